This is an optimization exercise on Yosys and OpenROAD, whose aim is small area, not a production implementation.
In this exercise RTL edits were held to simulation tests only and were not proved equivalent to the original.
Order is by start time. A run may have started before the one above it ended, and the first run may already hold edits.
Some runs may be left out. An edit can pass the tests and still lose a function that they never use.

`config.mk`:
```
export PLATFORM = sky130hd
export DESIGN_NAME = sha1_channel_sched
export DESIGN_NICKNAME = sha1_channel_sched
export VERILOG_FILES = /design/flow/design.v
export SDC_FILE = /design/flow/constraint.sdc
export NUM_CORES = 4
export LEC_CHECK = 0
export CAP_MARGIN = 20
export CORE_MARGIN = 2
export CORE_UTILIZATION = 40
export SLEW_MARGIN = 20
```
`constraint.sdc`:
```
create_clock -name core_clock -period 9.0 [get_ports {sys_clk}]
set_input_delay 1.8000 -clock core_clock [delete_from_list [all_inputs] [get_ports {sys_clk}]]
set_output_delay 1.8000 -clock core_clock [all_outputs]
set_load 0.01 [all_outputs]
```
`design.v`:
```
module sha1_channel_sched #(
    parameter int CHANNEL_NUM_TOTAL = 64,
    parameter int CHANNEL_NUM_WIDTH = $clog2(CHANNEL_NUM_TOTAL),
    parameter int TAG_DATA_WIDTH    = 14,
    parameter int CNT_WIDTH         = $clog2(CHANNEL_NUM_TOTAL + 1)
) (
    input  logic                         sys_clk,
    input  logic                         sys_rst,
    input  logic                         alloc_req,
    input  logic [TAG_DATA_WIDTH-1:0]    alloc_tag,
    output logic                         alloc_ready,
    output logic                         alloc_gnt,
    output logic [CHANNEL_NUM_WIDTH-1:0] alloc_ch,
    input  logic                         rel_val,
    input  logic [CHANNEL_NUM_WIDTH-1:0] rel_ch,
    output logic                         rel_tag_val,
    output logic [TAG_DATA_WIDTH-1:0]    rel_tag,
    output logic [CNT_WIDTH-1:0]         free_cnt,
    output logic                         err_double_free
);
    localparam int SUM_WIDTH = CHANNEL_NUM_WIDTH + 1;
    typedef enum logic {INIT, RUN} state_e;
    state_e                         state_q, state_d;
    logic [CHANNEL_NUM_WIDTH-1:0]   init_cnt_q;
    logic [CHANNEL_NUM_TOTAL-1:0]   bitmap_q;        
    logic [CHANNEL_NUM_WIDTH-1:0]   rr_ptr_q;
    logic [CNT_WIDTH-1:0]           free_cnt_q;
    logic                           alloc_gnt_q;
    logic [CHANNEL_NUM_WIDTH-1:0]   alloc_ch_q;
    logic                           rel_tag_val_q;
    logic [TAG_DATA_WIDTH-1:0]      rel_tag_q;
    logic                           err_q;
    logic [TAG_DATA_WIDTH-1:0]      tag_mem [0:CHANNEL_NUM_TOTAL-1];
    logic                           in_init;
    logic                           init_last;
    logic                           sel_found;
    logic [CHANNEL_NUM_WIDTH-1:0]   sel_ch;
    logic                           accept;
    logic                           rel_in_range;
    logic                           rel_ok;
    logic                           rel_bad;
    function automatic logic [CHANNEL_NUM_WIDTH-1:0] wrap_add(
        input logic [CHANNEL_NUM_WIDTH-1:0] base,
        input int                           off
    );
        logic [CHANNEL_NUM_WIDTH:0] sum;
        sum = {1'b0, base} + SUM_WIDTH'(off);
        if (sum >= SUM_WIDTH'(CHANNEL_NUM_TOTAL))
            sum = sum - SUM_WIDTH'(CHANNEL_NUM_TOTAL);
        wrap_add = sum[CHANNEL_NUM_WIDTH-1:0];
    endfunction
    always_ff @(posedge sys_clk) begin
        if (sys_rst) state_q <= INIT;
        else         state_q <= state_d;
    end
    always_comb begin
        state_d = state_q;
        case (state_q)
            INIT:    if (init_last) state_d = RUN;
            RUN:     state_d = RUN;
            default: state_d = INIT;
        endcase
    end
    always_comb begin
        in_init     = (state_q == INIT);
        alloc_ready = (state_q == RUN) && (free_cnt_q != '0);
    end
    assign init_last = (init_cnt_q == CHANNEL_NUM_WIDTH'(CHANNEL_NUM_TOTAL - 1));
    always_comb begin
        sel_found = |bitmap_q;
        sel_ch    = '0;
        for (int i = CHANNEL_NUM_TOTAL - 1; i >= 0; i--) begin
            if (bitmap_q[wrap_add(rr_ptr_q, i)])
                sel_ch = wrap_add(rr_ptr_q, i);
        end
    end
    generate
        if (CHANNEL_NUM_TOTAL == (1 << CHANNEL_NUM_WIDTH)) begin : g_full_range
            assign rel_in_range = 1'b1;
        end else begin : g_part_range
            assign rel_in_range = (rel_ch < CHANNEL_NUM_WIDTH'(CHANNEL_NUM_TOTAL));
        end
    endgenerate
    assign accept  = alloc_req && alloc_ready && sel_found;
    assign rel_ok  = !in_init && rel_val && rel_in_range && !bitmap_q[rel_ch];
    assign rel_bad = !in_init && rel_val && !(rel_in_range && !bitmap_q[rel_ch]);
    always_ff @(posedge sys_clk) begin
        if (sys_rst) begin
            init_cnt_q    <= '0;
            bitmap_q      <= '1;
            rr_ptr_q      <= '0;
            free_cnt_q    <= '0;
            alloc_gnt_q   <= 1'b0;
            alloc_ch_q    <= '0;
            rel_tag_val_q <= 1'b0;
            rel_tag_q     <= '0;
            err_q         <= 1'b0;
        end else begin
            alloc_gnt_q   <= 1'b0;
            rel_tag_val_q <= 1'b0;
            if (in_init) begin
                init_cnt_q <= init_cnt_q + 1'b1;
                bitmap_q   <= '1;
                if (init_last)
                    free_cnt_q <= CNT_WIDTH'(CHANNEL_NUM_TOTAL);
            end else begin
                if (accept) begin
                    bitmap_q[sel_ch] <= 1'b0;
                    alloc_gnt_q      <= 1'b1;
                    alloc_ch_q       <= sel_ch;
                    rr_ptr_q         <= wrap_add(sel_ch, 1);
                end
                if (rel_ok) begin
                    bitmap_q[rel_ch] <= 1'b1;
                    rel_tag_val_q    <= 1'b1;
                    rel_tag_q        <= tag_mem[rel_ch];
                end
                if (rel_bad)
                    err_q <= 1'b1;
                free_cnt_q <= free_cnt_q + CNT_WIDTH'(rel_ok) - CNT_WIDTH'(accept);
            end
        end
    end
    always_ff @(posedge sys_clk) begin
        if (!sys_rst) begin
            if (in_init)
                tag_mem[init_cnt_q] <= '0;
            else if (accept)
                tag_mem[sel_ch] <= alloc_tag;
        end
    end
    assign alloc_gnt       = alloc_gnt_q;
    assign alloc_ch        = alloc_ch_q;
    assign rel_tag_val     = rel_tag_val_q;
    assign rel_tag         = rel_tag_q;
    assign free_cnt        = free_cnt_q;
    assign err_double_free = err_q;
endmodule
```
`run.sh`:
```
#!/bin/bash
# synth_recipe.tcl (not shown) runs the flow's synth.tcl, then flattens the netlist and writes it again
# the make line also repeats each setting of config.mk as NAME=value (left out here)
make -C /OpenROAD-flow-scripts/flow DESIGN_CONFIG=/design/flow/config.mk WORK_HOME=/design/flow/orfs CLKGATE_MAP_FILE= SYNTH_SCRIPT=/design/flow/synth_recipe.tcl finish
```
==> results of run 1 <==
[final cells by class]
class / count / area [sq um]
antenna: 6 / 15.01
fill: 11650 / 71790
multi-input combinational: 2409 / 22970
timing repair buffer: 337 / 3248
tap: 1768 / 2212
sequential: 1003 / 29060
clock inverter: 60 / 774.5
inverter: 117 / 439.2
clock buffer: 114 / 2449
[critical path, delay by kind of cell, from the launching register on]
kind | cells | cell delay (ns)
AO/OA/AOI/OAI | 5 | 2.38
AND/OR/NAND/NOR | 6 | 2.10
adder cells (fa/ha/maj) | 1 | 0.90
flip-flops | 1 | 0.57
buffers and inverters | 4 | 1.29
multiplexers | 1 | 0.82
[cells in the final DEF, fill, tap and decap left out, types with 80 or more instances in the layout]
| master | instances |
|---|---|
| a21oi_1 | 145 |
| a31oi_1 | 80 |
| buf_4 | 238 |
| clkbuf_16 | 95 |
| dfxtp_1 | 101 |
| edfxtp_1 | 896 |
| inv_1 | 110 |
| mux2i_1 | 152 |
| mux4_2 | 448 |
| nand2_1 | 212 |
| nand3_1 | 105 |
| nor2_1 | 255 |
| o21ai_0 | 165 |
[metal layers]
metal | track usage | routed length, microns
met5 | 0 | 66
met2 | 0.4016 | 83410
met3 | 0.07654 | 23520
met4 | 0.09451 | 7056
met1 | 0.4361 | 84920
[flip-flops by register name (all words and copies together) (netlist names)]
name	count
init_cnt_q	6
err_q	1
alloc_ch_q	6
rel_tag_val_q	1
tag_mem	896
rr_ptr_q	6
alloc_gnt_q	1
free_cnt_q	7
rel_tag_q	14
bitmap_q	64
state_q	1
[metrics by stage]
stage | util | instance area (sq um)
global placement | 0.4356 | 57920
floorplan | - | 53410
CTS | 0.4599 | 61150
detailed placement | 0.4357 | 57920
finish | 0.4601 | 61170
global route | 0.4600 | 61150
[path summary, 6_finish.rpt]
check	slack, ns	endpoint	depth (start not counted)	from
hold reg to reg	0.47	err_q	2	err_q
hold / removal	0.47	err_q	2	err_q
setup / recovery	0.56	tag_mem[19][13]	17	rr_ptr_q[1]
setup reg to reg	0.56	tag_mem[19][13]	17	rr_ptr_q[1]
[cell families after synthesis]
family / synth area share
muxes: 0.2311
AOI/OAI and AO/OA: 0.09570
adders and majority gates: 0.009043
buffers and inverters: 0.02788
DFF: 0.5439
and+or+nand+nor: 0.07612
xor gates and xnor gates: 0.01628
==> summary.md, run 1 <==
| Metric | Value |
|---|---|
| H-tree Lvls | `3` |
| Status | `timing/DRC/antenna clean` |
| MaxCap Viol Count | `0` |
| Commonest cells post-synth | `edfxtp_1, mux4_2, nor2_1` |
| Post-Route Setup TNS | `0 ns` |
| Initial antenna violation count | `14` |
| Mapped Area | `0.05341 sq mm` |
| Num CTS Buffers | `between 90 and 100` |
| Root buffer cell | `clkbuf_16` |
| CTS clock-pin slew for the worst setup and hold paths | `approximately 0.080 ns` |
| Peak Freq | `approximately 120 MHz` |
| Fin. max-slew vios | `0` |
| Initial DRC count | `about 5900` |
| Worst Path Required | `9.39 ns` |
| Crit path max fanout | `18` |
| Netlist cell types | `between 100 and 150` |
| Largest net degree at the start of global routing | `85` |
| Hold buffers post-CTS | `0` |
| Syn avg cell area | `about 14 sq um` |
| Pre-CTS setup slack | `between 0.9 and 1 ns` |
| Final Cycle Share | `0.9380` |
| Final WL | `approximately 200000 microns` |
| Count leader, synth | `edfxtp_1` |
| Area leader, netlist | `edfxtp_1` |
| Post-synth top flop | `edfxtp_1` |
| Area grow syn2layout | `14.54%` |
| PortBufs | `54` |
| Post-synth top area share | `0.5038` |
| Tmin final | `8.442 ns` |
| Vias | `38340` |
| I/O pin count | `between 50 and 60` |
| Worst skew pair latency | `0.72 ns` |
| Number of non-filler instances in the completed layout | `5814` |
| Dpl hpwl | `about 140000 microns` |
| Slew margin rel. | `0.2317` |
| Syn Inst Count | `about 3800` |
| First-pass GRT wire length | `between 200000 and 300000 microns` |
| Worst Tran Pin Value | `roughly 1.2 ns` |
| Dpl cells | `~5600` |
| Hold Path Class | `register to register` |
| Die W | `between 300 and 400 microns` |
| Final hold vios | `0` |
| Setup Crit Path Kind | `register to register` |
| Nets | `4025` |
| Critical-path top delay cell | `a221oi_1` |
| Die Y | `between 300 and 400 microns` |
| Share of cells above drive strength 1 | `0.2537` |
| Post-Syn Nets | `3826` |
| Asr flop ratio synth | `0` |
| Crit path DAT | `8.83 ns` |
| Top post-synthesis cells by area | `edfxtp_1, mux4_2, dfxtp_1, mux2i_1, nor2_1` |
| Vias in the first global route | `about 36000` |
| Post-CTS setup buffers | `0` |
| Crit-path max cell delay | `about 1.1 ns` |
| Seq/Total Area, Yosys | `0.5439` |
| # setup viols final | `0` |
| Drt wl/cell | `34.22 microns` |
| Residual DRC | `0` |
| Post-CTS sizing | `0` |
| Total Routing Usage GR | `0.2889` |
| CTS tree | `built` |
| Standard-cell rows | `134` |
| Clock Sinks | `between 1000 and 1500` |
| Post-route antenna net violation count | `0` |
| Min Hold Slack | `between 0.4 and 0.5 ns` |
| Type of origin of the critical path | `register` |
| CP endpoint kind | `register` |
| Grt ovf | `0` |
| Pre-antenna DRT Iters | `6` |
| Drt via density | `approximately 6.6` |
| Maximum root-to-sink buffer count | `3` |
| Setup ws final | `0.5579 ns` |
| Placer Congestion | `~1.0` |
| Synthesis-stage register bit count | `about 1000` |
| Crit-path cells | `inv_1 -> buf_4 -> ha_1 -> inv_1 -> nand3_1 -> nand4_1 -> mux4_2 -> a221oi_1 -> o211ai_1 -> or4_4 -> a2111oi_4 -> o31ai_2 -> and2_4 -> a21boi_0 -> nand3_1 -> nor2_1 -> buf_4` |
| Clock Skew | `0.03805 ns` |
| Placeable Area | `0.1330 sq mm` |
| EDFF count, synth | `~900` |
| Yosys warning count | `1` |
| Die area | `about 0.14 sq mm` |
| RSZ-0062 raised after global routing | `false` |
| Initial Util | `0.4017` |
Power of run 1 is not shown: the default activity estimate is doubtful for this run.
==> inputs of run 2 (changes only) <==
==> design.v (replaced) <==
module sha1_channel_sched #(
    parameter int CHANNEL_NUM_TOTAL = 64,
    parameter int CHANNEL_NUM_WIDTH = $clog2(CHANNEL_NUM_TOTAL),
    parameter int TAG_DATA_WIDTH    = 14,
    parameter int CNT_WIDTH         = $clog2(CHANNEL_NUM_TOTAL + 1)
) (
    input  logic                         sys_clk,
    input  logic                         sys_rst,
    input  logic                         alloc_req,
    input  logic [TAG_DATA_WIDTH-1:0]    alloc_tag,
    output logic                         alloc_ready,
    output logic                         alloc_gnt,
    output logic [CHANNEL_NUM_WIDTH-1:0] alloc_ch,
    input  logic                         rel_val,
    input  logic [CHANNEL_NUM_WIDTH-1:0] rel_ch,
    output logic                         rel_tag_val,
    output logic [TAG_DATA_WIDTH-1:0]    rel_tag,
    output logic [CNT_WIDTH-1:0]         free_cnt,
    output logic                         err_double_free
);
    localparam int N = CHANNEL_NUM_TOTAL;
    localparam int W = CHANNEL_NUM_WIDTH;
    logic                       init_q;      
    logic [W-1:0]               last_q;      
    logic [N-1:0]               free_q;      
    logic [CNT_WIDTH-1:0]       free_cnt_q;
    logic                       gnt_q;
    logic                       rtv_q;
    logic                       err_q;
    logic [W-1:0]               rel_ch_q;
    logic [TAG_DATA_WIDTH-1:0]  tag_mem [0:N-1];
    logic                       accept;
    logic                       rel_free;
    logic                       rel_ok;
    logic                       rel_bad;
    logic [W-1:0]               sel_ch;
    logic [N-1:0]               hi;
    always_comb begin
        for (int i = 0; i < N; i++)
            hi[i] = free_q[i] && (W'(i) > last_q);
        sel_ch = '0;
        if (|hi) begin
            for (int i = N - 1; i >= 0; i--)
                if (hi[i]) sel_ch = W'(i);
        end else begin
            for (int i = N - 1; i >= 0; i--)
                if (free_q[i]) sel_ch = W'(i);
        end
    end
    assign alloc_ready = (free_cnt_q != '0);
    assign accept      = alloc_req && alloc_ready;
    assign rel_free    = free_q[rel_ch];
    assign rel_ok      = !init_q && rel_val && !rel_free;
    assign rel_bad     = !init_q && rel_val && rel_free;
    always_ff @(posedge sys_clk) begin
        if (sys_rst) begin
            init_q     <= 1'b1;
            last_q     <= W'(N - 1);
            free_q     <= '1;
            free_cnt_q <= '0;
            gnt_q      <= 1'b0;
            rtv_q      <= 1'b0;
            err_q      <= 1'b0;
        end else begin
            gnt_q <= accept;
            rtv_q <= rel_ok;
            if (init_q) begin
                last_q <= last_q + 1'b1;
                if (last_q == W'(N - 2)) begin
                    init_q     <= 1'b0;
                    free_cnt_q <= CNT_WIDTH'(N);
                end
            end else begin
                if (accept) begin
                    free_q[sel_ch] <= 1'b0;
                    last_q         <= sel_ch;
                end
                if (rel_ok)
                    free_q[rel_ch] <= 1'b1;
                if (rel_bad)
                    err_q <= 1'b1;
                free_cnt_q <= free_cnt_q + CNT_WIDTH'(rel_ok) - CNT_WIDTH'(accept);
            end
        end
    end
    always_ff @(posedge sys_clk)
        rel_ch_q <= rel_ch;
    always_ff @(posedge sys_clk)
        if (accept)
            tag_mem[sel_ch] <= alloc_tag;
    assign alloc_gnt       = gnt_q;
    assign alloc_ch        = last_q;
    assign rel_tag_val     = rtv_q;
    assign rel_tag         = tag_mem[rel_ch_q];
    assign free_cnt        = free_cnt_q;
    assign err_double_free = err_q;
endmodule
==> run 2 against run 1 <==
Compared with the run above:
- worst hold slack improved by 0.013 ns
- die area decreased by 20%
- clock skew decreased by 0.011 ns
==> summary.md, run 2 <==
| Metric | Value |
|---|---|
| Tmin final | `6.374 ns (-2.068 ns)` |
| Count leader, synth | `edfxtp_1` |
| Post-CTS setup buffers | `0 (unchanged)` |
| Initial antenna violation count | `8 (-6)` |
| CTS clock-pin slew for the worst setup and hold paths | `0.06 ns (-0.02 ns)` |
| RSZ-0062 raised after global routing | `false` |
| Commonest cells post-synth | `edfxtp_1, mux4_2, nor2_1` |
| Residual DRC | `0 (unchanged)` |
| Type of origin of the critical path | `register` |
| Clock Skew | `0.02666 ns (-0.01139 ns)` |
| Seq/Total Area, Yosys | `0.6739 (+0.1300)` |
| Slew margin rel. | `0.2156 (-0.01609)` |
| Fill cells | `9010 (-23%)` |
| Num CTS Buffers | `97 (+2.1%)` |
| Final WL | `122700 microns (-38%)` |
| Combinational family with the most area after synthesis | `multiplexers` |
| Vias in the first global route | `24530 (-32%)` |
| Final Util | `0.4554 (-0.004708)` |
| EDFF count, synth | `896 (unchanged)` |
| Post-synthesis adder-cell area fraction | `0.006358 (-0.002685)` |
| Post-CTS sizing | `0 (unchanged)` |
| Largest Register | `tag_mem` |
| Die area | `0.1089 sq mm (-20%)` |
| Share of cells above drive strength 1 | `0.2377 (-0.01602)` |
| Simple-gate share of the synthesized area | `0.05922 (-0.01689)` |
| Pre-antenna DRT Iters | `17 (+11)` |
| Initial DRC count | `2954 (-50%)` |
| Asr flop ratio synth | `0 (unchanged)` |
| R2R setup slack | `2.72 ns (+2.16 ns)` |
| Post-route antenna net violation count | `0 (unchanged)` |
| Placeable Area | `0.1054 sq mm (-21%)` |
| Initial Util | `0.4032 (+0.001544)` |
| Yosys warning count | `1 (unchanged)` |
| Die Y | `330.0 microns (-11%)` |
| Area grow syn2layout | `12.93%` |
| Post-synth top flop | `edfxtp_1` |
| Placer Congestion | `0.9892 (-4.7%)` |
| Top post-synthesis cells by area | `edfxtp_1, mux4_2, dfxtp_1, nor2_1, a21oi_1` |
| Largest regs | `tag_mem (896), free_q (64), free_cnt_q (7)` |
| Vias | `24750 (-35%)` |
| Pre-CTS setup slack | `2.217 ns (+1.302 ns)` |
| Root buffer cell | `clkbuf_16` |
| Status | `timing/DRC/antenna clean` |
| Area leader, netlist | `edfxtp_1` |
| First-pass GRT wire length | `176400 microns (-37%)` |
| Worst Path Required | `7.20 ns (-2.19 ns)` |
| CTS tree | `built` |
| Drt wl/cell | `30.55 microns (-11%)` |
| Hold path start | `err_q` |
| Die W | `330.0 microns (-11%)` |
| Hold Path Cell Cnt | `2 (unchanged)` |
| Final hold vios | `0 (unchanged)` |
| Grt ovf | `0 (unchanged)` |
| # setup viols final | `0 (unchanged)` |
| Clock Sinks | `983 (-2.0%)` |
| Netlist cell types | `98 (-4.9%)` |
| Synthesis-stage register bit count | `983 (-2.0%)` |
| Max FFs per register | `896 (unchanged)` |
| Crit path max fanout | `39 (+21)` |
| MaxCap Viol Count | `0 (unchanged)` |
| H-tree Lvls | `3 (unchanged)` |
| Hold Path End | `err_q` |
| Dpl hpwl | `79250 microns (-44%)` |
| Syn avg cell area | `17.34 sq um (+22%)` |
| Setup Crit Path Kind | `register to output pin` |
| PortBufs | `54 (unchanged)` |
| Reg2reg start | `last_q[3]` |
| Final Cycle Share | `0.7082 (-0.2298)` |
| Compound-Gate Fraction of Synth Area | `0.07109 (-0.02462)` |
| Largest net degree at the start of global routing | `130 (+53%)` |
| Hold buffers post-CTS | `0 (unchanged)` |
| Crit path DAT | `4.57 ns (-4.26 ns)` |
| Post-Syn Nets | `2497 (-35%)` |
| Hold Path Class | `register to register` |
| Post-synth top area share | `0.6330 (+0.1292)` |
| Nets | `2582 (-36%)` |
| Most common cell after layout, fill and taps aside | `edfxtp_1` |
| Worst Tran Pin Value | `1.177 ns (+0.02413 ns)` |
| Syn Inst Count | `2452 (-35%)` |
| Peak Freq | `156.9 MHz (+32%)` |
| Post-Route Setup TNS | `0 ns (unchanged)` |
| Setup ws final | `2.626 ns (+2.068 ns)` |
| Reg2reg end | `free_q[17]` |
| Reg2Reg Depth | `12 (-5)` |
| Worst skew pair latency | `0.67 ns (-0.05 ns)` |
| Most frequent cells in the layout | `edfxtp_1, mux4_2, nor2_1, clkbuf_16, a21oi_1` |
| I/O pin count | `55 (unchanged)` |
| Area share of xor/xnor cells in the synthesized design | `0.002885 (-0.01340)` |
| Standard-cell rows | `119 (-11%)` |
| Mapped Area | `0.04251 sq mm (-20%)` |
| Fin. max-slew vios | `0 (unchanged)` |
| Maximum root-to-sink buffer count | `3 (unchanged)` |
| Drt via density | `6.164 (-6.5%)` |
| Post-synthesis mux area share | `0.1659 (-0.06517)` |
| Total Routing Usage GR | `0.2248 (-0.06413)` |
| CP endpoint kind | `output pin` |
[run 2: worst max path at each step]
stage / from / end / slack (ns) / cells past startpoint
after floorplan: rel_ch[0] / free_cnt_q[6] / 3.22 / 20
after global placement: rel_ch[0] / free_cnt_q[6] / 2.10 / 19
after detailed placement: rel_ch[0] / free_cnt_q[6] / 2.22 / 19
after CTS: register / rel_tag[9] / 2.49 / 5
after global routing: register / rel_tag[9] / 2.37 / 5
final: register / rel_tag[12] / 2.63 / 5
[run 2: logic make-up after synthesis]
group | after synthesis
flops | 983
simple gates | 485
compound gates | 429
mux | 319
buf+inv | 201
fa+ha+maj | 21
xor+xnor | 14
[run 2: per-layer routing]
layer / track usage / wire length (microns)
met1: 0.3180 / 52410
met2: 0.3562 / 58090
met3: 0.04210 / 8498
met4: 0.06630 / 3660
met5: 0 / 13
[run 2: cell type report]
type                    instances  area [sq um]  area share
clock inverters                72         633.1     0.01319
clock buffers                 111          2532     0.05276
inverters                      50         190.2    0.003962
repair buffers                137          1186     0.02471
flip-flops and latches        983         28660      0.5970
well taps                    1391          1740     0.03626
multi-input cells            1268         13050      0.2719
diodes                          4         10.01   0.0002085
[run 2: critical path: stages (launching register included)]
cell and delay, ns:
dfxtp_4 0.81, buf_4 0.75, mux4_2 0.63, mux4_2 0.53, mux4_2 0.55, clkdlybuf4s50_1 0.51
[run 2: per-stage QoR]
stage / cells / hold slack (ns) / area [sq um]
floorplan: 2452 / 0.4779 / 42510
global placement: 3825 / 0.4614 / 44750
detailed placement: 3829 / 0.4698 / 44800
CTS: 4012 / 0.4940 / 47970
global route: 4014 / 0.5262 / 48000
finish: 4016 / 0.4790 / 48000
Power of run 2 is not shown: the default activity estimate is doubtful for this run.
==> inputs of run 3 (changes only) <==
==> design.v (replaced) <==
module sha1_sched_rdmux #(
    parameter int N  = 64,
    parameter int TW = 14
) (
    input  logic [N-1:0]    sel,
    input  logic [N*TW-1:0] rows,
    output logic [TW-1:0]   out
);
    always_comb begin
        out = '0;
        for (int i = 0; i < N; i++)
            out = out | ({TW{sel[i]}} & rows[i*TW +: TW]);
    end
endmodule
module sha1_sched_tagnext #(
    parameter int N  = 64,
    parameter int TW = 14
) (
    input  logic [N-1:0]    we,
    input  logic [N-1:0]    nwe,
    input  logic [TW-1:0]   d,
    input  logic [N*TW-1:0] q,
    output logic [N*TW-1:0] nxt
);
    always_comb begin
        for (int i = 0; i < N; i++)
            nxt[i*TW +: TW] = ({TW{we[i]}} & d) | ({TW{nwe[i]}} & q[i*TW +: TW]);
    end
endmodule
module sha1_channel_sched #(
    parameter int CHANNEL_NUM_TOTAL = 64,
    parameter int CHANNEL_NUM_WIDTH = $clog2(CHANNEL_NUM_TOTAL),
    parameter int TAG_DATA_WIDTH    = 14,
    parameter int CNT_WIDTH         = $clog2(CHANNEL_NUM_TOTAL + 1)
) (
    input  logic                         sys_clk,
    input  logic                         sys_rst,
    input  logic                         alloc_req,
    input  logic [TAG_DATA_WIDTH-1:0]    alloc_tag,
    output logic                         alloc_ready,
    output logic                         alloc_gnt,
    output logic [CHANNEL_NUM_WIDTH-1:0] alloc_ch,
    input  logic                         rel_val,
    input  logic [CHANNEL_NUM_WIDTH-1:0] rel_ch,
    output logic                         rel_tag_val,
    output logic [TAG_DATA_WIDTH-1:0]    rel_tag,
    output logic [CNT_WIDTH-1:0]         free_cnt,
    output logic                         err_double_free
);
    localparam int N  = CHANNEL_NUM_TOTAL;
    localparam int W  = CHANNEL_NUM_WIDTH;
    localparam int TW = TAG_DATA_WIDTH;
    localparam int GW = 3;                   
    localparam int GS = 1 << GW;
    localparam int NG = N / GS;              
    localparam int HW = W - GW;              
    logic              init_q;       
    logic [W-1:0]      last_q;       
    logic [N-1:0]      free_q;       
    logic [CNT_WIDTH-1:0] free_cnt_q;
    logic              gnt_q;
    logic              rtv_q;
    logic              err_q;
    logic [W-1:0]      rel_ch_q;
    logic [N*TW-1:0]   tag_q;        
    logic              accept;
    logic              rel_free;
    logic              rel_ok;
    logic              rel_bad;
    logic [W-1:0]      sel_ch;
    logic [N-1:0]      sel_oh;
    logic [N-1:0]      rel_oh;
    logic [N-1:0]      rd_oh;
    logic [N-1:0]      we;
    logic [N*TW-1:0]   tag_d;
    logic [HW-1:0]     lg;
    logic [GW-1:0]     lo;
    logic [GS-1:0]     above;        
    logic [NG-1:0]     any_free, any_hi, grp_gt, grp_eq;
    logic [2*NG-1:0]   cand;
    logic [HW:0]       pick;
    logic [HW-1:0]     grp;
    logic [GS-1:0]     vec;
    logic [GW-1:0]     off;
    assign lg = last_q[W-1:GW];
    assign lo = last_q[GW-1:0];
    always_comb begin
        for (int j = 0; j < GS; j++) above[j]  = GW'(j) > lo;
        for (int k = 0; k < NG; k++) begin
            grp_gt[k]   = HW'(k) > lg;
            grp_eq[k]   = HW'(k) == lg;
            any_free[k] = |free_q[k*GS +: GS];
            any_hi[k]   = (grp_gt[k] && any_free[k]) ||
                          (grp_eq[k] && |(free_q[k*GS +: GS] & above));
        end
        cand = {any_free, any_hi};
        pick = '0;
        for (int i = 2 * NG - 1; i >= 0; i--)
            if (cand[i]) pick = (HW + 1)'(i);
        grp = pick[HW-1:0];
        vec = free_q[grp*GS +: GS];
        if (!pick[HW] && grp == lg)
            vec = vec & above;
        off = '0;
        for (int j = GS - 1; j >= 0; j--)
            if (vec[j]) off = GW'(j);
        sel_ch = {grp, off};
    end
    always_comb begin
        for (int i = 0; i < N; i++) begin
            sel_oh[i] = (sel_ch == W'(i));
            rel_oh[i] = (rel_ch == W'(i));
            rd_oh[i]  = (rel_ch_q == W'(i));
        end
    end
    assign alloc_ready = (free_cnt_q != '0);
    assign accept      = alloc_req && alloc_ready;
    assign rel_free    = |(free_q & rel_oh);
    assign rel_ok      = !init_q && rel_val && !rel_free;
    assign rel_bad     = !init_q && rel_val && rel_free;
    assign we          = accept ? sel_oh : '0;
    always_ff @(posedge sys_clk) begin
        if (sys_rst) begin
            init_q     <= 1'b1;
            last_q     <= W'(N - 1);
            free_q     <= '1;
            free_cnt_q <= '0;
            gnt_q      <= 1'b0;
            rtv_q      <= 1'b0;
            err_q      <= 1'b0;
        end else begin
            gnt_q <= accept;
            rtv_q <= rel_ok;
            if (init_q) begin
                last_q <= last_q + 1'b1;
                if (last_q == W'(N - 2)) begin
                    init_q     <= 1'b0;
                    free_cnt_q <= CNT_WIDTH'(N);
                end
            end else begin
                if (accept)
                    last_q <= sel_ch;
                free_q <= (free_q & ~we) | (rel_ok ? rel_oh : '0);
                if (rel_bad)
                    err_q <= 1'b1;
                free_cnt_q <= free_cnt_q + CNT_WIDTH'(rel_ok) - CNT_WIDTH'(accept);
            end
        end
    end
    always_ff @(posedge sys_clk)
        rel_ch_q <= rel_ch;
    sha1_sched_tagnext #(.N(N), .TW(TW)) u_tagnext (
        .we(we), .nwe(~we), .d(alloc_tag), .q(tag_q), .nxt(tag_d)
    );
    always_ff @(posedge sys_clk)
        tag_q <= tag_d;
    sha1_sched_rdmux #(.N(N), .TW(TW)) u_rdmux (
        .sel(rd_oh), .rows(tag_q), .out(rel_tag)
    );
    assign alloc_gnt       = gnt_q;
    assign alloc_ch        = last_q;
    assign rel_tag_val     = rtv_q;
    assign free_cnt        = free_cnt_q;
    assign err_double_free = err_q;
endmodule
--- a/config.mk
+++ b/config.mk
@@ -10,2 +10,3 @@
 export CORE_UTILIZATION = 40
 export SLEW_MARGIN = 20
+export SYNTH_HIERARCHICAL = 1
==> run 3 against run 2 <==
Compared with the run above:
- core utilization shrank 1.4 points
- cell area shrank 9.8%
- sequential cell count is the same
- synthesized cell count grew 47%
- largest cell class unchanged
==> summary.md, run 3 <==
| Metric | Value |
|---|---|
| Crit-path max cell delay | `0.76 ns (-0.05 ns)` |
| Root buffer cell | `clkbuf_16` |
| Largest regs | `tag_q (896), free_q (64), free_cnt_q (7)` |
| Post-route antenna net violation count | `0 (unchanged)` |
| Area grow syn2layout | `9.622%` |
| Placeable Area | `0.09813 sq mm (-6.9%)` |
| Maximum root-to-sink buffer count | `3 (unchanged)` |
| PortBufs | `54 (unchanged)` |
| Seq/Total Area, Yosys | `0.4980 (-0.1760)` |
| Top post-synthesis cells by area | `dfxtp_1, a22o_1, a221oi_1, buf_6, buf_2` |
| Tmin final | `7.188 ns (+0.8137 ns)` |
| Post-CTS sizing | `0 (unchanged)` |
| Hold Path Class | `register to register` |
| Nets | `3520 (+36%)` |
| Count leader, synth | `a22o_1` |
| MaxCap Viol Count | `0 (unchanged)` |
| Die Y | `318.3 microns (-3.5%)` |
| Worst Path Required | `9.63 ns (+2.43 ns)` |
| Clock Sinks | `983 (unchanged)` |
| Worst skew pair latency | `0.69 ns (+0.02 ns)` |
| Post-Route Setup TNS | `0 ns (unchanged)` |
| Worst Tran Pin Value | `1.245 ns (+0.06855 ns)` |
| Final Cycle Share | `0.7986 (+0.09041)` |
| Placer Congestion | `0.9972 (+0.81%)` |
| Yosys warning count | `9 (+8)` |
| Initial antenna violation count | `4 (-4)` |
| Reg2Reg Depth | `16 (+4)` |
| Drt wl/cell | `29.08 microns (-4.8%)` |
| WL met1 | `61460 microns (+17%)` |
| Pre-antenna DRT Iters | `6 (-11)` |
| # setup viols final | `0 (unchanged)` |
| Slew margin rel. | `0.1635 (-0.05209)` |
| Total Routing Usage GR | `0.2659 (+0.04118)` |
| Dpl hpwl | `89100 microns (+12%)` |
| Vias in the first global route | `30100 (+23%)` |
| Drt via density | `6.670 (+8.2%)` |
| Hold Path Cell Cnt | `1 (-1)` |
| Type of origin of the critical path | `register` |
| Die area | `0.1013 sq mm (-6.9%)` |
| Largest net degree at the start of global routing | `78 (-40%)` |
| Asr flop ratio synth | `0 (unchanged)` |
| Crit path max fanout | `29 (-26%)` |
| Syn avg cell area | `10.95 sq um (-37%)` |
| Die W | `318.3 microns (-3.5%)` |
| Initial Util | `0.4027 (-0.0005277)` |
| Share of cells above drive strength 1 | `0.08744 (-0.1503)` |
| CP endpoint kind | `register` |
| Post-synth top area share | `0.4980 (-0.1350)` |
| Syn Inst Count | `3609 (+47%)` |
| Post-CTS setup buffers | `0 (unchanged)` |
| Standard-cell rows | `115 (-3.4%)` |
| Crit-path cells | `inv_1 -> ha_1 -> a21oi_1 -> a21oi_1 -> o2111ai_1 -> a22o_1 -> o21ai_2 -> o31a_2 -> a221oi_2 -> nand2_2 -> o211ai_4 -> o211ai_2 -> nor3_2 -> nand4_1 -> inv_1 -> a22o_1` |
| Mapped Area | `0.03952 sq mm (-7.0%)` |
| Synthesis-stage register bit count | `983 (unchanged)` |
| Max FFs per register | `896 (unchanged)` |
| Post-synth top flop | `dfxtp_1` |
| Fin. max-slew vios | `0 (unchanged)` |
| First-pass GRT wire length | `207300 microns (+18%)` |
| Final hold vios | `0 (unchanged)` |
| Post-Syn Nets | `3647 (+46%)` |
| Commonest cells post-synth | `a22o_1, dfxtp_1, a221oi_1` |
| Peak Freq | `139.1 MHz (-11%)` |
| EDFF count, synth | `0 (-100%)` |
| H-tree Lvls | `3 (unchanged)` |
| Initial DRC count | `4157 (+41%)` |
| CTS clock-pin slew for the worst setup and hold paths | `0.06 ns (about the same)` |
| Setup Crit Path Kind | `register to register` |
| Crit path DAT | `7.82 ns (+3.25 ns)` |
| Area leader, netlist | `dfxtp_1` |
| WL met3 | `13260 microns (+56%)` |
| Num CTS Buffers | `100 (+3.1%)` |
| Vias | `32390 (+31%)` |
| Met2 Wirelength | `60200 microns (+3.6%)` |
| Largest Register | `tag_q` |
| CTS tree | `built` |
| Max Used Layer | `met5` |
| Status | `timing/DRC/antenna clean` |
| Residual DRC | `0 (unchanged)` |
| Final WL | `141200 microns (+15%)` |
| Critical-path top delay cell | `nand4_1` |
| Netlist cell types | `91 (-7.1%)` |
| Most frequent cells in the layout | `a22o_1, dfxtp_1, a221oi_1, nand2_1, nor2_1` |
| RSZ-0062 raised after global routing | `false` |
| Clock Skew | `0.04942 ns (+0.02275 ns)` |
| Grt ovf | `0 (unchanged)` |
| I/O pin count | `55 (unchanged)` |
| Most common cell after layout, fill and taps aside | `a22o_1` |
| Hold buffers post-CTS | `0 (unchanged)` |
run 3: cell families after synthesis:
| logic type | Yosys count | share of synthesized area |
|---|---|---|
| muxes | 12 | 0.003135 |
| adders and majority gates | 14 | 0.004623 |
| AOI/OAI and AO/OA | 1624 | 0.3556 |
| buffers and inverters | 426 | 0.06798 |
| xor gates and xnor gates | 9 | 0.001995 |
| DFF | 983 | 0.4980 |
| and+or+nand+nor | 541 | 0.06867 |
run 3: metal layers:
layer  vias to the layer above  track usage
met5                         -            0
met4                         6       0.1101
met3                       310      0.05279
met2                      1842       0.3871
met1                     16080       0.3819
li1                      14160            -
run 3: worst paths after layout:
| check | from | end | slack (ns) |
|---|---|---|---|
| worst max-delay path | last_q[0] | tag_q[111] | 1.81 |
| worst min-delay path | tag_q[21] | tag_q[21] | 0.47 |
| worst max register to register | last_q[0] | tag_q[111] | 1.81 |
| worst min register to register | tag_q[21] | tag_q[21] | 0.47 |
run 3: stage by stage:
step	instances	hold WS (ns)	instance area [sq um]	utilization	setup WS, ns
finish	4856	0.4714	43320	0.4415	1.812
floorplan	3609	0.4392	39520	-	3.442
global route	4855	0.4820	43320	0.4414	1.479
global placement	4665	0.4521	39770	0.4053	2.201
CTS	4854	0.4727	43280	0.4411	2.069
detailed placement	4666	0.4529	39780	0.4053	2.067
run 3: area by class of cell:
class	instances	area [sq um]
diodes	1	2.502
clock inverters	42	550.5
flip-flops and latches	983	19680
fillers	9210	54810
multi-input cells	2200	17230
clock buffers	146	2957
repair buffers	121	1003
inverters	76	285.3
well taps	1287	1610
run 3: critical path: cells and delay by family, from the launching register on:
family                   cells  cell delay [ns]
AO/OA/AOI/OAI               10             3.61
AND/OR/NAND/NOR              3             1.67
buffers and inverters        2             0.82
flip-flops                   1             0.65
adder cells (fa/ha/maj)      1             0.37
Power of run 3 is not shown: the default activity estimate is doubtful for this run.
==> inputs of run 4 (changes only) <==
--- a/config.mk
+++ b/config.mk
@@ -9,4 +9,7 @@
 export CORE_MARGIN = 2
 export CORE_UTILIZATION = 40
+export CTS_BUF_LIST = sky130_fd_sc_hd__clkbuf_16
+export CTS_CLUSTER_DIAMETER = 60
+export CTS_CLUSTER_SIZE = 22
 export SLEW_MARGIN = 20
 export SYNTH_HIERARCHICAL = 1
==> run 4 against run 3 <==
Compared with the run above:
- still clean
- synthesized area stayed put
- non-clock buffer count stayed put
- critical path depth stayed put
- cell count is 0.89% lower
- wire length is 0.35% lower
- maximum frequency hardly changed
- cell area is 1.4% lower
- via count is 0.65% lower
==> summary.md, run 4 <==
| Metric | Value |
|---|---|
| Die Y | `318.3 microns (unchanged)` |
| Reg2reg end | `tag_q[111]` |
| Drt via density | `6.686 (+0.23%)` |
| Crit path max fanout | `29 (unchanged)` |
| Hold Path Class | `register to register` |
| Largest Register | `tag_q` |
| Pre-antenna DRT Iters | `6 (unchanged)` |
| Post-Syn Nets | `3647 (unchanged)` |
| Total Routing Usage GR | `0.2651 (-0.0008632)` |
| Most common cell after layout, fill and taps aside | `a22o_1` |
| RSZ-0062 raised after global routing | `false` |
| R2R setup slack | `1.81 ns (about the same)` |
| Hold path start | `tag_q[754]` |
| Crit path DAT | `7.82 ns (about the same)` |
| Area leader, netlist | `dfxtp_1` |
| Post-CTS setup buffers | `0 (unchanged)` |
| I/O pin count | `55 (unchanged)` |
| Area share of xor/xnor cells in the synthesized design | `0.001995 (unchanged)` |
| Hold buffers post-CTS | `0 (unchanged)` |
| Root buffer cell | `clkbuf_16` |
| Initial DRC count | `4166 (+0.22%)` |
| Combinational family with the most area after synthesis | `compound AO/OA/AOI/OAI gates` |
| Seq/Total Area, Yosys | `0.4980 (unchanged)` |
| Vias in the first global route | `29810 (-0.96%)` |
| Share of cells above drive strength 1 | `0.08083 (-0.006616)` |
| MaxCap Viol Count | `0 (unchanged)` |
| Dpl cells | `4666 (unchanged)` |
| Type of origin of the critical path | `register` |
| Clock Sinks | `983 (unchanged)` |
| Maximum root-to-sink buffer count | `3 (unchanged)` |
| Commonest cells post-synth | `a22o_1, dfxtp_1, a221oi_1` |
| Largest regs | `tag_q (896), free_q (64), free_cnt_q (7)` |
| Peak Freq | `139.1 MHz (about the same)` |
| Largest net degree at the start of global routing | `78 (unchanged)` |
| Post-CTS sizing | `0 (unchanged)` |
| Count leader, synth | `a22o_1` |
| Num CTS Buffers | `79 (-21%)` |
| CTS tree | `built` |
| Compound-Gate Fraction of Synth Area | `0.3556 (unchanged)` |
| Min Hold Slack | `0.4765 ns (+0.005034 ns)` |
| Drt wl/cell | `29.23 microns (+0.54%)` |
| Post-synth top flop | `dfxtp_1` |
| Clock Skew | `0.05778 ns (+0.008365 ns)` |
| Post-synthesis mux area share | `0.003134 (unchanged)` |
| Final WL | `140700 microns (-0.35%)` |
| Dpl hpwl | `89100 microns (unchanged)` |
| Setup Crit Path Kind | `register to register` |
| Worst skew pair latency | `0.70 ns (about the same)` |
| Max FFs per register | `896 (unchanged)` |
| Final Cycle Share | `0.7991 (about the same)` |
| CTS clock-pin slew for the worst setup and hold paths | `0.08 ns (+0.02 ns)` |
| Die W | `318.3 microns (unchanged)` |
| Synthesis-stage register bit count | `983 (unchanged)` |
| Post-synth top area share | `0.4980 (unchanged)` |
| Status | `timing/DRC/antenna clean` |
| Syn avg cell area | `10.95 sq um (unchanged)` |
| Mapped Area | `0.03952 sq mm (unchanged)` |
| Tmin final | `7.192 ns (+0.003910 ns)` |
| Reg2reg start | `last_q[0]` |
| Nets | `3499 (-0.60%)` |
| Area grow syn2layout | `8.083%` |
| Netlist cell types | `91 (unchanged)` |
| Die area | `0.1013 sq mm (unchanged)` |
| Placer Congestion | `0.9972 (unchanged)` |
| Hold Path End | `tag_q[754]` |
| Grt ovf | `0 (unchanged)` |
| Placeable Area | `0.09813 sq mm (unchanged)` |
| PortBufs | `54 (unchanged)` |
| CP endpoint kind | `register` |
| Most frequent cells in the layout | `a22o_1, dfxtp_1, a221oi_1, nand2_1, nor2_1` |
| Placed Area | `0.03978 sq mm (unchanged)` |
| Worst Tran Pin Value | `1.304 ns (+0.05887 ns)` |
| Post-route cell area | `0.04271 sq mm (-1.4%)` |
| Reg2Reg Depth | `16 (unchanged)` |
| Final hold vios | `0 (unchanged)` |
| Slew margin rel. | `0.1240 (-0.03955)` |
| Simple-gate share of the synthesized area | `0.06867 (unchanged)` |
| Residual DRC | `0 (unchanged)` |
| Asr flop ratio synth | `0 (unchanged)` |
| Fin. max-slew vios | `0 (unchanged)` |
| Initial antenna violation count | `5 (+1)` |
| Top post-synthesis cells by area | `dfxtp_1, a22o_1, a221oi_1, buf_6, buf_2` |
| EDFF count, synth | `0 (unchanged)` |
| First-pass GRT wire length | `206600 microns (-0.38%)` |
| Number of non-filler instances in the completed layout | `4813 (-0.89%)` |
| Hold Path Cell Cnt | `1 (unchanged)` |
| Initial Util | `0.4027 (unchanged)` |
| Post-Route Setup TNS | `0 ns (unchanged)` |
| Post-route antenna net violation count | `0 (unchanged)` |
| Standard-cell rows | `115 (unchanged)` |
| Yosys warning count | `9 (unchanged)` |
| Syn Inst Count | `3609 (unchanged)` |
| # setup viols final | `0 (unchanged)` |
| H-tree Lvls | `3 (unchanged)` |
| Vias | `32180 (-0.65%)` |
| Inserted Diodes | `0 (-1)` |
| Worst Path Required | `9.63 ns (about the same)` |
| Post-synthesis adder-cell area fraction | `0.004623 (unchanged)` |
## run 4: cell counts after synthesis
Identical to the previous run, type by type.
## run 4: through the flow
stage               worst slack [ns]  utilization
finish                         1.808       0.4353
global route                   1.468       0.4353
CTS                            2.032       0.4349
detailed placement             2.067       0.4053
global placement               2.201       0.4053
floorplan                      3.442            -
## run 4: layout make-up
| type | count | area [sq um] |
|---|---|---|
| Clock inverter | 65 | 874.6 |
| Tap cell | 1287 | 1610 |
| Multi-Input combinational cell | 2200 | 17230 |
| Sequential cell | 983 | 19680 |
| Fill cell | 9260 | 55420 |
| Inverter | 76 | 285.3 |
| Clock buffer | 81 | 2027 |
| Timing Repair Buffer | 121 | 1003 |
## run 4: worst max-delay path by stage
stage	cells past startpoint	slack [ns]	endpoint	startpoint
6_report	16	1.81	tag_q[111]	last_q[0]
5_1_grt	16	1.47	tag_q[111]	last_q[0]
4_1_cts	16	2.03	tag_q[111]	last_q[0]
3_5_place_dp	15	2.07	tag_q[111]	last_q[0]
3_3_place_gp	21	2.20	free_cnt_q[6]	rel_ch[1]
2_1_floorplan	21	3.44	free_cnt_q[6]	rel_ch[3]
## run 4: metal layers
metal  global-route usage  vias to the layer above  part of all wire
met5                    0                        -           0.00041
met4               0.1103                        8             0.044
met3              0.05247                      308             0.090
met2               0.3872                     1720              0.43
met1               0.3794                    16030              0.44
li1                     -                    14110                 -
## run 4: cell families after synthesis
| kind of cell | Yosys count |
|---|---|
| and+or+nand+nor | 541 |
| DFF | 983 |
| buffers and inverters | 426 |
| AOI/OAI and AO/OA | 1624 |
| xor gates and xnor gates | 9 |
| adders and majority gates | 14 |
| muxes | 12 |
## run 4: worst max-delay path: stages, from the launching register on
cell	delay (ns)
dfxtp_1	0.65
inv_1	0.16
ha_1	0.36
a21oi_1	0.43
a21oi_1	0.13
o2111ai_1	0.27
a22o_1	0.32
o21ai_2	0.14
o31a_2	0.64
a221oi_2	0.43
nand2_2	0.24
o211ai_4	0.73
o211ai_2	0.27
nor3_2	0.67
nand4_1	0.76
inv_1	0.67
a22o_1	0.24
Power of run 4 is not shown: the default activity estimate is doubtful for this run.
==> inputs of run 5 (changes only) <==
--- a/config.mk
+++ b/config.mk
@@ -9,7 +9,7 @@
 export CORE_MARGIN = 2
 export CORE_UTILIZATION = 40
-export CTS_BUF_LIST = sky130_fd_sc_hd__clkbuf_16
-export CTS_CLUSTER_DIAMETER = 60
-export CTS_CLUSTER_SIZE = 22
+export CTS_BUF_LIST = sky130_fd_sc_hd__clkbuf_8
+export CTS_CLUSTER_DIAMETER = 50
+export CTS_CLUSTER_SIZE = 15
 export SLEW_MARGIN = 20
 export SYNTH_HIERARCHICAL = 1
==> run 5 against run 4 <==
Compared with the run above:
- still clean
- via count increased by 0.39%
- core utilization decreased by 0.65 points
- sequential share of layout area increased by 0.70 points
- setup slack got worse by 0.046 ns
- global-route usage about the same
- critical path type unchanged
- critical endpoint unchanged
- largest cell class unchanged
==> summary.md, run 5 <==
| Metric | Value |
|---|---|
| Largest net degree at the start of global routing | `78 (unchanged)` |
| Clock Sinks | `983 (unchanged)` |
| Post-CTS setup buffers | `0 (unchanged)` |
| Die area | `0.1013 sq mm (unchanged)` |
| Status | `timing/DRC/antenna clean` |
| Tmin final | `7.238 ns (+0.04613 ns)` |
| MaxCap Viol Count | `0 (unchanged)` |
| Critical-path top delay cell | `nand4_1` |
| Crit path DAT | `7.97 ns (+0.15 ns)` |
| Post-route antenna net violation count | `0 (unchanged)` |
| Reg2reg start | `last_q[0]` |
| Most common cell after layout, fill and taps aside | `a22o_1` |
| PortBufs | `54 (unchanged)` |
| Max Used Layer | `met5` |
| Largest Register | `tag_q` |
| Die Y | `318.3 microns (unchanged)` |
| Fin. max-slew vios | `0 (unchanged)` |
| Vias in the first global route | `30000 (+0.63%)` |
| Largest regs | `tag_q (896), free_q (64), free_cnt_q (7)` |
| Total Routing Usage GR | `0.2649 (about the same)` |
| Final Util | `0.4288 (-0.006489)` |
| Post-synth top flop | `dfxtp_1` |
| CP endpoint kind | `register` |
| Initial antenna violation count | `6 (+1)` |
| Reg2reg end | `tag_q[111]` |
| Post-Route Setup TNS | `0 ns (unchanged)` |
| First-pass GRT wire length | `206700 microns (about the same)` |
| WP buf/inv | `2 (unchanged)` |
| Hold path start | `tag_q[306]` |
| Most frequent cells in the layout | `a22o_1, dfxtp_1, a221oi_1, nand2_1, nor2_1` |
| Syn Inst Count | `3609 (unchanged)` |
| Maximum root-to-sink buffer count | `3 (unchanged)` |
| RSZ-0062 raised after global routing | `false` |
| Hold Path Class | `register to register` |
| Yosys warning count | `9 (unchanged)` |
| Final hold vios | `0 (unchanged)` |
| Area grow syn2layout | `6.472%` |
| Worst Tran Pin Value | `1.273 ns (-0.03070 ns)` |
| WL met3 | `12750 microns (+1.2%)` |
| Placer Congestion | `0.9972 (unchanged)` |
| Hold buffers post-CTS | `0 (unchanged)` |
| I/O pin count | `55 (unchanged)` |
| # setup viols final | `0 (unchanged)` |
| Area leader, netlist | `dfxtp_1` |
| Setup Crit Path Kind | `register to register` |
| Drt wl/cell | `29.09 microns (-0.49%)` |
| Hold Path Cell Cnt | `1 (unchanged)` |
| Die W | `318.3 microns (unchanged)` |
| Post-CTS sizing | `0 (unchanged)` |
| Post-Syn Nets | `3647 (unchanged)` |
| Root buffer cell | `clkbuf_8` |
| Asr flop ratio synth | `0 (unchanged)` |
| Crit path max fanout | `29 (unchanged)` |
| Fill cells | `9333 (+0.79%)` |
| Initial DRC count | `4258 (+2.2%)` |
| Drt via density | `6.657 (-0.44%)` |
| Vias | `32300 (+0.39%)` |
| Worst Path Required | `9.74 ns (+0.11 ns)` |
| Worst skew pair latency | `0.81 ns (+0.11 ns)` |
| Commonest cells post-synth | `a22o_1, dfxtp_1, a221oi_1` |
| CTS clock-pin slew for the worst setup and hold paths | `0.09 ns (about the same)` |
| Crit-path max cell delay | `0.78 ns (+0.02 ns)` |
| Clock Skew | `0.1037 ns (+0.04587 ns)` |
| Residual DRC | `0 (unchanged)` |
| CTS tree | `built` |
| Max FFs per register | `896 (unchanged)` |
| Num CTS Buffers | `101 (+28%)` |
| Type of origin of the critical path | `register` |
| Peak Freq | `138.2 MHz (-0.64%)` |
| Syn avg cell area | `10.95 sq um (unchanged)` |
| Seq/Total Area, Yosys | `0.4980 (unchanged)` |
| Standard-cell rows | `115 (unchanged)` |
| Synthesis-stage register bit count | `983 (unchanged)` |
| Top post-synthesis cells by area | `dfxtp_1, a22o_1, a221oi_1, buf_6, buf_2` |
| H-tree Lvls | `3 (unchanged)` |
| Netlist cell types | `91 (unchanged)` |
| Share of cells above drive strength 1 | `0.09007 (+0.009239)` |
| Hold Path End | `tag_q[306]` |
| Dpl hpwl | `89100 microns (unchanged)` |
| Post-synth top area share | `0.4980 (unchanged)` |
| Placeable Area | `0.09813 sq mm (unchanged)` |
| Grt ovf | `0 (unchanged)` |
| Crit-path leading delay family | `compound AO/OA/AOI/OAI gates` |
| Slew margin rel. | `0.1446 (+0.02063)` |
| Met2 Wirelength | `59950 microns (-0.58%)` |
| Final WL | `141200 microns (+0.34%)` |
| Final Cycle Share | `0.8042 (+0.005126)` |
| Pre-antenna DRT Iters | `9 (+3)` |
| Nets | `3521 (+0.63%)` |
| R2R setup slack | `1.76 ns (-0.05 ns)` |
| EDFF count, synth | `0 (unchanged)` |
| Count leader, synth | `a22o_1` |
| Initial Util | `0.4027 (unchanged)` |
| Reg2Reg Depth | `16 (unchanged)` |
| WL met1 | `61930 microns (+0.63%)` |
| Mapped Area | `0.03952 sq mm (unchanged)` |
| Crit-path cells | `inv_1 -> ha_1 -> a21oi_1 -> a21oi_1 -> o2111ai_1 -> a22o_1 -> o21ai_2 -> o31a_2 -> a221oi_2 -> nand2_2 -> o211ai_4 -> o211ai_2 -> nor3_2 -> nand4_1 -> inv_1 -> a22o_1` |
[run 5: cell types whose count changed in the layout (fill, tap and decap cells not counted), moves of 5 or more]
cell / before / now
clkbuf_8: 0 / 116
clkbuf_16: 81 / 0
inv_8: 14 / 4
inv_1: 76 / 81
clkinv_4: 4 / 14
clkinvlp_4: 3 / 15
clkinv_2: 3 / 10
clkinv_8: 16 / 3
[run 5: layer usage]
metal  vias to the layer above  track usage
met4                         6       0.1117
met5                         -            0
met2                      1756       0.3868
met3                       335      0.05298
li1                      14140            -
met1                     16070       0.3784
[run 5: area by class of cell]
cell class / count / area (sq um) / share of cell area
clock buffer: 116 / 1597 / 0.03794
tap: 1287 / 1610 / 0.03827
timing repair buffer: 121 / 1003 / 0.02385
antenna: 2 / 5.005 / 0.0001189
clock inverter: 68 / 663.1 / 0.01576
multi-input combinational: 2200 / 17230 / 0.4096
inverter: 76 / 285.3 / 0.006780
sequential: 983 / 19680 / 0.4677
[run 5: worst max-delay path by stage]
stage | from | end | slack (ns) | cells past startpoint
after global routing | last_q[0] | tag_q[111] | 1.51 | 16
after CTS | last_q[0] | tag_q[111] | 2.08 | 16
after floorplan | rel_ch[3] | free_cnt_q[6] | 3.44 | 21
after detailed placement | last_q[0] | tag_q[111] | 2.07 | 15
final | last_q[0] | tag_q[111] | 1.76 | 16
after global placement | rel_ch[1] | free_cnt_q[6] | 2.20 | 21
[run 5: cells by family (layout without fill, tap and decap cells)]
logic type      count (synthesis)  after routing  synth area share
compound gates               1624           1624            0.3556
flops                         983            983            0.4980
simple gates                  541            541           0.06867
buf+inv                       426            381           0.06798
fa+ha+maj                      14             14          0.004623
mux                            12             12          0.003135
xor+xnor                        9              9          0.001995
other cells                     0              2                 0
[run 5: per-stage QoR]
stage                     setup slack [ns]  std cells  cell area, sq um  hold slack [ns]
final                                1.762       4853             42080           0.4775
after global routing                 1.510       4852             42070           0.4869
after detailed placement             2.067       4666             39780           0.4529
after global placement               2.201       4665             39770           0.4521
after CTS                            2.078       4850             42040           0.4785
after floorplan                      3.442       3609             39520           0.4392
Power of run 5 is not shown: the default activity estimate is doubtful for this run.
==> inputs of run 6 (changes only) <==
==> design.v (replaced) <==
module sha1_sched_ao22 (
    input  logic a0, b0, a1, b1,
    output logic y
);
    assign y = (a0 & b0) | (a1 & b1);
endmodule
module sha1_sched_aoi222 (
    input  logic a0, b0, a1, b1, a2, b2,
    output logic y
);
    assign y = ~((a0 & b0) | (a1 & b1) | (a2 & b2));
endmodule
module sha1_sched_rdmux #(
    parameter int N  = 64,
    parameter int TW = 14
) (
    input  logic [N-1:0]    sel,
    input  logic [N*TW-1:0] rows,
    output logic [TW-1:0]   out
);
    localparam int NT = N / 3;           
    localparam int NR = N - 3 * NT;      
    for (genvar b = 0; b < TW; b++) begin : g_bit
        logic [NT-1:0] t;                
        logic          r;
        for (genvar k = 0; k < NT; k++) begin : g_t
            sha1_sched_aoi222 u_t (
                .a0(sel[3*k]),   .b0(rows[(3*k)*TW + b]),
                .a1(sel[3*k+1]), .b1(rows[(3*k+1)*TW + b]),
                .a2(sel[3*k+2]), .b2(rows[(3*k+2)*TW + b]),
                .y(t[k])
            );
        end
        always_comb begin
            r = 1'b0;
            for (int i = 3 * NT; i < N; i++)
                r = r | (sel[i] & rows[i*TW + b]);
        end
        assign out[b] = ~&t | r;
    end
endmodule
module sha1_channel_sched #(
    parameter int CHANNEL_NUM_TOTAL = 64,
    parameter int CHANNEL_NUM_WIDTH = $clog2(CHANNEL_NUM_TOTAL),
    parameter int TAG_DATA_WIDTH    = 14,
    parameter int CNT_WIDTH         = $clog2(CHANNEL_NUM_TOTAL + 1)
) (
    input  logic                         sys_clk,
    input  logic                         sys_rst,
    input  logic                         alloc_req,
    input  logic [TAG_DATA_WIDTH-1:0]    alloc_tag,
    output logic                         alloc_ready,
    output logic                         alloc_gnt,
    output logic [CHANNEL_NUM_WIDTH-1:0] alloc_ch,
    input  logic                         rel_val,
    input  logic [CHANNEL_NUM_WIDTH-1:0] rel_ch,
    output logic                         rel_tag_val,
    output logic [TAG_DATA_WIDTH-1:0]    rel_tag,
    output logic [CNT_WIDTH-1:0]         free_cnt,
    output logic                         err_double_free
);
    localparam int N  = CHANNEL_NUM_TOTAL;
    localparam int W  = CHANNEL_NUM_WIDTH;
    localparam int TW = TAG_DATA_WIDTH;
    localparam int GW = W / 2;               
    localparam int GS = 1 << GW;             
    localparam int HW = W - GW;              
    localparam int NG = 1 << HW;             
    logic              init_q;       
    logic [W-1:0]      last_q;       
    logic [N-1:0]      free_q;       
    logic [CNT_WIDTH-1:0] free_cnt_q;
    logic              gnt_q;
    logic              rtv_q;
    logic              err_q;
    logic [W-1:0]      rel_ch_q;
    logic [N*TW-1:0]   tag_q;        
    logic              accept;
    logic              rel_free;
    logic              rel_ok;
    logic              rel_bad;
    logic [HW-1:0]     lg;
    logic [GW-1:0]     lo;
    logic [GS-1:0]     above;        
    logic [NG-1:0]     grp_gt, grp_eq;
    logic [NG-1:0]     any_free, any_hi;
    logic [2*NG-1:0]   cand, cand_pick;
    logic [NG-1:0]     grp_oh;       
    logic              use_above;    
    logic [GS-1:0]     vec;
    logic [GS-1:0]     off_oh;       
    logic [HW-1:0]     grp_bin;
    logic [GW-1:0]     off_bin;
    assign lg = last_q[W-1:GW];
    assign lo = last_q[GW-1:0];
    always_comb begin
        for (int j = 0; j < GS; j++)
            above[j] = GW'(j) > lo;
        for (int k = 0; k < NG; k++) begin
            grp_gt[k]   = HW'(k) > lg;
            grp_eq[k]   = HW'(k) == lg;
            any_free[k] = |free_q[k*GS +: GS];
            any_hi[k]   = (grp_gt[k] && any_free[k]) ||
                          (grp_eq[k] && |(free_q[k*GS +: GS] & above));
        end
        cand = {any_free, any_hi};
        for (int i = 0; i < 2 * NG; i++) begin
            cand_pick[i] = cand[i];
            for (int m = 0; m < i; m++)
                if (cand[m]) cand_pick[i] = 1'b0;
        end
        grp_oh    = cand_pick[NG-1:0] | cand_pick[2*NG-1:NG];
        use_above = |(cand_pick[NG-1:0] & grp_eq);
        vec = '0;
        for (int k = 0; k < NG; k++)
            if (grp_oh[k]) vec = vec | free_q[k*GS +: GS];
        if (use_above)
            vec = vec & above;
        for (int j = 0; j < GS; j++) begin
            off_oh[j] = vec[j];
            for (int m = 0; m < j; m++)
                if (vec[m]) off_oh[j] = 1'b0;
        end
        grp_bin = '0;
        for (int k = 0; k < NG; k++)
            if (grp_oh[k]) grp_bin = grp_bin | HW'(k);
        off_bin = '0;
        for (int j = 0; j < GS; j++)
            if (off_oh[j]) off_bin = off_bin | GW'(j);
    end
    assign alloc_ready = (free_cnt_q != '0);
    assign accept      = alloc_req && alloc_ready;
    logic [NG-1:0]     grp_acc;
    logic [N-1:0]      we, nwe;
    assign grp_acc = accept ? grp_oh : '0;
    always_comb begin
        for (int i = 0; i < N; i++) begin
            we[i]  = grp_acc[i / GS] & off_oh[i % GS];
            nwe[i] = ~we[i];
        end
    end
    logic [NG-1:0]     rel_grp;
    logic [GS-1:0]     rel_off;
    logic [NG-1:0]     set_grp;      
    logic [GS-1:0]     set_off;
    always_comb begin
        for (int k = 0; k < NG; k++) rel_grp[k] = (rel_ch[W-1:GW] == HW'(k));
        for (int j = 0; j < GS; j++) rel_off[j] = (rel_ch[GW-1:0] == GW'(j));
    end
    assign rel_free = free_q[rel_ch];
    assign rel_ok   = !init_q && rel_val && !rel_free;
    assign rel_bad  = !init_q && rel_val && rel_free;
    assign set_grp  = sys_rst ? '1 : (rel_ok ? rel_grp : '0);
    assign set_off  = sys_rst ? '1 : rel_off;
    logic [N-1:0]      free_d;
    for (genvar i = 0; i < N; i++) begin : g_free
        sha1_sched_ao22 u_free (
            .a0(free_q[i]), .b0(nwe[i]),
            .a1(set_grp[i / GS]), .b1(set_off[i % GS]),
            .y(free_d[i])
        );
    end
    always_ff @(posedge sys_clk)
        free_q <= free_d;
    always_ff @(posedge sys_clk) begin
        if (sys_rst) begin
            init_q     <= 1'b1;
            last_q     <= W'(N - 1);
            free_cnt_q <= '0;
            gnt_q      <= 1'b0;
            rtv_q      <= 1'b0;
            err_q      <= 1'b0;
        end else begin
            gnt_q <= accept;
            rtv_q <= rel_ok;
            if (init_q) begin
                last_q <= last_q + 1'b1;
                if (last_q == W'(N - 2)) begin
                    init_q     <= 1'b0;
                    free_cnt_q <= CNT_WIDTH'(N);
                end
            end else begin
                if (accept)
                    last_q <= {grp_bin, off_bin};
                if (rel_bad)
                    err_q <= 1'b1;
                free_cnt_q <= free_cnt_q + CNT_WIDTH'(rel_ok) - CNT_WIDTH'(accept);
            end
        end
    end
    always_ff @(posedge sys_clk)
        rel_ch_q <= rel_ch;
    logic [N*TW-1:0]   tag_d;
    for (genvar i = 0; i < N; i++) begin : g_row
        for (genvar b = 0; b < TW; b++) begin : g_bit
            sha1_sched_ao22 u_hold (
                .a0(we[i]),  .b0(alloc_tag[b]),
                .a1(nwe[i]), .b1(tag_q[i*TW + b]),
                .y(tag_d[i*TW + b])
            );
        end
    end
    always_ff @(posedge sys_clk)
        tag_q <= tag_d;
    logic [N-1:0]      rd_oh;
    always_comb
        for (int i = 0; i < N; i++)
            rd_oh[i] = (rel_ch_q == W'(i));
    sha1_sched_rdmux #(.N(N), .TW(TW)) u_rdmux (
        .sel(rd_oh), .rows(tag_q), .out(rel_tag)
    );
    assign alloc_gnt       = gnt_q;
    assign alloc_ch        = last_q;
    assign rel_tag_val     = rtv_q;
    assign free_cnt        = free_cnt_q;
    assign err_double_free = err_q;
endmodule
==> run 6 against run 5 <==
Compared with the run above:
- via count fell by 1.2%
- die area fell by 7.1%
- global-route usage rose by 2.7 points
- largest cell class unchanged
==> summary.md, run 6 <==
| Metric | Value |
|---|---|
| Count leader, synth | `dfxtp_1` |
| Post-Syn Nets | `3180 (-13%)` |
| Number of non-filler instances in the completed layout | `4624 (-4.7%)` |
| Post-CTS sizing | `0 (unchanged)` |
| Num CTS Buffers | `101 (unchanged)` |
| Placeable Area | `0.09125 sq mm (-7.0%)` |
| Share of cells above drive strength 1 | `0.1194 (+0.02929)` |
| CTS tree | `built` |
| Largest Register | `tag_q` |
| Hold buffers post-CTS | `0 (unchanged)` |
| EDFF count, synth | `0 (unchanged)` |
| Largest net degree at the start of global routing | `65 (-17%)` |
| Tmin final | `6.946 ns (-0.2916 ns)` |
| Setup Crit Path Kind | `register to register` |
| Final Cycle Share | `0.7718 (-0.03240)` |
| Die Y | `306.8 microns (-3.6%)` |
| Worst Tran Pin Value | `1.239 ns (-0.03451 ns)` |
| Most common cell after layout, fill and taps aside | `dfxtp_1` |
| Maximum root-to-sink buffer count | `3 (unchanged)` |
| CP endpoint kind | `register` |
| Die W | `306.8 microns (-3.6%)` |
| # setup viols final | `0 (unchanged)` |
| Area leader, netlist | `dfxtp_1` |
| Residual DRC | `0 (unchanged)` |
| Clock Sinks | `983 (unchanged)` |
| Fin. max-slew vios | `0 (unchanged)` |
| Synthesis-stage register bit count | `983 (unchanged)` |
| Hold Path Class | `register to register` |
| CTS clock-pin slew for the worst setup and hold paths | `0.08 ns (about the same)` |
| Top post-synthesis cells by area | `dfxtp_1, a22o_1, a222oi_1, nor2_1, nand2_1` |
| Status | `timing/DRC/antenna clean` |
| Drt wl/cell | `30.84 microns (+6.0%)` |
| Final hold vios | `0 (unchanged)` |
| Netlist cell types | `97 (+6.6%)` |
| Register Area | `0.01968 sq mm (unchanged)` |
| Post-route antenna net violation count | `0 (unchanged)` |
| Post-CTS setup buffers | `0 (unchanged)` |
| Crit path DAT | `7.67 ns (-0.30 ns)` |
| Hold Path Cell Cnt | `1 (unchanged)` |
| Most frequent cells in the layout | `dfxtp_1, a22o_1, a222oi_1, nand2_1, nor2_1` |
| Pre-CTS setup slack | `1.922 ns (-0.1452 ns)` |
| PortBufs | `54 (unchanged)` |
| Grt ovf | `0 (unchanged)` |
| Crit-path cells | `inv_2 -> ha_1 -> nor3_4 -> o21ai_1 -> and4_1 -> o211a_2 -> and4b_1 -> and3_1 -> a2111oi_4 -> a41oi_4 -> or2_1 -> or4b_1 -> nor2_2 -> a22o_1` |
| Total Routing Usage GR | `0.2916 (+0.02672)` |
| Peak Freq | `144.0 MHz (+4.2%)` |
| Pre-antenna DRT Iters | `7 (-2)` |
| Syn avg cell area | `11.67 sq um (+6.6%)` |
| Initial antenna violation count | `6 (unchanged)` |
| Vias | `31920 (-1.2%)` |
| Reg2Reg Depth | `14 (-2)` |
| MaxCap Viol Count | `0 (unchanged)` |
| Slew margin rel. | `0.1686 (+0.02400)` |
| Seq/Total Area, Yosys | `0.5365 (+0.03856)` |
| Mapped Area | `0.03668 sq mm (-7.2%)` |
| Initial DRC count | `4928 (+16%)` |
| Dpl cells | `4433 (-5.0%)` |
| Vias in the first global route | `29880 (-0.40%)` |
| Critical-path top delay cell | `or4b_1` |
| Crit-path max cell delay | `1.12 ns (+0.34 ns)` |
| Crit path max fanout | `20 (-31%)` |
| Initial Util | `0.4020 (-0.0007394)` |
| Root buffer cell | `clkbuf_8` |
| Type of origin of the critical path | `register` |
| Post-Route Setup TNS | `0 ns (unchanged)` |
| H-tree Lvls | `3 (unchanged)` |
| First-pass GRT wire length | `207000 microns (+0.12%)` |
| Commonest cells post-synth | `dfxtp_1, a22o_1, a222oi_1` |
| Worst skew pair latency | `0.79 ns (-0.02 ns)` |
| RSZ-0062 raised after global routing | `false` |
| Setup ws final | `2.054 ns (+0.2916 ns)` |
| Post-synth top flop | `dfxtp_1` |
| Area grow syn2layout | `13.51%` |
| Post-synth top area share | `0.5365 (+0.03856)` |
| Fill cells | `8400 (-10%)` |
| Clock Skew | `0.03791 ns (-0.06574 ns)` |
| Drt via density | `6.904 (+3.7%)` |
| Largest regs | `tag_q (896), free_q (64), free_cnt_q (7)` |
| Yosys warning count | `8 (-1)` |
| Worst Path Required | `9.72 ns (-0.02 ns)` |
| Standard-cell rows | `111 (-3.5%)` |
| Placer Congestion | `0.9887 (-0.85%)` |
| Max FFs per register | `896 (unchanged)` |
| Die area | `0.09413 sq mm (-7.1%)` |
| Multi-input gate area | `0.01662 sq mm (-3.6%)` |
| I/O pin count | `55 (unchanged)` |
| Syn Inst Count | `3142 (-13%)` |
| Nets | `3392 (-3.7%)` |
| Dpl hpwl | `90070 microns (+1.1%)` |
| Asr flop ratio synth | `0 (unchanged)` |
| Min Hold Slack | `0.4715 ns (-0.006066 ns)` |
| Final WL | `142600 microns (+1.0%)` |
run 6: cell count changes in the layout (fill, tap and decap cells not counted), sizes merged, moves of 10 or more:
| cell | change |
|---|---|
| a211oi | +19 |
| a21o | -17 |
| a21oi | -10 |
| a221o | -49 |
| a221oi | -244 |
| a222oi | +294 |
| a22o | -158 |
| buf | +41 |
| inv | -22 |
| mux4 | +20 |
| nand4 | -11 |
| nor2 | +22 |
| nor4 | +12 |
| or4 | -12 |
run 6: logic make-up after synthesis:
group / count (synthesis) / share of synthesized area
simple gates: 544 / 0.07573
xor+xnor: 5 / 0.001194
mux: 22 / 0.01283
buf+inv: 102 / 0.01245
fa+ha+maj: 14 / 0.004981
compound gates: 1472 / 0.3563
flops: 983 / 0.5365
run 6: critical path: cells and delay by family, from the launching register on:
kind / cells / cell delay [ns]
adders and majority gates: 1 / 0.35
DFF: 1 / 0.70
and+or+nand+nor: 7 / 3.95
AOI/OAI and AO/OA: 5 / 1.58
buffers and inverters: 1 / 0.27
run 6: per-layer routing:
metal  vias to the layer above  wire [microns]  GRT usage
met5                         -              38          0
met4                         6            7233     0.1424
met3                       336           13000    0.05252
met2                      1860           62000     0.4329
met1                     15920           60340     0.4077
li1                      13800               -          -
run 6: through the flow:
step | util | instance area, sq um
after floorplan | - | 36680
after global placement | 0.4291 | 39160
after detailed placement | 0.4294 | 39190
after CTS | 0.4552 | 41540
after global routing | 0.4563 | 41630
final | 0.4563 | 41630
run 6: modules after synthesis (local to each module, per instance), a selection:
module / cells inside / cell area [sq um]
sha1_channel_sched: 1761 / 24520
sha1_sched_aoi222: 1 / 10.01
sha1_sched_ao22: 1 / 8.758
run 6: final timing paths:
kind	slack (ns)	startpoint	endpoint
setup / recovery	2.05	last_q[0]	tag_q[86]
hold / removal	0.47	tag_q[304]	tag_q[304]
setup reg to reg	2.05	last_q[0]	tag_q[86]
hold reg to reg	0.47	tag_q[304]	tag_q[304]
run 6: area by class of cell:
class	instances	area share
clock buffers	113	0.03736
clock inverters	71	0.01911
repair buffers	163	0.03153
well taps	1186	0.03564
inverters	48	0.004328
multi-input cells	2057	0.3992
flip-flops and latches	983	0.4727
diodes	3	0.0001803
Power of run 6 is not shown: the default activity estimate is doubtful for this run.
==> inputs of run 7 (changes only) <==
--- a/config.mk
+++ b/config.mk
@@ -11,5 +11,5 @@
 export CTS_BUF_LIST = sky130_fd_sc_hd__clkbuf_8
 export CTS_CLUSTER_DIAMETER = 50
-export CTS_CLUSTER_SIZE = 15
+export CTS_CLUSTER_SIZE = 18
 export SLEW_MARGIN = 20
 export SYNTH_HIERARCHICAL = 1
==> run 7 against run 6 <==
Compared with the run above:
- sequential cell count unchanged
- count of clock-buffer cells in the layout fell by 6
- critical path type is now register to output pin
- die area did not move
- via count barely moved
- setup slack worse by 0.063 ns
- first-iteration DRC count grew 8.6%
- cell area rose by 0.13%
- still clean on timing, DRC and antenna
==> summary.md, run 7 <==
| Metric | Value |
|---|---|
| Asr flop ratio synth | `0 (unchanged)` |
| Reg2Reg Depth | `14 (unchanged)` |
| Register Area | `0.01968 sq mm (unchanged)` |
| Dpl hpwl | `90070 microns (unchanged)` |
| Netlist cell types | `97 (unchanged)` |
| Count leader, synth | `dfxtp_1` |
| Crit path DAT | `5.21 ns (-2.46 ns)` |
| Min Hold Slack | `0.4749 ns (+0.003398 ns)` |
| Commonest cells post-synth | `dfxtp_1, a22o_1, a222oi_1` |
| CTS clock-pin slew for the worst setup and hold paths | `0.09 ns (about the same)` |
| Hold Path Class | `register to register` |
| Post-CTS setup buffers | `0 (unchanged)` |
| Maximum root-to-sink buffer count | `3 (unchanged)` |
| Nets | `3388 (-0.12%)` |
| Hold buffers post-CTS | `0 (unchanged)` |
| Status | `timing/DRC/antenna clean` |
| Vias | `31910 (-0.028%)` |
| Area grow syn2layout | `13.66%` |
| Syn avg cell area | `11.67 sq um (unchanged)` |
| CP endpoint kind | `output pin` |
| Most common cell after layout, fill and taps aside | `dfxtp_1` |
| Post-synth top flop | `dfxtp_1` |
| Drt via density | `6.905 (about the same)` |
| Grt ovf | `0 (unchanged)` |
| Worst skew pair latency | `0.79 ns (about the same)` |
| Crit-path max cell delay | `1.04 ns (-0.08 ns)` |
| Pre-antenna DRT Iters | `9 (+2)` |
| Share of cells above drive strength 1 | `0.1197 (+0.0003608)` |
| I/O pin count | `55 (unchanged)` |
| Final Cycle Share | `0.7788 (+0.007053)` |
| Initial antenna violation count | `5 (-1)` |
| Fill cells | `8386 (-0.17%)` |
| Multi-input gate area | `0.01661 sq mm (about the same)` |
| Seq/Total Area, Yosys | `0.5365 (unchanged)` |
| Post-synth top area share | `0.5365 (unchanged)` |
| Worst Tran Pin Value | `1.284 ns (+0.04529 ns)` |
| Post-Route Setup TNS | `0 ns (unchanged)` |
| Vias in the first global route | `29660 (-0.75%)` |
| Max FFs per register | `896 (unchanged)` |
| Setup Crit Path Kind | `register to output pin` |
| R2R setup slack | `2.05 ns (about the same)` |
| Tmin final | `7.010 ns (+0.06348 ns)` |
| Final WL | `142600 microns (about the same)` |
| Post-Syn Nets | `3180 (unchanged)` |
| RSZ-0062 raised after global routing | `false` |
| Clock Sinks | `983 (unchanged)` |
| Drt wl/cell | `30.85 microns (about the same)` |
| Num CTS Buffers | `97 (-4.0%)` |
| WP buf/inv | `1 (unchanged)` |
| Die W | `306.8 microns (unchanged)` |
| Clock Skew | `0.05891 ns (+0.02099 ns)` |
| Synthesis-stage register bit count | `983 (unchanged)` |
| Residual DRC | `0 (unchanged)` |
| Total Routing Usage GR | `0.2909 (-0.0007448)` |
| Critical-path top delay cell | `nor4_1` |
| Reg2reg end | `tag_q[86]` |
| Die area | `0.09413 sq mm (unchanged)` |
| WP depth | `7 (-7)` |
| Initial DRC count | `5353 (+8.6%)` |
| Area leader, netlist | `dfxtp_1` |
| Top post-synthesis cells by area | `dfxtp_1, a22o_1, a222oi_1, nor2_1, nand2_1` |
| Crit path max fanout | `16 (-20%)` |
| Root buffer cell | `clkbuf_8` |
| First-pass GRT wire length | `206400 microns (-0.26%)` |
| CTS tree | `built` |
| # setup viols final | `0 (unchanged)` |
| Largest regs | `tag_q (896), free_q (64), free_cnt_q (7)` |
| Post-CTS sizing | `0 (unchanged)` |
| H-tree Lvls | `3 (unchanged)` |
| Largest Register | `tag_q` |
| Slew margin rel. | `0.1408 (-0.02782)` |
| Worst Path Required | `7.20 ns (-2.52 ns)` |
| Largest net degree at the start of global routing | `65 (unchanged)` |
| Placer Congestion | `0.9887 (unchanged)` |
| Type of origin of the critical path | `register` |
| Worst Setup SP | `rel_ch_q[5]` |
| Final hold vios | `0 (unchanged)` |
| Yosys warning count | `8 (unchanged)` |
| Die Y | `306.8 microns (unchanged)` |
| Crit-path cells | `nand2b_1 -> nor2_2 -> a222oi_1 -> nand4_1 -> nor4_1 -> nand2_1 -> clkdlybuf4s50_1` |
| Initial Util | `0.4020 (unchanged)` |
| Fin. max-slew vios | `0 (unchanged)` |
| Worst Setup EP | `rel_tag[12]` |
| Mapped Area | `0.03668 sq mm (unchanged)` |
| Placeable Area | `0.09125 sq mm (unchanged)` |
| Post-route antenna net violation count | `0 (unchanged)` |
| Crit-path leading delay family | `simple AND/OR/NAND/NOR gates` |
| Reg2reg start | `last_q[0]` |
| PortBufs | `54 (unchanged)` |
| Most frequent cells in the layout | `dfxtp_1, a22o_1, a222oi_1, nand2_1, nor2_1` |
| Syn Inst Count | `3142 (unchanged)` |
| MaxCap Viol Count | `0 (unchanged)` |
| EDFF count, synth | `0 (unchanged)` |
| Standard-cell rows | `111 (unchanged)` |
| Peak Freq | `142.7 MHz (-0.91%)` |
run 7: worst min-delay path by stage:
stage / start / endpoint / slack (ns) / cells past startpoint
6_report: tag_q[440] / tag_q[440] / 0.47 / 1
5_1_grt: tag_q[593] / tag_q[593] / 0.49 / 1
4_1_cts: tag_q[147] / tag_q[147] / 0.48 / 1
3_5_place_dp: tag_q[413] / tag_q[413] / 0.45 / 1
3_3_place_gp: tag_q[430] / tag_q[430] / 0.45 / 1
2_1_floorplan: tag_q[0] / tag_q[0] / 0.44 / 1
run 7: stage by stage:
step	utilization	std cells	setup slack (ns)	area, sq um
floorplan	-	3142	2.658	36680
global placement	0.4291	4431	1.950	39160
detailed placement	0.4294	4433	1.922	39190
CTS	0.4559	4615	2.038	41600
global route	0.4568	4620	1.832	41680
finish	0.4569	4622	1.990	41690
run 7: cells by family after synthesis:
kind of cell,synth area share
buffers and inverters,0.01245
XOR/XNOR,0.001194
adder cells (fa/ha/maj),0.004981
AND/OR/NAND/NOR,0.07573
flip-flops,0.5365
AO/OA/AOI/OAI,0.3563
multiplexers,0.01283
run 7: layout make-up:
| type | instances | share of cell area |
|---|---|---|
| well taps | 1186 | 0.03560 |
| flip-flops and latches | 983 | 0.4721 |
| multi-input cells | 2057 | 0.3984 |
| clock buffers | 107 | 0.03533 |
| repair buffers | 163 | 0.03149 |
| clock inverters | 75 | 0.02260 |
| inverters | 48 | 0.004322 |
| diodes | 3 | 0.0001801 |
run 7: Yosys stat by module (local to each module, per instance), a selection:
module | cell area [sq um] | cells
sha1_channel_sched | 24520 | 1761
sha1_sched_ao22 | 8.758 | 1
sha1_sched_aoi222 | 10.01 | 1
run 7: per-layer routing:
layer	wire, microns	GRT usage	vias up	part of all wire
met1	60530	0.4091	15890	0.42
met2	61940	0.4382	1884	0.43
met3	13200	0.04914	330	0.093
met4	6871	0.1270	4	0.048
li1	-	-	13810	-
met5	23	0	-	0.00016
Power of run 7 is not shown: the default activity estimate is doubtful for this run.
==> inputs of run 8 (changes only) <==
--- a/config.mk
+++ b/config.mk
@@ -6,10 +6,10 @@
 export NUM_CORES = 4
 export LEC_CHECK = 0
-export CAP_MARGIN = 20
+export CAP_MARGIN = 0
 export CORE_MARGIN = 2
-export CORE_UTILIZATION = 40
+export CORE_UTILIZATION = 60
 export CTS_BUF_LIST = sky130_fd_sc_hd__clkbuf_8
 export CTS_CLUSTER_DIAMETER = 50
-export CTS_CLUSTER_SIZE = 18
-export SLEW_MARGIN = 20
+export CTS_CLUSTER_SIZE = 15
+export SLEW_MARGIN = 0
 export SYNTH_HIERARCHICAL = 1
==> run 8 against run 7 <==
Compared with the run above:
- still clean on timing, DRC and antenna
- setup slack lost 0.33 ns
- sequential share of layout area is 1.8 points higher
- die area shrank 33%
- sequential cell count did not move
- critical path type unchanged
- largest cell class unchanged
==> summary.md, run 8 <==
| Metric | Value |
|---|---|
| Placeable Area | `0.06036 sq mm (-34%)` |
| Hold Path Class | `register to register` |
| EDFF count, synth | `0 (unchanged)` |
| Asr flop ratio synth | `0 (unchanged)` |
| Largest Register | `tag_q` |
| Final hold vios | `0 (unchanged)` |
| Post-synth top flop | `dfxtp_1` |
| Reg2reg end | `tag_q[83]` |
| Yosys warning count | `8 (unchanged)` |
| CTS clock-pin slew for the worst setup and hold paths | `0.09 ns (about the same)` |
| Most common cell after layout, fill and taps aside | `dfxtp_1` |
| Number of non-filler instances in the completed layout | `4129 (-11%)` |
| Post-route antenna net violation count | `0 (unchanged)` |
| Dpl cells | `3990 (-10%)` |
| Die W | `251.2 microns (-18%)` |
| Register Area | `0.01968 sq mm (unchanged)` |
| Dpl hpwl | `89670 microns (-0.44%)` |
| Grt ovf | `0 (unchanged)` |
| Syn avg cell area | `11.67 sq um (unchanged)` |
| Crit path DAT | `5.54 ns (+0.33 ns)` |
| Vias | `33260 (+4.2%)` |
| Peak Freq | `136.2 MHz (-4.5%)` |
| Crit path max fanout | `14 (-2)` |
| Reg2reg start | `last_q[0]` |
| RSZ-0062 raised after global routing | `false` |
| Setup Crit Path Kind | `register to output pin` |
| Worst Setup SP | `rel_ch_q[0]` |
| Synthesis-stage register bit count | `983 (unchanged)` |
| Clock Skew | `0.06567 ns (+0.006768 ns)` |
| Post-Route Setup TNS | `0 ns (unchanged)` |
| Worst skew pair latency | `0.75 ns (-0.04 ns)` |
| Final Cycle Share | `0.8156 (+0.03674)` |
| Drt wl/cell | `34.03 microns (+10%)` |
| Reg2Reg Depth | `15 (+1)` |
| Syn Inst Count | `3142 (unchanged)` |
| Min Hold Slack | `0.4740 ns (-0.0008120 ns)` |
| Area leader, netlist | `dfxtp_1` |
| Maximum root-to-sink buffer count | `3 (unchanged)` |
| Hold buffers post-CTS | `0 (unchanged)` |
| Fill cells | `4597 (-45%)` |
| Crit-path cells | `nor2b_1 -> nand2_1 -> nor2_1 -> a222oi_1 -> nand4_1 -> nor4_1 -> nand2_1 -> clkdlybuf4s50_1` |
| Standard-cell rows | `90 (-19%)` |
| Drt via density | `8.055 (+17%)` |
| Area grow syn2layout | `9.388%` |
| R2R setup slack | `1.94 ns (-0.11 ns)` |
| MaxCap Viol Count | `0 (unchanged)` |
| Total Routing Usage GR | `0.4297 (+0.1388)` |
| Most frequent cells in the layout | `dfxtp_1, a22o_1, a222oi_1, nor2_1, nand2_1` |
| Status | `timing/DRC/antenna clean` |
| Top post-synthesis cells by area | `dfxtp_1, a22o_1, a222oi_1, nor2_1, nand2_1` |
| Tmin final | `7.340 ns (+0.3307 ns)` |
| Post-CTS setup buffers | `0 (unchanged)` |
| Worst Path Required | `7.20 ns (about the same)` |
| # setup viols final | `0 (unchanged)` |
| Initial antenna violation count | `4 (-1)` |
| Worst Tran Pin Value | `1.373 ns (+0.08879 ns)` |
| Residual DRC | `0 (unchanged)` |
| Netlist cell types | `97 (unchanged)` |
| Final Util | `0.6647 (+0.2079)` |
| Max FFs per register | `896 (unchanged)` |
| Post-CTS sizing | `0 (unchanged)` |
| I/O pin count | `55 (unchanged)` |
| Num CTS Buffers | `86 (-11%)` |
| Share of cells above drive strength 1 | `0.08860 (-0.03112)` |
| Final WL | `140500 microns (-1.4%)` |
| First-pass GRT wire length | `205900 microns (-0.27%)` |
| Nets | `3334 (-1.6%)` |
| Post-Syn Nets | `3180 (unchanged)` |
| Post-synth top area share | `0.5365 (unchanged)` |
| Clock Sinks | `983 (unchanged)` |
| Placer Congestion | `1.025 (+3.7%)` |
| Vias in the first global route | `31170 (+5.1%)` |
| Count leader, synth | `dfxtp_1` |
| CP endpoint kind | `output pin` |
| Largest regs | `tag_q (896), free_q (64), free_cnt_q (7)` |
| Commonest cells post-synth | `dfxtp_1, a22o_1, a222oi_1` |
| Initial DRC count | `6403 (+20%)` |
| Slew margin rel. | `0.08139 (-0.05941)` |
| CTS tree | `built` |
| Critical-path top delay cell | `nor4_1` |
| H-tree Lvls | `3 (unchanged)` |
| Worst Setup EP | `rel_tag[9]` |
| Type of origin of the critical path | `register` |
| PortBufs | `54 (unchanged)` |
| Fin. max-slew vios | `0 (unchanged)` |
| Multi-input gate area | `0.01655 sq mm (-0.36%)` |
| Mapped Area | `0.03668 sq mm (unchanged)` |
| Largest net degree at the start of global routing | `65 (unchanged)` |
| Pre-antenna DRT Iters | `11 (+2)` |
| Die Y | `251.2 microns (-18%)` |
| Root buffer cell | `clkbuf_8` |
| Die area | `0.06312 sq mm (-33%)` |
| Initial Util | `0.6077 (+0.2057)` |
| Seq/Total Area, Yosys | `0.5365 (unchanged)` |
| Cell repeated most along the worst path | `nand2_1` |
| Crit-path max cell delay | `0.98 ns (-0.06 ns)` |
run 8: cell counts after synthesis:
No cell type changed its count.
run 8: layout make-up:
class,instances,area share
antenna,6,0.0003742
inverter,48,0.004491
tap,782,0.02439
clock inverter,38,0.01113
sequential,983,0.4905
clock buffer,95,0.03259
timing repair buffer,120,0.02408
multi-input combinational,2057,0.4125
run 8: per-stage QoR:
step,setup WS [ns],instance area [sq um]
2_1_floorplan,2.658,36680
3_3_place_gp,1.721,38350
3_5_place_dp,1.632,38350
4_1_cts,2.178,40110
5_1_grt,1.828,40110
6_report,1.660,40120
run 8: layer usage:
layer / GRT usage / part of all wire
met2: 0.6236 / 0.42
met3: 0.1393 / 0.14
met4: 0.2376 / 0.065
met5: 0 / 0.00019
met1: 0.5664 / 0.37
run 8: modules after synthesis, one instance, submodules excluded, excerpt:
module	cells	cell area (sq um)	flops+latches
sha1_sched_aoi222	1	10.01	0
sha1_sched_ao22	1	8.758	0
sha1_channel_sched	1761	24520	983
run 8: worst min-delay path by stage:
stage | from | to | slack (ns) | cells past startpoint
after CTS | tag_q[239] | tag_q[239] | 0.48 | 1
after floorplan | tag_q[0] | tag_q[0] | 0.44 | 1
final | tag_q[250] | tag_q[250] | 0.47 | 1
after global placement | tag_q[679] | tag_q[679] | 0.45 | 1
after detailed placement | tag_q[38] | tag_q[38] | 0.45 | 1
after global routing | tag_q[660] | tag_q[660] | 0.49 | 1
run 8: logic make-up after synthesis:
| kind of cell | count (synthesis) | synth area share |
|---|---|---|
| adders and majority gates | 14 | 0.004981 |
| muxes | 22 | 0.01283 |
| and+or+nand+nor | 544 | 0.07573 |
| DFF | 983 | 0.5365 |
| buffers and inverters | 102 | 0.01245 |
| AOI/OAI and AO/OA | 1472 | 0.3563 |
| xor gates and xnor gates | 5 | 0.001194 |
run 8: worst max-delay path, delay by kind of cell, from the launching register on:
kind | cells | cell delay (ns)
flops | 1 | 0.49
simple gates | 6 | 2.96
buf+inv | 1 | 0.59
compound gates | 1 | 0.73
Power of run 8 is not shown: the default activity estimate is doubtful for this run.
==> inputs of run 9 (changes only) <==
--- a/config.mk
+++ b/config.mk
@@ -8,7 +8,7 @@
 export CAP_MARGIN = 0
 export CORE_MARGIN = 2
-export CORE_UTILIZATION = 60
+export CORE_UTILIZATION = 40
 export CTS_BUF_LIST = sky130_fd_sc_hd__clkbuf_8
-export CTS_CLUSTER_DIAMETER = 50
+export CTS_CLUSTER_DIAMETER = 80
 export CTS_CLUSTER_SIZE = 15
 export SLEW_MARGIN = 0
==> run 9 against run 8 <==
Compared with the run above:
- still clean
- count of clock-buffer cells in the layout decreased by 18
- non-clock buffer count increased by 37
- worst hold slack gained 0.0010 ns
- sequential cell count did not move
- critical path type unchanged
- critical endpoint is now rel_tag[3]
- largest cell class unchanged
==> summary.md, run 9 <==
| Metric | Value |
|---|---|
| Initial DRC count | `5127 (-20%)` |
| Largest Register | `tag_q` |
| Min Hold Slack | `0.4751 ns (+0.001014 ns)` |
| Drt via density | `6.946 (-14%)` |
| Maximum root-to-sink buffer count | `3 (unchanged)` |
| Crit path DAT | `5.28 ns (-0.26 ns)` |
| MaxCap Viol Count | `0 (unchanged)` |
| Clock Skew | `0.04713 ns (-0.01854 ns)` |
| Worst Tran Pin Value | `1.372 ns (-0.0007690 ns)` |
| Initial Util | `0.4020 (-0.2057)` |
| Initial antenna violation count | `2 (-2)` |
| Post-CTS sizing | `0 (unchanged)` |
| Multi-input gate area | `0.01655 sq mm (unchanged)` |
| Synthesis-stage register bit count | `983 (unchanged)` |
| PortBufs | `54 (unchanged)` |
| Setup ws final | `1.916 ns (+0.2562 ns)` |
| Syn Inst Count | `3142 (unchanged)` |
| Final Util | `0.4416 (-0.2232)` |
| Crit path max fanout | `16 (+2)` |
| Die Y | `306.8 microns (+22%)` |
| CP endpoint kind | `output pin` |
| WL met1 | `60380 microns (+17%)` |
| Most common cell after layout, fill and taps aside | `dfxtp_1` |
| Reg2reg start | `last_q[0]` |
| Vias | `31370 (-5.7%)` |
| Post-Route Setup TNS | `0 ns (unchanged)` |
| Top post-synthesis cells by area | `dfxtp_1, a22o_1, a222oi_1, nor2_1, nand2_1` |
| Setup Crit Path Kind | `register to output pin` |
| Largest regs | `tag_q (896), free_q (64), free_cnt_q (7)` |
| CTS clock-pin slew for the worst setup and hold paths | `0.10 ns (about the same)` |
| Netlist cell types | `97 (unchanged)` |
| Slew margin rel. | `0.07685 (-0.004541)` |
| Hold buffers post-CTS | `0 (unchanged)` |
| Placer Congestion | `0.9887 (-3.6%)` |
| Met2 Wirelength | `62120 microns (+4.5%)` |
| Most frequent cells in the layout | `dfxtp_1, a22o_1, a222oi_1, nor2_1, nand2_1` |
| Hold Path Class | `register to register` |
| Post-synth top flop | `dfxtp_1` |
| Num CTS Buffers | `76 (-12%)` |
| Max Used Layer | `met4` |
| Standard-cell rows | `111 (+23%)` |
| Final hold vios | `0 (unchanged)` |
| Drt wl/cell | `31.38 microns (-7.8%)` |
| Dpl hpwl | `90150 microns (+0.53%)` |
| Yosys warning count | `8 (unchanged)` |
| Final WL | `141700 microns (+0.87%)` |
| Fill cells | `8512 (+85%)` |
| Final Cycle Share | `0.7871 (-0.02847)` |
| H-tree Lvls | `3 (unchanged)` |
| Seq/Total Area, Yosys | `0.5365 (unchanged)` |
| Peak Freq | `141.2 MHz (+3.6%)` |
| Worst Path Required | `7.20 ns (about the same)` |
| Worst Setup SP | `rel_ch_q[5]` |
| Die area | `0.09413 sq mm (+49%)` |
| EDFF count, synth | `0 (unchanged)` |
| Max FFs per register | `896 (unchanged)` |
| Post-Syn Nets | `3180 (unchanged)` |
| Pre-CTS setup slack | `1.912 ns (+0.2793 ns)` |
| Nets | `3361 (+0.81%)` |
| Hold path start | `tag_q[188]` |
| Clock Sinks | `983 (unchanged)` |
| WL met3 | `12730 microns (-37%)` |
| Placeable Area | `0.09125 sq mm (+51%)` |
| RSZ-0062 raised after global routing | `false` |
| Die W | `306.8 microns (+22%)` |
| Post-synth top area share | `0.5365 (unchanged)` |
| Post-route antenna net violation count | `0 (unchanged)` |
| Area grow syn2layout | `9.852%` |
| Syn avg cell area | `11.67 sq um (unchanged)` |
| Status | `timing/DRC/antenna clean` |
| Asr flop ratio synth | `0 (unchanged)` |
| Area leader, netlist | `dfxtp_1` |
| Type of origin of the critical path | `register` |
| Fin. max-slew vios | `0 (unchanged)` |
| Count leader, synth | `dfxtp_1` |
| Vias in the first global route | `29410 (-5.6%)` |
| # setup viols final | `0 (unchanged)` |
| I/O pin count | `55 (unchanged)` |
| Post-CTS setup buffers | `0 (unchanged)` |
| Grt ovf | `0 (unchanged)` |
| Total Routing Usage GR | `0.2899 (-0.1398)` |
| CTS tree | `built` |
| Register Area | `0.01968 sq mm (unchanged)` |
| Share of cells above drive strength 1 | `0.08679 (-0.001809)` |
| Root buffer cell | `clkbuf_8` |
| Commonest cells post-synth | `dfxtp_1, a22o_1, a222oi_1` |
| Residual DRC | `0 (unchanged)` |
| Largest net degree at the start of global routing | `65 (unchanged)` |
| Tmin final | `7.084 ns (-0.2562 ns)` |
| Pre-antenna DRT Iters | `6 (-5)` |
| Worst skew pair latency | `0.75 ns (about the same)` |
| Mapped Area | `0.03668 sq mm (unchanged)` |
| First-pass GRT wire length | `205700 microns (about the same)` |
==> run 9: routing by layer <==
layer | GRT usage | up-vias
li1 | - | 13660
met1 | 0.4069 | 15650
met2 | 0.4398 | 1755
met3 | 0.04831 | 307
met4 | 0.1235 | 0
met5 | 0 | -
==> run 9: worst paths after layout <==
path,endpoint,depth (start not counted),slack (ns)
worst max-delay path,rel_tag[3],7,1.92
worst min register to register,tag_q[188],1,0.48
worst min-delay path,tag_q[188],1,0.48
worst max register to register,tag_q[261],14,1.94
==> run 9: critical path, cell delays in order (launching register included) <==
cell             delay, ns
dfxtp_1               0.38
nand2b_1              0.71
nor2_1                0.52
a222oi_1              0.60
nand4_1               0.28
nor4_1                1.20
nand2_1               0.24
clkdlybuf4s50_1       0.57
==> run 9: logic make-up after synthesis <==
kind of cell | Yosys count | share of synthesized area
buf+inv | 102 | 0.01245
fa+ha+maj | 14 | 0.004981
compound gates | 1472 | 0.3563
flops | 983 | 0.5365
xor+xnor | 5 | 0.001194
simple gates | 544 | 0.07573
mux | 22 | 0.01283
==> run 9: area by class of cell <==
cell class / instances / area share
Antenna cell: 1 / 0.00006211
Clock buffer: 77 / 0.02630
Clock inverter: 8 / 0.001770
Inverter: 48 / 0.004472
Multi-Input combinational cell: 2057 / 0.4107
Sequential cell: 983 / 0.4884
Tap cell: 1186 / 0.03683
Timing Repair Buffer: 157 / 0.03143
==> run 9: metrics by stage <==
stage | std cells | cell area (sq um)
after detailed placement | 4431 | 39160
after floorplan | 3142 | 36680
final | 4517 | 40290
after global placement | 4431 | 39160
after global routing | 4517 | 40290
after CTS | 4516 | 40290
==> run 9: per-module statistics from Yosys, one instance, submodules excluded, excerpt <==
module	copies in the design	flops+latches	cell area, sq um
sha1_channel_sched	1	983	24520
sha1_sched_ao22	960	0	8.758
sha1_sched_aoi222	294	0	10.01
Power of run 9 is not shown: the default activity estimate is doubtful for this run.
==> inputs of run 10 (changes only) <==
--- a/design.v
+++ b/design.v
@@ -10,4 +10,21 @@
 );
     assign y = ~((a0 & b0) | (a1 & b1) | (a2 & b2));
+endmodule
+module sha1_sched_aoi22 (
+    input  logic a0, b0, a1, b1,
+    output logic y
+);
+    assign y = ~((a0 & b0) | (a1 & b1));
+endmodule
+module sha1_sched_andor8 (
+    input  logic [7:0] a,
+    input  logic [7:0] b,
+    output logic       y
+);
+    logic [2:0] t;
+    sha1_sched_aoi222 u_t0 (.a0(a[0]), .b0(b[0]), .a1(a[1]), .b1(b[1]), .a2(a[2]), .b2(b[2]), .y(t[0]));
+    sha1_sched_aoi222 u_t1 (.a0(a[3]), .b0(b[3]), .a1(a[4]), .b1(b[4]), .a2(a[5]), .b2(b[5]), .y(t[1]));
+    sha1_sched_aoi22  u_t2 (.a0(a[6]), .b0(b[6]), .a1(a[7]), .b1(b[7]), .y(t[2]));
+    assign y = ~&t;
 endmodule
 module sha1_sched_rdmux #(
@@ -101,7 +118,16 @@
             grp_eq[k]   = HW'(k) == lg;
             any_free[k] = |free_q[k*GS +: GS];
-            any_hi[k]   = (grp_gt[k] && any_free[k]) ||
-                          (grp_eq[k] && |(free_q[k*GS +: GS] & above));
-        end
+        end
+    end
+    logic [NG-1:0]     hi_free;
+    for (genvar k = 0; k < NG; k++) begin : g_hi
+        sha1_sched_andor8 u_hi (.a(free_q[k*GS +: GS]), .b(above), .y(hi_free[k]));
+        sha1_sched_ao22 u_any_hi (
+            .a0(grp_gt[k]), .b0(any_free[k]), .a1(grp_eq[k]), .b1(hi_free[k]),
+            .y(any_hi[k])
+        );
+    end
+    sha1_sched_andor8 u_use_above (.a(grp_eq), .b(hi_free), .y(use_above));
+    always_comb begin
         cand = {any_free, any_hi};
         for (int i = 0; i < 2 * NG; i++) begin
@@ -110,11 +136,16 @@
                 if (cand[m]) cand_pick[i] = 1'b0;
         end
-        grp_oh    = cand_pick[NG-1:0] | cand_pick[2*NG-1:NG];
-        use_above = |(cand_pick[NG-1:0] & grp_eq);
-        vec = '0;
-        for (int k = 0; k < NG; k++)
-            if (grp_oh[k]) vec = vec | free_q[k*GS +: GS];
-        if (use_above)
-            vec = vec & above;
+        grp_oh = cand_pick[NG-1:0] | cand_pick[2*NG-1:NG];
+    end
+    logic [GS-1:0]     grp_free;
+    for (genvar j = 0; j < GS; j++) begin : g_vec
+        logic [NG-1:0] col;
+        for (genvar k = 0; k < NG; k++) begin : g_col
+            assign col[k] = free_q[k*GS + j];
+        end
+        sha1_sched_andor8 u_vec (.a(grp_oh), .b(col), .y(grp_free[j]));
+    end
+    always_comb begin
+        vec = grp_free & (use_above ? above : '1);
         for (int j = 0; j < GS; j++) begin
             off_oh[j] = vec[j];
@@ -148,5 +179,9 @@
         for (int j = 0; j < GS; j++) rel_off[j] = (rel_ch[GW-1:0] == GW'(j));
     end
-    assign rel_free = free_q[rel_ch];
+    logic [NG-1:0]     rel_grp_free;
+    for (genvar k = 0; k < NG; k++) begin : g_relf
+        sha1_sched_andor8 u_relf (.a(rel_off), .b(free_q[k*GS +: GS]), .y(rel_grp_free[k]));
+    end
+    sha1_sched_andor8 u_rel_free (.a(rel_grp), .b(rel_grp_free), .y(rel_free));
     assign rel_ok   = !init_q && rel_val && !rel_free;
     assign rel_bad  = !init_q && rel_val && rel_free;
==> flow/run.sh (new file) <==
#!/bin/bash
set -euo pipefail
CTS="-sink_clustering_enable -repair_clock_nets -dont_use_dummy_load"
CTS="$CTS -sink_clustering_size 15 -sink_clustering_max_diameter 80"
CTS="$CTS -buf_list sky130_fd_sc_hd__clkbuf_8"
bash standard.sh "CTS_ARGS=$CTS" finish > standard.log 2>&1
==> standard.sh (new file) <==
#!/bin/bash
# synth_recipe.tcl (not shown) runs the flow's synth.tcl, then flattens the netlist and writes it again
# the make line also repeats each setting of config.mk as NAME=value (left out here)
make -C /OpenROAD-flow-scripts/flow DESIGN_CONFIG=/design/flow/config.mk WORK_HOME=/design/flow/orfs CLKGATE_MAP_FILE= SYNTH_SCRIPT=/design/flow/synth_recipe.tcl "${@:-finish}"
==> config.mk (replaced) <==
export PLATFORM = sky130hd
export DESIGN_NAME = sha1_channel_sched
export DESIGN_NICKNAME = sha1_channel_sched
export VERILOG_FILES = /design/flow/design.v
export SDC_FILE = /design/flow/constraint.sdc
export NUM_CORES = 4
export LEC_CHECK = 0
export CAP_MARGIN = 10
export CORE_MARGIN = 2
export CORE_UTILIZATION = 40
export GPL_TIMING_DRIVEN = 0
export SLEW_MARGIN = 10
export SYNTH_HIERARCHICAL = 1
removed: run.sh
==> run 10 against run 9 <==
Compared with the run above:
- maximum frequency shrank 13%
- register-to-register slack worse by 1.1 ns
- cell count is 3.8% lower
- critical path type is now register to register
- die area is 2.5% lower
- sequential share of layout area is 1.4 points higher
- worst hold slack worse by 0.0076 ns
- sequential cell count unchanged
- non-clock buffer count fell by 50
- synthesized area down 2.5%
==> summary.md, run 10 <==
| Metric | Value |
|---|---|
| Status | `timing/DRC/antenna clean` |
| Reg2reg start | `last_q[1]` |
| Yosys warning count | `8 (unchanged)` |
| Dpl hpwl | `92450 microns (+2.5%)` |
| Num CTS Buffers | `77 (+1.3%)` |
| Hold buffers post-CTS | `0 (unchanged)` |
| Type of origin of the critical path | `register` |
| Initial antenna violation count | `5 (+3)` |
| CTS tree | `built` |
| Vias in the first global route | `29620 (+0.71%)` |
| Largest net degree at the start of global routing | `65 (unchanged)` |
| Die area | `0.09177 sq mm (-2.5%)` |
| Placer Congestion | `0.9582 (-3.1%)` |
| Placeable Area | `0.08851 sq mm (-3.0%)` |
| Tmin final | `8.181 ns (+1.097 ns)` |
| PortBufs | `54 (unchanged)` |
| Worst Tran Pin Value | `1.373 ns (+0.0004868 ns)` |
| Crit path max fanout | `16 (unchanged)` |
| Largest regs | `tag_q (896), free_q (64), free_cnt_q (7)` |
| Max FFs per register | `896 (unchanged)` |
| Post-route cell area | `0.03918 sq mm (-2.8%)` |
| Hold Path Cell Cnt | `1 (unchanged)` |
| R2R setup slack | `0.82 ns (-1.12 ns)` |
| Total Routing Usage GR | `0.2959 (+0.005918)` |
| Final Util | `0.4426 (+0.001078)` |
| Hold Path End | `tag_q[300]` |
| Largest Register | `tag_q` |
| Synthesis-stage register bit count | `983 (unchanged)` |
| Multi-input gate area | `0.01585 sq mm (-4.2%)` |
| Count leader, synth | `dfxtp_1` |
| H-tree Lvls | `3 (unchanged)` |
| Mapped Area | `0.03575 sq mm (-2.5%)` |
| Slew margin rel. | `0.08158 (+0.004730)` |
| Post-Syn Nets | `3067 (-3.6%)` |
| Vias | `31630 (+0.81%)` |
| Post-route antenna net violation count | `0 (unchanged)` |
| Clock Skew | `0.1052 ns (+0.05805 ns)` |
| Clock Sinks | `983 (unchanged)` |
| Crit path DAT | `8.84 ns (+3.56 ns)` |
| Drt wl/cell | `32.47 microns (+3.5%)` |
| Reg2Reg Depth | `22 (+8)` |
| Pre-CTS setup slack | `0.8816 ns (-1.030 ns)` |
| Top post-synthesis cells by area | `dfxtp_1, a22o_1, a222oi_1, nor2_1, nand2_1` |
| Commonest cells post-synth | `dfxtp_1, a22o_1, a222oi_1` |
| Dpl cells | `4265 (-3.7%)` |
| I/O pin count | `55 (unchanged)` |
| Final Cycle Share | `0.9090 (+0.1219)` |
| Setup Crit Path Kind | `register to register` |
| Nets | `3218 (-4.3%)` |
| # setup viols final | `0 (unchanged)` |
| Maximum root-to-sink buffer count | `3 (unchanged)` |
| RSZ-0062 raised after global routing | `false` |
| Die Y | `302.9 microns (-1.3%)` |
| Worst Path Required | `9.66 ns (+2.46 ns)` |
| Grt ovf | `0 (unchanged)` |
| Reg2reg end | `tag_q[65]` |
| Netlist cell types | `70 (-28%)` |
| Root buffer cell | `clkbuf_8` |
| Register Area | `0.01968 sq mm (unchanged)` |
| Area grow syn2layout | `9.605%` |
| Area leader, netlist | `dfxtp_1` |
| Pre-antenna DRT Iters | `21 (+15)` |
| Seq/Total Area, Yosys | `0.5505 (+0.01399)` |
| Standard-cell rows | `109 (-1.8%)` |
| Initial Util | `0.4039 (+0.001890)` |
| Fill cells | `8116 (-4.7%)` |
| MaxCap Viol Count | `0 (unchanged)` |
| Drt via density | `7.277 (+4.8%)` |
| Post-CTS sizing | `0 (unchanged)` |
| Syn Inst Count | `3029 (-3.6%)` |
| Most frequent cells in the layout | `dfxtp_1, a22o_1, a222oi_1, nand2_1, nor2_1` |
| Final hold vios | `0 (unchanged)` |
| Die W | `302.9 microns (-1.3%)` |
| CP endpoint kind | `register` |
| CTS clock-pin slew for the worst setup and hold paths | `0.09 ns (about the same)` |
| Number of non-filler instances in the completed layout | `4346 (-3.8%)` |
| Placed Area | `0.03807 sq mm (-2.8%)` |
| Post-CTS setup buffers | `0 (unchanged)` |
| Worst skew pair latency | `0.78 ns (+0.03 ns)` |
| Final WL | `141100 microns (-0.45%)` |
| Share of cells above drive strength 1 | `0.06986 (-0.01693)` |
| First-pass GRT wire length | `203700 microns (-0.97%)` |
| Hold Path Class | `register to register` |
| Peak Freq | `122.2 MHz (-13%)` |
| Residual DRC | `0 (unchanged)` |
| Post-synth top flop | `dfxtp_1` |
| Post-synth top area share | `0.5505 (+0.01399)` |
| Initial DRC count | `6287 (+23%)` |
| Most common cell after layout, fill and taps aside | `dfxtp_1` |
| Fin. max-slew vios | `0 (unchanged)` |
| Syn avg cell area | `11.80 sq um (+1.1%)` |
| Setup ws final | `0.8191 ns (-1.097 ns)` |
| Hold path start | `tag_q[300]` |
| Asr flop ratio synth | `0 (unchanged)` |
| EDFF count, synth | `0 (unchanged)` |
## run 10: changes by cell type after synthesis, moves of 13 or more
| cell | change |
|---|---|
| nor2b_1 | -18 |
| nand2_1 | +14 |
| mux4_2 | -20 |
| a22oi_2 | +26 |
| a21oi_1 | -13 |
| o21ai_0 | -30 |
| nand3_1 | +22 |
| a222oi_1 | +48 |
## run 10: final cells by class
| class | instances | share of cell area |
|---|---|---|
| tap | 1165 | 0.03721 |
| timing repair buffer | 72 | 0.02127 |
| buffer | 35 | 0.004088 |
| multi-input combinational | 1976 | 0.4046 |
| clock buffer | 77 | 0.02705 |
| antenna | 3 | 0.0001916 |
| sequential | 983 | 0.5023 |
| inverter | 35 | 0.003353 |
## run 10: how the worst max path moves through the flow
stage	startpoint	endpoint	slack [ns]	cells past startpoint
finish	last_q[1]	tag_q[65]	0.82	22
global placement	last_q[1]	tag_q[532]	-0.39	21
CTS	last_q[1]	tag_q[88]	0.86	21
floorplan	last_q[1]	tag_q[420]	3.60	21
global route	last_q[1]	tag_q[65]	0.69	22
detailed placement	last_q[1]	tag_q[88]	0.88	21
## run 10: Yosys stat by module (local to each module, per instance), a selection
module	times used	flops+latches	cells	area (sq um)
sha1_channel_sched	1	983	1536	22540
sha1_sched_andor8	26	0	1	5.005
sha1_sched_ao22	968	0	1	8.758
sha1_sched_aoi22	26	0	1	12.51
sha1_sched_aoi222	346	0	1	10.01
## run 10: kinds of logic after synthesis
family,count (synthesis),synth area share
adders and majority gates,14,0.005111
buffers and inverters,70,0.008156
AOI/OAI and AO/OA,1426,0.3618
xor gates and xnor gates,6,0.001470
other,1,0.0001049
DFF,983,0.5505
and+or+nand+nor,529,0.07284
## run 10: through the flow
step	TNS, ns	hold slack, ns
2_1_floorplan	0	0.4383
3_3_place_gp	-32.86	0.4504
4_1_cts	0	0.4685
3_5_place_dp	0	0.4525
5_1_grt	0	0.4856
6_report	0	0.4675
## run 10: routing by layer
| metal | global-route usage | part of all wire |
|---|---|---|
| met5 | 0 | 0.00033 |
| met4 | 0.1226 | 0.046 |
| met3 | 0.06932 | 0.11 |
| met2 | 0.4314 | 0.42 |
| met1 | 0.4187 | 0.42 |
## run 10: critical path: stages (launching register included)
cell and delay, ns:
dfxtp_1 0.42, buf_2 0.21, inv_1 0.08, ha_1 0.24, nor4_2 0.54, buf_2 0.36
a222oi_1 0.16, nand3_1 0.31, a22o_1 0.30, nor4_4 0.10, nand4_2 0.15, nor4_4 0.09
a22oi_1 0.55, inv_2 0.25, a222oi_1 0.54, nand3_1 0.32, a21boi_0 0.22, o21ai_1 0.28
o21ai_1 0.26, nor2_1 0.85, nand2_1 0.87, inv_1 0.75, a22o_1 0.23
Power of run 10 is not shown: the default activity estimate is doubtful for this run.
==> inputs of run 11 (changes only) <==
==> run.sh (new file) <==
#!/bin/bash
# synth_recipe.tcl (not shown) runs the flow's synth.tcl, then flattens the netlist and writes it again
# the make line also repeats each setting of config.mk as NAME=value (left out here)
make -C /OpenROAD-flow-scripts/flow DESIGN_CONFIG=/design/flow/config.mk WORK_HOME=/design/flow/orfs CLKGATE_MAP_FILE= SYNTH_SCRIPT=/design/flow/synth_recipe.tcl finish
--- a/config.mk
+++ b/config.mk
@@ -9,4 +9,7 @@
 export CORE_MARGIN = 2
 export CORE_UTILIZATION = 40
+export CTS_BUF_LIST = sky130_fd_sc_hd__clkbuf_8
+export CTS_CLUSTER_DIAMETER = 80
+export CTS_CLUSTER_SIZE = 15
 export GPL_TIMING_DRIVEN = 0
 export SLEW_MARGIN = 10
removed: flow/run.sh
removed: standard.sh
==> run 11 against run 10 <==
Compared with the run above:
- still clean
- worst hold slack better by 0.0064 ns
- critical path depth down 2
- wire length about the same
- cell area up 0.34%
- critical path type unchanged
- highest routed layer unchanged
==> summary.md, run 11 <==
| Metric | Value |
|---|---|
| Status | `timing/DRC/antenna clean` |
| Hold buffers post-CTS | `0 (unchanged)` |
| Count leader, synth | `dfxtp_1` |
| Initial DRC count | `6196 (-1.4%)` |
| Largest Register | `tag_q` |
| Post-route antenna net violation count | `0 (unchanged)` |
| Hold Path Cell Cnt | `1 (unchanged)` |
| Maximum root-to-sink buffer count | `3 (unchanged)` |
| Final hold vios | `0 (unchanged)` |
| PortBufs | `54 (unchanged)` |
| Root buffer cell | `clkbuf_8` |
| Clock Sinks | `983 (unchanged)` |
| H-tree Lvls | `3 (unchanged)` |
| # setup viols final | `0 (unchanged)` |
| Post-synth top flop | `dfxtp_1` |
| Final WL | `141200 microns (about the same)` |
| Syn Inst Count | `3029 (unchanged)` |
| EDFF count, synth | `0 (unchanged)` |
| Initial antenna violation count | `6 (+1)` |
| Min Hold Slack | `0.4739 ns (+0.006435 ns)` |
| Area leader, netlist | `dfxtp_1` |
| Standard-cell rows | `109 (unchanged)` |
| Netlist cell types | `70 (unchanged)` |
| Fill cells | `8107 (-0.11%)` |
| Crit-path cells | `buf_2 -> clkbuf_1 -> a21oi_1 -> a222oi_1 -> nand3_1 -> a22o_1 -> nor4_4 -> nand4_2 -> nor2_1 -> a21oi_1 -> inv_1 -> a222oi_1 -> nand3_1 -> a21boi_0 -> o21ai_1 -> o21ai_1 -> nor2_1 -> nand2_1 -> inv_1 -> a22o_1` |
| Die area | `0.09177 sq mm (unchanged)` |
| Worst Setup SP | `last_q[1]` |
| Worst skew pair latency | `0.77 ns (about the same)` |
| CTS clock-pin slew for the worst setup and hold paths | `0.09 ns (about the same)` |
| Die W | `302.9 microns (unchanged)` |
| Reg2Reg Depth | `20 (-9.1%)` |
| Drt via density | `7.257 (-0.28%)` |
| Setup Crit Path Kind | `register to register` |
| Grt ovf | `0 (unchanged)` |
| CP endpoint kind | `register` |
| Clock Skew | `0.05564 ns (-0.04954 ns)` |
| Worst Tran Pin Value | `1.354 ns (-0.01858 ns)` |
| Total Routing Usage GR | `0.2959 (unchanged)` |
| Vias | `31630 (+0.022%)` |
| Reg2reg start | `last_q[1]` |
| Top post-synthesis cells by area | `dfxtp_1, a22o_1, a222oi_1, nor2_1, nand2_1` |
| Dpl hpwl | `92450 microns (unchanged)` |
| Initial Util | `0.4039 (unchanged)` |
| Max FFs per register | `896 (unchanged)` |
| Commonest cells post-synth | `dfxtp_1, a22o_1, a222oi_1` |
| Worst Path Required | `9.68 ns (+0.02 ns)` |
| R2R setup slack | `0.71 ns (-0.10 ns)` |
| Most frequent cells in the layout | `dfxtp_1, a22o_1, a222oi_1, nand2_1, nor2_1` |
| Post-synth top area share | `0.5505 (unchanged)` |
| Placeable Area | `0.08851 sq mm (unchanged)` |
| First-pass GRT wire length | `203700 microns (about the same)` |
| Nets | `3218 (unchanged)` |
| Multi-input gate area | `0.01585 sq mm (unchanged)` |
| Crit path DAT | `8.96 ns (+0.12 ns)` |
| Crit path max fanout | `16 (unchanged)` |
| Syn avg cell area | `11.80 sq um (unchanged)` |
| Tmin final | `8.285 ns (+0.1046 ns)` |
| Share of cells above drive strength 1 | `0.07364 (+0.003789)` |
| Die Y | `302.9 microns (unchanged)` |
| Hold Path Class | `register to register` |
| Final Util | `0.4442 (+0.001512)` |
| Post-Syn Nets | `3067 (unchanged)` |
| Type of origin of the critical path | `register` |
| Crit-path max cell delay | `1.02 ns (+0.15 ns)` |
| Placed Area | `0.03807 sq mm (unchanged)` |
| Seq/Total Area, Yosys | `0.5505 (unchanged)` |
| Post-route cell area | `0.03931 sq mm (+0.34%)` |
| Placer Congestion | `0.9582 (unchanged)` |
| Pre-antenna DRT Iters | `21 (unchanged)` |
| Post-CTS setup buffers | `0 (unchanged)` |
| Drt wl/cell | `32.39 microns (-0.24%)` |
| Synthesis-stage register bit count | `983 (unchanged)` |
| RSZ-0062 raised after global routing | `false` |
| Mapped Area | `0.03575 sq mm (unchanged)` |
| Final Cycle Share | `0.9206 (+0.01162)` |
| Area grow syn2layout | `9.979%` |
| Yosys warning count | `8 (unchanged)` |
| Largest regs | `tag_q (896), free_q (64), free_cnt_q (7)` |
| I/O pin count | `55 (unchanged)` |
| Register Area | `0.01968 sq mm (unchanged)` |
| Peak Freq | `120.7 MHz (-1.3%)` |
| Setup ws final | `0.7146 ns (-0.1046 ns)` |
| CTS tree | `built` |
| Largest net degree at the start of global routing | `65 (unchanged)` |
| Pre-CTS setup slack | `0.8816 ns (unchanged)` |
| Most common cell after layout, fill and taps aside | `dfxtp_1` |
| Slew margin rel. | `0.09468 (+0.01311)` |
| Asr flop ratio synth | `0 (unchanged)` |
| Critical-path top delay cell | `a21oi_1` |
| Hold path start | `tag_q[26]` |
| MaxCap Viol Count | `0 (unchanged)` |
| Vias in the first global route | `29610 (-0.047%)` |
| Num CTS Buffers | `77 (unchanged)` |
| Post-CTS sizing | `0 (unchanged)` |
| Fin. max-slew vios | `0 (unchanged)` |
| Residual DRC | `0 (unchanged)` |
-- run 11: metal layers --
metal / routed length (microns) / up-vias / global-route usage / share of wire
met5: 94 / - / 0 / 0.00067
met3: 15990 / 320 / 0.06824 / 0.11
met1: 58910 / 15890 / 0.4198 / 0.42
li1: - / 13240 / - / -
met4: 6317 / 8 / 0.1208 / 0.045
met2: 59880 / 2175 / 0.4317 / 0.42
-- run 11: cell type report --
class	instances	area share
well taps	1165	0.03708
diodes	3	0.0001910
inverters	35	0.003342
multi-input cells	1976	0.4032
plain buffers	35	0.004074
flip-flops and latches	983	0.5006
clock buffers	79	0.02766
repair buffers	72	0.02120
clock inverters	11	0.002705
-- run 11: cell families after synthesis --
| logic type | share of synthesized area |
|---|---|
| AOI/OAI and AO/OA | 0.3618 |
| xor gates and xnor gates | 0.001470 |
| adders and majority gates | 0.005111 |
| buffers and inverters | 0.008156 |
| DFF | 0.5505 |
| other | 0.0001049 |
| and+or+nand+nor | 0.07284 |
-- run 11: worst max-delay path: cells and delay by family (launching register included) --
kind                   cells  cell delay [ns]
AND/OR/NAND/NOR            7             2.69
flip-flops                 1             0.36
AO/OA/AOI/OAI              9             3.64
buffers and inverters      4             1.51
-- run 11: path summary, 6_finish.rpt --
path | to
worst max register to register | tag_q[65]
worst min-delay path | tag_q[26]
worst min register to register | tag_q[26]
worst max-delay path | tag_q[65]
-- run 11: per-module statistics from Yosys, one instance, submodules excluded, a selection --
module | flip-flops and latches | cells
sha1_sched_andor8 | 0 | 1
sha1_sched_aoi222 | 0 | 1
sha1_sched_aoi22 | 0 | 1
sha1_channel_sched | 983 | 1536
sha1_sched_ao22 | 0 | 1
-- run 11: stage by stage --
stage               setup TNS [ns]  cells
floorplan                        0   3029
global placement            -32.86   4248
detailed placement               0   4265
CTS                              0   4355
global route                     0   4357
finish                           0   4359
Power of run 11 is not shown: the default activity estimate is doubtful for this run.
==> inputs of run 12 (changes only) <==
--- a/design.v
+++ b/design.v
@@ -10,10 +10,4 @@
 );
     assign y = ~((a0 & b0) | (a1 & b1) | (a2 & b2));
-endmodule
-module sha1_sched_aoi22 (
-    input  logic a0, b0, a1, b1,
-    output logic y
-);
-    assign y = ~((a0 & b0) | (a1 & b1));
 endmodule
 module sha1_sched_andor8 (
@@ -22,9 +16,8 @@
     output logic       y
 );
-    logic [2:0] t;
+    logic [1:0] t;
     sha1_sched_aoi222 u_t0 (.a0(a[0]), .b0(b[0]), .a1(a[1]), .b1(b[1]), .a2(a[2]), .b2(b[2]), .y(t[0]));
     sha1_sched_aoi222 u_t1 (.a0(a[3]), .b0(b[3]), .a1(a[4]), .b1(b[4]), .a2(a[5]), .b2(b[5]), .y(t[1]));
-    sha1_sched_aoi22  u_t2 (.a0(a[6]), .b0(b[6]), .a1(a[7]), .b1(b[7]), .y(t[2]));
-    assign y = ~&t;
+    assign y = ~&t | (a[6] & b[6]) | (a[7] & b[7]);
 endmodule
 module sha1_sched_rdmux #(
==> flow/run.sh (new file) <==
#!/bin/bash
set -euo pipefail
CTS="-sink_clustering_enable -repair_clock_nets -dont_use_dummy_load"
CTS="$CTS -sink_clustering_size 15 -sink_clustering_max_diameter 80"
CTS="$CTS -buf_list sky130_fd_sc_hd__clkbuf_8"
bash standard.sh "CTS_ARGS=$CTS" \
    "BUFFER_PORTS_ARGS=-buffer_cell sky130_fd_sc_hd__buf_1" \
    finish > standard.log 2>&1
==> standard.sh (new file) <==
#!/bin/bash
# synth_recipe.tcl (not shown) runs the flow's synth.tcl, then flattens the netlist and writes it again
# the make line also repeats each setting of config.mk as NAME=value (left out here)
make -C /OpenROAD-flow-scripts/flow DESIGN_CONFIG=/design/flow/config.mk WORK_HOME=/design/flow/orfs CLKGATE_MAP_FILE= SYNTH_SCRIPT=/design/flow/synth_recipe.tcl "${@:-finish}"
--- a/config.mk
+++ b/config.mk
@@ -9,8 +9,6 @@
 export CORE_MARGIN = 2
 export CORE_UTILIZATION = 40
-export CTS_BUF_LIST = sky130_fd_sc_hd__clkbuf_8
-export CTS_CLUSTER_DIAMETER = 80
-export CTS_CLUSTER_SIZE = 15
 export GPL_TIMING_DRIVEN = 0
+export SETUP_SLACK_MARGIN = 0.2
 export SLEW_MARGIN = 10
 export SYNTH_HIERARCHICAL = 1
removed: run.sh
==> run 12 against run 11 <==
Compared with the run above:
- still clean on timing, DRC and antenna
- count of clock-buffer cells in the layout is 2 lower
- via count is 0.23% lower
- sequential cell count stayed put
- synthesized area is 0.36% lower
- maximum frequency is 1.6% lower
- register-to-register slack worse by 0.14 ns
- setup slack worse by 0.14 ns
- die area is 0.36% lower
- largest cell class unchanged
==> summary.md, run 12 <==
| Metric | Value |
|---|---|
| First-pass GRT wire length | `206000 microns (+1.1%)` |
| Post-Route Setup TNS | `0 ns (unchanged)` |
| Mapped Area | `0.03562 sq mm (-0.36%)` |
| Die area | `0.09144 sq mm (-0.36%)` |
| Synthesis-stage register bit count | `983 (unchanged)` |
| Final hold vios | `0 (unchanged)` |
| Post-Syn Nets | `3067 (unchanged)` |
| Drt via density | `7.249 (-0.11%)` |
| Peak Freq | `118.7 MHz (-1.6%)` |
| Post-route antenna net violation count | `0 (unchanged)` |
| Reg2reg start | `last_q[1]` |
| Maximum root-to-sink buffer count | `3 (unchanged)` |
| Dpl hpwl | `96600 microns (+4.5%)` |
| I/O pin count | `55 (unchanged)` |
| Slew margin rel. | `0.05532 (-0.03936)` |
| CTS tree | `built` |
| Seq/Total Area, Yosys | `0.5525 (+0.002011)` |
| Pre-antenna DRT Iters | `10 (-52%)` |
| Crit-path cells | `buf_2 -> clkbuf_1 -> nor3_1 -> a222oi_1 -> nand3_1 -> a22o_1 -> nor4_2 -> nand4_2 -> nor2_1 -> a21oi_1 -> inv_1 -> a222oi_1 -> nand3_1 -> a21boi_0 -> o21ai_1 -> o21ai_1 -> nor2b_1 -> nand4_1 -> nor2_1 -> a22o_1` |
| Placeable Area | `0.08837 sq mm (-0.15%)` |
| Num CTS Buffers | `77 (unchanged)` |
| Commonest cells post-synth | `dfxtp_1, a22o_1, a222oi_1` |
| Hold Path End | `tag_q[185]` |
| Standard-cell rows | `109 (unchanged)` |
| Most common cell after layout, fill and taps aside | `dfxtp_1` |
| Yosys warning count | `8 (unchanged)` |
| PortBufs | `54 (unchanged)` |
| Hold path start | `tag_q[185]` |
| Largest net degree at the start of global routing | `41 (-37%)` |
| Max FFs per register | `896 (unchanged)` |
| CTS clock-pin slew for the worst setup and hold paths | `0.09 ns (about the same)` |
| Area leader, netlist | `dfxtp_1` |
| Final Cycle Share | `0.9357 (+0.01511)` |
| Setup Crit Path Kind | `register to register` |
| Syn Inst Count | `3029 (unchanged)` |
| Status | `timing/DRC/antenna clean` |
| Vias in the first global route | `29690 (+0.28%)` |
| Number of non-filler instances in the completed layout | `4354 (-0.11%)` |
| Worst skew pair latency | `0.74 ns (-0.03 ns)` |
| Initial Util | `0.4030 (-0.0008492)` |
| Post-CTS sizing | `0 (unchanged)` |
| Initial antenna violation count | `7 (+1)` |
| Type of origin of the critical path | `register` |
| Drt wl/cell | `32.80 microns (+1.3%)` |
| Asr flop ratio synth | `0 (unchanged)` |
| Largest regs | `tag_q (896), free_q (64), free_cnt_q (7)` |
| Die W | `302.4 microns (-0.18%)` |
| Worst Path Required | `9.59 ns (-0.09 ns)` |
| Vias | `31560 (-0.23%)` |
| Nets | `3225 (+0.22%)` |
| CP endpoint kind | `register` |
| Netlist cell types | `69 (-1.4%)` |
| Area grow syn2layout | `9.088%` |
| EDFF count, synth | `0 (unchanged)` |
| Crit path max fanout | `14 (-2)` |
| # setup viols final | `0 (unchanged)` |
| MaxCap Viol Count | `0 (unchanged)` |
| Crit path DAT | `9.01 ns (+0.05 ns)` |
| Post-synth top flop | `dfxtp_1` |
| Initial DRC count | `5877 (-5.1%)` |
| Share of cells above drive strength 1 | `0.06217 (-0.01148)` |
| Largest Register | `tag_q` |
| Fin. max-slew vios | `0 (unchanged)` |
| Most frequent cells in the layout | `dfxtp_1, a22o_1, a222oi_1, nand2_1, nor2_1` |
| Post-synth top area share | `0.5525 (+0.002011)` |
| Post-CTS setup buffers | `0 (unchanged)` |
| Clock Skew | `0.1026 ns (+0.04694 ns)` |
| Total Routing Usage GR | `0.3004 (+0.004499)` |
| Crit-path max cell delay | `1.37 ns (+0.35 ns)` |
| Die Y | `302.4 microns (-0.18%)` |
| H-tree Lvls | `3 (unchanged)` |
| Hold buffers post-CTS | `0 (unchanged)` |
| Tmin final | `8.421 ns (+0.1360 ns)` |
| Top post-synthesis cells by area | `dfxtp_1, a22o_1, a222oi_1, nor2_1, nand2_1` |
| Final WL | `142800 microns (+1.1%)` |
| Hold Path Class | `register to register` |
| Clock Sinks | `983 (unchanged)` |
| Count leader, synth | `dfxtp_1` |
| Reg2Reg Depth | `20 (unchanged)` |
| Root buffer cell | `clkbuf_8` |
| Min Hold Slack | `0.4768 ns (+0.002868 ns)` |
| Placer Congestion | `0.9869 (+3.0%)` |
| Residual DRC | `0 (unchanged)` |
| Reg2reg end | `tag_q[209]` |
| Worst Tran Pin Value | `1.417 ns (+0.06303 ns)` |
| Critical-path top delay cell | `nor2_1` |
| Fill cells | `8150 (+0.53%)` |
| Dpl cells | `4271 (+0.14%)` |
| Hold Path Cell Cnt | `1 (unchanged)` |
| RSZ-0062 raised after global routing | `false` |
| R2R setup slack | `0.58 ns (-0.14 ns)` |
| Syn avg cell area | `11.76 sq um (-0.36%)` |
| Grt ovf | `0 (unchanged)` |
[run 12: changes by cell type after synthesis]
cell	change
a22oi_2	-26
a22oi_1	+26
[run 12: logic make-up (layout without fill, tap and decap cells)]
logic type,after synthesis,in the layout,share of synthesized area
AO/OA/AOI/OAI,1426,1426,0.3595
XOR/XNOR,6,6,0.001475
adder cells (fa/ha/maj),14,14,0.005129
buffers and inverters,70,226,0.008186
flip-flops,983,983,0.5525
other,1,5,0.0001053
AND/OR/NAND/NOR,529,529,0.07311
[run 12: Yosys stat by module (local to each module, per instance), a selection]
module / times used / cell area (sq um)
sha1_sched_andor8: 26 / 12.51
sha1_sched_aoi222: 346 / 10.01
sha1_channel_sched: 1 / 22540
sha1_sched_ao22: 968 / 8.758
[run 12: how the worst max path moves through the flow]
stage | startpoint | end | depth (start not counted)
5_1_grt | last_q[1] | tag_q[877] | 20
3_3_place_gp | last_q[1] | tag_q[421] | 21
6_report | last_q[1] | tag_q[209] | 20
4_1_cts | last_q[1] | tag_q[89] | 20
2_1_floorplan | last_q[1] | tag_q[420] | 21
3_5_place_dp | last_q[1] | tag_q[95] | 20
[run 12: per-stage QoR]
stage / area, sq um / util / worst slack [ns]
detailed placement: 37740 / 0.4271 / 0.9647
global placement: 37280 / 0.4218 / 0.3519
finish: 38850 / 0.4396 / 0.5785
CTS: 38800 / 0.4391 / 0.9593
floorplan: 35620 / - / 3.602
global route: 38840 / 0.4395 / 0.2907
[run 12: worst max-delay path: cells and delay by family, from the launching register on]
family,cells,cell delay (ns)
buffers and inverters,3,0.71
AND/OR/NAND/NOR,9,4.71
flip-flops,1,0.37
AO/OA/AOI/OAI,8,2.50
[run 12: layer usage]
metal / up-vias / GRT usage / part of all wire
met3: 330 / 0.07513 / 0.12
met2: 2174 / 0.4382 / 0.42
met1: 15800 / 0.4178 / 0.41
met5: - / 0 / 0.000091
li1: 13260 / - / -
met4: 2 / 0.1355 / 0.050
[run 12: cell type report]
type	instances	area, sq um	area share
flip-flops and latches	983	19680	0.5065
inverters	35	131.4	0.003381
clock buffers	77	1060	0.02728
diodes	4	10.01	0.0002576
plain buffers	35	160.2	0.004122
multi-input cells	1976	15700	0.4041
repair buffers	79	654.4	0.01684
well taps	1165	1458	0.03752
Power of run 12 is not shown: the default activity estimate is doubtful for this run.
==> inputs of run 13 (changes only) <==
==> flow/run.sh (replaced) <==
#!/bin/bash
set -euo pipefail
CTS="-sink_clustering_enable -repair_clock_nets -dont_use_dummy_load"
CTS="$CTS -sink_clustering_size 10 -sink_clustering_max_diameter 50"
CTS="$CTS -buf_list \"sky130_fd_sc_hd__clkbuf_4 sky130_fd_sc_hd__clkbuf_8\""
bash standard.sh "CTS_ARGS=$CTS" \
    "BUFFER_PORTS_ARGS=-buffer_cell sky130_fd_sc_hd__buf_1" \
    finish > standard.log 2>&1
==> run 13 against run 12 <==
Compared with the run above:
- the run now fails in clock tree synthesis
- synthesized cell count unchanged
- synthesized area unchanged
==> summary.md, run 13 <==
| Metric | Value |
|---|---|
| Die W | `302.4 microns (unchanged)` |
| Stop stage | `clock tree synthesis` |
| Syn avg cell area | `11.76 sq um (unchanged)` |
| Yosys warning count | `8 (unchanged)` |
| Area leader, netlist | `dfxtp_1` |
| Synthesis-stage register bit count | `983 (unchanged)` |
| Netlist cell types | `69 (unchanged)` |
| Count leader, synth | `dfxtp_1` |
| Status | `did not finish` |
| Stop err | `[ERROR STA-0564] clock_tree_synthesis positional arguments not supported.` |
| Syn Inst Count | `3029 (unchanged)` |
| Placer Congestion | `0.9869 (unchanged)` |
| Asr flop ratio synth | `0 (unchanged)` |
| Dpl hpwl | `96600 microns (unchanged)` |
| I/O pin count | `55 (unchanged)` |
| Commonest cells post-synth | `dfxtp_1, a22o_1, a222oi_1` |
| EDFF count, synth | `0 (unchanged)` |
| Post-Syn Nets | `3067 (unchanged)` |
| PortBufs | `54 (unchanged)` |
| Initial Util | `0.4030 (unchanged)` |
| Standard-cell rows | `109 (unchanged)` |
| Top post-synthesis cells by area | `dfxtp_1, a22o_1, a222oi_1, nor2_1, nand2_1` |
| Mapped Area | `0.03562 sq mm (unchanged)` |
| Placed Area | `0.03774 sq mm (unchanged)` |
| Post-synth top flop | `dfxtp_1` |
| Post-synth top area share | `0.5525 (unchanged)` |
| Die Y | `302.4 microns (unchanged)` |
| Seq/Total Area, Yosys | `0.5525 (unchanged)` |
run 13: cell counts after synthesis:
No cell type changed its count.
run 13: logic make-up after synthesis:
| kind of cell | share of synthesized area |
|---|---|
| flops | 0.5525 |
| other cells | 0.0001053 |
| buf+inv | 0.008186 |
| simple gates | 0.07311 |
| compound gates | 0.3595 |
| fa+ha+maj | 0.005129 |
| xor+xnor | 0.001475 |
run 13: worst min path at each step:
| stage | to | cells after the start |
|---|---|---|
| floorplan | tag_q[0] | 1 |
| global placement | tag_q[216] | 1 |
| detailed placement | tag_q[761] | 1 |
run 13: metrics by stage:
stage | setup slack, ns | std cells
detailed placement | 0.9647 | 4271
floorplan | 3.602 | 3029
global placement | 0.3519 | 4248
run 13: modules after synthesis, one instance, submodules excluded, excerpt:
module	cells inside	flip-flops and latches	area, sq um
sha1_channel_sched	1536	983	22540
sha1_sched_andor8	2	0	12.51
sha1_sched_aoi222	1	0	10.01
sha1_sched_ao22	1	0	8.758
==> inputs of run 14 (changes only) <==
==> run.sh (new file) <==
#!/bin/bash
# synth_recipe.tcl (not shown) runs the flow's synth.tcl, then flattens the netlist and writes it again
# the make line also repeats each setting of config.mk as NAME=value (left out here)
make -C /OpenROAD-flow-scripts/flow DESIGN_CONFIG=/design/flow/config.mk WORK_HOME=/design/flow/orfs CLKGATE_MAP_FILE= SYNTH_SCRIPT=/design/flow/synth_recipe.tcl finish
--- a/config.mk
+++ b/config.mk
@@ -9,6 +9,8 @@
 export CORE_MARGIN = 2
 export CORE_UTILIZATION = 40
+export CTS_BUF_LIST = sky130_fd_sc_hd__clkbuf_8
+export CTS_CLUSTER_DIAMETER = 80
+export CTS_CLUSTER_SIZE = 15
 export GPL_TIMING_DRIVEN = 0
-export SETUP_SLACK_MARGIN = 0.2
 export SLEW_MARGIN = 10
 export SYNTH_HIERARCHICAL = 1
removed: flow/run.sh
removed: standard.sh
==> run 14 against run 13 <==
Compared with the run above:
- synthesized cell count is the same
- synthesized area stayed put
- the run now finishes clean
==> summary.md, run 14 <==
| Metric | Value |
|---|---|
| Most common cell after layout, fill and taps aside | `dfxtp_1` |
| Final hold vios | `0` |
| Drt via density | `around 7.3` |
| Setup Crit Path Kind | `register to register` |
| H-tree Lvls | `3` |
| Reg2Reg Depth | `20` |
| Post-CTS setup buffers | `0` |
| Top post-synthesis cells by area | `dfxtp_1, a22o_1, a222oi_1, nor2_1, nand2_1` |
| Most frequent cells in the layout | `dfxtp_1, a22o_1, a222oi_1, nor2_1, nand2_1` |
| Post-synth top area share | `0.5525 (unchanged)` |
| Dpl hpwl | `94620 microns (-2.1%)` |
| Count leader, synth | `dfxtp_1` |
| Largest Register | `tag_q` |
| Clock Sinks | `~980` |
| RSZ-0062 raised after global routing | `false` |
| Slew margin rel. | `0.06754` |
| # setup viols final | `0` |
| Post-synth top flop | `dfxtp_1` |
| Syn avg cell area | `11.76 sq um (unchanged)` |
| CP endpoint kind | `register` |
| Die area | `0.09144 sq mm` |
| Placer Congestion | `1.029 (+4.3%)` |
| Share of cells above drive strength 1 | `0.06234` |
| Netlist cell types | `69 (unchanged)` |
| Grt ovf | `0` |
| Vias in the first global route | `between 20000 and 30000` |
| CTS tree | `built` |
| CTS clock-pin slew for the worst setup and hold paths | `~0.1 ns` |
| Largest net degree at the start of global routing | `between 60 and 70` |
| Clock Skew | `between 0.04 and 0.05 ns` |
| Hold buffers post-CTS | `0` |
| Initial DRC count | `5953` |
| First-pass GRT wire length | `207100 microns` |
| Yosys warning count | `8 (unchanged)` |
| Area leader, netlist | `dfxtp_1` |
| Total Routing Usage GR | `0.3000` |
| Post-route antenna net violation count | `0` |
| Pre-antenna DRT Iters | `9` |
| Placeable Area | `0.08837 sq mm` |
| Worst Path Required | `about 9.7 ns` |
| Worst Tran Pin Value | `between 1 and 1.5 ns` |
| Crit-path max cell delay | `between 1 and 1.5 ns` |
| Peak Freq | `approximately 120 MHz` |
| Crit path DAT | `a little over 9 ns` |
| Die Y | `302.4 microns (unchanged)` |
| Syn Inst Count | `3029 (unchanged)` |
| Type of origin of the critical path | `register` |
| Post-CTS sizing | `0` |
| Drt wl/cell | `32.78 microns` |
| Asr flop ratio synth | `0 (unchanged)` |
| Max FFs per register | `896` |
| Residual DRC | `0` |
| Placed Area | `0.03802 sq mm (+0.74%)` |
| Seq/Total Area, Yosys | `0.5525 (unchanged)` |
| Standard-cell rows | `109 (unchanged)` |
| Maximum root-to-sink buffer count | `3` |
| Hold Path Class | `register to register` |
| Nets | `about 3200` |
| Final Cycle Share | `0.9539` |
| Post-Route Setup TNS | `0 ns` |
| I/O pin count | `55 (unchanged)` |
| Vias | `31780` |
| Post-Syn Nets | `3067 (unchanged)` |
| Final Util | `0.4438` |
| Worst skew pair latency | `around 0.73 ns` |
| Commonest cells post-synth | `dfxtp_1, a22o_1, a222oi_1` |
| Die W | `302.4 microns (unchanged)` |
| Final WL | `142900 microns` |
| Initial antenna violation count | `4` |
| Fin. max-slew vios | `0` |
| EDFF count, synth | `0 (unchanged)` |
| Crit path max fanout | `16` |
| Tmin final | `8.585 ns` |
| Critical-path top delay cell | `nor3_1` |
| Mapped Area | `0.03562 sq mm (unchanged)` |
| Synthesis-stage register bit count | `983 (unchanged)` |
| MaxCap Viol Count | `0` |
| Post-route cell area | `a little under 0.04 sq mm` |
| Initial Util | `0.4030 (unchanged)` |
| Largest regs | `tag_q (896), free_q (64), free_cnt_q (7)` |
| Root buffer cell | `clkbuf_8` |
| Status | `timing/DRC/antenna clean` |
| Crit-path cells | `buf_2 -> clkbuf_1 -> nor3_1 -> a222oi_1 -> nand3_1 -> a22o_1 -> nor4_4 -> nand4_2 -> nor4_4 -> a22oi_1 -> inv_2 -> a222oi_1 -> nand3_1 -> a21boi_0 -> o21ai_1 -> o21ai_1 -> nor2_1 -> nand2_1 -> inv_1 -> a22o_1` |
| Num CTS Buffers | `76` |
| Area grow syn2layout | `10.12%` |
| PortBufs | `54 (unchanged)` |
| Hold Path Cell Cnt | `1` |
==> run 14: cell counts after synthesis <==
No cell type changed its count.
==> run 14: worst paths after layout <==
check / start / to / slack, ns
worst min-delay path: tag_q[820] / tag_q[820] / 0.48
worst max-delay path: last_q[1] / tag_q[60] / 0.41
worst min register to register: tag_q[820] / tag_q[820] / 0.48
worst max register to register: last_q[1] / tag_q[60] / 0.41
==> run 14: cells by family after synthesis <==
group / synth area share
other: 0.0001053
flip-flops: 0.5525
buffers and inverters: 0.008186
AND/OR/NAND/NOR: 0.07311
adder cells (fa/ha/maj): 0.005129
XOR/XNOR: 0.001475
AO/OA/AOI/OAI: 0.3595
==> run 14: final cells by class <==
cell class / count / area, sq um
Buffer: 35 / 160.2
Antenna cell: 2 / 5.005
Inverter: 35 / 131.4
Multi-Input combinational cell: 1976 / 15690
Timing Repair Buffer: 76 / 930.9
Tap cell: 1165 / 1458
Clock buffer: 78 / 1074
Sequential cell: 983 / 19680
Clock inverter: 9 / 91.34
Fill cell: 8139 / 49160
==> run 14: Yosys stat by module (local to each module, per instance), a selection <==
module / cells inside / area (sq um)
sha1_sched_aoi222: 1 / 10.01
sha1_sched_andor8: 2 / 12.51
sha1_channel_sched: 1536 / 22540
sha1_sched_ao22: 1 / 8.758
==> run 14: worst max-delay path: cells and delay by family (launching register included) <==
family                 cells  cell delay (ns)
AO/OA/AOI/OAI              8             2.66
flip-flops                 1             0.39
buffers and inverters      4             1.48
AND/OR/NAND/NOR            8             3.97
==> run 14: through the flow <==
| stage | std cells | hold WS, ns | setup WS [ns] |
|---|---|---|---|
| 2_1_floorplan | 3029 | 0.4383 | 3.602 |
| 3_3_place_gp | 4248 | 0.4505 | 0.1646 |
| 6_report | 4359 | 0.4778 | 0.4147 |
| 4_1_cts | 4355 | 0.4790 | 0.8730 |
| 5_1_grt | 4358 | 0.4882 | 0.3397 |
| 3_5_place_dp | 4268 | 0.4515 | 0.9174 |
==> run 14: layer usage <==
layer / global-route usage / routed length (microns)
met5: 0 / 15
met4: 0.1399 / 7439
met3: 0.07980 / 17300
met2: 0.4270 / 59390
met1: 0.4215 / 58750
Power of run 14 is not shown: the default activity estimate is doubtful for this run.
==> inputs of run 15 (changes only) <==
==> flow/run.sh (new file) <==
#!/bin/bash
set -euo pipefail
CTS="-sink_clustering_enable -repair_clock_nets -dont_use_dummy_load"
CTS="$CTS -sink_clustering_size 15 -sink_clustering_max_diameter 80"
CTS="$CTS -buf_list sky130_fd_sc_hd__clkbuf_8"
bash standard.sh "CTS_ARGS=$CTS" \
    "BUFFER_PORTS_ARGS=-buffer_cell sky130_fd_sc_hd__buf_1" \
    finish > standard.log 2>&1
==> standard.sh (new file) <==
#!/bin/bash
# synth_recipe.tcl (not shown) runs the flow's synth.tcl, then flattens the netlist and writes it again
# the make line also repeats each setting of config.mk as NAME=value (left out here)
make -C /OpenROAD-flow-scripts/flow DESIGN_CONFIG=/design/flow/config.mk WORK_HOME=/design/flow/orfs CLKGATE_MAP_FILE= SYNTH_SCRIPT=/design/flow/synth_recipe.tcl "${@:-finish}"
--- a/config.mk
+++ b/config.mk
@@ -9,8 +9,7 @@
 export CORE_MARGIN = 2
 export CORE_UTILIZATION = 40
-export CTS_BUF_LIST = sky130_fd_sc_hd__clkbuf_8
-export CTS_CLUSTER_DIAMETER = 80
-export CTS_CLUSTER_SIZE = 15
 export GPL_TIMING_DRIVEN = 0
+export PLACE_DENSITY = 0.75
+export SETUP_SLACK_MARGIN = 0.2
 export SLEW_MARGIN = 10
 export SYNTH_HIERARCHICAL = 1
removed: run.sh
==> run 15 against run 14 <==
Compared with the run above:
- cell count down 0.23%
- sequential share of layout area grew 0.53 points
- maximum frequency grew 8.0%
- global-route usage is 3.1 points lower
- synthesized cell count unchanged
- critical endpoint is now tag_q[868]
==> summary.md, run 15 <==
| Metric | Value |
|---|---|
| I/O pin count | `55 (unchanged)` |
| Worst Tran Pin Value | `1.308 ns (-0.08544 ns)` |
| # setup viols final | `0 (unchanged)` |
| Die area | `0.09144 sq mm (unchanged)` |
| Syn Inst Count | `3029 (unchanged)` |
| Drt via density | `7.144 (-2.0%)` |
| Count leader, synth | `dfxtp_1` |
| Vias in the first global route | `28680 (-3.9%)` |
| Pre-CTS setup slack | `1.326 ns (+0.4091 ns)` |
| Area leader, netlist | `dfxtp_1` |
| Top post-synthesis cells by area | `dfxtp_1, a22o_1, a222oi_1, nor2_1, nand2_1` |
| Area grow syn2layout | `8.958%` |
| Initial antenna violation count | `8 (+4)` |
| Num CTS Buffers | `76 (unchanged)` |
| EDFF count, synth | `0 (unchanged)` |
| Crit path max fanout | `14 (-2)` |
| Pre-antenna DRT Iters | `11 (+2)` |
| Post-Route Setup TNS | `0 ns (unchanged)` |
| Syn avg cell area | `11.76 sq um (unchanged)` |
| Post-synth top area share | `0.5525 (unchanged)` |
| Slew margin rel. | `0.1199 (+0.05235)` |
| Setup Crit Path Kind | `register to register` |
| Final WL | `128500 microns (-10%)` |
| Peak Freq | `125.8 MHz (+8.0%)` |
| Largest Register | `tag_q` |
| Placeable Area | `0.08837 sq mm (unchanged)` |
| Setup ws final | `1.050 ns (+0.6353 ns)` |
| H-tree Lvls | `3 (unchanged)` |
| Worst skew pair latency | `0.73 ns (about the same)` |
| RSZ-0062 raised after global routing | `false` |
| Post-CTS setup buffers | `0 (unchanged)` |
| Initial DRC count | `6313 (+6.0%)` |
| Yosys warning count | `8 (unchanged)` |
| Netlist cell types | `69 (unchanged)` |
| CTS clock-pin slew for the worst setup and hold paths | `0.10 ns (about the same)` |
| Final hold vios | `0 (unchanged)` |
| PortBufs | `54 (unchanged)` |
| First-pass GRT wire length | `188700 microns (-8.9%)` |
| Drt wl/cell | `29.56 microns (-9.8%)` |
| Tmin final | `7.950 ns (-0.6353 ns)` |
| Largest net degree at the start of global routing | `41 (-37%)` |
| Crit-path cells | `buf_2 -> clkbuf_1 -> nor3_1 -> a222oi_1 -> nand3_1 -> a22o_1 -> nor4_2 -> nand4_2 -> nor4_4 -> a22oi_1 -> inv_2 -> a222oi_1 -> nand3_1 -> a21boi_0 -> o21ai_1 -> o21ai_1 -> nor2b_1 -> nand4_1 -> nor2_1 -> a22o_1` |
| Nets | `3221 (unchanged)` |
| Status | `timing/DRC/antenna clean` |
| Hold buffers post-CTS | `0 (unchanged)` |
| Root buffer cell | `clkbuf_8` |
| Clock Sinks | `983 (unchanged)` |
| Grt ovf | `0 (unchanged)` |
| CTS tree | `built` |
| Vias | `31070 (-2.2%)` |
| Critical-path top delay cell | `nor2_1` |
| Hold Path Class | `register to register` |
| Type of origin of the critical path | `register` |
| Commonest cells post-synth | `dfxtp_1, a22o_1, a222oi_1` |
| Placer Congestion | `1.021 (-0.80%)` |
| Fin. max-slew vios | `0 (unchanged)` |
| Post-CTS sizing | `0 (unchanged)` |
| WP buf/inv | `3 (-1)` |
| Final Cycle Share | `0.8833 (-0.07059)` |
| Most frequent cells in the layout | `dfxtp_1, a22o_1, a222oi_1, nor2_1, nand2_1` |
| Post-synth top flop | `dfxtp_1` |
| Die Y | `302.4 microns (unchanged)` |
| Share of cells above drive strength 1 | `0.05847 (-0.003871)` |
| Max FFs per register | `896 (unchanged)` |
| Post-route antenna net violation count | `0 (unchanged)` |
| Dpl hpwl | `85830 microns (-9.3%)` |
| Clock Skew | `0.07058 ns (+0.02945 ns)` |
| Crit-path leading delay family | `simple AND/OR/NAND/NOR gates` |
| Initial Util | `0.4030 (unchanged)` |
| Asr flop ratio synth | `0 (unchanged)` |
| Synthesis-stage register bit count | `983 (unchanged)` |
| CP endpoint kind | `register` |
| Maximum root-to-sink buffer count | `3 (unchanged)` |
| Largest regs | `tag_q (896), free_q (64), free_cnt_q (7)` |
| Most common cell after layout, fill and taps aside | `dfxtp_1` |
| Crit-path max cell delay | `1.35 ns (+0.30 ns)` |
| Post-Syn Nets | `3067 (unchanged)` |
| Standard-cell rows | `109 (unchanged)` |
| Seq/Total Area, Yosys | `0.5525 (unchanged)` |
| Residual DRC | `0 (unchanged)` |
| Total Routing Usage GR | `0.2693 (-0.03072)` |
| Crit path DAT | `8.63 ns (-0.62 ns)` |
| Mapped Area | `0.03562 sq mm (unchanged)` |
| Die W | `302.4 microns (unchanged)` |
| MaxCap Viol Count | `0 (unchanged)` |
| Worst Path Required | `9.68 ns (+0.02 ns)` |
[run 15: cell count changes in the layout (fill, tap and decap cells not counted), moves of 10 or more]
cell / before / now
buf_1: 1 / 41
buf_2: 5 / 19
buf_12: 1 / 16
buf_16: 12 / 2
buf_4: 25 / 7
clkdlybuf4s50_1: 40 / 0
[run 15: final timing paths]
path / start / endpoint / slack (ns) / cells past startpoint
max: last_q[1] / tag_q[868] / 1.05 / 20
min: tag_q[689] / tag_q[689] / 0.47 / 1
min reg2reg: tag_q[689] / tag_q[689] / 0.47 / 1
max reg2reg: last_q[1] / tag_q[868] / 1.05 / 20
[run 15: cells by family after synthesis]
group | after synthesis | share of synthesized area
other | 1 | 0.0001053
AOI/OAI and AO/OA | 1426 | 0.3595
and+or+nand+nor | 529 | 0.07311
buffers and inverters | 70 | 0.008186
xor gates and xnor gates | 6 | 0.001475
adders and majority gates | 14 | 0.005129
DFF | 983 | 0.5525
[run 15: per-layer routing]
layer  global-route usage  routed length [microns]
met3              0.08138                    16880
met4               0.1072                     5576
met5                    0                       60
met2               0.3896                    53770
met1               0.3739                    52260
[run 15: final cells by class]
cell class / instances / area, sq um
Antenna cell: 3 / 7.507
Buffer: 35 / 160.2
Clock buffer: 76 / 1046
Fill cell: 8289 / 49570
Inverter: 35 / 131.4
Multi-Input combinational cell: 1976 / 15690
Sequential cell: 983 / 19680
Tap cell: 1165 / 1458
Timing Repair Buffer: 76 / 633.1
[run 15: modules after synthesis, one instance, submodules excluded, excerpt]
module,flops+latches,cells inside,times used
sha1_sched_ao22,0,1,968
sha1_sched_andor8,0,2,26
sha1_sched_aoi222,0,1,346
sha1_channel_sched,983,1536,1
[run 15: through the flow]
stage	hold slack [ns]	instances	cell area [sq um]	utilization
finish	0.4703	4349	38810	0.4391
global route	0.4866	4348	38800	0.4391
CTS	0.4752	4346	38760	0.4386
detailed placement	0.4521	4270	37720	0.4268
global placement	0.4506	4248	37280	0.4218
floorplan	0.4383	3029	35620	-
Power of run 15 is not shown: the default activity estimate is doubtful for this run.
==> inputs of run 16 (changes only) <==
==> flow/run.sh (replaced) <==
#!/bin/bash
set -euo pipefail
CTS="-sink_clustering_enable -repair_clock_nets -dont_use_dummy_load"
CTS="$CTS -sink_clustering_size 8 -sink_clustering_max_diameter 40"
CTS="$CTS -buf_list sky130_fd_sc_hd__clkbuf_4"
bash standard.sh "CTS_ARGS=$CTS" \
    "BUFFER_PORTS_ARGS=-buffer_cell sky130_fd_sc_hd__buf_1" \
    finish > standard.log 2>&1
--- a/config.mk
+++ b/config.mk
@@ -10,5 +10,5 @@
 export CORE_UTILIZATION = 40
 export GPL_TIMING_DRIVEN = 0
-export PLACE_DENSITY = 0.75
+export PLACE_DENSITY = 0.7
 export SETUP_SLACK_MARGIN = 0.2
 export SLEW_MARGIN = 10
==> run 16 against run 15 <==
Compared with the run above:
- via count up 1.5%
- sequential share of layout area is 0.12 points lower
- first-iteration DRC count down 13%
==> summary.md, run 16 <==
| Metric | Value |
|---|---|
| Asr flop ratio synth | `0 (unchanged)` |
| Vias | `31520 (+1.5%)` |
| Die Y | `302.4 microns (unchanged)` |
| Residual DRC | `0 (unchanged)` |
| Die W | `302.4 microns (unchanged)` |
| Post-synth top area share | `0.5525 (unchanged)` |
| Most frequent cells in the layout | `dfxtp_1, a22o_1, a222oi_1, clkbuf_4, nor2_1` |
| Crit path DAT | `9.48 ns (+0.85 ns)` |
| Share of cells above drive strength 1 | `0.08315 (+0.02468)` |
| Max FFs per register | `896 (unchanged)` |
| CTS clock-pin slew for the worst setup and hold paths | `0.09 ns (about the same)` |
| Drt via density | `7.114 (-0.42%)` |
| Hold Path Class | `register to register` |
| Initial DRC count | `5499 (-13%)` |
| Num CTS Buffers | `153 (+100%)` |
| Final hold vios | `0 (unchanged)` |
| Post-route cell area | `0.03890 sq mm (+0.23%)` |
| Worst Tran Pin Value | `1.400 ns (+0.09182 ns)` |
| Post-CTS setup buffers | `0 (unchanged)` |
| Most common cell after layout, fill and taps aside | `dfxtp_1` |
| Vias in the first global route | `29330 (+2.3%)` |
| Initial antenna violation count | `4 (-4)` |
| Mapped Area | `0.03562 sq mm (unchanged)` |
| MaxCap Viol Count | `0 (unchanged)` |
| # setup viols final | `0 (unchanged)` |
| Clock Sinks | `983 (unchanged)` |
| Placer Congestion | `1.024 (+0.29%)` |
| Pre-antenna DRT Iters | `12 (+1)` |
| Dpl hpwl | `89760 microns (+4.6%)` |
| Type of origin of the critical path | `register` |
| First-pass GRT wire length | `198100 microns (+5.0%)` |
| Fin. max-slew vios | `0 (unchanged)` |
| Syn avg cell area | `11.76 sq um (unchanged)` |
| Grt ovf | `0 (unchanged)` |
| Crit path max fanout | `14 (unchanged)` |
| Root buffer cell | `clkbuf_4` |
| Yosys warning count | `8 (unchanged)` |
| RSZ-0062 raised after global routing | `false` |
| Dpl cells | `4271 (+0.023%)` |
| Worst Path Required | `9.96 ns (+0.28 ns)` |
| Hold Path Cell Cnt | `1 (unchanged)` |
| Tmin final | `8.516 ns (+0.5664 ns)` |
| Slew margin rel. | `0.06397 (-0.05592)` |
| Peak Freq | `117.4 MHz (-6.7%)` |
| EDFF count, synth | `0 (unchanged)` |
| H-tree Lvls | `4 (+1)` |
| I/O pin count | `55 (unchanged)` |
| Worst skew pair latency | `1.10 ns (+0.37 ns)` |
| Largest net degree at the start of global routing | `38 (-7.3%)` |
| CTS tree | `built` |
| Post-synth top flop | `dfxtp_1` |
| Count leader, synth | `dfxtp_1` |
| Die area | `0.09144 sq mm (unchanged)` |
| Largest Register | `tag_q` |
| Final WL | `136600 microns (+6.3%)` |
| Initial Util | `0.4030 (unchanged)` |
| PortBufs | `54 (unchanged)` |
| Hold buffers post-CTS | `0 (unchanged)` |
| Total Routing Usage GR | `0.2882 (+0.01893)` |
| Netlist cell types | `69 (unchanged)` |
| Commonest cells post-synth | `dfxtp_1, a22o_1, a222oi_1` |
| Post-CTS sizing | `0 (unchanged)` |
| Area grow syn2layout | `9.211%` |
| CP endpoint kind | `register` |
| Status | `timing/DRC/antenna clean` |
| Reg2Reg Depth | `22 (+10%)` |
| Placed Area | `0.03771 sq mm (about the same)` |
| Clock Skew | `0.1208 ns (+0.05020 ns)` |
| Post-route antenna net violation count | `0 (unchanged)` |
| Maximum root-to-sink buffer count | `3 (unchanged)` |
| Standard-cell rows | `109 (unchanged)` |
| Number of non-filler instances in the completed layout | `4431 (+1.9%)` |
| Nets | `3299 (+2.4%)` |
| Placeable Area | `0.08837 sq mm (unchanged)` |
| Post-Syn Nets | `3067 (unchanged)` |
| Synthesis-stage register bit count | `983 (unchanged)` |
| Final Cycle Share | `0.9463 (+0.06293)` |
| Drt wl/cell | `30.83 microns (+4.3%)` |
| Area leader, netlist | `dfxtp_1` |
| Setup Crit Path Kind | `register to register` |
| Seq/Total Area, Yosys | `0.5525 (unchanged)` |
| Largest regs | `tag_q (896), free_q (64), free_cnt_q (7)` |
| Syn Inst Count | `3029 (unchanged)` |
| Top post-synthesis cells by area | `dfxtp_1, a22o_1, a222oi_1, nor2_1, nand2_1` |
==> run 16: cell types whose count changed in the layout (fill, tap and decap cells not counted), sizes merged <==
cell    delta
buf        +1
diode      +4
clkbuf    +77
==> run 16: through the flow <==
step                hold slack, ns  worst slack [ns]  utilization  setup TNS (ns)
floorplan                   0.4383             3.602            -               0
global placement            0.4505           -0.1953       0.4218          -11.20
detailed placement          0.4514            0.7975       0.4267               0
CTS                         0.4709            0.7940       0.4397               0
global route                0.4833            0.4428       0.4401               0
finish                      0.4699            0.4837       0.4401               0
==> run 16: layer usage <==
metal	track usage	routed length, microns	vias up
li1	-	-	13420
met1	0.4052	56300	15580
met2	0.4023	56440	2156
met3	0.08439	17210	361
met4	0.1382	6633	2
met5	0	10	-
==> run 16: worst paths after layout <==
path	from	end	slack, ns
worst min register to register	tag_q[654]	tag_q[654]	0.47
worst max register to register	last_q[1]	tag_q[94]	0.48
worst max-delay path	last_q[1]	tag_q[94]	0.48
worst min-delay path	tag_q[654]	tag_q[654]	0.47
==> run 16: worst max-delay path, stage by stage, from the launching register on <==
cell	delay, ns
dfxtp_1	0.43
buf_2	0.22
inv_1	0.08
ha_1	0.24
nor4_2	0.73
buf_4	0.29
a222oi_1	0.11
nand3_1	0.26
a22o_1	0.27
nor4_2	0.11
nand4_2	0.14
nor2_1	0.08
a21oi_1	0.50
inv_1	0.30
a222oi_1	0.53
nand3_1	0.30
a21boi_0	0.21
o21ai_1	0.31
o21ai_1	0.25
nor2b_1	0.31
nand4_1	1.04
nor2_1	1.39
a22o_1	0.28
==> run 16: per-module statistics from Yosys (local to each module, per instance), excerpt <==
module	flip-flops and latches	copies in the design	cells
sha1_channel_sched	983	1	1536
sha1_sched_andor8	0	26	2
sha1_sched_aoi222	0	346	1
sha1_sched_ao22	0	968	1
==> run 16: area by class of cell <==
| cell class | instances | area, sq um |
|---|---|---|
| sequential | 983 | 19680 |
| buffer | 35 | 160.2 |
| multi-input combinational | 1976 | 15700 |
| timing repair buffer | 77 | 600.6 |
| antenna | 7 | 17.52 |
| clock buffer | 153 | 1149 |
| tap | 1165 | 1458 |
| inverter | 35 | 131.4 |
| fill | 8475 | 49480 |
==> run 16: cells by family after synthesis <==
group,after synthesis,share of synthesized area
AO/OA/AOI/OAI,1426,0.3595
flip-flops,983,0.5525
XOR/XNOR,6,0.001475
buffers and inverters,70,0.008186
AND/OR/NAND/NOR,529,0.07311
other,1,0.0001053
adder cells (fa/ha/maj),14,0.005129
Power of run 16 is not shown: the default activity estimate is doubtful for this run.
==> inputs of run 17 (changes only) <==
==> flow/run.sh (replaced) <==
#!/bin/bash
set -euo pipefail
CTS="-sink_clustering_enable -repair_clock_nets -dont_use_dummy_load"
CTS="$CTS -sink_clustering_size 10 -sink_clustering_max_diameter 50"
CTS="$CTS -buf_list sky130_fd_sc_hd__clkbuf_4"
bash standard.sh "CTS_ARGS=$CTS" \
    "BUFFER_PORTS_ARGS=-buffer_cell sky130_fd_sc_hd__buf_1" \
    finish > standard.log 2>&1
--- a/config.mk
+++ b/config.mk
@@ -10,5 +10,4 @@
 export CORE_UTILIZATION = 40
 export GPL_TIMING_DRIVEN = 0
-export PLACE_DENSITY = 0.7
 export SETUP_SLACK_MARGIN = 0.2
 export SLEW_MARGIN = 10
==> run 17 against run 16 <==
Compared with the run above:
- sequential cell count stayed put
- cell count fell by 0.81%
- largest cell class unchanged
- critical path type unchanged
- critical path depth down 2
==> summary.md, run 17 <==
| Metric | Value |
|---|---|
| CTS tree | `built` |
| Post-CTS sizing | `0 (unchanged)` |
| Simple-gate share of the synthesized area | `0.07311 (unchanged)` |
| Asr flop ratio synth | `0 (unchanged)` |
| Num CTS Buffers | `115 (-25%)` |
| Vias in the first global route | `30090 (+2.6%)` |
| Grt ovf | `0 (unchanged)` |
| Area grow syn2layout | `8.572%` |
| Syn avg cell area | `11.76 sq um (unchanged)` |
| PortBufs | `54 (unchanged)` |
| Count leader, synth | `dfxtp_1` |
| Yosys warning count | `8 (unchanged)` |
| Die Y | `302.4 microns (unchanged)` |
| Top post-synthesis cells by area | `dfxtp_1, a22o_1, a222oi_1, nor2_1, nand2_1` |
| Nets | `3264 (-1.1%)` |
| Root buffer cell | `clkbuf_4` |
| H-tree Lvls | `3 (-1)` |
| Netlist cell types | `69 (unchanged)` |
| Post-synthesis adder-cell area fraction | `0.005129 (unchanged)` |
| Synthesis-stage register bit count | `983 (unchanged)` |
| Dpl hpwl | `96600 microns (+7.6%)` |
| Residual DRC | `0 (unchanged)` |
| Crit path DAT | `9.16 ns (-0.32 ns)` |
| Largest Register | `tag_q` |
| Post-CTS setup buffers | `0 (unchanged)` |
| Type of origin of the critical path | `register` |
| Post-route antenna net violation count | `0 (unchanged)` |
| R2R setup slack | `0.68 ns (+0.19 ns)` |
| Most frequent cells in the layout | `dfxtp_1, a22o_1, a222oi_1, nand2_1, nor2_1` |
| Mapped Area | `0.03562 sq mm (unchanged)` |
| Post-Route Setup TNS | `0 ns (unchanged)` |
| Placer Congestion | `0.9869 (-3.6%)` |
| Post-Syn Nets | `3067 (unchanged)` |
| Multi-input gate area | `0.01570 sq mm (about the same)` |
| Hold Path Class | `register to register` |
| Final hold vios | `0 (unchanged)` |
| Min Hold Slack | `0.4767 ns (+0.006823 ns)` |
| Compound-Gate Fraction of Synth Area | `0.3595 (unchanged)` |
| Register Area | `0.01968 sq mm (unchanged)` |
| Setup Crit Path Kind | `register to register` |
| Initial antenna violation count | `8 (+4)` |
| Worst skew pair latency | `1.05 ns (-0.05 ns)` |
| Pre-antenna DRT Iters | `10 (-2)` |
| First-pass GRT wire length | `207000 microns (+4.5%)` |
| Peak Freq | `120.2 MHz (+2.3%)` |
| Initial DRC count | `5901 (+7.3%)` |
| Post-synth top area share | `0.5525 (unchanged)` |
| Post-synth top flop | `dfxtp_1` |
| Clock Skew | `0.2061 ns (+0.08530 ns)` |
| RSZ-0062 raised after global routing | `false` |
| Share of cells above drive strength 1 | `0.07351 (-0.009643)` |
| Total Routing Usage GR | `0.3020 (+0.01374)` |
| CP endpoint kind | `register` |
| Final WL | `143000 microns (+4.7%)` |
| Syn Inst Count | `3029 (unchanged)` |
| Worst Tran Pin Value | `1.408 ns (+0.008332 ns)` |
| Crit path max fanout | `14 (unchanged)` |
| Standard-cell rows | `109 (unchanged)` |
| Maximum root-to-sink buffer count | `3 (unchanged)` |
| # setup viols final | `0 (unchanged)` |
| Most common cell after layout, fill and taps aside | `dfxtp_1` |
| Drt via density | `7.210 (+1.4%)` |
| EDFF count, synth | `0 (unchanged)` |
| Combinational family with the most area after synthesis | `compound AO/OA/AOI/OAI gates` |
| Area share of xor/xnor cells in the synthesized design | `0.001475 (unchanged)` |
| Die W | `302.4 microns (unchanged)` |
| Initial Util | `0.4030 (unchanged)` |
| Fin. max-slew vios | `0 (unchanged)` |
| Seq/Total Area, Yosys | `0.5525 (unchanged)` |
| Fill cells | `8208 (-3.2%)` |
| Drt wl/cell | `32.54 microns (+5.6%)` |
| Vias | `31690 (+0.53%)` |
| Placeable Area | `0.08837 sq mm (unchanged)` |
| Status | `timing/DRC/antenna clean` |
| MaxCap Viol Count | `0 (unchanged)` |
| Clock Sinks | `983 (unchanged)` |
| Slew margin rel. | `0.05853 (-0.005434)` |
| Worst Path Required | `9.84 ns (-0.12 ns)` |
| Largest net degree at the start of global routing | `41 (+7.9%)` |
| Largest regs | `tag_q (896), free_q (64), free_cnt_q (7)` |
| Final Cycle Share | `0.9247 (-0.02158)` |
| Die area | `0.09144 sq mm (unchanged)` |
| CTS clock-pin slew for the worst setup and hold paths | `0.09 ns (about the same)` |
| Commonest cells post-synth | `dfxtp_1, a22o_1, a222oi_1` |
| Post-synthesis mux area share | `0 (unchanged)` |
| Max FFs per register | `896 (unchanged)` |
| I/O pin count | `55 (unchanged)` |
| Tmin final | `8.322 ns (-0.1942 ns)` |
| Area leader, netlist | `dfxtp_1` |
| Hold buffers post-CTS | `0 (unchanged)` |
## run 17: cells by family after synthesis
kind of cell	count (synthesis)
AOI/OAI and AO/OA	1426
xor gates and xnor gates	6
adders and majority gates	14
buffers and inverters	70
DFF	983
other	1
and+or+nand+nor	529
## run 17: worst paths after layout
path,startpoint,cells after the start,endpoint
max,last_q[1],20,tag_q[876]
min,tag_q[780],1,tag_q[780]
min reg2reg,tag_q[780],1,tag_q[780]
max reg2reg,last_q[1],20,tag_q[876]
## run 17: worst max-delay path, cell delays in order, from the launching register on
cell and delay, ns:
dfxtp_1 0.37, buf_2 0.19, clkbuf_1 0.24, nor3_1 1.03, a222oi_1 0.24, nand3_1 0.32, a22o_1 0.24, nor4_2 0.08
nand4_2 0.14, nor2_1 0.07, a21oi_1 0.44, inv_1 0.27, a222oi_1 0.61, nand3_1 0.28, a21boi_0 0.20, o21ai_1 0.28
o21ai_1 0.26, nor2b_1 0.30, nand4_1 1.08, nor2_1 1.35, a22o_1 0.27
## run 17: cell type report
cell class                      count  share of cell area
Inverter                           35            0.003398
Tap cell                         1165             0.03770
Timing Repair Buffer               80             0.01712
Multi-Input combinational cell   1976              0.4060
Sequential cell                   983              0.5089
Buffer                             35            0.004142
Antenna cell                        6           0.0003883
Clock buffer                      115             0.02233
## run 17: metal layers
metal,global-route usage,part of all wire,wire (microns),vias up
met5,0,0.00020,28,-
li1,-,-,-,13380
met3,0.07577,0.12,16710,357
met1,0.4202,0.41,59040,15830
met4,0.1368,0.049,6956,4
met2,0.4398,0.42,60270,2121
## run 17: through the flow
stage | util | instances | setup WS (ns) | cell area [sq um]
2_1_floorplan | - | 3029 | 3.602 | 35620
6_report | 0.4376 | 4395 | 0.6779 | 38670
3_5_place_dp | 0.4271 | 4271 | 0.9647 | 37740
4_1_cts | 0.4368 | 4386 | 1.041 | 38600
3_3_place_gp | 0.4218 | 4248 | 0.3519 | 37280
5_1_grt | 0.4375 | 4392 | 0.4446 | 38660
## run 17: per-module statistics from Yosys (local to each module, per instance), a selection
module / area [sq um] / flops+latches
sha1_sched_aoi222: 10.01 / 0
sha1_sched_andor8: 12.51 / 0
sha1_channel_sched: 22540 / 983
sha1_sched_ao22: 8.758 / 0
Power of run 17 is not shown: the default activity estimate is doubtful for this run.
==> inputs of run 18 (changes only) <==
--- a/config.mk
+++ b/config.mk
@@ -10,4 +10,5 @@
 export CORE_UTILIZATION = 40
 export GPL_TIMING_DRIVEN = 0
+export PLACE_DENSITY = 0.75
 export SETUP_SLACK_MARGIN = 0.2
 export SLEW_MARGIN = 10
==> run 18 against run 17 <==
Compared with the run above:
- now fails the layout checks on capacitance limit, slew limit
- cell area down 0.16%
- worst hold slack lost 0.010 ns
- first-iteration DRC count grew 3.8%
- count of clock-buffer cells in the layout shrank 3
- global-route usage fell by 3.1 points
- critical path type unchanged
==> summary.md, run 18 <==
| Metric | Value |
|---|---|
| Status | `complete, but fails checks` |
| Layout violations | `capacitance limit, slew limit` |
| Count leader, synth | `dfxtp_1` |
| Final Cycle Share | `0.8924 (-0.03229)` |
| Yosys warning count | `8 (unchanged)` |
| Number of non-filler instances in the completed layout | `4389 (-0.14%)` |
| Die W | `302.4 microns (unchanged)` |
| Initial DRC count | `6125 (+3.8%)` |
| Tmin final | `8.032 ns (-0.2906 ns)` |
| Slew margin rel. | `-0.007225 (-0.06576)` |
| Area grow syn2layout | `8.393%` |
| Reg2reg end | `tag_q[205]` |
| Vias | `31330 (-1.1%)` |
| Netlist cell types | `69 (unchanged)` |
| Synthesis-stage register bit count | `983 (unchanged)` |
| Most common cell after layout, fill and taps aside | `dfxtp_1` |
| First-pass GRT wire length | `189700 microns (-8.3%)` |
| Fill cells | `8322 (+1.4%)` |
| Combinational family with the most area after synthesis | `compound AO/OA/AOI/OAI gates` |
| Post-synth top area share | `0.5525 (unchanged)` |
| Post-synthesis mux area share | `0 (unchanged)` |
| Worst Tran Pin Value | `1.497 ns (+0.08878 ns)` |
| Total Routing Usage GR | `0.2707 (-0.03129)` |
| Hold Path Cell Cnt | `1 (unchanged)` |
| Placer Congestion | `1.021 (+3.4%)` |
| Most frequent cells in the layout | `dfxtp_1, a22o_1, a222oi_1, nor2_1, nand2_1` |
| Crit-path cells | `buf_2 -> clkbuf_1 -> nor3_1 -> a222oi_1 -> nand3_1 -> a22o_1 -> nor4_2 -> nand4_2 -> nor4_4 -> a22oi_1 -> inv_2 -> a222oi_1 -> nand3_1 -> a21boi_0 -> o21ai_1 -> o21ai_1 -> nor2b_1 -> nand4_1 -> nor2_1 -> a22o_1` |
| Syn Inst Count | `3029 (unchanged)` |
| Grt ovf | `0 (unchanged)` |
| Setup Crit Path Kind | `register to register` |
| Drt via density | `7.138 (-1.0%)` |
| Fin. max-slew vios | `1 (+1)` |
| Critical-path top delay cell | `nor2_1` |
| Post-CTS sizing | `0 (unchanged)` |
| Crit path max fanout | `14 (unchanged)` |
| Die area | `0.09144 sq mm (unchanged)` |
| H-tree Lvls | `3 (unchanged)` |
| Clock Sinks | `983 (unchanged)` |
| Commonest cells post-synth | `dfxtp_1, a22o_1, a222oi_1` |
| Worst skew pair latency | `1.03 ns (-0.02 ns)` |
| Register Area | `0.01968 sq mm (unchanged)` |
| Root buffer cell | `clkbuf_4` |
| Worst Path Required | `9.83 ns (about the same)` |
| Largest net degree at the start of global routing | `41 (unchanged)` |
| Max FFs per register | `896 (unchanged)` |
| Post-Syn Nets | `3067 (unchanged)` |
| Final hold vios | `0 (unchanged)` |
| Area share of xor/xnor cells in the synthesized design | `0.001475 (unchanged)` |
| Hold Path Class | `register to register` |
| Die Y | `302.4 microns (unchanged)` |
| Largest Register | `tag_q` |
| Clock Skew | `0.1424 ns (-0.06370 ns)` |
| CTS tree | `built` |
| Initial Util | `0.4030 (unchanged)` |
| Final WL | `129000 microns (-9.8%)` |
| EDFF count, synth | `0 (unchanged)` |
| Largest regs | `tag_q (896), free_q (64), free_cnt_q (7)` |
| Peak Freq | `124.5 MHz (+3.6%)` |
| Post-synthesis adder-cell area fraction | `0.005129 (unchanged)` |
| Asr flop ratio synth | `0 (unchanged)` |
| Top post-synthesis cells by area | `dfxtp_1, a22o_1, a222oi_1, nor2_1, nand2_1` |
| I/O pin count | `55 (unchanged)` |
| Placeable Area | `0.08837 sq mm (unchanged)` |
| Post-route antenna net violation count | `0 (unchanged)` |
| Hold Path End | `tag_q[689]` |
| Crit-path max cell delay | `1.34 ns (about the same)` |
| Initial antenna violation count | `7 (-1)` |
| Pre-antenna DRT Iters | `12 (+2)` |
| Standard-cell rows | `109 (unchanged)` |
| Reg2Reg Depth | `20 (unchanged)` |
| Post-synth top flop | `dfxtp_1` |
| Num CTS Buffers | `112 (-2.6%)` |
| Residual DRC | `0 (unchanged)` |
| Dpl hpwl | `85830 microns (-11%)` |
| PortBufs | `54 (unchanged)` |
| Maximum root-to-sink buffer count | `3 (unchanged)` |
| Syn avg cell area | `11.76 sq um (unchanged)` |
| Post-CTS setup buffers | `0 (unchanged)` |
| CP endpoint kind | `register` |
| Area leader, netlist | `dfxtp_1` |
| Dpl cells | `4270 (-0.023%)` |
| MaxCap Viol Count | `2 (+2)` |
| Crit path DAT | `8.86 ns (-0.30 ns)` |
| Mapped Area | `0.03562 sq mm (unchanged)` |
| Vias in the first global route | `29050 (-3.4%)` |
| Nets | `3257 (-0.21%)` |
| Compound-Gate Fraction of Synth Area | `0.3595 (unchanged)` |
| Multi-input gate area | `0.01569 sq mm (about the same)` |
| Seq/Total Area, Yosys | `0.5525 (unchanged)` |
| Share of cells above drive strength 1 | `0.06870 (-0.004814)` |
| Hold buffers post-CTS | `0 (unchanged)` |
| Type of origin of the critical path | `register` |
| R2R setup slack | `0.97 ns (+0.29 ns)` |
| Simple-gate share of the synthesized area | `0.07311 (unchanged)` |
| Drt wl/cell | `29.40 microns (-9.7%)` |
| Post-Route Setup TNS | `0 ns (unchanged)` |
| CTS clock-pin slew for the worst setup and hold paths | `0.08 ns (about the same)` |
| Reg2reg start | `last_q[1]` |
| Hold path start | `tag_q[689]` |
| # setup viols final | `0 (unchanged)` |
| RSZ-0062 raised after global routing | `false` |
==> run 18: cell counts after synthesis <==
No cell type changed its count.
==> run 18: layout make-up <==
type / count / area share
Sequential cell: 983 / 0.5098
Multi-Input combinational cell: 1976 / 0.4063
Tap cell: 1165 / 0.03776
Clock buffer: 112 / 0.02178
Timing Repair Buffer: 76 / 0.01640
Buffer: 35 / 0.004149
Inverter: 35 / 0.003403
Antenna cell: 7 / 0.0004538
==> run 18: logic make-up after synthesis <==
group,after synthesis
buf+inv,70
fa+ha+maj,14
xor+xnor,6
simple gates,529
compound gates,1426
flops,983
other cells,1
==> run 18: routing by layer <==
metal | global-route usage | wire [microns] | up-vias
met1 | 0.3728 | 52510 | 15380
met4 | 0.1183 | 6261 | 4
met5 | 0 | 21 | -
met3 | 0.08640 | 16720 | 414
li1 | - | - | 13330
met2 | 0.3868 | 53510 | 2201
==> run 18: stage by stage <==
| stage | utilization | hold slack, ns | instance area [sq um] | worst slack (ns) |
|---|---|---|---|---|
| 2_1_floorplan | - | 0.4383 | 35620 | 3.602 |
| 3_3_place_gp | 0.4218 | 0.4506 | 37280 | 0.8568 |
| 3_5_place_dp | 0.4268 | 0.4521 | 37720 | 1.326 |
| 4_1_cts | 0.4363 | 0.4714 | 38560 | 1.281 |
| 5_1_grt | 0.4367 | 0.4891 | 38590 | 0.5438 |
| 6_report | 0.4368 | 0.4668 | 38600 | 0.9685 |
==> run 18: worst max-delay path, delay by kind of cell, from the launching register on <==
family	cells	cell delay, ns
DFF	1	0.34
and+or+nand+nor	9	4.46
buffers and inverters	3	0.63
AOI/OAI and AO/OA	8	2.45
==> run 18: per-module statistics from Yosys, one instance, submodules excluded, excerpt <==
module	area, sq um	flops+latches	copies in the design
sha1_channel_sched	22540	983	1
sha1_sched_andor8	12.51	0	26
sha1_sched_ao22	8.758	0	968
sha1_sched_aoi222	10.01	0	346
==> run 18: worst max path at each step <==
| stage | start | end | slack (ns) | cells past startpoint |
|---|---|---|---|---|
| 6_report | last_q[1] | tag_q[205] | 0.97 | 20 |
| 5_1_grt | last_q[1] | tag_q[205] | 0.54 | 20 |
| 4_1_cts | last_q[1] | tag_q[430] | 1.28 | 20 |
| 3_5_place_dp | last_q[1] | tag_q[206] | 1.33 | 20 |
| 3_3_place_gp | last_q[1] | tag_q[198] | 0.86 | 21 |
| 2_1_floorplan | last_q[1] | tag_q[420] | 3.60 | 21 |
Power of run 18 is not shown: the default activity estimate is doubtful for this run.

[port drivers added, routing unchanged]
Ports are ideal in the flow. The routed layouts listed here were re-timed in OpenROAD. Step 1 (the two cells are an assumption about what drives the block):
set clk [get_ports {sys_clk}]
set_driving_cell -lib_cell sky130_fd_sc_hd__clkbuf_16 $clk
set_driving_cell -lib_cell sky130_fd_sc_hd__buf_2 [delete_from_list [all_inputs] $clk]
Step 2 adds t to the input delays and takes it off the output delays; t is the mean of the earliest and latest rising clock arrival at the registers after step 1. Input paths then give back, and output paths get back, about the clock's delay inside the block. Slacks: no drivers / after step 1 / after step 2; pairs: no drivers / after step 1.
| run | t, ns | setup WS [ns] | worst setup path at the end | clock arrival spread, ns | cell pins on the clock port's net |
|---|---|---|---|---|---|
| run 1 | 0.780 | 0.558 / 0.558 / 0.558 | register to register | 0.038 / 0.039 | 1 |
| run 2 | 0.728 | 2.626 / 2.557 / 2.189 | input to register | 0.027 / 0.027 | 1 |
| run 3 | 0.735 | 1.812 / 1.812 / 1.812 | register to register | 0.059 / 0.058 | 1 |
| run 4 | 0.740 | 1.808 / 1.808 / 1.808 | register to register | 0.058 / 0.057 | 1 |
| run 5 | 0.828 | 1.762 / 1.762 / 1.762 | register to register | 0.104 / 0.104 | 1 |
| run 6 | 0.845 | 2.054 / 2.021 / 1.836 | input to register | 0.043 / 0.044 | 1 |
| run 7 | 0.831 | 1.990 / 1.922 / 1.884 | input to register | 0.059 / 0.059 | 1 |
| run 8 | 0.780 | 1.660 / 1.601 / 1.471 | input to register | 0.066 / 0.066 | 1 |
| run 9 | 0.790 | 1.916 / 1.851 / 1.867 | input to register | 0.048 / 0.047 | 1 |
| run 10 | 0.785 | 0.819 / 0.819 / 0.819 | register to register | 0.105 / 0.105 | 1 |
| run 11 | 0.804 | 0.715 / 0.715 / 0.715 | register to register | 0.058 / 0.058 | 1 |
| run 12 | 0.753 | 0.579 / 0.579 / 0.579 | register to register | 0.103 / 0.102 | 1 |
| run 14 | 0.774 | 0.415 / 0.415 / 0.415 | register to register | 0.041 / 0.041 | 1 |
| run 15 | 0.764 | 1.050 / 1.050 / 1.050 | register to register | 0.078 / 0.079 | 1 |
| run 16 | 1.095 | 0.484 / 0.484 / 0.484 | register to register | 0.146 / 0.146 | 1 |
| run 17 | 1.006 | 0.678 / 0.678 / 0.678 | register to register | 0.206 / 0.206 | 1 |
| run 18 | 1.030 | 0.968 / 0.968 / 0.968 | register to register | 0.148 / 0.148 | 1 |
The setup slack of run 2, which loses most, moves by -0.069 ns with the drivers and by -0.437 ns with both steps.
